This design comes from an exercise in tuning for small area on the open sky130 flow, not from production work. At most, simulation tests tie the RTL to the original design; equivalence was not proved. Runs are listed by start time; runs that overlapped did not see each other's results, and the first one shown may already differ from the original design. Some runs may be left out. An edit can pass the tests and still lose a function that they never use. Function not checked in runs 1 and 2: the RTL went through the layout flow alone. Power figures rest on the tool's default switching activity, not on a simulated workload.

--- flow/flow/run.sh ---
#!/bin/bash
set -euo pipefail
export CTS_ARGS="-sink_clustering_enable -repair_clock_nets -dont_use_dummy_load -sink_buffer_max_cap_derate 1.0 -buf_list {sky130_fd_sc_hd__clkbuf_8 sky130_fd_sc_hd__clkbuf_16} -root_buf sky130_fd_sc_hd__clkbuf_16 -tree_buf sky130_fd_sc_hd__clkbuf_16 -sink_clustering_buffer sky130_fd_sc_hd__clkbuf_8 -sink_clustering_size 16 -sink_clustering_max_diameter 55"
export BUFFER_PORTS_ARGS="-buffer_cell sky130_fd_sc_hd__buf_1"
bash standard.sh > standard.log 2>&1
--- flow/standard.sh ---
#!/bin/bash
# synth_recipe.tcl (not shown) runs the flow's synth.tcl, then flattens the netlist and writes it again
# the make line also repeats each setting of config.mk as NAME=value (left out here)
make -C /OpenROAD-flow-scripts/flow DESIGN_CONFIG=/design/flow/config.mk WORK_HOME=/design/flow/orfs CLKGATE_MAP_FILE= SYNTH_SCRIPT=/design/flow/synth_recipe.tcl "${@:-finish}"
--- flow/config.mk ---
export PLATFORM = sky130hd
export DESIGN_NAME = scc_top
export DESIGN_NICKNAME = scc_top
export VERILOG_FILES = /design/flow/design.v
export SDC_FILE = /design/flow/constraint.sdc
export NUM_CORES = 4
export LEC_CHECK = 0
export CAP_MARGIN = 20
export CORE_MARGIN = 2
export CORE_UTILIZATION = 40
export SLEW_MARGIN = 20
export SYNTH_HIERARCHICAL = 1
--- flow/constraint.sdc ---
create_clock -name core_clock -period 7.0 [get_ports {i_emuclk}]
set_input_delay 1.4000 -clock core_clock [delete_from_list [all_inputs] [get_ports {i_emuclk}]]
set_output_delay 1.4000 -clock core_clock [all_outputs]
set_load 0.01 [all_outputs]
--- flow/design.v ---
package scc_pkg;
    typedef logic signed [7:0] sample_t;
endpackage
`timescale 1ns/1ns
module scc_c_inv (input logic a, output logic y);
    assign y = ~a;
endmodule
module scc_c_and2 (input logic a, input logic b, output logic y);
    assign y = a & b;
endmodule
module scc_c_or2 (input logic a, input logic b, output logic y);
    assign y = a | b;
endmodule
module scc_c_nand2 (input logic a, input logic b, output logic y);
    assign y = ~(a & b);
endmodule
module scc_c_nand3 (input logic a, input logic b, input logic c, output logic y);
    assign y = ~(a & b & c);
endmodule
module scc_c_nand4 (input logic a, input logic b, input logic c, input logic d, output logic y);
    assign y = ~(a & b & c & d);
endmodule
module scc_c_nor2 (input logic a, input logic b, output logic y);
    assign y = ~(a | b);
endmodule
module scc_c_or3 (input logic a, input logic b, input logic c, output logic y);
    assign y = a | b | c;
endmodule
module scc_c_xor2 (input logic a, input logic b, output logic y);
    assign y = a ^ b;
endmodule
module scc_c_xnor2 (input logic a, input logic b, output logic y);
    assign y = ~(a ^ b);
endmodule
module scc_c_xor3 (input logic a, input logic b, input logic c, output logic y);
    assign y = a ^ b ^ c;
endmodule
module scc_c_maj (input logic a, input logic b, input logic c, output logic y);
    assign y = (a & b) | (a & c) | (b & c);
endmodule
module scc_c_fa (input logic a, input logic b, input logic c, output logic s, output logic co);
    assign s  = a ^ b ^ c;
    assign co = (a & b) | (a & c) | (b & c);
endmodule
module scc_c_ha (input logic a, input logic b, output logic s, output logic co);
    assign s  = a ^ b;
    assign co = a & b;
endmodule
module scc_c_aoi222 (input logic a1, input logic a2, input logic b1, input logic b2,
                     input logic c1, input logic c2, output logic y);
    assign y = ~((a1 & a2) | (b1 & b2) | (c1 & c2));
endmodule
module scc_c_ao22 (input logic a1, input logic a2, input logic b1, input logic b2, output logic y);
    assign y = (a1 & a2) | (b1 & b2);
endmodule
module scc_dec32 (input logic [4:0] a, output logic [31:0] sel);
    logic [4:0] an;
    logic [3:0] lo_n;
    logic [7:0] hi_n;
    for (genvar k = 0; k < 5; k++) begin : g_inv
        scc_c_inv u_inv (.a(a[k]), .y(an[k]));
    end
    for (genvar j = 0; j < 4; j++) begin : g_lo
        scc_c_nand2 u_lo (.a(j[0] ? a[0] : an[0]), .b(j[1] ? a[1] : an[1]), .y(lo_n[j]));
    end
    for (genvar j = 0; j < 8; j++) begin : g_hi
        scc_c_nand3 u_hi (.a(j[0] ? a[2] : an[2]), .b(j[1] ? a[3] : an[3]), .c(j[2] ? a[4] : an[4]), .y(hi_n[j]));
    end
    for (genvar i = 0; i < 32; i++) begin : g_sel
        scc_c_nor2 u_sel (.a(lo_n[i % 4]), .b(hi_n[i / 4]), .y(sel[i]));
    end
endmodule
module scc_rd32 (input logic [31:0] s, input logic [31:0] d, output logic [2:0] p);
    logic [10:0] n;
    for (genvar k = 0; k < 10; k++) begin : g_aoi
        scc_c_aoi222 u_aoi (.a1(s[3*k]), .a2(d[3*k]), .b1(s[3*k+1]), .b2(d[3*k+1]),
                            .c1(s[3*k+2]), .c2(d[3*k+2]), .y(n[k]));
    end
    scc_c_aoi222 u_aoi_last (.a1(s[30]), .a2(d[30]), .b1(s[31]), .b2(d[31]),
                             .c1(s[31]), .c2(d[31]), .y(n[10]));
    scc_c_nand4 u_p0 (.a(n[0]), .b(n[1]), .c(n[2]), .d(n[3]), .y(p[0]));
    scc_c_nand4 u_p1 (.a(n[4]), .b(n[5]), .c(n[6]), .d(n[7]), .y(p[1]));
    scc_c_nand3 u_p2 (.a(n[8]), .b(n[9]), .c(n[10]), .y(p[2]));
endmodule
`timescale 1ns/1ns
module scc_mixer
(
    input  logic [23:0] i_s,
    input  logic [11:0] i_vol,
    input  logic [2:0]  i_en,
    output logic [9:0]  o_mix
);
    logic [11:0] ve;
    for (genvar v = 0; v < 3; v++) begin : g_ve
        assign ve[v*4 +: 4] = i_vol[v*4 +: 4] & {4{i_en[v]}};
    end
    logic pp1;
    logic pp2;
    logic pp3;
    logic pp4;
    logic pp5;
    logic pp6;
    logic pp7;
    logic pp8;
    logic pp9;
    logic pp10;
    logic pp11;
    logic pp12;
    logic pp13;
    logic pp14;
    logic pp15;
    logic pp16;
    logic pp17;
    logic pp18;
    logic pp19;
    logic pp20;
    logic pp21;
    logic pp22;
    logic pp23;
    logic pp24;
    logic pp25;
    logic pp26;
    logic pp27;
    logic pn1;
    logic pn2;
    logic pn3;
    logic pn4;
    logic ac1;
    logic fs1;
    logic fc1;
    logic ac2;
    logic fs2;
    logic fc2;
    logic fs3;
    logic fc3;
    logic ac3;
    logic pp28;
    logic pp29;
    logic pp30;
    logic pp31;
    logic pp32;
    logic pp33;
    logic pp34;
    logic pp35;
    logic pp36;
    logic pp37;
    logic pp38;
    logic pp39;
    logic pp40;
    logic pp41;
    logic pp42;
    logic pp43;
    logic pp44;
    logic pp45;
    logic pp46;
    logic pp47;
    logic pp48;
    logic pp49;
    logic pp50;
    logic pp51;
    logic pp52;
    logic pp53;
    logic pp54;
    logic pn5;
    logic pn6;
    logic pn7;
    logic pn8;
    logic ac4;
    logic fs4;
    logic fc4;
    logic ac5;
    logic fs5;
    logic fc5;
    logic fs6;
    logic fc6;
    logic ac6;
    logic pp55;
    logic pp56;
    logic pp57;
    logic pp58;
    logic pp59;
    logic pp60;
    logic pp61;
    logic pp62;
    logic pp63;
    logic pp64;
    logic pp65;
    logic pp66;
    logic pp67;
    logic pp68;
    logic pp69;
    logic pp70;
    logic pp71;
    logic pp72;
    logic pp73;
    logic pp74;
    logic pp75;
    logic pp76;
    logic pp77;
    logic pp78;
    logic pp79;
    logic pp80;
    logic pp81;
    logic pn9;
    logic pn10;
    logic pn11;
    logic pn12;
    logic ac7;
    logic fs7;
    logic fc7;
    logic ac8;
    logic fs8;
    logic fc8;
    logic fs9;
    logic fc9;
    logic ac9;
    logic fs10;
    logic fc10;
    logic fs11;
    logic fc11;
    logic fs12;
    logic fc12;
    logic fs13;
    logic fc13;
    logic fs14;
    logic fc14;
    logic fs15;
    logic fc15;
    logic fs16;
    logic fc16;
    logic fs17;
    logic fc17;
    logic fs18;
    logic fc18;
    logic hs1;
    logic hc1;
    logic fs19;
    logic fc19;
    logic fs20;
    logic fc20;
    logic fs21;
    logic fc21;
    logic fs22;
    logic fc22;
    logic fs23;
    logic fc23;
    logic fs24;
    logic fc24;
    logic fs25;
    logic fc25;
    logic fs26;
    logic fc26;
    logic fs27;
    logic fc27;
    logic fs28;
    logic fc28;
    logic fs29;
    logic fc29;
    logic fs30;
    logic fc30;
    logic fs31;
    logic fc31;
    logic fs32;
    logic fc32;
    logic fs33;
    logic fc33;
    logic fs34;
    logic fc34;
    logic fs35;
    logic fc35;
    logic fs36;
    logic fc36;
    logic fs37;
    logic fc37;
    logic fs38;
    logic fc38;
    logic gs1;
    logic gc1;
    logic fs39;
    logic fc39;
    logic fs40;
    logic fc40;
    logic fs41;
    logic fc41;
    logic fs42;
    logic fc42;
    logic fs43;
    logic fc43;
    logic fs44;
    logic fc44;
    logic fs45;
    logic fc45;
    logic fs46;
    logic fc46;
    logic fs47;
    logic fc47;
    logic hs2;
    logic hc2;
    logic gs2;
    logic gc2;
    logic fs48;
    logic fc48;
    logic fs49;
    logic fc49;
    logic fs50;
    logic fc50;
    logic fs51;
    logic fc51;
    logic fs52;
    logic fc52;
    logic fs53;
    logic fc53;
    logic fs54;
    logic fc54;
    logic fs55;
    logic fc55;
    logic hs3;
    logic hc3;
    logic fs56;
    logic fc56;
    logic fs57;
    logic fc57;
    logic fs58;
    logic fc58;
    logic fs59;
    logic fc59;
    logic fs60;
    logic fc60;
    logic fs61;
    logic fc61;
    logic fs62;
    logic fc62;
    logic fs63;
    logic fc63;
    logic fs64;
    logic fc64;
    logic fs65;
    logic fc65;
    logic fs66;
    logic fc66;
    logic gs3;
    logic gc3;
    logic hs4;
    logic hc4;
    logic [9:0] row_a, row_b, row_s;
    scc_c_and2 u1 (.a(i_s[0]), .b(ve[1]), .y(pp1));
    scc_c_and2 u2 (.a(i_s[0]), .b(ve[2]), .y(pp2));
    scc_c_and2 u3 (.a(i_s[0]), .b(ve[3]), .y(pp3));
    scc_c_and2 u4 (.a(i_s[1]), .b(ve[0]), .y(pp4));
    scc_c_and2 u5 (.a(i_s[1]), .b(ve[1]), .y(pp5));
    scc_c_and2 u6 (.a(i_s[1]), .b(ve[2]), .y(pp6));
    scc_c_and2 u7 (.a(i_s[1]), .b(ve[3]), .y(pp7));
    scc_c_and2 u8 (.a(i_s[2]), .b(ve[0]), .y(pp8));
    scc_c_and2 u9 (.a(i_s[2]), .b(ve[1]), .y(pp9));
    scc_c_and2 u10 (.a(i_s[2]), .b(ve[2]), .y(pp10));
    scc_c_and2 u11 (.a(i_s[2]), .b(ve[3]), .y(pp11));
    scc_c_and2 u12 (.a(i_s[3]), .b(ve[0]), .y(pp12));
    scc_c_and2 u13 (.a(i_s[3]), .b(ve[1]), .y(pp13));
    scc_c_and2 u14 (.a(i_s[3]), .b(ve[2]), .y(pp14));
    scc_c_and2 u15 (.a(i_s[3]), .b(ve[3]), .y(pp15));
    scc_c_and2 u16 (.a(i_s[4]), .b(ve[0]), .y(pp16));
    scc_c_and2 u17 (.a(i_s[4]), .b(ve[1]), .y(pp17));
    scc_c_and2 u18 (.a(i_s[4]), .b(ve[2]), .y(pp18));
    scc_c_and2 u19 (.a(i_s[4]), .b(ve[3]), .y(pp19));
    scc_c_and2 u20 (.a(i_s[5]), .b(ve[0]), .y(pp20));
    scc_c_and2 u21 (.a(i_s[5]), .b(ve[1]), .y(pp21));
    scc_c_and2 u22 (.a(i_s[5]), .b(ve[2]), .y(pp22));
    scc_c_and2 u23 (.a(i_s[5]), .b(ve[3]), .y(pp23));
    scc_c_and2 u24 (.a(i_s[6]), .b(ve[0]), .y(pp24));
    scc_c_and2 u25 (.a(i_s[6]), .b(ve[1]), .y(pp25));
    scc_c_and2 u26 (.a(i_s[6]), .b(ve[2]), .y(pp26));
    scc_c_and2 u27 (.a(i_s[6]), .b(ve[3]), .y(pp27));
    scc_c_nand2 u28 (.a(i_s[7]), .b(ve[0]), .y(pn1));
    scc_c_nand2 u29 (.a(i_s[7]), .b(ve[1]), .y(pn2));
    scc_c_nand2 u30 (.a(i_s[7]), .b(ve[2]), .y(pn3));
    scc_c_nand2 u31 (.a(i_s[7]), .b(ve[3]), .y(pn4));
    scc_c_and2 u32 (.a(pp1), .b(pp4), .y(ac1));
    scc_c_fa u33 (.a(pp2), .b(pp5), .c(pp8), .s(fs1), .co(fc1));
    scc_c_and2 u34 (.a(ac1), .b(fs1), .y(ac2));
    scc_c_fa u35 (.a(pp3), .b(pp6), .c(pp9), .s(fs2), .co(fc2));
    scc_c_fa u36 (.a(pp12), .b(fc1), .c(fs2), .s(fs3), .co(fc3));
    scc_c_and2 u37 (.a(ac2), .b(fs3), .y(ac3));
    scc_c_and2 u38 (.a(i_s[8]), .b(ve[5]), .y(pp28));
    scc_c_and2 u39 (.a(i_s[8]), .b(ve[6]), .y(pp29));
    scc_c_and2 u40 (.a(i_s[8]), .b(ve[7]), .y(pp30));
    scc_c_and2 u41 (.a(i_s[9]), .b(ve[4]), .y(pp31));
    scc_c_and2 u42 (.a(i_s[9]), .b(ve[5]), .y(pp32));
    scc_c_and2 u43 (.a(i_s[9]), .b(ve[6]), .y(pp33));
    scc_c_and2 u44 (.a(i_s[9]), .b(ve[7]), .y(pp34));
    scc_c_and2 u45 (.a(i_s[10]), .b(ve[4]), .y(pp35));
    scc_c_and2 u46 (.a(i_s[10]), .b(ve[5]), .y(pp36));
    scc_c_and2 u47 (.a(i_s[10]), .b(ve[6]), .y(pp37));
    scc_c_and2 u48 (.a(i_s[10]), .b(ve[7]), .y(pp38));
    scc_c_and2 u49 (.a(i_s[11]), .b(ve[4]), .y(pp39));
    scc_c_and2 u50 (.a(i_s[11]), .b(ve[5]), .y(pp40));
    scc_c_and2 u51 (.a(i_s[11]), .b(ve[6]), .y(pp41));
    scc_c_and2 u52 (.a(i_s[11]), .b(ve[7]), .y(pp42));
    scc_c_and2 u53 (.a(i_s[12]), .b(ve[4]), .y(pp43));
    scc_c_and2 u54 (.a(i_s[12]), .b(ve[5]), .y(pp44));
    scc_c_and2 u55 (.a(i_s[12]), .b(ve[6]), .y(pp45));
    scc_c_and2 u56 (.a(i_s[12]), .b(ve[7]), .y(pp46));
    scc_c_and2 u57 (.a(i_s[13]), .b(ve[4]), .y(pp47));
    scc_c_and2 u58 (.a(i_s[13]), .b(ve[5]), .y(pp48));
    scc_c_and2 u59 (.a(i_s[13]), .b(ve[6]), .y(pp49));
    scc_c_and2 u60 (.a(i_s[13]), .b(ve[7]), .y(pp50));
    scc_c_and2 u61 (.a(i_s[14]), .b(ve[4]), .y(pp51));
    scc_c_and2 u62 (.a(i_s[14]), .b(ve[5]), .y(pp52));
    scc_c_and2 u63 (.a(i_s[14]), .b(ve[6]), .y(pp53));
    scc_c_and2 u64 (.a(i_s[14]), .b(ve[7]), .y(pp54));
    scc_c_nand2 u65 (.a(i_s[15]), .b(ve[4]), .y(pn5));
    scc_c_nand2 u66 (.a(i_s[15]), .b(ve[5]), .y(pn6));
    scc_c_nand2 u67 (.a(i_s[15]), .b(ve[6]), .y(pn7));
    scc_c_nand2 u68 (.a(i_s[15]), .b(ve[7]), .y(pn8));
    scc_c_and2 u69 (.a(pp28), .b(pp31), .y(ac4));
    scc_c_fa u70 (.a(pp29), .b(pp32), .c(pp35), .s(fs4), .co(fc4));
    scc_c_and2 u71 (.a(ac4), .b(fs4), .y(ac5));
    scc_c_fa u72 (.a(pp30), .b(pp33), .c(pp36), .s(fs5), .co(fc5));
    scc_c_fa u73 (.a(pp39), .b(fc4), .c(fs5), .s(fs6), .co(fc6));
    scc_c_and2 u74 (.a(ac5), .b(fs6), .y(ac6));
    scc_c_and2 u75 (.a(i_s[16]), .b(ve[9]), .y(pp55));
    scc_c_and2 u76 (.a(i_s[16]), .b(ve[10]), .y(pp56));
    scc_c_and2 u77 (.a(i_s[16]), .b(ve[11]), .y(pp57));
    scc_c_and2 u78 (.a(i_s[17]), .b(ve[8]), .y(pp58));
    scc_c_and2 u79 (.a(i_s[17]), .b(ve[9]), .y(pp59));
    scc_c_and2 u80 (.a(i_s[17]), .b(ve[10]), .y(pp60));
    scc_c_and2 u81 (.a(i_s[17]), .b(ve[11]), .y(pp61));
    scc_c_and2 u82 (.a(i_s[18]), .b(ve[8]), .y(pp62));
    scc_c_and2 u83 (.a(i_s[18]), .b(ve[9]), .y(pp63));
    scc_c_and2 u84 (.a(i_s[18]), .b(ve[10]), .y(pp64));
    scc_c_and2 u85 (.a(i_s[18]), .b(ve[11]), .y(pp65));
    scc_c_and2 u86 (.a(i_s[19]), .b(ve[8]), .y(pp66));
    scc_c_and2 u87 (.a(i_s[19]), .b(ve[9]), .y(pp67));
    scc_c_and2 u88 (.a(i_s[19]), .b(ve[10]), .y(pp68));
    scc_c_and2 u89 (.a(i_s[19]), .b(ve[11]), .y(pp69));
    scc_c_and2 u90 (.a(i_s[20]), .b(ve[8]), .y(pp70));
    scc_c_and2 u91 (.a(i_s[20]), .b(ve[9]), .y(pp71));
    scc_c_and2 u92 (.a(i_s[20]), .b(ve[10]), .y(pp72));
    scc_c_and2 u93 (.a(i_s[20]), .b(ve[11]), .y(pp73));
    scc_c_and2 u94 (.a(i_s[21]), .b(ve[8]), .y(pp74));
    scc_c_and2 u95 (.a(i_s[21]), .b(ve[9]), .y(pp75));
    scc_c_and2 u96 (.a(i_s[21]), .b(ve[10]), .y(pp76));
    scc_c_and2 u97 (.a(i_s[21]), .b(ve[11]), .y(pp77));
    scc_c_and2 u98 (.a(i_s[22]), .b(ve[8]), .y(pp78));
    scc_c_and2 u99 (.a(i_s[22]), .b(ve[9]), .y(pp79));
    scc_c_and2 u100 (.a(i_s[22]), .b(ve[10]), .y(pp80));
    scc_c_and2 u101 (.a(i_s[22]), .b(ve[11]), .y(pp81));
    scc_c_nand2 u102 (.a(i_s[23]), .b(ve[8]), .y(pn9));
    scc_c_nand2 u103 (.a(i_s[23]), .b(ve[9]), .y(pn10));
    scc_c_nand2 u104 (.a(i_s[23]), .b(ve[10]), .y(pn11));
    scc_c_nand2 u105 (.a(i_s[23]), .b(ve[11]), .y(pn12));
    scc_c_and2 u106 (.a(pp55), .b(pp58), .y(ac7));
    scc_c_fa u107 (.a(pp56), .b(pp59), .c(pp62), .s(fs7), .co(fc7));
    scc_c_and2 u108 (.a(ac7), .b(fs7), .y(ac8));
    scc_c_fa u109 (.a(pp57), .b(pp60), .c(pp63), .s(fs8), .co(fc8));
    scc_c_fa u110 (.a(pp66), .b(fc7), .c(fs8), .s(fs9), .co(fc9));
    scc_c_and2 u111 (.a(ac8), .b(fs9), .y(ac9));
    scc_c_fa u112 (.a(pp7), .b(pp10), .c(pp13), .s(fs10), .co(fc10));
    scc_c_fa u113 (.a(pp16), .b(pp34), .c(pp37), .s(fs11), .co(fc11));
    scc_c_fa u114 (.a(pp40), .b(pp43), .c(pp61), .s(fs12), .co(fc12));
    scc_c_fa u115 (.a(pp64), .b(pp67), .c(pp70), .s(fs13), .co(fc13));
    scc_c_fa u116 (.a(fc2), .b(fc5), .c(fc8), .s(fs14), .co(fc14));
    scc_c_fa u117 (.a(fs10), .b(fs11), .c(fs12), .s(fs15), .co(fc15));
    scc_c_fa u118 (.a(fs13), .b(fc3), .c(fc6), .s(fs16), .co(fc16));
    scc_c_fa u119 (.a(fc9), .b(fs14), .c(fs15), .s(fs17), .co(fc17));
    scc_c_fa u120 (.a(ac3), .b(ac6), .c(ac9), .s(fs18), .co(fc18));
    scc_c_ha u121 (.a(fs16), .b(fs17), .s(hs1), .co(hc1));
    scc_c_fa u122 (.a(pp11), .b(pp14), .c(pp17), .s(fs19), .co(fc19));
    scc_c_fa u123 (.a(pp20), .b(pp38), .c(pp41), .s(fs20), .co(fc20));
    scc_c_fa u124 (.a(pp44), .b(pp47), .c(pp65), .s(fs21), .co(fc21));
    scc_c_fa u125 (.a(pp68), .b(pp71), .c(pp74), .s(fs22), .co(fc22));
    scc_c_fa u126 (.a(fc10), .b(fc11), .c(fc12), .s(fs23), .co(fc23));
    scc_c_fa u127 (.a(fc13), .b(fs19), .c(fs20), .s(fs24), .co(fc24));
    scc_c_fa u128 (.a(fs21), .b(fs22), .c(fc14), .s(fs25), .co(fc25));
    scc_c_fa u129 (.a(fc15), .b(fs23), .c(fs24), .s(fs26), .co(fc26));
    scc_c_fa u130 (.a(fc16), .b(fc17), .c(fs25), .s(fs27), .co(fc27));
    scc_c_fa u131 (.a(fs26), .b(fc18), .c(hc1), .s(fs28), .co(fc28));
    scc_c_fa u132 (.a(pp15), .b(pp18), .c(pp21), .s(fs29), .co(fc29));
    scc_c_fa u133 (.a(pp24), .b(pp42), .c(pp45), .s(fs30), .co(fc30));
    scc_c_fa u134 (.a(pp48), .b(pp51), .c(pp69), .s(fs31), .co(fc31));
    scc_c_fa u135 (.a(pp72), .b(pp75), .c(pp78), .s(fs32), .co(fc32));
    scc_c_fa u136 (.a(fc19), .b(fc20), .c(fc21), .s(fs33), .co(fc33));
    scc_c_fa u137 (.a(fc22), .b(fs29), .c(fs30), .s(fs34), .co(fc34));
    scc_c_fa u138 (.a(fs31), .b(fs32), .c(fc23), .s(fs35), .co(fc35));
    scc_c_fa u139 (.a(fc24), .b(fs33), .c(fs34), .s(fs36), .co(fc36));
    scc_c_fa u140 (.a(fc25), .b(fc26), .c(fs35), .s(fs37), .co(fc37));
    scc_c_fa u141 (.a(fs36), .b(fc27), .c(fs37), .s(fs38), .co(fc38));
    scc_c_xnor2 u142 (.a(pp19), .b(pp22), .y(gs1));
    scc_c_or2 u143 (.a(pp19), .b(pp22), .y(gc1));
    scc_c_fa u144 (.a(pp25), .b(pn1), .c(pp46), .s(fs39), .co(fc39));
    scc_c_fa u145 (.a(pp49), .b(pp52), .c(pn5), .s(fs40), .co(fc40));
    scc_c_fa u146 (.a(pp73), .b(pp76), .c(pp79), .s(fs41), .co(fc41));
    scc_c_fa u147 (.a(pn9), .b(gs1), .c(fc29), .s(fs42), .co(fc42));
    scc_c_fa u148 (.a(fc30), .b(fc31), .c(fc32), .s(fs43), .co(fc43));
    scc_c_fa u149 (.a(fs39), .b(fs40), .c(fs41), .s(fs44), .co(fc44));
    scc_c_fa u150 (.a(fc33), .b(fc34), .c(fs42), .s(fs45), .co(fc45));
    scc_c_fa u151 (.a(fs43), .b(fs44), .c(fc35), .s(fs46), .co(fc46));
    scc_c_fa u152 (.a(fc36), .b(fs45), .c(fc37), .s(fs47), .co(fc47));
    scc_c_ha u153 (.a(fs46), .b(fc38), .s(hs2), .co(hc2));
    scc_c_xnor2 u154 (.a(pp23), .b(pp26), .y(gs2));
    scc_c_or2 u155 (.a(pp23), .b(pp26), .y(gc2));
    scc_c_fa u156 (.a(pn2), .b(pp50), .c(pp53), .s(fs48), .co(fc48));
    scc_c_fa u157 (.a(pn6), .b(pp77), .c(pp80), .s(fs49), .co(fc49));
    scc_c_fa u158 (.a(pn10), .b(gc1), .c(gs2), .s(fs50), .co(fc50));
    scc_c_fa u159 (.a(fc39), .b(fc40), .c(fc41), .s(fs51), .co(fc51));
    scc_c_fa u160 (.a(fs48), .b(fs49), .c(fs50), .s(fs52), .co(fc52));
    scc_c_fa u161 (.a(fc42), .b(fc43), .c(fc44), .s(fs53), .co(fc53));
    scc_c_fa u162 (.a(fs51), .b(fs52), .c(fc45), .s(fs54), .co(fc54));
    scc_c_fa u163 (.a(fs53), .b(fc46), .c(fs54), .s(fs55), .co(fc55));
    scc_c_ha u164 (.a(fc47), .b(fs55), .s(hs3), .co(hc3));
    scc_c_fa u165 (.a(pp27), .b(pn3), .c(pp54), .s(fs56), .co(fc56));
    scc_c_fa u166 (.a(pn7), .b(pp81), .c(pn11), .s(fs57), .co(fc57));
    scc_c_fa u167 (.a(gc2), .b(fc48), .c(fc49), .s(fs58), .co(fc58));
    scc_c_fa u168 (.a(fs56), .b(fs57), .c(fc50), .s(fs59), .co(fc59));
    scc_c_fa u169 (.a(fc51), .b(fs58), .c(fc52), .s(fs60), .co(fc60));
    scc_c_fa u170 (.a(fs59), .b(fc53), .c(fs60), .s(fs61), .co(fc61));
    scc_c_fa u171 (.a(fc54), .b(fs61), .c(fc55), .s(fs62), .co(fc62));
    scc_c_fa u172 (.a(pn4), .b(pn8), .c(pn12), .s(fs63), .co(fc63));
    scc_c_fa u173 (.a(fc56), .b(fc57), .c(fs63), .s(fs64), .co(fc64));
    scc_c_fa u174 (.a(fc58), .b(fs64), .c(fc59), .s(fs65), .co(fc65));
    scc_c_fa u175 (.a(fc60), .b(fs65), .c(fc61), .s(fs66), .co(fc66));
    scc_c_xnor2 u176 (.a(fc63), .b(fc64), .y(gs3));
    scc_c_or2 u177 (.a(fc63), .b(fc64), .y(gc3));
    scc_c_ha u178 (.a(gs3), .b(fc65), .s(hs4), .co(hc4));
    assign row_a = {1'b1, gc3, hs4, fs66, hc3, hc2, fs47, fc28, fs27, fs18};
    assign row_b = {1'b0, hc4, fc66, fc62, fs62, hs3, hs2, fs38, fs28, hs1};
    scc_mix_add u_add (.a(row_a), .b(row_b), .s(row_s));
    assign o_mix[0] = row_s[0];
    assign o_mix[1] = row_s[1];
    assign o_mix[2] = row_s[2];
    assign o_mix[3] = row_s[3];
    assign o_mix[4] = row_s[4];
    assign o_mix[5] = row_s[5];
    assign o_mix[6] = row_s[6];
    assign o_mix[7] = row_s[7];
    assign o_mix[8] = row_s[8];
    assign o_mix[9] = row_s[9];
endmodule
module scc_mix_add (input logic [9:0] a, input logic [9:0] b, output logic [9:0] s);
    assign s = a + b;
endmodule
`timescale 1ns/1ns
module scc_top
(
    input  logic               i_emuclk,
    input  logic               i_rst_n,
    input  logic [17:0]        i_req,
    output logic [7:0]         o_db,
    output logic signed [10:0] o_sound
);
    logic       wr, rd;
    logic [7:0] addr, wdata;
    logic [7:0] wdata_r;
    assign wr    = i_req[17];
    assign rd    = i_req[16];
    assign addr  = i_req[15:8];
    assign wdata = i_req[7:0];
    assign wdata_r = wdata & {8{i_rst_n}};
    logic [31:0] asel;
    logic [2:0]  wv;
    logic [2:0]  rv;
    scc_dec32 u_adec (.a(addr[4:0]), .sel(asel));
    for (genvar v = 0; v < 3; v++) begin : g_win
        logic win;
        assign win   = (addr[7:5] == 3'(v));
        assign wv[v] = wr && win;
        assign rv[v] = rd && win && i_rst_n;
    end
    logic [2:0][11:0] freq_q;
    logic [2:0][3:0]  vol_q;
    logic [2:0]       load_q;
    logic [2:0]       en_q;
    for (genvar v = 0; v < 3; v++) begin : g_reg
        logic lo_wr, hi_wr, vol_wr;
        assign lo_wr  = wr && (addr == 8'(8'h80 + 2 * v));
        assign hi_wr  = wr && (addr == 8'(8'h81 + 2 * v));
        assign vol_wr = wr && (addr == 8'(8'h8A + v));
        always_ff @(posedge i_emuclk) begin
            if (!i_rst_n || lo_wr)  freq_q[v][7:0]  <= wdata_r;
            if (!i_rst_n || hi_wr)  freq_q[v][11:8] <= wdata_r[3:0];
            if (!i_rst_n || vol_wr) vol_q[v]        <= wdata_r[3:0];
        end
        always_ff @(posedge i_emuclk) load_q[v] <= i_rst_n && (lo_wr || hi_wr);
    end
    always_ff @(posedge i_emuclk) begin
        if (!i_rst_n || (wr && addr == 8'h8F)) en_q <= wdata_r[2:0];
    end
    logic [2:0][7:0] samp_q;
    logic [2:0][7:0][2:0] cpu_p;
    for (genvar v = 0; v < 3; v++) begin : g_voice
        logic [11:0] pcnt;
        logic [12:0] brw;
        logic [11:0] pdec;
        logic [4:0]  ptr;
        logic        zero;
        logic [31:0] psel;
        logic [7:0]  mem [32];
        logic [7:0]  play;
        assign brw[0] = 1'b1;
        for (genvar k = 0; k < 12; k++) begin : g_brw
            assign pdec[k]    = pcnt[k] ^ brw[k];
            assign brw[k + 1] = brw[k] & ~pcnt[k];
        end
        assign zero = brw[12];
        always_ff @(posedge i_emuclk) begin
            if (!i_rst_n)               pcnt <= '0;
            else if (load_q[v] || zero) pcnt <= freq_q[v];
            else                        pcnt <= pdec;
        end
        always_ff @(posedge i_emuclk) begin
            if (!i_rst_n || zero) ptr <= (ptr + 5'd1) & {5{i_rst_n}};
        end
        scc_dec32 u_pdec (.a(ptr), .sel(psel));
        for (genvar i = 0; i < 32; i++) begin : g_byte
            logic we, we_n;
            logic [7:0] nxt;
            scc_c_nand2 u_wen (.a(asel[i]), .b(wv[v]), .y(we_n));
            scc_c_inv   u_we  (.a(we_n), .y(we));
            for (genvar b = 0; b < 8; b++) begin : g_bit
                scc_c_ao22 u_hold (.a1(we), .a2(wdata[b]), .b1(we_n), .b2(mem[i][b]), .y(nxt[b]));
            end
            always_ff @(posedge i_emuclk) mem[i] <= nxt;
        end
        for (genvar b = 0; b < 8; b++) begin : g_col
            logic [31:0] col;
            logic [2:0]  pp;
            for (genvar i = 0; i < 32; i++) begin : g_c
                assign col[i] = mem[i][b];
            end
            scc_rd32 u_play (.s(psel), .d(col), .p(pp));
            scc_c_or3 u_or (.a(pp[0]), .b(pp[1]), .c(pp[2]), .y(play[b]));
            scc_rd32 u_cpu (.s(asel), .d(col), .p(cpu_p[v][b]));
        end
        always_ff @(posedge i_emuclk) samp_q[v] <= play;
    end
    logic [7:0] db_d;
    for (genvar b = 0; b < 8; b++) begin : g_db
        logic [2:0] n;
        for (genvar v = 0; v < 3; v++) begin : g_v
            scc_c_aoi222 u_g (.a1(rv[v]), .a2(cpu_p[v][b][0]), .b1(rv[v]), .b2(cpu_p[v][b][1]),
                              .c1(rv[v]), .c2(cpu_p[v][b][2]), .y(n[v]));
        end
        scc_c_nand3 u_o (.a(n[0]), .b(n[1]), .c(n[2]), .y(db_d[b]));
    end
    logic [7:0] db_q;
    always_ff @(posedge i_emuclk) db_q <= db_d;
    assign o_db = db_q;
    logic [9:0] mix;
    scc_mixer u_mix (
        .i_s   ({samp_q[2], samp_q[1], samp_q[0]}),
        .i_vol ({vol_q[2], vol_q[1], vol_q[0]}),
        .i_en  (en_q),
        .o_mix (mix)
    );
    logic [9:0] snd_q;
    always_ff @(posedge i_emuclk) snd_q <= mix & {10{i_rst_n}};
    assign o_sound = {snd_q[9], snd_q};
endmodule
==> impl_results.md, run 1 <==
* Transition time at the pin with the least slew margin at 1190 ps
* Endpoint class of the critical path: flip-flop
* CTS resizes at 0
* Core footprint at 94700 sq um
* Logic gate share of total power at 17.2%
* Worst r2r path cells at 14
* Die span in x at 313 um
* Final period utilization at 71.2%
* All-layer global routing usage at 27.1%
* Proportion of power drawn by the clock network at 27.6%
* Worst Skew at 86.4 ps
* Crit path max-delay cell type: sky130_fd_sc_hd__fa_1
* Post-Synthesis Mean Instance Area at 11.5 sq um
* Number of global-route vias before repair at 30400
* Buffers inserted during post-CTS setup optimization at 0
* Routed WL at 139000 um
* Residual overflow from global routing at 0
* FF-to-FF End: snd_q[8]
* Number of clock sinks at 915
* Largest voltage drop on the vdd net at 167 uV
* Post-synthesis sequential area ratio at 49.8%
* Sequential Power Share at 55.2%
* Layout Area Growth over Synthesis at 9.26%
* Drt pass-1 iters at 12
* Internal Dissipation at 7.64 mW
* Share of cells above drive strength 1 at 5.63%
* Req. time, crit path at 7510 ps
* Origin of the worst setup path: en_q[0]
* Crit path largest cell delay at 480 ps
* Number of design rule violations left after detail routing at 0
* Average routed wire per standard cell at 29.3 um
* # nets final at 3619
* Number of endpoints failing setup at the final stage at 0
* Antenna violations before repair at 11
* Die Span Y at 313 um
* Switching power at 3.22 mW
* Number of flops mapped to enable cells by yosys at 66
* Launching element type of the critical path: flip-flop
* Number of library cell types mapped by synthesis at 43
* First-pass GRT wire length at 202000 um
* Unrepaired setup endpoints after global routing: false
* Fill cell instance count of the final layout at 8859
* Row count at 113
* Flop2flop setup slack at 2010 ps
* H-tree levels at 3
* Placed wire-length estimate after detailed placement at 94000 um
* Gate count of the mapped netlist at 3321
* Hold crit path type: reg -> reg
* List of cells traversed by the critical path: and2_1 -> and2_1 -> fa_1 -> fa_1 -> fa_1 -> fa_1 -> fa_1 -> fa_1 -> ha_1 -> and3_1 -> a221o_1 -> o41ai_2 -> xnor2_1 -> and2_1
* Power per standard cell area at 261 nW/um^2
* I/O Pins at 39
* Post-synthesis instance area at 38100 sq um
* Post-synthesis async set-or-reset flop share at 0%
* Max frequency at 201 MHz
* Count of maximum capacitance violations at 0
* Hold Fails Final Rpt at 0
* Critical path type: reg -> reg
* Clk Tree Root Cell: sky130_fd_sc_hd__clkbuf_16
* Final period demand of the worst path at 4990 ps
* Clock tree from TritonCTS: done
* Switching share of power at 29.7%
* Total die area at 97700 sq um
* CP Data Arrival Time at 5500 ps
* Gpl congestion at 0.977
* Pin count of the biggest net entering global routing at 85
* Most common cell on crit path: sky130_fd_sc_hd__fa_1
* Yosys warning total at 13
* Max Slew Vio Count at 0
* Leakage Power at 16.1 nW
* CP endpoint: snd_q[8]
* Count of buffers inserted at the top-level ports at 38
* Initial cell density of the core at 40.2%
* Via count at 33400
* Maximum fanout along the worst path at 7
* Run status: complete, no violations
* Total power at 10.9 mW
* Post-detailed-route count of antenna-violating nets at 0
* Total clock buffers created by CTS at 87
* Clock-pin transition on the worst setup and hold timing paths at 90 ps
* Hold bufs inserted after CTS at 0
* DR vias/cell at 7.03
* Number of synthesized register bits at 915
* Number of DRC markers after the initial detailed-route iteration at 7478
* Primary flip-flop cell chosen by synthesis mapping: sky130_fd_sc_hd__dfxtp_1
* Total Neg Setup Slack at 0 ps
* Insertion delay to the later sink of the worst-skew pair at 670 ps
* Launching point of the worst reg2reg path: en_q[0]
* Slew Limit Headroom at 20.6%
* Max Root-Sink Buffers at 3
* Top area cells in the synthesized netlist: sky130_fd_sc_hd__dfxtp_1, sky130_fd_sc_hd__a22o_1, sky130_fd_sc_hd__a222oi_1
* Library cell occupying the most area in the post-synthesis netlist: sky130_fd_sc_hd__dfxtp_1
* Top cell type's share of synthesized area at 44.6%
power by group through the flow:
stage / combinational, mW / sequential [mW] / clock, mW
after floorplan: 1.25 / 6.01 / 0
after global placement: 1.81 / 6.10 / 0
after detailed placement: 1.84 / 6.10 / 0
after CTS: 1.84 / 5.98 / 3.05
after global routing: 2.09 / 6.04 / 3.22
final: 1.87 / 6.00 / 3.00
placed cells by master, fill, tap and decap left out, drive strengths merged, types with 67 or more instances in the layout:
cell    Yosys  final
a222oi    552    552
a22o      768    768
nor2      140    140
nand4      96     96
nand2     138    138
buf         4     82
and2      160    160
fa         67     67
inv       152    152
nand3      99     99
clkbuf     13     95
dfxtp     849    849
cell type report:
cell class | instances | area [sq um] | share of cell area (%)
Inverter | 152 | 571 | 1.37
Timing Repair Buffer | 90 | 564 | 1.36
Clock buffer | 87 | 1300 | 3.12
Sequential cell | 915 | 19000 | 45.6
Antenna cell | 2 | 5.00 | 0.0120
Tap cell | 1265 | 1580 | 3.80
Multi-Input combinational cell | 2237 | 18600 | 44.8
cells in the mapped netlist, types with 2 or more instances:
library cell,count
sky130_fd_sc_hd__nand4_1,96
sky130_fd_sc_hd__xor2_1,6
sky130_fd_sc_hd__inv_1,152
sky130_fd_sc_hd__nand2_1,137
sky130_fd_sc_hd__clkbuf_1,13
sky130_fd_sc_hd__edfxtp_1,66
sky130_fd_sc_hd__nor3_2,3
sky130_fd_sc_hd__nor2_1,140
sky130_fd_sc_hd__conb_1,2
sky130_fd_sc_hd__o21ai_0,54
sky130_fd_sc_hd__or2_1,6
sky130_fd_sc_hd__a22o_1,768
sky130_fd_sc_hd__nand2b_1,6
sky130_fd_sc_hd__ha_1,49
sky130_fd_sc_hd__and3_1,3
sky130_fd_sc_hd__xnor2_1,14
sky130_fd_sc_hd__nor3_1,6
sky130_fd_sc_hd__or3_1,26
sky130_fd_sc_hd__o211a_1,10
sky130_fd_sc_hd__dfxtp_1,849
sky130_fd_sc_hd__a21o_1,3
sky130_fd_sc_hd__fa_1,67
sky130_fd_sc_hd__and2_1,160
sky130_fd_sc_hd__o21ai_1,9
sky130_fd_sc_hd__nand3b_1,2
sky130_fd_sc_hd__buf_2,3
sky130_fd_sc_hd__nor2b_1,3
sky130_fd_sc_hd__a21oi_1,3
sky130_fd_sc_hd__nand3_1,99
sky130_fd_sc_hd__nor3b_1,2
sky130_fd_sc_hd__a222oi_1,552
worst min-delay path by stage:
stage | depth (start not counted) | slack, ps | to | startpoint
floorplan | 1 | 460 | g_voice[0].mem[0][0] | g_voice[0].mem[0][0]
global placement | 1 | 470 | g_voice[0].pcnt[0] | freq_q[0]
detailed placement | 1 | 480 | g_voice[1].pcnt[10] | freq_q[22]
CTS | 1 | 480 | g_voice[1].pcnt[8] | freq_q[20]
global route | 1 | 510 | g_voice[1].pcnt[8] | freq_q[20]
finish | 1 | 490 | g_voice[1].pcnt[8] | freq_q[20]
state kept, by name, summed over array words and instances (netlist names):
signal        flops
g_voice.mem     768
freq_q           36
g_voice.pcnt     36
samp_q           24
g_voice.ptr      15
vol_q            12
snd_q            10
db_q              8
en_q              3
load_q            3
per-layer routing:
metal | vias up | GRT usage, % | part of all wire (%)
met2 | 2289 | 39.3 | 41
li1 | 14500 | - | -
met1 | 16200 | 38.8 | 42
met5 | - | 0 | 0.030
met4 | 6 | 10.7 | 4.3
met3 | 337 | 6.10 | 12
Yosys stat by module, one instance, submodules excluded, excerpt:
module | cells | cell area, sq um | flip-flops and latches | copies in the design
scc_top | 1195 | 20800 | 915 | 1
scc_c_or3 | 1 | 6.26 | 0 | 24
scc_mix_add | 50 | 427 | 0 | 1
scc_c_xnor2 | 1 | 8.76 | 0 | 3
scc_c_nand4 | 1 | 6.26 | 0 | 96
scc_mixer | 14 | 82.6 | 0 | 1
scc_c_ao22 | 1 | 8.76 | 0 | 768
scc_c_fa | 1 | 20.0 | 0 | 66
scc_c_inv | 1 | 3.75 | 0 | 116
scc_c_ha | 1 | 12.5 | 0 | 4
scc_c_nand2 | 1 | 3.75 | 0 | 124
scc_c_and2 | 1 | 6.26 | 0 | 90
scc_c_or2 | 1 | 6.26 | 0 | 3
scc_c_nand3 | 1 | 5.00 | 0 | 88
scc_c_aoi222 | 1 | 10.0 | 0 | 552
scc_c_nor2 | 1 | 3.75 | 0 | 128
cell families (layout without fill, tap and decap cells):
family          count (synthesis)  count (layout)  share of synthesized area [%]
flops                         915             915                           49.8
compound gates               1405            1405                           33.6
other cells                     2               4                         0.0197
buf+inv                       169             329                           1.68
simple gates                  694             694                           9.34
fa+ha+maj                     116             116                           5.13
xor+xnor                       20              20                          0.460
metrics by stage:
step                instance area, sq um  setup WS (ps)  hold WS [ps]  instances  utilization, %
finish                             41600           2010           488       4748            43.9
global route                       41600           1740           508       4746            43.9
CTS                                41600           1990           481       4745            43.9
detailed placement                 40300           1960           475       4658            42.6
global placement                   40300           1950           469       4658            42.6
floorplan                          38100           2260           460       3321               -
critical path, delay by kind of cell, from the launching register on:
family / cells / cell delay, ps
flip-flops: 1 / 410
XOR/XNOR: 1 / 90
adder cells (fa/ha/maj): 7 / 3030
AO/OA/AOI/OAI: 2 / 590
AND/OR/NAND/NOR: 4 / 790
==> run 2: changes to the inputs <==
--- a/flow/config.mk
+++ b/flow/config.mk
@@ -8,5 +8,5 @@
 export CAP_MARGIN = 20
 export CORE_MARGIN = 2
-export CORE_UTILIZATION = 40
+export CORE_UTILIZATION = 55
 export SLEW_MARGIN = 20
 export SYNTH_HIERARCHICAL = 1
==> run 2 against run 1 <==
Setup slack got worse by 120 ps. Still clean. Clock skew decreased by 16 ps. Register-to-register slack got worse by 120 ps. Critical endpoint is now snd_q[7].
==> impl_results.md, run 2 <==
* Die span in x at 267 um (-15%)
* Post-detailed-route count of antenna-violating nets at 0 (unchanged)
* Average routed wire per standard cell at 32.1 um (+9.7%)
* Origin of the worst setup path: en_q[0]
* Critical path type: reg -> reg
* I/O Pins at 39 (unchanged)
* Simple-Gate Fraction of Synth Area at 9.34% (unchanged)
* Library cell occupying the most area in the post-synthesis netlist: sky130_fd_sc_hd__dfxtp_1
* Post-synthesis sequential area ratio at 49.8% (unchanged)
* Largest family of logic cells by synthesized area: compound AO/OA/AOI/OAI gates
* Placed wire-length estimate after detailed placement at 99300 um (+5.6%)
* Unrepaired setup endpoints after global routing: false
* Number of placed cells counting well taps at 4323 (-7.2%)
* Max Slew Vio Count at 0 (unchanged)
* CP Data Arrival Time at 5560 ps (+60 ps)
* Hold Path Stages at 1 (unchanged)
* Maximum fanout along the worst path at 8 (+1)
* Top register by number of flip-flops: g_voice.mem
* Post-layout instance count excluding filler cells at 4404 (-7.2%)
* Total die area at 71400 sq um (-27%)
* Row count at 96 (-15%)
* Number of design rule violations left after detail routing at 0 (unchanged)
* Top area cells in the synthesized netlist: sky130_fd_sc_hd__dfxtp_1, sky130_fd_sc_hd__a22o_1, sky130_fd_sc_hd__a222oi_1
* Max Root-Sink Buffers at 3 (unchanged)
* Buffers inserted during post-CTS setup optimization at 0 (unchanged)
* Regs by FF count: g_voice.mem (768), freq_q (36), g_voice.pcnt (36)
* Compound-gate portion of the synthesized area at 33.6% (unchanged)
* Post-synthesis async set-or-reset flop share at 0% (unchanged)
* Flop2flop setup slack at 1900 ps (-120 ps)
* Core footprint at 68600 sq um (-28%)
* Number of synthesized register bits at 915 (unchanged)
* Req. time, crit path at 7460 ps (-50 ps)
* Cell family with the largest share of critical-path delay: adder cells
* All-layer global routing usage at 38.4% (+11 points)
* Number of DRC markers after the initial detailed-route iteration at 7596 (+1.6%)
* Crit path largest cell delay at 590 ps (+110 ps)
* H-tree levels at 3 (unchanged)
* Adder and majority gate portion of the synthesized area at 5.13% (unchanged)
* Gpl congestion at 1.09 (+12%)
* Layout Area Growth over Synthesis at 7.72%
* First-pass GRT wire length at 207000 um (+2.5%)
* Count of maximum capacitance violations at 0 (unchanged)
* Worst Skew at 70.8 ps (-15.7 ps)
* Number of global-route vias before repair at 31900 (+4.9%)
* Leading cell type in the layout, fill and taps excluded: sky130_fd_sc_hd__dfxtp_1
* Final period demand of the worst path at 5100 ps (+118 ps)
* Drt pass-1 iters at 17 (+5)
* Xor/xnor share of the synthesized area at 0.460% (unchanged)
* Post-Synthesis Mean Instance Area at 11.5 sq um (unchanged)
* Run status: complete, no violations
* Min-Delay Startpoint: freq_q[21]
* Hold bufs inserted after CTS at 0 (unchanged)
* Share of cells above drive strength 1 at 5.30% (-0.33 points)
* Gate count of the mapped netlist at 3321 (unchanged)
* Multiplexer share of the synthesized area at 0% (unchanged)
* Die Span Y at 267 um (-15%)
* Final period utilization at 72.9% (+1.7 points)
* Largest voltage drop on the vdd net at 191 uV (+15%)
* Launching point of the worst reg2reg path: en_q[0]
* Clk Tree Root Cell: sky130_fd_sc_hd__clkbuf_16
* CTS resizes at 0 (unchanged)
* Initial cell density of the core at 55.6% (+15 points)
* Slew Limit Headroom at 24.2% (+3.5 points)
* Post-synthesis instance area at 38100 sq um (unchanged)
* CP Buf/Inv Count at 0 (unchanged)
* Total clock buffers created by CTS at 77 (-11%)
* List of cells traversed by the critical path: and2_1 -> and2_1 -> fa_1 -> fa_1 -> fa_1 -> fa_1 -> fa_1 -> ha_1 -> ha_1 -> and3_1 -> a2111oi_0 -> nor3_1 -> xor2_1 -> and2_1
* Launching element type of the critical path: flip-flop
* Via count at 34400 (+2.9%)
* DR vias/cell at 7.80 (+11%)
* Crit path max-delay cell type: sky130_fd_sc_hd__fa_1
* Setup Slack @ Placement at 1930 ps (-23.6 ps)
* # nets final at 3607 (-0.33%)
* Number of flops mapped to enable cells by yosys at 66 (unchanged)
* Number of endpoints failing setup at the final stage at 0 (unchanged)
* Number of clock sinks at 915 (unchanged)
* Clock-pin transition on the worst setup and hold timing paths at 90 ps (about the same)
* Top cell type's share of synthesized area at 44.6% (unchanged)
* Routed WL at 141000 um (+1.8%)
* Most used cells in the layout excluding fill and tap cells: sky130_fd_sc_hd__dfxtp_1, sky130_fd_sc_hd__a22o_1, sky130_fd_sc_hd__a222oi_1
* Power per standard cell area at 262 nW/um^2 (+0.48%)
* Yosys warning total at 13 (unchanged)
* Setup slack of the critical path after layout at 1900 ps (-118 ps)
* Cell with the most instances after synthesis: sky130_fd_sc_hd__dfxtp_1
* Primary flip-flop cell chosen by synthesis mapping: sky130_fd_sc_hd__dfxtp_1
* Insertion delay to the later sink of the worst-skew pair at 620 ps (-50 ps)
* Top cell types by occurrence after synthesis: sky130_fd_sc_hd__dfxtp_1, sky130_fd_sc_hd__a22o_1, sky130_fd_sc_hd__a222oi_1
* Hold Fails Final Rpt at 0 (unchanged)
* Total Neg Setup Slack at 0 ps (unchanged)
* Worst r2r path cells at 14 (unchanged)
* Residual overflow from global routing at 0 (unchanged)
* Antenna violations before repair at 13 (+2)
* Endpoint class of the critical path: flip-flop
* Max frequency at 196 MHz (-2.3%)
* Count of buffers inserted at the top-level ports at 38 (unchanged)
* Pin count of the biggest net entering global routing at 59 (-31%)
* Largest register FFs at 768 (unchanged)
* Leakage Power at 16.0 nW (-0.50%)
* Transition time at the pin with the least slew margin at 1140 ps (-53.1 ps)
* Total stage count of the critical path at 14 (unchanged)
* Clock tree from TritonCTS: done
* Most common cell on crit path: sky130_fd_sc_hd__fa_1
* Number of library cell types mapped by synthesis at 43 (unchanged)
* Hold crit path type: reg -> reg
==> run 2: cell counts after synthesis <==
Identical to the previous run, type by type.
==> run 2: cell type report <==
class	count	area, sq um
fillers	5755	27500
flip-flops and latches	915	19000
multi-input cells	2237	18600
well taps	931	1160
clock buffers	77	1160
inverters	152	571
repair buffers	88	549
diodes	4	10.0
==> run 2: worst paths after layout <==
check / endpoint
min: g_voice[1].pcnt[9]
max reg2reg: snd_q[7]
max: snd_q[7]
min reg2reg: g_voice[1].pcnt[9]
==> run 2: worst reg2reg max path: stages, from the launching register on <==
cell                        delay, ps
sky130_fd_sc_hd__edfxtp_1         410
sky130_fd_sc_hd__and2_1           240
sky130_fd_sc_hd__and2_1           190
sky130_fd_sc_hd__fa_1             590
sky130_fd_sc_hd__fa_1             470
sky130_fd_sc_hd__fa_1             440
sky130_fd_sc_hd__fa_1             440
sky130_fd_sc_hd__fa_1             380
sky130_fd_sc_hd__ha_1             310
sky130_fd_sc_hd__ha_1             360
sky130_fd_sc_hd__and3_1           250
sky130_fd_sc_hd__a2111oi_0        460
sky130_fd_sc_hd__nor3_1           120
sky130_fd_sc_hd__xor2_1           160
sky130_fd_sc_hd__and2_1           160
==> run 2: cell families (layout without fill, tap and decap cells) <==
logic type,count (synthesis),count (layout)
AND/OR/NAND/NOR,694,694
flip-flops,915,915
AO/OA/AOI/OAI,1405,1405
other,2,6
buffers and inverters,169,317
XOR/XNOR,20,20
adder cells (fa/ha/maj),116,116
==> run 2: per-stage QoR <==
step / power (mW) / utilization, % / instance area, sq um / hold slack [ps]
2_1_floorplan: 7.25 / - / 38100 / 460
3_3_place_gp: 7.91 / 58.1 / 39900 / 473
3_5_place_dp: 8.00 / 58.1 / 39900 / 477
4_1_cts: 10.7 / 59.8 / 41000 / 498
5_1_grt: 11.2 / 59.8 / 41000 / 508
6_report: 10.8 / 59.8 / 41000 / 498
==> run 2: where the power goes <==
| part | switching (mW) | internal [mW] |
|---|---|---|
| clock | 1.71 | 1.11 |
| combinational | 1.20 | 0.732 |
| sequential | 0.333 | 5.68 |
| total | 3.23 | 7.52 |
==> run 2: metal layers <==
metal | vias to the layer above | global-route usage, % | part of all wire, %
met4 | 10 | 17.8 | 5.7
met5 | - | 0 | 0.043
met2 | 2713 | 58.9 | 43
met1 | 16600 | 51.8 | 39
li1 | 14500 | - | -
met3 | 559 | 8.12 | 12
==> run 2: Yosys stat by module (local to each module, per instance), excerpt <==
module	flip-flops and latches	cells	times used	area [sq um]
scc_c_or2	0	1	3	6.26
scc_c_ao22	0	1	768	8.76
scc_c_nand4	0	1	96	6.26
scc_c_xnor2	0	1	3	8.76
scc_c_or3	0	1	24	6.26
scc_top	915	1195	1	20800
scc_c_inv	0	1	116	3.75
scc_mix_add	0	50	1	427
scc_c_and2	0	1	90	6.26
scc_c_nand2	0	1	124	3.75
scc_c_fa	0	1	66	20.0
scc_c_nor2	0	1	128	3.75
scc_c_nand3	0	1	88	5.00
scc_c_aoi222	0	1	552	10.0
==> run 3: changes to the inputs <==
--- a/flow/design.v
+++ b/flow/design.v
@@ -89,5 +89,5 @@
     input  logic [11:0] i_vol,
     input  logic [2:0]  i_en,
-    output logic [9:0]  o_mix
+    output logic [9:0]  o_mix_n
 );
     logic [11:0] ve;
@@ -126,13 +126,13 @@
     logic pn3;
     logic pn4;
-    logic ac1;
+    logic hc1;
     logic fs1;
     logic fc1;
-    logic ac2;
+    logic hc2;
     logic fs2;
     logic fc2;
     logic fs3;
     logic fc3;
-    logic ac3;
+    logic hc3;
     logic pp28;
     logic pp29;
@@ -166,13 +166,13 @@
     logic pn7;
     logic pn8;
-    logic ac4;
+    logic hc4;
     logic fs4;
     logic fc4;
-    logic ac5;
+    logic hc5;
     logic fs5;
     logic fc5;
     logic fs6;
     logic fc6;
-    logic ac6;
+    logic hc6;
     logic pp55;
     logic pp56;
@@ -206,13 +206,13 @@
     logic pn11;
     logic pn12;
-    logic ac7;
+    logic hc7;
     logic fs7;
     logic fc7;
-    logic ac8;
+    logic hc8;
     logic fs8;
     logic fc8;
     logic fs9;
     logic fc9;
-    logic ac9;
+    logic hc9;
     logic fs10;
     logic fc10;
@@ -234,5 +234,5 @@
     logic fc18;
     logic hs1;
-    logic hc1;
+    logic hc10;
     logic fs19;
     logic fc19;
@@ -296,5 +296,5 @@
     logic fc47;
     logic hs2;
-    logic hc2;
+    logic hc11;
     logic gs2;
     logic gc2;
@@ -316,5 +316,5 @@
     logic fc55;
     logic hs3;
-    logic hc3;
+    logic hc12;
     logic fs56;
     logic fc56;
@@ -342,117 +342,117 @@
     logic gc3;
     logic hs4;
-    logic hc4;
+    logic hc13;
     logic [9:0] row_a, row_b, row_s;
-    scc_c_and2 u1 (.a(i_s[0]), .b(ve[1]), .y(pp1));
-    scc_c_and2 u2 (.a(i_s[0]), .b(ve[2]), .y(pp2));
-    scc_c_and2 u3 (.a(i_s[0]), .b(ve[3]), .y(pp3));
-    scc_c_and2 u4 (.a(i_s[1]), .b(ve[0]), .y(pp4));
-    scc_c_and2 u5 (.a(i_s[1]), .b(ve[1]), .y(pp5));
-    scc_c_and2 u6 (.a(i_s[1]), .b(ve[2]), .y(pp6));
-    scc_c_and2 u7 (.a(i_s[1]), .b(ve[3]), .y(pp7));
-    scc_c_and2 u8 (.a(i_s[2]), .b(ve[0]), .y(pp8));
-    scc_c_and2 u9 (.a(i_s[2]), .b(ve[1]), .y(pp9));
-    scc_c_and2 u10 (.a(i_s[2]), .b(ve[2]), .y(pp10));
-    scc_c_and2 u11 (.a(i_s[2]), .b(ve[3]), .y(pp11));
-    scc_c_and2 u12 (.a(i_s[3]), .b(ve[0]), .y(pp12));
-    scc_c_and2 u13 (.a(i_s[3]), .b(ve[1]), .y(pp13));
-    scc_c_and2 u14 (.a(i_s[3]), .b(ve[2]), .y(pp14));
-    scc_c_and2 u15 (.a(i_s[3]), .b(ve[3]), .y(pp15));
-    scc_c_and2 u16 (.a(i_s[4]), .b(ve[0]), .y(pp16));
-    scc_c_and2 u17 (.a(i_s[4]), .b(ve[1]), .y(pp17));
-    scc_c_and2 u18 (.a(i_s[4]), .b(ve[2]), .y(pp18));
-    scc_c_and2 u19 (.a(i_s[4]), .b(ve[3]), .y(pp19));
-    scc_c_and2 u20 (.a(i_s[5]), .b(ve[0]), .y(pp20));
-    scc_c_and2 u21 (.a(i_s[5]), .b(ve[1]), .y(pp21));
-    scc_c_and2 u22 (.a(i_s[5]), .b(ve[2]), .y(pp22));
-    scc_c_and2 u23 (.a(i_s[5]), .b(ve[3]), .y(pp23));
-    scc_c_and2 u24 (.a(i_s[6]), .b(ve[0]), .y(pp24));
-    scc_c_and2 u25 (.a(i_s[6]), .b(ve[1]), .y(pp25));
-    scc_c_and2 u26 (.a(i_s[6]), .b(ve[2]), .y(pp26));
-    scc_c_and2 u27 (.a(i_s[6]), .b(ve[3]), .y(pp27));
-    scc_c_nand2 u28 (.a(i_s[7]), .b(ve[0]), .y(pn1));
-    scc_c_nand2 u29 (.a(i_s[7]), .b(ve[1]), .y(pn2));
-    scc_c_nand2 u30 (.a(i_s[7]), .b(ve[2]), .y(pn3));
-    scc_c_nand2 u31 (.a(i_s[7]), .b(ve[3]), .y(pn4));
-    scc_c_and2 u32 (.a(pp1), .b(pp4), .y(ac1));
+    scc_c_nand2 u1 (.a(i_s[0]), .b(ve[1]), .y(pp1));
+    scc_c_nand2 u2 (.a(i_s[0]), .b(ve[2]), .y(pp2));
+    scc_c_nand2 u3 (.a(i_s[0]), .b(ve[3]), .y(pp3));
+    scc_c_nand2 u4 (.a(i_s[1]), .b(ve[0]), .y(pp4));
+    scc_c_nand2 u5 (.a(i_s[1]), .b(ve[1]), .y(pp5));
+    scc_c_nand2 u6 (.a(i_s[1]), .b(ve[2]), .y(pp6));
+    scc_c_nand2 u7 (.a(i_s[1]), .b(ve[3]), .y(pp7));
+    scc_c_nand2 u8 (.a(i_s[2]), .b(ve[0]), .y(pp8));
+    scc_c_nand2 u9 (.a(i_s[2]), .b(ve[1]), .y(pp9));
+    scc_c_nand2 u10 (.a(i_s[2]), .b(ve[2]), .y(pp10));
+    scc_c_nand2 u11 (.a(i_s[2]), .b(ve[3]), .y(pp11));
+    scc_c_nand2 u12 (.a(i_s[3]), .b(ve[0]), .y(pp12));
+    scc_c_nand2 u13 (.a(i_s[3]), .b(ve[1]), .y(pp13));
+    scc_c_nand2 u14 (.a(i_s[3]), .b(ve[2]), .y(pp14));
+    scc_c_nand2 u15 (.a(i_s[3]), .b(ve[3]), .y(pp15));
+    scc_c_nand2 u16 (.a(i_s[4]), .b(ve[0]), .y(pp16));
+    scc_c_nand2 u17 (.a(i_s[4]), .b(ve[1]), .y(pp17));
+    scc_c_nand2 u18 (.a(i_s[4]), .b(ve[2]), .y(pp18));
+    scc_c_nand2 u19 (.a(i_s[4]), .b(ve[3]), .y(pp19));
+    scc_c_nand2 u20 (.a(i_s[5]), .b(ve[0]), .y(pp20));
+    scc_c_nand2 u21 (.a(i_s[5]), .b(ve[1]), .y(pp21));
+    scc_c_nand2 u22 (.a(i_s[5]), .b(ve[2]), .y(pp22));
+    scc_c_nand2 u23 (.a(i_s[5]), .b(ve[3]), .y(pp23));
+    scc_c_nand2 u24 (.a(i_s[6]), .b(ve[0]), .y(pp24));
+    scc_c_nand2 u25 (.a(i_s[6]), .b(ve[1]), .y(pp25));
+    scc_c_nand2 u26 (.a(i_s[6]), .b(ve[2]), .y(pp26));
+    scc_c_nand2 u27 (.a(i_s[6]), .b(ve[3]), .y(pp27));
+    scc_c_and2 u28 (.a(i_s[7]), .b(ve[0]), .y(pn1));
+    scc_c_and2 u29 (.a(i_s[7]), .b(ve[1]), .y(pn2));
+    scc_c_and2 u30 (.a(i_s[7]), .b(ve[2]), .y(pn3));
+    scc_c_and2 u31 (.a(i_s[7]), .b(ve[3]), .y(pn4));
+    scc_c_or2 u32 (.a(pp1), .b(pp4), .y(hc1));
     scc_c_fa u33 (.a(pp2), .b(pp5), .c(pp8), .s(fs1), .co(fc1));
-    scc_c_and2 u34 (.a(ac1), .b(fs1), .y(ac2));
+    scc_c_or2 u34 (.a(hc1), .b(fs1), .y(hc2));
     scc_c_fa u35 (.a(pp3), .b(pp6), .c(pp9), .s(fs2), .co(fc2));
     scc_c_fa u36 (.a(pp12), .b(fc1), .c(fs2), .s(fs3), .co(fc3));
-    scc_c_and2 u37 (.a(ac2), .b(fs3), .y(ac3));
-    scc_c_and2 u38 (.a(i_s[8]), .b(ve[5]), .y(pp28));
-    scc_c_and2 u39 (.a(i_s[8]), .b(ve[6]), .y(pp29));
-    scc_c_and2 u40 (.a(i_s[8]), .b(ve[7]), .y(pp30));
-    scc_c_and2 u41 (.a(i_s[9]), .b(ve[4]), .y(pp31));
-    scc_c_and2 u42 (.a(i_s[9]), .b(ve[5]), .y(pp32));
-    scc_c_and2 u43 (.a(i_s[9]), .b(ve[6]), .y(pp33));
-    scc_c_and2 u44 (.a(i_s[9]), .b(ve[7]), .y(pp34));
-    scc_c_and2 u45 (.a(i_s[10]), .b(ve[4]), .y(pp35));
-    scc_c_and2 u46 (.a(i_s[10]), .b(ve[5]), .y(pp36));
-    scc_c_and2 u47 (.a(i_s[10]), .b(ve[6]), .y(pp37));
-    scc_c_and2 u48 (.a(i_s[10]), .b(ve[7]), .y(pp38));
-    scc_c_and2 u49 (.a(i_s[11]), .b(ve[4]), .y(pp39));
-    scc_c_and2 u50 (.a(i_s[11]), .b(ve[5]), .y(pp40));
-    scc_c_and2 u51 (.a(i_s[11]), .b(ve[6]), .y(pp41));
-    scc_c_and2 u52 (.a(i_s[11]), .b(ve[7]), .y(pp42));
-    scc_c_and2 u53 (.a(i_s[12]), .b(ve[4]), .y(pp43));
-    scc_c_and2 u54 (.a(i_s[12]), .b(ve[5]), .y(pp44));
-    scc_c_and2 u55 (.a(i_s[12]), .b(ve[6]), .y(pp45));
-    scc_c_and2 u56 (.a(i_s[12]), .b(ve[7]), .y(pp46));
-    scc_c_and2 u57 (.a(i_s[13]), .b(ve[4]), .y(pp47));
-    scc_c_and2 u58 (.a(i_s[13]), .b(ve[5]), .y(pp48));
-    scc_c_and2 u59 (.a(i_s[13]), .b(ve[6]), .y(pp49));
-    scc_c_and2 u60 (.a(i_s[13]), .b(ve[7]), .y(pp50));
-    scc_c_and2 u61 (.a(i_s[14]), .b(ve[4]), .y(pp51));
-    scc_c_and2 u62 (.a(i_s[14]), .b(ve[5]), .y(pp52));
-    scc_c_and2 u63 (.a(i_s[14]), .b(ve[6]), .y(pp53));
-    scc_c_and2 u64 (.a(i_s[14]), .b(ve[7]), .y(pp54));
-    scc_c_nand2 u65 (.a(i_s[15]), .b(ve[4]), .y(pn5));
-    scc_c_nand2 u66 (.a(i_s[15]), .b(ve[5]), .y(pn6));
-    scc_c_nand2 u67 (.a(i_s[15]), .b(ve[6]), .y(pn7));
-    scc_c_nand2 u68 (.a(i_s[15]), .b(ve[7]), .y(pn8));
-    scc_c_and2 u69 (.a(pp28), .b(pp31), .y(ac4));
+    scc_c_or2 u37 (.a(hc2), .b(fs3), .y(hc3));
+    scc_c_nand2 u38 (.a(i_s[8]), .b(ve[5]), .y(pp28));
+    scc_c_nand2 u39 (.a(i_s[8]), .b(ve[6]), .y(pp29));
+    scc_c_nand2 u40 (.a(i_s[8]), .b(ve[7]), .y(pp30));
+    scc_c_nand2 u41 (.a(i_s[9]), .b(ve[4]), .y(pp31));
+    scc_c_nand2 u42 (.a(i_s[9]), .b(ve[5]), .y(pp32));
+    scc_c_nand2 u43 (.a(i_s[9]), .b(ve[6]), .y(pp33));
+    scc_c_nand2 u44 (.a(i_s[9]), .b(ve[7]), .y(pp34));
+    scc_c_nand2 u45 (.a(i_s[10]), .b(ve[4]), .y(pp35));
+    scc_c_nand2 u46 (.a(i_s[10]), .b(ve[5]), .y(pp36));
+    scc_c_nand2 u47 (.a(i_s[10]), .b(ve[6]), .y(pp37));
+    scc_c_nand2 u48 (.a(i_s[10]), .b(ve[7]), .y(pp38));
+    scc_c_nand2 u49 (.a(i_s[11]), .b(ve[4]), .y(pp39));
+    scc_c_nand2 u50 (.a(i_s[11]), .b(ve[5]), .y(pp40));
+    scc_c_nand2 u51 (.a(i_s[11]), .b(ve[6]), .y(pp41));
+    scc_c_nand2 u52 (.a(i_s[11]), .b(ve[7]), .y(pp42));
+    scc_c_nand2 u53 (.a(i_s[12]), .b(ve[4]), .y(pp43));
+    scc_c_nand2 u54 (.a(i_s[12]), .b(ve[5]), .y(pp44));
+    scc_c_nand2 u55 (.a(i_s[12]), .b(ve[6]), .y(pp45));
+    scc_c_nand2 u56 (.a(i_s[12]), .b(ve[7]), .y(pp46));
+    scc_c_nand2 u57 (.a(i_s[13]), .b(ve[4]), .y(pp47));
+    scc_c_nand2 u58 (.a(i_s[13]), .b(ve[5]), .y(pp48));
+    scc_c_nand2 u59 (.a(i_s[13]), .b(ve[6]), .y(pp49));
+    scc_c_nand2 u60 (.a(i_s[13]), .b(ve[7]), .y(pp50));
+    scc_c_nand2 u61 (.a(i_s[14]), .b(ve[4]), .y(pp51));
+    scc_c_nand2 u62 (.a(i_s[14]), .b(ve[5]), .y(pp52));
+    scc_c_nand2 u63 (.a(i_s[14]), .b(ve[6]), .y(pp53));
+    scc_c_nand2 u64 (.a(i_s[14]), .b(ve[7]), .y(pp54));
+    scc_c_and2 u65 (.a(i_s[15]), .b(ve[4]), .y(pn5));
+    scc_c_and2 u66 (.a(i_s[15]), .b(ve[5]), .y(pn6));
+    scc_c_and2 u67 (.a(i_s[15]), .b(ve[6]), .y(pn7));
+    scc_c_and2 u68 (.a(i_s[15]), .b(ve[7]), .y(pn8));
+    scc_c_or2 u69 (.a(pp28), .b(pp31), .y(hc4));
     scc_c_fa u70 (.a(pp29), .b(pp32), .c(pp35), .s(fs4), .co(fc4));
-    scc_c_and2 u71 (.a(ac4), .b(fs4), .y(ac5));
+    scc_c_or2 u71 (.a(hc4), .b(fs4), .y(hc5));
     scc_c_fa u72 (.a(pp30), .b(pp33), .c(pp36), .s(fs5), .co(fc5));
     scc_c_fa u73 (.a(pp39), .b(fc4), .c(fs5), .s(fs6), .co(fc6));
-    scc_c_and2 u74 (.a(ac5), .b(fs6), .y(ac6));
-    scc_c_and2 u75 (.a(i_s[16]), .b(ve[9]), .y(pp55));
-    scc_c_and2 u76 (.a(i_s[16]), .b(ve[10]), .y(pp56));
-    scc_c_and2 u77 (.a(i_s[16]), .b(ve[11]), .y(pp57));
-    scc_c_and2 u78 (.a(i_s[17]), .b(ve[8]), .y(pp58));
-    scc_c_and2 u79 (.a(i_s[17]), .b(ve[9]), .y(pp59));
-    scc_c_and2 u80 (.a(i_s[17]), .b(ve[10]), .y(pp60));
-    scc_c_and2 u81 (.a(i_s[17]), .b(ve[11]), .y(pp61));
-    scc_c_and2 u82 (.a(i_s[18]), .b(ve[8]), .y(pp62));
-    scc_c_and2 u83 (.a(i_s[18]), .b(ve[9]), .y(pp63));
-    scc_c_and2 u84 (.a(i_s[18]), .b(ve[10]), .y(pp64));
-    scc_c_and2 u85 (.a(i_s[18]), .b(ve[11]), .y(pp65));
-    scc_c_and2 u86 (.a(i_s[19]), .b(ve[8]), .y(pp66));
-    scc_c_and2 u87 (.a(i_s[19]), .b(ve[9]), .y(pp67));
-    scc_c_and2 u88 (.a(i_s[19]), .b(ve[10]), .y(pp68));
-    scc_c_and2 u89 (.a(i_s[19]), .b(ve[11]), .y(pp69));
-    scc_c_and2 u90 (.a(i_s[20]), .b(ve[8]), .y(pp70));
-    scc_c_and2 u91 (.a(i_s[20]), .b(ve[9]), .y(pp71));
-    scc_c_and2 u92 (.a(i_s[20]), .b(ve[10]), .y(pp72));
-    scc_c_and2 u93 (.a(i_s[20]), .b(ve[11]), .y(pp73));
-    scc_c_and2 u94 (.a(i_s[21]), .b(ve[8]), .y(pp74));
-    scc_c_and2 u95 (.a(i_s[21]), .b(ve[9]), .y(pp75));
-    scc_c_and2 u96 (.a(i_s[21]), .b(ve[10]), .y(pp76));
-    scc_c_and2 u97 (.a(i_s[21]), .b(ve[11]), .y(pp77));
-    scc_c_and2 u98 (.a(i_s[22]), .b(ve[8]), .y(pp78));
-    scc_c_and2 u99 (.a(i_s[22]), .b(ve[9]), .y(pp79));
-    scc_c_and2 u100 (.a(i_s[22]), .b(ve[10]), .y(pp80));
-    scc_c_and2 u101 (.a(i_s[22]), .b(ve[11]), .y(pp81));
-    scc_c_nand2 u102 (.a(i_s[23]), .b(ve[8]), .y(pn9));
-    scc_c_nand2 u103 (.a(i_s[23]), .b(ve[9]), .y(pn10));
-    scc_c_nand2 u104 (.a(i_s[23]), .b(ve[10]), .y(pn11));
-    scc_c_nand2 u105 (.a(i_s[23]), .b(ve[11]), .y(pn12));
-    scc_c_and2 u106 (.a(pp55), .b(pp58), .y(ac7));
+    scc_c_or2 u74 (.a(hc5), .b(fs6), .y(hc6));
+    scc_c_nand2 u75 (.a(i_s[16]), .b(ve[9]), .y(pp55));
+    scc_c_nand2 u76 (.a(i_s[16]), .b(ve[10]), .y(pp56));
+    scc_c_nand2 u77 (.a(i_s[16]), .b(ve[11]), .y(pp57));
+    scc_c_nand2 u78 (.a(i_s[17]), .b(ve[8]), .y(pp58));
+    scc_c_nand2 u79 (.a(i_s[17]), .b(ve[9]), .y(pp59));
+    scc_c_nand2 u80 (.a(i_s[17]), .b(ve[10]), .y(pp60));
+    scc_c_nand2 u81 (.a(i_s[17]), .b(ve[11]), .y(pp61));
+    scc_c_nand2 u82 (.a(i_s[18]), .b(ve[8]), .y(pp62));
+    scc_c_nand2 u83 (.a(i_s[18]), .b(ve[9]), .y(pp63));
+    scc_c_nand2 u84 (.a(i_s[18]), .b(ve[10]), .y(pp64));
+    scc_c_nand2 u85 (.a(i_s[18]), .b(ve[11]), .y(pp65));
+    scc_c_nand2 u86 (.a(i_s[19]), .b(ve[8]), .y(pp66));
+    scc_c_nand2 u87 (.a(i_s[19]), .b(ve[9]), .y(pp67));
+    scc_c_nand2 u88 (.a(i_s[19]), .b(ve[10]), .y(pp68));
+    scc_c_nand2 u89 (.a(i_s[19]), .b(ve[11]), .y(pp69));
+    scc_c_nand2 u90 (.a(i_s[20]), .b(ve[8]), .y(pp70));
+    scc_c_nand2 u91 (.a(i_s[20]), .b(ve[9]), .y(pp71));
+    scc_c_nand2 u92 (.a(i_s[20]), .b(ve[10]), .y(pp72));
+    scc_c_nand2 u93 (.a(i_s[20]), .b(ve[11]), .y(pp73));
+    scc_c_nand2 u94 (.a(i_s[21]), .b(ve[8]), .y(pp74));
+    scc_c_nand2 u95 (.a(i_s[21]), .b(ve[9]), .y(pp75));
+    scc_c_nand2 u96 (.a(i_s[21]), .b(ve[10]), .y(pp76));
+    scc_c_nand2 u97 (.a(i_s[21]), .b(ve[11]), .y(pp77));
+    scc_c_nand2 u98 (.a(i_s[22]), .b(ve[8]), .y(pp78));
+    scc_c_nand2 u99 (.a(i_s[22]), .b(ve[9]), .y(pp79));
+    scc_c_nand2 u100 (.a(i_s[22]), .b(ve[10]), .y(pp80));
+    scc_c_nand2 u101 (.a(i_s[22]), .b(ve[11]), .y(pp81));
+    scc_c_and2 u102 (.a(i_s[23]), .b(ve[8]), .y(pn9));
+    scc_c_and2 u103 (.a(i_s[23]), .b(ve[9]), .y(pn10));
+    scc_c_and2 u104 (.a(i_s[23]), .b(ve[10]), .y(pn11));
+    scc_c_and2 u105 (.a(i_s[23]), .b(ve[11]), .y(pn12));
+    scc_c_or2 u106 (.a(pp55), .b(pp58), .y(hc7));
     scc_c_fa u107 (.a(pp56), .b(pp59), .c(pp62), .s(fs7), .co(fc7));
-    scc_c_and2 u108 (.a(ac7), .b(fs7), .y(ac8));
+    scc_c_or2 u108 (.a(hc7), .b(fs7), .y(hc8));
     scc_c_fa u109 (.a(pp57), .b(pp60), .c(pp63), .s(fs8), .co(fc8));
     scc_c_fa u110 (.a(pp66), .b(fc7), .c(fs8), .s(fs9), .co(fc9));
-    scc_c_and2 u111 (.a(ac8), .b(fs9), .y(ac9));
+    scc_c_or2 u111 (.a(hc8), .b(fs9), .y(hc9));
     scc_c_fa u112 (.a(pp7), .b(pp10), .c(pp13), .s(fs10), .co(fc10));
     scc_c_fa u113 (.a(pp16), .b(pp34), .c(pp37), .s(fs11), .co(fc11));
@@ -463,28 +463,28 @@
     scc_c_fa u118 (.a(fs13), .b(fc3), .c(fc6), .s(fs16), .co(fc16));
     scc_c_fa u119 (.a(fc9), .b(fs14), .c(fs15), .s(fs17), .co(fc17));
-    scc_c_fa u120 (.a(ac3), .b(ac6), .c(ac9), .s(fs18), .co(fc18));
-    scc_c_ha u121 (.a(fs16), .b(fs17), .s(hs1), .co(hc1));
-    scc_c_fa u122 (.a(pp11), .b(pp14), .c(pp17), .s(fs19), .co(fc19));
-    scc_c_fa u123 (.a(pp20), .b(pp38), .c(pp41), .s(fs20), .co(fc20));
-    scc_c_fa u124 (.a(pp44), .b(pp47), .c(pp65), .s(fs21), .co(fc21));
-    scc_c_fa u125 (.a(pp68), .b(pp71), .c(pp74), .s(fs22), .co(fc22));
-    scc_c_fa u126 (.a(fc10), .b(fc11), .c(fc12), .s(fs23), .co(fc23));
-    scc_c_fa u127 (.a(fc13), .b(fs19), .c(fs20), .s(fs24), .co(fc24));
-    scc_c_fa u128 (.a(fs21), .b(fs22), .c(fc14), .s(fs25), .co(fc25));
-    scc_c_fa u129 (.a(fc15), .b(fs23), .c(fs24), .s(fs26), .co(fc26));
-    scc_c_fa u130 (.a(fc16), .b(fc17), .c(fs25), .s(fs27), .co(fc27));
-    scc_c_fa u131 (.a(fs26), .b(fc18), .c(hc1), .s(fs28), .co(fc28));
-    scc_c_fa u132 (.a(pp15), .b(pp18), .c(pp21), .s(fs29), .co(fc29));
-    scc_c_fa u133 (.a(pp24), .b(pp42), .c(pp45), .s(fs30), .co(fc30));
-    scc_c_fa u134 (.a(pp48), .b(pp51), .c(pp69), .s(fs31), .co(fc31));
-    scc_c_fa u135 (.a(pp72), .b(pp75), .c(pp78), .s(fs32), .co(fc32));
-    scc_c_fa u136 (.a(fc19), .b(fc20), .c(fc21), .s(fs33), .co(fc33));
-    scc_c_fa u137 (.a(fc22), .b(fs29), .c(fs30), .s(fs34), .co(fc34));
-    scc_c_fa u138 (.a(fs31), .b(fs32), .c(fc23), .s(fs35), .co(fc35));
-    scc_c_fa u139 (.a(fc24), .b(fs33), .c(fs34), .s(fs36), .co(fc36));
-    scc_c_fa u140 (.a(fc25), .b(fc26), .c(fs35), .s(fs37), .co(fc37));
-    scc_c_fa u141 (.a(fs36), .b(fc27), .c(fs37), .s(fs38), .co(fc38));
-    scc_c_xnor2 u142 (.a(pp19), .b(pp22), .y(gs1));
-    scc_c_or2 u143 (.a(pp19), .b(pp22), .y(gc1));
+    scc_c_fa u120 (.a(hc3), .b(hc6), .c(hc9), .s(fs18), .co(fc18));
+    scc_c_xnor2 u121 (.a(fs16), .b(fs17), .y(hs1));
+    scc_c_or2 u122 (.a(fs16), .b(fs17), .y(hc10));
+    scc_c_fa u123 (.a(pp11), .b(pp14), .c(pp17), .s(fs19), .co(fc19));
+    scc_c_fa u124 (.a(pp20), .b(pp38), .c(pp41), .s(fs20), .co(fc20));
+    scc_c_fa u125 (.a(pp44), .b(pp47), .c(pp65), .s(fs21), .co(fc21));
+    scc_c_fa u126 (.a(pp68), .b(pp71), .c(pp74), .s(fs22), .co(fc22));
+    scc_c_fa u127 (.a(fc10), .b(fc11), .c(fc12), .s(fs23), .co(fc23));
+    scc_c_fa u128 (.a(fc13), .b(fs19), .c(fs20), .s(fs24), .co(fc24));
+    scc_c_fa u129 (.a(fs21), .b(fs22), .c(fc14), .s(fs25), .co(fc25));
+    scc_c_fa u130 (.a(fc15), .b(fs23), .c(fs24), .s(fs26), .co(fc26));
+    scc_c_fa u131 (.a(fc16), .b(fc17), .c(fs25), .s(fs27), .co(fc27));
+    scc_c_fa u132 (.a(fs26), .b(fc18), .c(hc10), .s(fs28), .co(fc28));
+    scc_c_fa u133 (.a(pp15), .b(pp18), .c(pp21), .s(fs29), .co(fc29));
+    scc_c_fa u134 (.a(pp24), .b(pp42), .c(pp45), .s(fs30), .co(fc30));
+    scc_c_fa u135 (.a(pp48), .b(pp51), .c(pp69), .s(fs31), .co(fc31));
+    scc_c_fa u136 (.a(pp72), .b(pp75), .c(pp78), .s(fs32), .co(fc32));
+    scc_c_fa u137 (.a(fc19), .b(fc20), .c(fc21), .s(fs33), .co(fc33));
+    scc_c_fa u138 (.a(fc22), .b(fs29), .c(fs30), .s(fs34), .co(fc34));
+    scc_c_fa u139 (.a(fs31), .b(fs32), .c(fc23), .s(fs35), .co(fc35));
+    scc_c_fa u140 (.a(fc24), .b(fs33), .c(fs34), .s(fs36), .co(fc36));
+    scc_c_fa u141 (.a(fc25), .b(fc26), .c(fs35), .s(fs37), .co(fc37));
+    scc_c_fa u142 (.a(fs36), .b(fc27), .c(fs37), .s(fs38), .co(fc38));
+    scc_c_ha u143 (.a(pp19), .b(pp22), .s(gs1), .co(gc1));
     scc_c_fa u144 (.a(pp25), .b(pn1), .c(pp46), .s(fs39), .co(fc39));
     scc_c_fa u145 (.a(pp49), .b(pp52), .c(pn5), .s(fs40), .co(fc40));
@@ -496,7 +496,7 @@
     scc_c_fa u151 (.a(fs43), .b(fs44), .c(fc35), .s(fs46), .co(fc46));
     scc_c_fa u152 (.a(fc36), .b(fs45), .c(fc37), .s(fs47), .co(fc47));
-    scc_c_ha u153 (.a(fs46), .b(fc38), .s(hs2), .co(hc2));
-    scc_c_xnor2 u154 (.a(pp23), .b(pp26), .y(gs2));
-    scc_c_or2 u155 (.a(pp23), .b(pp26), .y(gc2));
+    scc_c_xnor2 u153 (.a(fs46), .b(fc38), .y(hs2));
+    scc_c_or2 u154 (.a(fs46), .b(fc38), .y(hc11));
+    scc_c_ha u155 (.a(pp23), .b(pp26), .s(gs2), .co(gc2));
     scc_c_fa u156 (.a(pn2), .b(pp50), .c(pp53), .s(fs48), .co(fc48));
     scc_c_fa u157 (.a(pn6), .b(pp77), .c(pp80), .s(fs49), .co(fc49));
@@ -507,35 +507,36 @@
     scc_c_fa u162 (.a(fs51), .b(fs52), .c(fc45), .s(fs54), .co(fc54));
     scc_c_fa u163 (.a(fs53), .b(fc46), .c(fs54), .s(fs55), .co(fc55));
-    scc_c_ha u164 (.a(fc47), .b(fs55), .s(hs3), .co(hc3));
-    scc_c_fa u165 (.a(pp27), .b(pn3), .c(pp54), .s(fs56), .co(fc56));
-    scc_c_fa u166 (.a(pn7), .b(pp81), .c(pn11), .s(fs57), .co(fc57));
-    scc_c_fa u167 (.a(gc2), .b(fc48), .c(fc49), .s(fs58), .co(fc58));
-    scc_c_fa u168 (.a(fs56), .b(fs57), .c(fc50), .s(fs59), .co(fc59));
-    scc_c_fa u169 (.a(fc51), .b(fs58), .c(fc52), .s(fs60), .co(fc60));
-    scc_c_fa u170 (.a(fs59), .b(fc53), .c(fs60), .s(fs61), .co(fc61));
-    scc_c_fa u171 (.a(fc54), .b(fs61), .c(fc55), .s(fs62), .co(fc62));
-    scc_c_fa u172 (.a(pn4), .b(pn8), .c(pn12), .s(fs63), .co(fc63));
-    scc_c_fa u173 (.a(fc56), .b(fc57), .c(fs63), .s(fs64), .co(fc64));
-    scc_c_fa u174 (.a(fc58), .b(fs64), .c(fc59), .s(fs65), .co(fc65));
-    scc_c_fa u175 (.a(fc60), .b(fs65), .c(fc61), .s(fs66), .co(fc66));
-    scc_c_xnor2 u176 (.a(fc63), .b(fc64), .y(gs3));
-    scc_c_or2 u177 (.a(fc63), .b(fc64), .y(gc3));
-    scc_c_ha u178 (.a(gs3), .b(fc65), .s(hs4), .co(hc4));
-    assign row_a = {1'b1, gc3, hs4, fs66, hc3, hc2, fs47, fc28, fs27, fs18};
-    assign row_b = {1'b0, hc4, fc66, fc62, fs62, hs3, hs2, fs38, fs28, hs1};
+    scc_c_xnor2 u164 (.a(fc47), .b(fs55), .y(hs3));
+    scc_c_or2 u165 (.a(fc47), .b(fs55), .y(hc12));
+    scc_c_fa u166 (.a(pp27), .b(pn3), .c(pp54), .s(fs56), .co(fc56));
+    scc_c_fa u167 (.a(pn7), .b(pp81), .c(pn11), .s(fs57), .co(fc57));
+    scc_c_fa u168 (.a(gc2), .b(fc48), .c(fc49), .s(fs58), .co(fc58));
+    scc_c_fa u169 (.a(fs56), .b(fs57), .c(fc50), .s(fs59), .co(fc59));
+    scc_c_fa u170 (.a(fc51), .b(fs58), .c(fc52), .s(fs60), .co(fc60));
+    scc_c_fa u171 (.a(fs59), .b(fc53), .c(fs60), .s(fs61), .co(fc61));
+    scc_c_fa u172 (.a(fc54), .b(fs61), .c(fc55), .s(fs62), .co(fc62));
+    scc_c_fa u173 (.a(pn4), .b(pn8), .c(pn12), .s(fs63), .co(fc63));
+    scc_c_fa u174 (.a(fc56), .b(fc57), .c(fs63), .s(fs64), .co(fc64));
+    scc_c_fa u175 (.a(fc58), .b(fs64), .c(fc59), .s(fs65), .co(fc65));
+    scc_c_fa u176 (.a(fc60), .b(fs65), .c(fc61), .s(fs66), .co(fc66));
+    scc_c_ha u177 (.a(fc63), .b(fc64), .s(gs3), .co(gc3));
+    scc_c_xnor2 u178 (.a(gs3), .b(fc65), .y(hs4));
+    scc_c_or2 u179 (.a(gs3), .b(fc65), .y(hc13));
+    assign row_a = {1'b0, gc3, hs4, fs66, hc12, hc11, fs47, fc28, fs27, fs18};
+    assign row_b = {1'b1, hc13, fc66, fc62, fs62, hs3, hs2, fs38, fs28, hs1};
     scc_mix_add u_add (.a(row_a), .b(row_b), .s(row_s));
-    assign o_mix[0] = row_s[0];
-    assign o_mix[1] = row_s[1];
-    assign o_mix[2] = row_s[2];
-    assign o_mix[3] = row_s[3];
-    assign o_mix[4] = row_s[4];
-    assign o_mix[5] = row_s[5];
-    assign o_mix[6] = row_s[6];
-    assign o_mix[7] = row_s[7];
-    assign o_mix[8] = row_s[8];
-    assign o_mix[9] = row_s[9];
+    assign o_mix_n[0] = row_s[0];
+    assign o_mix_n[1] = row_s[1];
+    assign o_mix_n[2] = row_s[2];
+    assign o_mix_n[3] = row_s[3];
+    assign o_mix_n[4] = row_s[4];
+    assign o_mix_n[5] = row_s[5];
+    assign o_mix_n[6] = row_s[6];
+    assign o_mix_n[7] = row_s[7];
+    assign o_mix_n[8] = row_s[8];
+    assign o_mix_n[9] = row_s[9];
 endmodule
 module scc_mix_add (input logic [9:0] a, input logic [9:0] b, output logic [9:0] s);
-    assign s = a + b;
+    assign s = a + b + 1'b1;
 endmodule
 `timescale 1ns/1ns
@@ -645,13 +646,13 @@
     always_ff @(posedge i_emuclk) db_q <= db_d;
     assign o_db = db_q;
-    logic [9:0] mix;
+    logic [9:0] mix_n;
     scc_mixer u_mix (
-        .i_s   ({samp_q[2], samp_q[1], samp_q[0]}),
-        .i_vol ({vol_q[2], vol_q[1], vol_q[0]}),
-        .i_en  (en_q),
-        .o_mix (mix)
+        .i_s     ({samp_q[2], samp_q[1], samp_q[0]}),
+        .i_vol   ({vol_q[2], vol_q[1], vol_q[0]}),
+        .i_en    (en_q),
+        .o_mix_n (mix_n)
     );
     logic [9:0] snd_q;
-    always_ff @(posedge i_emuclk) snd_q <= mix & {10{i_rst_n}};
+    always_ff @(posedge i_emuclk) snd_q <= ~(mix_n | {10{!i_rst_n}});
     assign o_sound = {snd_q[9], snd_q};
 endmodule
--- a/flow/config.mk
+++ b/flow/config.mk
@@ -8,5 +8,5 @@
 export CAP_MARGIN = 20
 export CORE_MARGIN = 2
-export CORE_UTILIZATION = 55
+export CORE_UTILIZATION = 40
 export SLEW_MARGIN = 20
 export SYNTH_HIERARCHICAL = 1
==> run 3 against run 2 <==
Still clean on timing, DRC and antenna. Die area is 36% higher. Cell count grew 7.8%. First-iteration DRC count fell by 6.8%. Count of clock-buffer cells in the layout up 19. Sequential cell count stayed put. Register-to-register slack improved by 97 ps. Worst hold slack got worse by 1.9 ps. Utilization is 15 points lower. Fmax is 1.9% higher. Critical endpoint is now snd_q[8].
==> impl_results.md, run 3 <==
* Run status: complete, no violations
* First-pass GRT wire length at 201000 um (-3.2%)
* Global routing usage on met3 at 6.28% (-1.8 points)
* Final period demand of the worst path at 5010 ps (-97.4 ps)
* Post-synthesis sequential area ratio at 50.1% (+0.27 points)
* Clk Tree Root Cell: sky130_fd_sc_hd__clkbuf_16
* Number of endpoints failing setup at the final stage at 0 (unchanged)
* Max frequency at 200 MHz (+1.9%)
* Count of maximum capacitance violations at 0 (unchanged)
* CTS resizes at 0 (unchanged)
* Switching share of power at 30.1% (+0.033 points)
* Core footprint at 93600 sq um (+36%)
* Flop2flop setup slack at 1990 ps (+100 ps)
* Leading cell type in the layout, fill and taps excluded: sky130_fd_sc_hd__dfxtp_1
* Number of synthesized register bits at 915 (unchanged)
* Hold Fails Final Rpt at 0 (unchanged)
* Sequential Power Share at 53.6% (-2.3 points)
* Library cell occupying the most area in the post-synthesis netlist: sky130_fd_sc_hd__dfxtp_1
* Hold crit path type: reg -> reg
* Transition time at the pin with the least slew margin at 1240 ps (+108 ps)
* Routed WL at 137000 um (-3.2%)
* Buffers inserted during post-CTS setup optimization at 0 (unchanged)
* Residual overflow from global routing at 0 (unchanged)
* Clock tree from TritonCTS: done
* DR vias/cell at 6.98 (-11%)
* Final period utilization at 71.5% (-1.4 points)
* Initial cell density of the core at 40.5% (-15 points)
* Switching power at 3.37 mW (+4.1%)
* Post-synthesis async set-or-reset flop share at 0% (unchanged)
* Number of design rule violations left after detail routing at 0 (unchanged)
* Leakage Power at 15.4 nW (-4.0%)
* Min-Delay Startpoint: freq_q[20]
* Average routed wire per standard cell at 28.8 um (-10%)
* Maximum fanout along the worst path at 8 (unchanged)
* Top cell types by occurrence after synthesis: sky130_fd_sc_hd__dfxtp_1, sky130_fd_sc_hd__a22o_1, sky130_fd_sc_hd__a222oi_1
* Critical path type: reg -> reg
* Top register by number of flip-flops: g_voice.mem
* Internal Dissipation at 7.82 mW (+4.0%)
* Count of buffers inserted at the top-level ports at 38 (unchanged)
* Worst r2r path cells at 15 (+1)
* Fill cell instance count of the final layout at 8917 (+55%)
* Die Span Y at 312 um (+17%)
* Total clock buffers created by CTS at 96 (+25%)
* Layout Area Growth over Synthesis at 9.58%
* Number of DRC markers after the initial detailed-route iteration at 7080 (-6.8%)
* Endpoint class of the critical path: flip-flop
* Clock-pin transition on the worst setup and hold timing paths at 100 ps (about the same)
* Gpl congestion at 0.966 (-12%)
* Number of flops mapped to enable cells by yosys at 66 (unchanged)
* Max Slew Vio Count at 0 (unchanged)
* Worst min-delay path endpoint: g_voice[1].pcnt[8]
* Primary flip-flop cell chosen by synthesis mapping: sky130_fd_sc_hd__dfxtp_1
* Launching element type of the critical path: flip-flop
* I/O Pins at 39 (unchanged)
* Number of library cell types mapped by synthesis at 41 (-4.7%)
* Gate count of the mapped netlist at 3324 (+0.090%)
* Logic gate share of total power at 18.3% (+0.4 points)
* Number of clock sinks at 915 (unchanged)
* Number of global-route vias before repair at 30600 (-4.1%)
* Slew Limit Headroom at 16.9% (-7.3 points)
* Top cell type's share of synthesized area at 44.8% (+0.24 points)
* GR Util met1 at 37.9% (-14 points)
* Total die area at 97200 sq um (+36%)
* Number of placed cells counting well taps at 4651 (+7.6%)
* Total Neg Setup Slack at 0 ps (unchanged)
* Regs by FF count: g_voice.mem (768), freq_q (36), g_voice.pcnt (36)
* Max Root-Sink Buffers at 3 (unchanged)
* Via count at 33100 (-3.6%)
* Launching point of the worst reg2reg path: en_q[0]
* Hold bufs inserted after CTS at 0 (unchanged)
* Share of cells above drive strength 1 at 5.70% (+0.39 points)
* Req. time, crit path at 7530 ps (+70 ps)
* FF-to-FF End: snd_q[8]
* Post-Synthesis Mean Instance Area at 11.4 sq um (-0.63%)
* Pin count of the biggest net entering global routing at 98 (+66%)
* Power per standard cell area at 269 nW/um^2 (+2.8%)
* # nets final at 3630 (+0.64%)
* Total power at 11.2 mW (+4.0%)
* Post-synthesis instance area at 37900 sq um (-0.54%)
* Busiest grt layer: met2
* Insertion delay to the later sink of the worst-skew pair at 660 ps (+40 ps)
* Final core occ at 44.4% (-15 points)
* CP Data Arrival Time at 5530 ps (-30 ps)
* Yosys warning total at 13 (unchanged)
* Post-layout instance count excluding filler cells at 4749 (+7.8%)
* All-layer global routing usage at 26.8% (-12 points)
* Unrepaired setup endpoints after global routing: false
* H-tree levels at 3 (unchanged)
* Antenna violations before repair at 4 (-9)
* Cell with the most instances after synthesis: sky130_fd_sc_hd__dfxtp_1
* Hold Path Stages at 1 (unchanged)
* Proportion of power drawn by the clock network at 28.1% (+2.0 points)
* Top area cells in the synthesized netlist: sky130_fd_sc_hd__dfxtp_1, sky130_fd_sc_hd__a22o_1, sky130_fd_sc_hd__a222oi_1
* Worst Skew at 81.2 ps (+10.4 ps)
* Die span in x at 312 um (+17%)
* Row count at 112 (+17%)
* Drt pass-1 iters at 17 (unchanged)
* Most used cells in the layout excluding fill and tap cells: sky130_fd_sc_hd__dfxtp_1, sky130_fd_sc_hd__a22o_1, sky130_fd_sc_hd__a222oi_1
* Largest register FFs at 768 (unchanged)
* Worst Hold Margin at 496 ps (-1.89 ps)
* Largest voltage drop on the vdd net at 213 uV (+11%)
* Placed wire-length estimate after detailed placement at 92500 um (-6.8%)
* Post-detailed-route count of antenna-violating nets at 0 (unchanged)
* Met2 layer usage reported by global route at 38.9% (-20 points)
[run 3: per-stage QoR]
step / setup WS [ps] / area (sq um)
after global routing: 1760 / 41500
final: 1990 / 41500
after floorplan: 2410 / 37900
after detailed placement: 2090 / 40100
after global placement: 2080 / 40100
after CTS: 2030 / 41500
[run 3: layout make-up]
| cell class | instances | area (sq um) | share of cell area, % |
|---|---|---|---|
| flip-flops and latches | 915 | 19000 | 45.7 |
| multi-input cells | 2235 | 18400 | 44.3 |
| repair buffers | 90 | 581 | 1.40 |
| inverters | 157 | 589 | 1.42 |
| well taps | 1254 | 1570 | 3.78 |
| diodes | 2 | 5.00 | 0.0121 |
| clock buffers | 96 | 1420 | 3.43 |
[run 3: power by group through the flow]
stage / registers (mW) / clock network [mW] / logic (mW)
finish: 6.00 / 3.14 / 2.05
global route: 6.05 / 3.39 / 2.28
CTS: 5.99 / 3.21 / 2.03
detailed placement: 6.10 / 0 / 2.02
global placement: 6.10 / 0 / 2.00
floorplan: 6.01 / 0 / 1.39
[run 3: per-module statistics from Yosys, one instance, submodules excluded, a selection]
module        flops+latches  times used  cell area, sq um  cells
scc_c_aoi222              0         552              10.0      1
scc_c_or2                 0          13              6.26      1
scc_c_fa                  0          66              20.0      1
scc_c_nand2               0         193              3.75      1
scc_c_xnor2               0           4              8.76      1
scc_c_ao22                0         768              8.76      1
scc_c_ha                  0           3              12.5      1
[run 3: worst max path at each step]
stage | start | endpoint | slack [ps]
CTS | en_q[0] | snd_q[8] | 2030
finish | en_q[0] | snd_q[8] | 1990
global placement | en_q[2] | snd_q[8] | 2080
floorplan | en_q[0] | snd_q[8] | 2410
global route | en_q[2] | snd_q[8] | 1760
detailed placement | en_q[2] | snd_q[8] | 2090
[run 3: layer usage]
metal,vias up,wire (um)
met5,-,10
met4,2,6680
met3,361,15600
met2,2207,56800
met1,16000,57700
li1,14500,-
[run 3: worst max-delay path: stages (launching register included)]
cell	delay (ps)
sky130_fd_sc_hd__edfxtp_1	370
sky130_fd_sc_hd__and2_1	290
sky130_fd_sc_hd__nand2_1	130
sky130_fd_sc_hd__fa_1	520
sky130_fd_sc_hd__fa_1	440
sky130_fd_sc_hd__fa_1	430
sky130_fd_sc_hd__fa_1	460
sky130_fd_sc_hd__fa_1	410
sky130_fd_sc_hd__fa_1	470
sky130_fd_sc_hd__ha_1	390
sky130_fd_sc_hd__and3_1	220
sky130_fd_sc_hd__a221o_1	320
sky130_fd_sc_hd__nor3_2	110
sky130_fd_sc_hd__o21bai_1	100
sky130_fd_sc_hd__xor2_1	140
sky130_fd_sc_hd__nor2b_1	100
[run 3: cells by family (layout without fill, tap and decap cells)]
logic type	count (synthesis)	after routing	share of synthesized area (%)
AND/OR/NAND/NOR	688	688	8.84
AO/OA/AOI/OAI	1409	1409	33.7
buffers and inverters	174	343	1.74
XOR/XNOR	21	21	0.485
adder cells (fa/ha/maj)	115	115	5.12
flip-flops	915	915	50.1
other	2	4	0.0198
==> run 4: changes to the inputs <==
--- a/flow/design.v
+++ b/flow/design.v
@@ -84,4 +84,46 @@
 endmodule
 `timescale 1ns/1ns
+module scc_cnt
+(
+    input  logic        i_rst_n,
+    input  logic        i_load,
+    input  logic [11:0] i_freq,
+    input  logic [11:0] i_pcnt,
+    input  logic [4:0]  i_ptr,
+    output logic [11:0] o_pcnt_d,
+    output logic        o_zero,
+    output logic [4:0]  o_ptr_d
+);
+    logic        rst;
+    logic [12:0] any;     
+    logic [11:0] dec;     
+    logic        lz, lz_r, keep_r;
+    scc_c_inv u_rst (.a(i_rst_n), .y(rst));
+    scc_c_inv u_dec0 (.a(i_pcnt[0]), .y(dec[0]));
+    assign any[1] = i_pcnt[0];
+    for (genvar k = 1; k < 12; k++) begin : g_dec
+        scc_c_xnor2 u_x (.a(i_pcnt[k]), .b(any[k]), .y(dec[k]));
+        scc_c_or2   u_o (.a(i_pcnt[k]), .b(any[k]), .y(any[k + 1]));
+    end
+    scc_c_inv u_zero (.a(any[12]), .y(o_zero));
+    scc_c_or2   u_lz   (.a(i_load), .b(o_zero), .y(lz));
+    scc_c_and2  u_lzr  (.a(lz), .b(i_rst_n), .y(lz_r));
+    scc_c_nor2  u_keep (.a(lz), .b(rst), .y(keep_r));
+    for (genvar k = 0; k < 12; k++) begin : g_d
+        scc_c_ao22 u_m (.a1(lz_r), .a2(i_freq[k]), .b1(keep_r), .b2(dec[k]), .y(o_pcnt_d[k]));
+    end
+    logic [4:0] c;
+    assign c[1] = i_ptr[0];
+    scc_c_nor2 u_p0 (.a(i_ptr[0]), .b(rst), .y(o_ptr_d[0]));
+    for (genvar k = 1; k < 5; k++) begin : g_inc
+        logic x;
+        scc_c_xnor2 u_x (.a(i_ptr[k]), .b(c[k]), .y(x));
+        scc_c_nor2  u_r (.a(x), .b(rst), .y(o_ptr_d[k]));
+        if (k < 4) begin : g_c
+            scc_c_and2 u_c (.a(i_ptr[k]), .b(c[k]), .y(c[k + 1]));
+        end
+    end
+endmodule
+`timescale 1ns/1ns
 module scc_mixer
 (
@@ -590,24 +632,24 @@
     for (genvar v = 0; v < 3; v++) begin : g_voice
         logic [11:0] pcnt;
-        logic [12:0] brw;
-        logic [11:0] pdec;
+        logic [11:0] pcnt_d;
         logic [4:0]  ptr;
+        logic [4:0]  ptr_d;
         logic        zero;
         logic [31:0] psel;
         logic [7:0]  mem [32];
         logic [7:0]  play;
-        assign brw[0] = 1'b1;
-        for (genvar k = 0; k < 12; k++) begin : g_brw
-            assign pdec[k]    = pcnt[k] ^ brw[k];
-            assign brw[k + 1] = brw[k] & ~pcnt[k];
-        end
-        assign zero = brw[12];
-        always_ff @(posedge i_emuclk) begin
-            if (!i_rst_n)               pcnt <= '0;
-            else if (load_q[v] || zero) pcnt <= freq_q[v];
-            else                        pcnt <= pdec;
-        end
+        scc_cnt u_cnt (
+            .i_rst_n  (i_rst_n),
+            .i_load   (load_q[v]),
+            .i_freq   (freq_q[v]),
+            .i_pcnt   (pcnt),
+            .i_ptr    (ptr),
+            .o_pcnt_d (pcnt_d),
+            .o_zero   (zero),
+            .o_ptr_d  (ptr_d)
+        );
+        always_ff @(posedge i_emuclk) pcnt <= pcnt_d;
         always_ff @(posedge i_emuclk) begin
-            if (!i_rst_n || zero) ptr <= (ptr + 5'd1) & {5{i_rst_n}};
+            if (!i_rst_n || zero) ptr <= ptr_d;
         end
         scc_dec32 u_pdec (.a(ptr), .sel(psel));
==> run 4 against run 3 <==
Sequential cell count is the same. Critical path type unchanged. Count of clock-buffer cells in the layout is 6 lower. Global-route usage grew 0.33 points. Still clean on timing, DRC and antenna. Combinational power up 2%.
==> impl_results.md, run 4 <==
* Run status: complete, no violations
* Average routed wire per standard cell at 29.5 um (+2.3%)
* Placed wire-length estimate after detailed placement at 94800 um (+2.5%)
* Gpl congestion at 0.988 (+2.3%)
* List of cells traversed by the critical path: and2_1 -> nand2_1 -> fa_1 -> fa_1 -> fa_1 -> fa_1 -> fa_1 -> fa_1 -> ha_1 -> and3_1 -> a221o_1 -> nor3_2 -> o21bai_1 -> xor2_1 -> nor2b_1
* Crit path max-delay cell type: sky130_fd_sc_hd__fa_1
* Leakage Power at 15.1 nW (-1.8%)
* Critical path type: reg -> reg
* Worst Skew at 77.4 ps (-3.76 ps)
* Maximum fanout along the worst path at 8 (unchanged)
* Residual overflow from global routing at 0 (unchanged)
* Multiplexer share of the synthesized area at 0% (unchanged)
* Hold Fails Final Rpt at 0 (unchanged)
* H-tree levels at 3 (unchanged)
* Number of DRC markers after the initial detailed-route iteration at 6806 (-3.9%)
* Antenna violations before repair at 8 (+4)
* Xor/xnor share of the synthesized area at 1.33% (+0.84 points)
* Layout Area Growth over Synthesis at 9.61% (about the same)
* Power per standard cell area at 271 nW/um^2 (+0.47%)
* Number of endpoints failing setup at the final stage at 0 (unchanged)
* All-layer global routing usage at 27.2% (+0.33 points)
* Regs by FF count: g_voice.mem (768), freq_q (36), g_voice.pcnt (36)
* Leading cell type in the layout, fill and taps excluded: sky130_fd_sc_hd__dfxtp_1
* Number of flops mapped to enable cells by yosys at 66 (unchanged)
* Total die area at 96600 sq um (-0.66%)
* CTS resizes at 0 (unchanged)
* Min-Delay Startpoint: freq_q[14]
* Post-synthesis sequential area ratio at 50.4% (+0.34 points)
* Fill cell instance count of the final layout at 8822 (-1.1%)
* N_diodes at 0 (-2)
* Die Span Y at 311 um (-0.33%)
* Final period utilization at 71.2% (-0.33 points)
* Adder and majority gate portion of the synthesized area at 3.96% (-1.2 points)
* Max Root-Sink Buffers at 3 (unchanged)
* Compound-gate portion of the synthesized area at 33.9% (+0.22 points)
* Pin count of the biggest net entering global routing at 75 (-23%)
* Crit path largest cell delay at 530 ps (about the same)
* Slew Limit Headroom at 33.7% (+17 points)
* Count of buffers inserted at the top-level ports at 38 (unchanged)
* Top cell types by occurrence after synthesis: sky130_fd_sc_hd__dfxtp_1, sky130_fd_sc_hd__a22o_1, sky130_fd_sc_hd__a222oi_1
* Total clock buffers created by CTS at 90 (-6.3%)
* Drt pass-1 iters at 15 (-2)
* Post-route design area at 41300 sq um (-0.64%)
* Max Slew Vio Count at 0 (unchanged)
* I/O Pins at 39 (unchanged)
* Most common cell on crit path: sky130_fd_sc_hd__fa_1
* Top area cells in the synthesized netlist: sky130_fd_sc_hd__dfxtp_1, sky130_fd_sc_hd__a22o_1, sky130_fd_sc_hd__a222oi_1
* Number of design rule violations left after detail routing at 0 (unchanged)
* Largest family of logic cells by synthesized area: compound AO/OA/AOI/OAI gates
* Library cell occupying the most area in the post-synthesis netlist: sky130_fd_sc_hd__dfxtp_1
* Most used cells in the layout excluding fill and tap cells: sky130_fd_sc_hd__dfxtp_1, sky130_fd_sc_hd__a22o_1, sky130_fd_sc_hd__a222oi_1
* Hold bufs inserted after CTS at 0 (unchanged)
* Number of library cell types mapped by synthesis at 47 (+15%)
* Number of global-route vias before repair at 30600 (+0.18%)
* Buffers inserted during post-CTS setup optimization at 0 (unchanged)
* Cell with the most instances after synthesis: sky130_fd_sc_hd__dfxtp_1
* Gate count of the mapped netlist at 3259 (-2.0%)
* Req. time, crit path at 7510 ps (-20 ps)
* Max frequency at 201 MHz (+0.46%)
* Clock-pin transition on the worst setup and hold timing paths at 100 ps (about the same)
* Total Neg Setup Slack at 0 ps (unchanged)
* Die span in x at 311 um (-0.33%)
* Core footprint at 93300 sq um (-0.30%)
* Row count at 112 (unchanged)
* Insertion delay to the later sink of the worst-skew pair at 640 ps (-20 ps)
* Clk Tree Root Cell: sky130_fd_sc_hd__clkbuf_16
* Number of synthesized register bits at 915 (unchanged)
* Share of cells above drive strength 1 at 5.74% (+0.045 points)
* Count of maximum capacitance violations at 0 (unchanged)
* Transition time at the pin with the least slew margin at 995 ps (-249 ps)
* CP Data Arrival Time at 5490 ps (-40 ps)
* Post-Synthesis Mean Instance Area at 11.6 sq um (+1.3%)
* Top register by number of flip-flops: g_voice.mem
* Top cell type's share of synthesized area at 45.2% (+0.30 points)
* Hold crit path type: reg -> reg
* Largest voltage drop on the vdd net at 158 uV (-26%)
* Origin of the worst setup path: en_q[0]
* Number of clock sinks at 915 (unchanged)
* Flop2flop setup slack at 2020 ps (+20 ps)
* Via count at 32800 (-0.89%)
* Simple-Gate Fraction of Synth Area at 8.94% (+0.10 points)
* Final period demand of the worst path at 4980 ps (-23.0 ps)
* Post-synthesis async set-or-reset flop share at 0% (unchanged)
* # nets final at 3532 (-2.7%)
* Primary flip-flop cell chosen by synthesis mapping: sky130_fd_sc_hd__dfxtp_1
* Post-synthesis instance area at 37600 sq um (-0.67%)
* First-pass GRT wire length at 202000 um (+0.69%)
* Launching point of the worst reg2reg path: en_q[0]
* Launching element type of the critical path: flip-flop
* Post-detailed-route count of antenna-violating nets at 0 (unchanged)
* Routed WL at 138000 um (+0.88%)
* Initial cell density of the core at 40.3% (-0.15 points)
* Unrepaired setup endpoints after global routing: false
* Yosys warning total at 13 (unchanged)
* Largest register FFs at 768 (unchanged)
* Endpoint class of the critical path: flip-flop
* DR vias/cell at 7.01 (+0.46%)
* Clock tree from TritonCTS: done
* Post-placement cell area at 39900 sq um (-0.49%)
## run 4: cell types whose count changed after synthesis, sizes merged, moves of 9 or more
cell,before,now
xnor2,14,53
a22o,768,804
nor2,139,149
or2,16,49
nand2,204,195
clkbuf,12,2
inv,157,129
o21ai,67,4
ha,48,12
o211a,9,0
and2,73,46
## run 4: power by group
group	internal, mW	switching [mW]	total (mW)
clock network	1.27	1.76	3.03
logic	0.854	1.24	2.10
registers	5.70	0.350	6.05
## run 4: logic make-up after synthesis
logic type	after synthesis
fa+ha+maj	79
flops	915
other cells	2
simple gates	688
buf+inv	136
compound gates	1382
xor+xnor	57
## run 4: area by class of cell
cell class,count,area (sq um),area share [%]
Inverter,129,484,1.17
Clock buffer,90,1340,3.25
Timing Repair Buffer,89,569,1.38
Sequential cell,915,19000,46.0
Multi-Input combinational cell,2208,18300,44.4
Tap cell,1254,1570,3.80
## run 4: modules after synthesis, one instance, submodules excluded, a selection
module | area, sq um | flops+latches | times used | cells
scc_mixer | 82.6 | 0 | 1 | 14
scc_c_ha | 12.5 | 0 | 3 | 1
scc_c_nand2 | 3.75 | 0 | 193 | 1
scc_c_and2 | 6.26 | 0 | 24 | 1
scc_c_inv | 3.75 | 0 | 125 | 1
scc_c_aoi222 | 10.0 | 0 | 552 | 1
scc_c_xnor2 | 8.76 | 0 | 49 | 1
scc_c_ao22 | 8.76 | 0 | 804 | 1
scc_top | 19400 | 915 | 1 | 974
scc_c_nand4 | 6.26 | 0 | 96 | 1
scc_c_nand3 | 5.00 | 0 | 88 | 1
scc_c_nor2 | 3.75 | 0 | 146 | 1
scc_mix_add | 403 | 0 | 1 | 52
scc_c_or2 | 6.26 | 0 | 49 | 1
scc_c_or3 | 6.26 | 0 | 24 | 1
## run 4: metrics by stage
| step | instances | setup WS, ps | power (mW) | util [%] | hold slack (ps) |
|---|---|---|---|---|---|
| after floorplan | 3259 | 1960 | 7.50 | - | 442 |
| after global placement | 4595 | 2040 | 8.19 | 42.8 | 444 |
| after detailed placement | 4595 | 2050 | 8.21 | 42.8 | 449 |
| after CTS | 4685 | 2010 | 11.2 | 44.2 | 445 |
| after global routing | 4685 | 1710 | 11.7 | 44.2 | 471 |
| final | 4685 | 2020 | 11.2 | 44.2 | 441 |
## run 4: layer usage
metal  track usage [%]  vias up  routed length [um]
met3              6.14      377               15400
met5                 0        -                  34
li1                  -    14400                   -
met4              12.7        6                7180
met2              40.1     2147               57800
met1              37.6    15900               57600
## run 4: path summary, 6_finish.rpt
check	end	depth (start not counted)
min	g_voice[1].pcnt[2]	1
max	snd_q[8]	15
max reg2reg	snd_q[8]	15
min reg2reg	g_voice[1].pcnt[2]	1
## run 4: critical path, delay by kind of cell, from the launching register on
family | cells | cell delay, ps
flops | 1 | 370
xor+xnor | 1 | 140
simple gates | 5 | 860
fa+ha+maj | 7 | 3110
compound gates | 2 | 420
==> run 5: changes to the inputs <==
--- a/flow/design.v
+++ b/flow/design.v
@@ -580,5 +580,29 @@
 endmodule
 module scc_mix_add (input logic [9:0] a, input logic [9:0] b, output logic [9:0] s);
-    assign s = a + b + 1'b1;
+    logic [10:0] c;
+    logic [9:5] s0, s1;
+    logic [10:5] c0, c1;
+    scc_c_xnor2 u_s0 (.a(a[0]), .b(b[0]), .y(s[0]));
+    scc_c_or2   u_c0 (.a(a[0]), .b(b[0]), .y(c[1]));
+    scc_c_fa u_l1 (.a(a[1]), .b(b[1]), .c(c[1]), .s(s[1]), .co(c[2]));
+    scc_c_fa u_l2 (.a(a[2]), .b(b[2]), .c(c[2]), .s(s[2]), .co(c[3]));
+    scc_c_fa u_l3 (.a(a[3]), .b(b[3]), .c(c[3]), .s(s[3]), .co(c[4]));
+    scc_c_fa u_l4 (.a(a[4]), .b(b[4]), .c(c[4]), .s(s[4]), .co(c[5]));
+    scc_c_ha    u_h0 (.a(a[5]), .b(b[5]), .s(s0[5]), .co(c0[6]));
+    scc_c_xnor2 u_g0 (.a(a[5]), .b(b[5]), .y(s1[5]));
+    scc_c_or2   u_g1 (.a(a[5]), .b(b[5]), .y(c1[6]));
+    scc_c_fa u_h6 (.a(a[6]), .b(b[6]), .c(c0[6]), .s(s0[6]), .co(c0[7]));
+    scc_c_fa u_k6 (.a(a[6]), .b(b[6]), .c(c1[6]), .s(s1[6]), .co(c1[7]));
+    scc_c_fa u_h7 (.a(a[7]), .b(b[7]), .c(c0[7]), .s(s0[7]), .co(c0[8]));
+    scc_c_fa u_k7 (.a(a[7]), .b(b[7]), .c(c1[7]), .s(s1[7]), .co(c1[8]));
+    scc_c_fa u_h8 (.a(a[8]), .b(b[8]), .c(c0[8]), .s(s0[8]), .co(c0[9]));
+    scc_c_fa u_k8 (.a(a[8]), .b(b[8]), .c(c1[8]), .s(s1[8]), .co(c1[9]));
+    scc_c_fa u_h9 (.a(a[9]), .b(b[9]), .c(c0[9]), .s(s0[9]), .co(c0[10]));
+    scc_c_fa u_k9 (.a(a[9]), .b(b[9]), .c(c1[9]), .s(s1[9]), .co(c1[10]));
+    logic cn;
+    scc_c_inv u_cn (.a(c[5]), .y(cn));
+    for (genvar i = 5; i < 10; i++) begin : g_sel
+        scc_c_ao22 u_m (.a1(cn), .a2(s0[i]), .b1(c[5]), .b2(s1[i]), .y(s[i]));
+    end
 endmodule
 `timescale 1ns/1ns
==> flow/flow/run.sh (replaced) <==
#!/bin/bash
set -euo pipefail
export CTS_ARGS="-sink_clustering_enable -repair_clock_nets -dont_use_dummy_load -sink_buffer_max_cap_derate 1.0 -buf_list {sky130_fd_sc_hd__clkbuf_8 sky130_fd_sc_hd__clkbuf_16} -root_buf sky130_fd_sc_hd__clkbuf_16 -tree_buf sky130_fd_sc_hd__clkbuf_16 -sink_clustering_buffer sky130_fd_sc_hd__clkbuf_8 -sink_clustering_size 18 -sink_clustering_max_diameter 60"
export BUFFER_PORTS_ARGS="-buffer_cell sky130_fd_sc_hd__buf_1"
bash standard.sh > standard.log 2>&1
==> run 5 against run 4 <==
Final area is 0.69% lower. Largest cell class unchanged. Register-to-register slack worse by 810 ps. Non-clock buffer count is 2 higher. Wire length is 3.8% lower. Clock skew is 11 ps higher. Largest power group unchanged.
==> impl_results.md, run 5 <==
* Total clock buffers created by CTS at 75 (-17%)
* H-tree levels at 3 (unchanged)
* Average routed wire per standard cell at 28.6 um (-3.0%)
* Worst r2r path cells at 15 (unchanged)
* Max Slew Vio Count at 0 (unchanged)
* Placed wire-length estimate after detailed placement at 91600 um (-3.4%)
* Transition time at the pin with the least slew margin at 1070 ps (+77.9 ps)
* Req. time, crit path at 7480 ps (-30 ps)
* Clk Tree Root Cell: sky130_fd_sc_hd__clkbuf_16
* Number of clock sinks at 915 (unchanged)
* Post-synthesis instance area at 37600 sq um (-0.19%)
* Post-Synthesis Mean Instance Area at 11.6 sq um (+0.70%)
* Post-detailed-route count of antenna-violating nets at 0 (unchanged)
* First-pass GRT wire length at 195000 um (-3.4%)
* Count of buffers inserted at the top-level ports at 38 (unchanged)
* Number of flops mapped to enable cells by yosys at 66 (unchanged)
* Top area cells in the synthesized netlist: sky130_fd_sc_hd__dfxtp_1, sky130_fd_sc_hd__a22o_1, sky130_fd_sc_hd__a222oi_1
* # nets final at 3495 (-1.0%)
* DR vias/cell at 6.95 (-0.84%)
* Hold bufs inserted after CTS at 0 (unchanged)
* Die span in x at 310 um (about the same)
* Critical path type: reg -> reg
* Via count at 32300 (-1.7%)
* Count of maximum capacitance violations at 0 (unchanged)
* CTS resizes at 0 (unchanged)
* Post-synthesis sequential area ratio at 50.5% (+0.097 points)
* Largest voltage drop on the vdd net at 162 uV (+2.4%)
* Routed WL at 133000 um (-3.8%)
* Core footprint at 93200 sq um (-0.15%)
* Total Neg Setup Slack at 0 ps (unchanged)
* Leading cell type in the layout, fill and taps excluded: sky130_fd_sc_hd__dfxtp_1
* Slew Limit Headroom at 27.7% (-6.0 points)
* Setup slack of the critical path after layout at 1200 ps (-812 ps)
* Number of DRC markers after the initial detailed-route iteration at 6261 (-8.0%)
* CP Data Arrival Time at 6280 ps (+790 ps)
* Total die area at 96400 sq um (-0.19%)
* Flop2flop setup slack at 1200 ps (-810 ps)
* Largest register FFs at 768 (unchanged)
* Number of placed cells counting well taps at 4570 (-0.54%)
* Initial cell density of the core at 40.3% (about the same)
* I/O Pins at 39 (unchanged)
* Insertion delay to the later sink of the worst-skew pair at 620 ps (-20 ps)
* Hold crit path type: reg -> reg
* Clock-pin transition on the worst setup and hold timing paths at 110 ps (about the same)
* Endpoint class of the critical path: flip-flop
* Final period demand of the worst path at 5800 ps (+812 ps)
* Residual overflow from global routing at 0 (unchanged)
* Run status: complete, no violations
* Most used cells in the layout excluding fill and tap cells: sky130_fd_sc_hd__dfxtp_1, sky130_fd_sc_hd__a22o_1, sky130_fd_sc_hd__a222oi_1
* Row count at 112 (unchanged)
* Max frequency at 173 MHz (-14%)
* Number of global-route vias before repair at 29700 (-3.1%)
* Gate count of the mapped netlist at 3230 (-0.89%)
* Cell with the most instances after synthesis: sky130_fd_sc_hd__dfxtp_1
* Hold Path Stages at 1 (unchanged)
* Top cell types by occurrence after synthesis: sky130_fd_sc_hd__dfxtp_1, sky130_fd_sc_hd__a22o_1, sky130_fd_sc_hd__a222oi_1
* Layout Area Growth over Synthesis at 9.07%
* Post-synthesis async set-or-reset flop share at 0% (unchanged)
* Area used by multi-input combinational logic at 18200 sq um (-0.53%)
* Setup Slack @ Placement at 1180 ps (-866 ps)
* Antenna violations before repair at 11 (+3)
* Sequential cell area at 19000 sq um (unchanged)
* Worst Skew at 88.2 ps (+10.8 ps)
* Drt pass-1 iters at 12 (-3)
* Share of cells above drive strength 1 at 5.40% (-0.35 points)
* Number of design rule violations left after detail routing at 0 (unchanged)
* Power per standard cell area at 262 nW/um^2 (-3.2%)
* All-layer global routing usage at 26.6% (-0.52 points)
* Gpl congestion at 0.965 (-2.3%)
* Number of library cell types mapped by synthesis at 36 (-23%)
* Number of synthesized register bits at 915 (unchanged)
* Library cell occupying the most area in the post-synthesis netlist: sky130_fd_sc_hd__dfxtp_1
* Buffers inserted during post-CTS setup optimization at 0 (unchanged)
* Fill cell instance count of the final layout at 8800 (-0.25%)
* Hold Fails Final Rpt at 0 (unchanged)
* Max Root-Sink Buffers at 3 (unchanged)
* Launching point of the worst reg2reg path: en_q[0]
* Primary flip-flop cell chosen by synthesis mapping: sky130_fd_sc_hd__dfxtp_1
* Top register by number of flip-flops: g_voice.mem
* Leakage Power at 15.0 nW (-0.97%)
* FF-to-FF End: snd_q[9]
* Maximum fanout along the worst path at 8 (unchanged)
* Clock tree from TritonCTS: done
* Yosys warning total at 13 (unchanged)
* Regs by FF count: g_voice.mem (768), freq_q (36), g_voice.pcnt (36)
* Top cell type's share of synthesized area at 45.2% (+0.087 points)
* Pin count of the biggest net entering global routing at 81 (+8.0%)
* Unrepaired setup endpoints after global routing: false
* Min-Delay Startpoint: freq_q[20]
* Number of endpoints failing setup at the final stage at 0 (unchanged)
* Post-layout instance count excluding filler cells at 4646 (-0.83%)
* Launching element type of the critical path: flip-flop
* Worst min-delay path endpoint: g_voice[1].pcnt[8]
* Final period utilization at 82.8% (+12 points)
* Die Span Y at 310 um (about the same)
run 5: stage by stage:
| stage | power [mW] | hold slack, ps | cell area, sq um | util (%) |
|---|---|---|---|---|
| floorplan | 7.33 | 442 | 37600 | - |
| global placement | 8.01 | 444 | 39800 | 42.8 |
| detailed placement | 8.03 | 451 | 39800 | 42.8 |
| CTS | 10.8 | 459 | 41000 | 44.0 |
| global route | 11.2 | 480 | 41000 | 44.0 |
| finish | 10.7 | 453 | 41000 | 44.0 |
run 5: metal layers:
layer	wire [um]	GRT usage, %
met5	65	0
met1	55100	37.1
met3	13000	3.67
met4	7620	14.0
met2	56900	40.2
run 5: Yosys stat by module (local to each module, per instance), excerpt:
module	flip-flops and latches	copies in the design	cell area (sq um)
scc_c_and2	0	24	6.26
scc_c_ao22	0	809	8.76
scc_c_aoi222	0	552	10.0
scc_c_fa	0	78	20.0
scc_c_ha	0	4	12.5
scc_c_nand2	0	193	3.75
scc_c_nand4	0	96	6.26
scc_c_or3	0	24	6.26
scc_c_xnor2	0	51	8.76
scc_top	915	1	19400
run 5: kinds of logic (layout without fill, tap and decap cells):
group | Yosys count | in the layout | synth area share, %
AOI/OAI and AO/OA | 1371 | 1371 | 33.8
xor gates and xnor gates | 51 | 51 | 1.19
adders and majority gates | 82 | 82 | 4.29
buffers and inverters | 133 | 292 | 1.38
DFF | 915 | 915 | 50.5
other | 2 | 5 | 0.0200
and+or+nand+nor | 676 | 676 | 8.77
run 5: final cells by class:
| class | count | share of cell area, % |
|---|---|---|
| repair buffers | 91 | 1.46 |
| well taps | 1254 | 3.83 |
| diodes | 1 | 0.00611 |
| inverters | 126 | 1.15 |
| multi-input cells | 2184 | 44.5 |
| flip-flops and latches | 915 | 46.3 |
| clock buffers | 75 | 2.77 |
run 5: where the power goes:
group          internal [mW]  total [mW]  switching (mW)
clock                   1.08        2.79            1.71
combinational          0.780        1.93            1.15
sequential              5.69        6.02           0.332
run 5: worst max-delay path by stage:
stage / startpoint / endpoint / slack (ps)
6_report: en_q[0] / snd_q[9] / 1200
5_1_grt: en_q[0] / snd_q[9] / 920
4_1_cts: en_q[0] / snd_q[9] / 1150
3_5_place_dp: en_q[0] / snd_q[9] / 1180
3_3_place_gp: en_q[2] / snd_q[9] / 1260
2_1_floorplan: en_q[0] / snd_q[9] / 1570
run 5: worst max-delay path, stage by stage (launching register included):
cell and delay (ps):
sky130_fd_sc_hd__edfxtp_1 390, sky130_fd_sc_hd__and2_1 320, sky130_fd_sc_hd__nand2_1 140, sky130_fd_sc_hd__fa_1 480, sky130_fd_sc_hd__fa_1 460, sky130_fd_sc_hd__fa_1 450
sky130_fd_sc_hd__fa_1 470, sky130_fd_sc_hd__fa_1 390, sky130_fd_sc_hd__fa_1 490, sky130_fd_sc_hd__or2_1 260, sky130_fd_sc_hd__fa_1 390, sky130_fd_sc_hd__fa_1 390
sky130_fd_sc_hd__fa_1 380, sky130_fd_sc_hd__fa_1 490, sky130_fd_sc_hd__a22o_1 130, sky130_fd_sc_hd__nor2b_1 50
==> run 6: changes to the inputs <==
--- a/flow/design.v
+++ b/flow/design.v
@@ -678,11 +678,14 @@
         end
         scc_dec32 u_pdec (.a(ptr), .sel(psel));
+        logic [7:0] wdv;
+        for (genvar b = 0; b < 8; b++) begin : g_wdv
+            scc_c_and2 u_wdv (.a(wdata[b]), .b(wv[v]), .y(wdv[b]));
+        end
         for (genvar i = 0; i < 32; i++) begin : g_byte
-            logic we, we_n;
+            logic we_n;
             logic [7:0] nxt;
             scc_c_nand2 u_wen (.a(asel[i]), .b(wv[v]), .y(we_n));
-            scc_c_inv   u_we  (.a(we_n), .y(we));
             for (genvar b = 0; b < 8; b++) begin : g_bit
-                scc_c_ao22 u_hold (.a1(we), .a2(wdata[b]), .b1(we_n), .b2(mem[i][b]), .y(nxt[b]));
+                scc_c_ao22 u_hold (.a1(asel[i]), .a2(wdv[b]), .b1(we_n), .b2(mem[i][b]), .y(nxt[b]));
             end
             always_ff @(posedge i_emuclk) mem[i] <= nxt;
==> run 6 against run 5 <==
Cell count down 1.1%. Combinational power decreased by 4%. Fmax up 0.19%. Setup slack improved by 11 ps. Wire length grew 2.7%. Final area up 0.24%. Critical path type unchanged. Highest routed layer unchanged.
==> impl_results.md, run 6 <==
* Run status: complete, no violations
* H-tree levels at 3 (unchanged)
* Count of buffers inserted at the top-level ports at 38 (unchanged)
* Post-synthesis instance area at 37400 sq um (-0.56%)
* Routed WL at 136000 um (+2.7%)
* Launching element type of the critical path: flip-flop
* Cell with the most instances after synthesis: sky130_fd_sc_hd__dfxtp_1
* Most used cells in the layout excluding fill and tap cells: sky130_fd_sc_hd__dfxtp_1, sky130_fd_sc_hd__a22o_1, sky130_fd_sc_hd__a222oi_1
* Count of maximum capacitance violations at 0 (unchanged)
* Power per standard cell area at 263 nW/um^2 (+0.25%)
* Worst min-delay path endpoint: g_voice[0].pcnt[8]
* DR vias/cell at 7.04 (+1.3%)
* CP Data Arrival Time at 6260 ps (-20 ps)
* Flop2flop setup slack at 1220 ps (about the same)
* Via count at 32400 (+0.24%)
* Yosys warning total at 13 (unchanged)
* Insertion delay to the later sink of the worst-skew pair at 660 ps (+40 ps)
* Initial cell density of the core at 40.2% (-0.10 points)
* Gate count of the mapped netlist at 3158 (-2.2%)
* Xor/xnor share of the synthesized area at 1.20% (+0.0067 points)
* Placed wire-length estimate after detailed placement at 91900 um (+0.34%)
* Number of DRC markers after the initial detailed-route iteration at 6266 (+0.080%)
* Proportion of power drawn by the clock network at 27.1% (+1.1 points)
* Internal Dissipation at 7.63 mW (+1.0%)
* Number of synthesized register bits at 915 (unchanged)
* All-layer global routing usage at 27.6% (+0.93 points)
* Adder and majority gate portion of the synthesized area at 4.31% (+0.024 points)
* Worst Skew at 99.5 ps (+11.3 ps)
* Req. time, crit path at 7480 ps (about the same)
* Layout Area Growth over Synthesis at 9.94%
* Number of design rule violations left after detail routing at 0 (unchanged)
* Pin count of the biggest net entering global routing at 51 (-37%)
* Maximum fanout along the worst path at 8 (unchanged)
* Buffers inserted during post-CTS setup optimization at 0 (unchanged)
* Critical path type: reg -> reg
* Setup Slack @ Placement at 1250 ps (+71.8 ps)
* Regs by FF count: g_voice.mem (768), freq_q (36), g_voice.pcnt (36)
* Final period utilization at 82.6% (-0.16 points)
* Switching share of power at 29.3% (-0.38 points)
* Number of flops mapped to enable cells by yosys at 66 (unchanged)
* Total die area at 95900 sq um (-0.55%)
* Slew Limit Headroom at 24.7% (-3.0 points)
* Launching point of the worst reg2reg path: en_q[2]
* Simple-Gate Fraction of Synth Area at 9.22% (+0.45 points)
* Compound-gate portion of the synthesized area at 34.0% (+0.19 points)
* Clk Tree Root Cell: sky130_fd_sc_hd__clkbuf_16
* Number of global-route vias before repair at 29600 (-0.11%)
* Hold crit path type: reg -> reg
* CTS resizes at 0 (unchanged)
* Hold Path Stages at 1 (unchanged)
* Residual overflow from global routing at 0 (unchanged)
* Largest voltage drop on the vdd net at 140 uV (-13%)
* Library cell occupying the most area in the post-synthesis netlist: sky130_fd_sc_hd__dfxtp_1
* Number of library cell types mapped by synthesis at 36 (unchanged)
* Origin of the worst setup path: en_q[2]
* Multiplexer share of the synthesized area at 0% (unchanged)
* Largest register FFs at 768 (unchanged)
* Logic gate share of total power at 17.2% (-0.7 points)
* Setup slack of the critical path after layout at 1220 ps (+11.2 ps)
* Share of cells above drive strength 1 at 5.84% (+0.44 points)
* Unrepaired setup endpoints after global routing: false
* First-pass GRT wire length at 199000 um (+2.1%)
* Top register by number of flip-flops: g_voice.mem
* # nets final at 3444 (-1.5%)
* Top cell type's share of synthesized area at 45.5% (+0.25 points)
* Sequential Power Share at 55.7% (-0.4 points)
* Switching power at 3.16 mW (-0.80%)
* Max Root-Sink Buffers at 3 (unchanged)
* Die Span Y at 310 um (-0.28%)
* Worst Hold Margin at 435 ps (-18.0 ps)
* Leakage Power at 14.1 nW (-6.1%)
* Leading cell type in the layout, fill and taps excluded: sky130_fd_sc_hd__dfxtp_1
* Row count at 112 (unchanged)
* Hold Fails Final Rpt at 0 (unchanged)
* Transition time at the pin with the least slew margin at 1130 ps (+54.1 ps)
* Clock-pin transition on the worst setup and hold timing paths at 110 ps (about the same)
* Post-detailed-route count of antenna-violating nets at 0 (unchanged)
* Post-synthesis async set-or-reset flop share at 0% (unchanged)
* Die span in x at 310 um (-0.28%)
* Total clock buffers created by CTS at 82 (+9.3%)
* Total Neg Setup Slack at 0 ps (unchanged)
* Top area cells in the synthesized netlist: sky130_fd_sc_hd__dfxtp_1, sky130_fd_sc_hd__a22o_1, sky130_fd_sc_hd__a222oi_1
* Max Slew Vio Count at 0 (unchanged)
* FF-to-FF End: snd_q[9]
* Number of clock sinks at 915 (unchanged)
* Largest family of logic cells by synthesized area: compound AO/OA/AOI/OAI gates
* Final period demand of the worst path at 5780 ps (-11.2 ps)
* Min-Delay Startpoint: freq_q[8]
* I/O Pins at 39 (unchanged)
* Worst r2r path cells at 15 (unchanged)
* Endpoint class of the critical path: flip-flop
* Clock tree from TritonCTS: done
* Hold bufs inserted after CTS at 0 (unchanged)
* Average routed wire per standard cell at 29.7 um (+3.9%)
* Antenna violations before repair at 6 (-5)
* Post-synthesis sequential area ratio at 50.8% (+0.28 points)
* Gpl congestion at 0.934 (-3.3%)
* Post-Synthesis Mean Instance Area at 11.8 sq um (+1.7%)
* Max frequency at 173 MHz (+0.19%)
* Drt pass-1 iters at 14 (+2)
* Top cell types by occurrence after synthesis: sky130_fd_sc_hd__dfxtp_1, sky130_fd_sc_hd__a22o_1, sky130_fd_sc_hd__a222oi_1
* Number of endpoints failing setup at the final stage at 0 (unchanged)
* Core footprint at 92900 sq um (-0.30%)
* Primary flip-flop cell chosen by synthesis mapping: sky130_fd_sc_hd__dfxtp_1
[run 6: cell type report]
| type | instances | area [sq um] |
|---|---|---|
| repair buffers | 105 | 647 |
| fillers | 8679 | 51800 |
| diodes | 2 | 5.00 |
| multi-input cells | 2208 | 18500 |
| clock buffers | 82 | 1230 |
| flip-flops and latches | 915 | 19000 |
| inverters | 30 | 113 |
| well taps | 1254 | 1570 |
[run 6: routing by layer]
layer  global-route usage (%)  routed length, um
met1                     38.7              57300
met4                     12.1               6200
met2                     41.2              58700
met3                     5.17              14100
met5                        0                 35
[run 6: stage by stage]
| stage | power, mW | utilization [%] | instances | instance area, sq um |
|---|---|---|---|---|
| after floorplan | 7.35 | - | 3160 | 37400 |
| after global placement | 7.91 | 42.9 | 4512 | 39800 |
| after detailed placement | 7.94 | 42.9 | 4512 | 39800 |
| after CTS | 10.8 | 44.2 | 4594 | 41100 |
| after global routing | 11.3 | 44.2 | 4594 | 41100 |
| final | 10.8 | 44.2 | 4596 | 41100 |
[run 6: modules after synthesis, one instance, submodules excluded, a selection]
module / cell area (sq um) / copies in the design / cells / flops+latches
scc_top: 19400 / 1 / 974 / 915
scc_mixer: 82.6 / 1 / 14 / 0
scc_c_fa: 20.0 / 78 / 1 / 0
scc_c_ha: 12.5 / 4 / 1 / 0
scc_c_aoi222: 10.0 / 552 / 1 / 0
scc_c_ao22: 8.76 / 809 / 1 / 0
scc_c_xnor2: 8.76 / 51 / 1 / 0
scc_c_and2: 6.26 / 48 / 1 / 0
scc_c_nand4: 6.26 / 96 / 1 / 0
scc_c_or2: 6.26 / 51 / 1 / 0
scc_c_or3: 6.26 / 24 / 1 / 0
scc_c_nand3: 5.00 / 88 / 1 / 0
scc_c_inv: 3.75 / 30 / 1 / 0
scc_c_nand2: 3.75 / 193 / 1 / 0
scc_c_nor2: 3.75 / 146 / 1 / 0
[run 6: cell families after synthesis]
kind of cell,count (synthesis)
other cells,2
compound gates,1371
flops,915
xor+xnor,51
fa+ha+maj,82
simple gates,700
buf+inv,37
[run 6: power by group through the flow]
stage,Sequential (mW),Combinational [mW],Clock (mW)
finish,6.01,1.86,2.92
CTS,6.00,1.84,2.98
global route,6.07,2.03,3.17
detailed placement,6.12,1.83,0
global placement,6.11,1.80,0
floorplan,6.04,1.31,0
[run 6: critical path, cell delays in order (launching register included)]
cell	delay (ps)
sky130_fd_sc_hd__edfxtp_1	390
sky130_fd_sc_hd__and2_1	330
sky130_fd_sc_hd__nand2_1	130
sky130_fd_sc_hd__fa_1	480
sky130_fd_sc_hd__fa_1	460
sky130_fd_sc_hd__fa_1	420
sky130_fd_sc_hd__fa_1	470
sky130_fd_sc_hd__fa_1	390
sky130_fd_sc_hd__fa_1	510
sky130_fd_sc_hd__or2_1	260
sky130_fd_sc_hd__fa_1	380
sky130_fd_sc_hd__fa_1	390
sky130_fd_sc_hd__fa_1	390
sky130_fd_sc_hd__fa_1	490
sky130_fd_sc_hd__a22o_1	110
sky130_fd_sc_hd__nor2b_1	40
[run 6: how the worst max path moves through the flow]
| stage | end | slack (ps) | cells after the start |
|---|---|---|---|
| after global placement | snd_q[9] | 1260 | 15 |
| final | snd_q[9] | 1220 | 15 |
| after detailed placement | snd_q[9] | 1250 | 15 |
| after global routing | snd_q[9] | 960 | 15 |
| after CTS | snd_q[9] | 1220 | 15 |
| after floorplan | snd_q[9] | 1570 | 15 |
==> run 7: changes to the inputs <==
--- a/flow/config.mk
+++ b/flow/config.mk
@@ -8,5 +8,5 @@
 export CAP_MARGIN = 20
 export CORE_MARGIN = 2
-export CORE_UTILIZATION = 40
+export CORE_UTILIZATION = 45
 export SLEW_MARGIN = 20
 export SYNTH_HIERARCHICAL = 1
==> run 7 against run 6 <==
Final area shrank 0.69%. Still clean. Sequential power about the same. Highest routed layer unchanged. Power fell by 0.71%. Largest power group unchanged.
==> impl_results.md, run 7 <==
* Post-detailed-route count of antenna-violating nets at 0 (unchanged)
* Total die area at 85300 sq um (-11%)
* Antenna violations before repair at 6 (unchanged)
* Cell with the most instances after synthesis: sky130_fd_sc_hd__dfxtp_1
* Placed wire-length estimate after detailed placement at 93300 um (+1.5%)
* Number of flops mapped to enable cells by yosys at 66 (unchanged)
* Max Root-Sink Buffers at 3 (unchanged)
* Top cell types by occurrence after synthesis: sky130_fd_sc_hd__dfxtp_1, sky130_fd_sc_hd__a22o_1, sky130_fd_sc_hd__a222oi_1
* Top register by number of flip-flops: g_voice.mem
* Launching point of the worst reg2reg path: en_q[2]
* Drt pass-1 iters at 13 (-1)
* First-pass GRT wire length at 200000 um (about the same)
* # nets final at 3438 (-0.17%)
* Top cell type's share of synthesized area at 45.5% (unchanged)
* Gpl congestion at 0.949 (+1.6%)
* Number of design rule violations left after detail routing at 0 (unchanged)
* Regs by FF count: g_voice.mem (768), freq_q (36), g_voice.pcnt (36)
* Unrepaired setup endpoints after global routing: false
* Count of maximum capacitance violations at 0 (unchanged)
* Slew Limit Headroom at 25.7% (+0.96 points)
* Proportion of power drawn by the clock network at 26.1% (-1.0 points)
* Critical path type: reg -> reg
* Run status: complete, no violations
* DR vias/cell at 7.47 (+6.1%)
* Sequential cell area at 19000 sq um (unchanged)
* Initial cell density of the core at 45.5% (+5.3 points)
* Final period demand of the worst path at 5790 ps (+8.23 ps)
* CTS resizes at 0 (unchanged)
* Leading cell type in the layout, fill and taps excluded: sky130_fd_sc_hd__dfxtp_1
* Insertion delay to the later sink of the worst-skew pair at 620 ps (-40 ps)
* Power per standard cell area at 263 nW/um^2 (about the same)
* Clock-pin transition on the worst setup and hold timing paths at 100 ps (about the same)
* Fill cell instance count of the final layout at 7212 (-17%)
* Number of clock sinks at 915 (unchanged)
* Hold Path Stages at 1 (unchanged)
* Pin count of the biggest net entering global routing at 45 (-12%)
* Number of DRC markers after the initial detailed-route iteration at 6611 (+5.5%)
* Final period utilization at 82.7% (+0.12 points)
* Post-synthesis instance area at 37400 sq um (unchanged)
* Post-Synthesis Mean Instance Area at 11.8 sq um (unchanged)
* Flop2flop setup slack at 1210 ps (about the same)
* Total clock buffers created by CTS at 74 (-9.8%)
* All-layer global routing usage at 30.5% (+2.9 points)
* Library cell occupying the most area in the post-synthesis netlist: sky130_fd_sc_hd__dfxtp_1
* Number of global-route vias before repair at 30300 (+2.4%)
* Setup slack of the critical path after layout at 1210 ps (-8.23 ps)
* Leakage Power at 14.0 nW (-0.23%)
* I/O Pins at 39 (unchanged)
* Max Slew Vio Count at 0 (unchanged)
* FF-to-FF End: snd_q[9]
* Total Neg Setup Slack at 0 ps (unchanged)
* Die Span Y at 292 um (-5.6%)
* Core footprint at 82100 sq um (-12%)
* Residual overflow from global routing at 0 (unchanged)
* Number of endpoints failing setup at the final stage at 0 (unchanged)
* Primary flip-flop cell chosen by synthesis mapping: sky130_fd_sc_hd__dfxtp_1
* Share of cells above drive strength 1 at 5.73% (-0.11 points)
* Setup Slack @ Placement at 1190 ps (-63.7 ps)
* Top area cells in the synthesized netlist: sky130_fd_sc_hd__dfxtp_1, sky130_fd_sc_hd__a22o_1, sky130_fd_sc_hd__a222oi_1
* Largest voltage drop on the vdd net at 148 uV (+5.6%)
* Area used by multi-input combinational logic at 18600 sq um (+0.11%)
* CP Data Arrival Time at 6300 ps (+40 ps)
* Total power at 10.7 mW (-0.71%)
* Switching power at 3.18 mW (+0.39%)
* Hold crit path type: reg -> reg
* Worst min-delay path endpoint: g_voice[2].pcnt[7]
* Hold bufs inserted after CTS at 0 (unchanged)
* Worst Skew at 64.3 ps (-35.2 ps)
* Logic gate share of total power at 17.6% (+0.4 points)
* Layout Area Growth over Synthesis at 9.19%
* Switching share of power at 29.6% (+0.33 points)
* Maximum fanout along the worst path at 8 (unchanged)
* Routed WL at 136000 um (about the same)
* Sequential Power Share at 56.3% (+0.6 points)
* Number of synthesized register bits at 915 (unchanged)
* Yosys warning total at 13 (unchanged)
* Req. time, crit path at 7510 ps (+30 ps)
* Number of library cell types mapped by synthesis at 36 (unchanged)
* Gate count of the mapped netlist at 3158 (unchanged)
* Buffers inserted during post-CTS setup optimization at 0 (unchanged)
* Via count at 32900 (+1.7%)
* Count of buffers inserted at the top-level ports at 38 (unchanged)
* Max frequency at 173 MHz (-0.14%)
* Launching element type of the critical path: flip-flop
* Largest register FFs at 768 (unchanged)
* Die span in x at 292 um (-5.6%)
* Average routed wire per standard cell at 30.9 um (+4.3%)
* Hold Fails Final Rpt at 0 (unchanged)
* Transition time at the pin with the least slew margin at 1110 ps (-14.4 ps)
* Post-synthesis sequential area ratio at 50.8% (unchanged)
* H-tree levels at 3 (unchanged)
* Worst r2r path cells at 15 (unchanged)
* Row count at 105 (-6.3%)
* Most used cells in the layout excluding fill and tap cells: sky130_fd_sc_hd__dfxtp_1, sky130_fd_sc_hd__a22o_1, sky130_fd_sc_hd__a222oi_1
* Post-synthesis async set-or-reset flop share at 0% (unchanged)
* Clock tree from TritonCTS: done
* Endpoint class of the critical path: flip-flop
* Clk Tree Root Cell: sky130_fd_sc_hd__clkbuf_16
* Min-Delay Startpoint: freq_q[31]
* Internal Dissipation at 7.54 mW (-1.2%)
-- run 7: cell counts after synthesis --
No cell type changed its count.
-- run 7: metal layers --
metal	vias to the layer above	wire length (um)	global-route usage, %
li1	14100	-	-
met3	280	14900	6.04
met2	2198	60100	46.6
met5	-	7	0
met4	2	5250	11.0
met1	16300	56200	42.7
-- run 7: layout make-up --
type / instances / share of cell area (%)
Clock buffer: 74 / 2.75
Timing Repair Buffer: 107 / 1.67
Tap cell: 1070 / 3.28
Sequential cell: 915 / 46.5
Antenna cell: 3 / 0.0184
Inverter: 30 / 0.276
Multi-Input combinational cell: 2208 / 45.5
-- run 7: cell families (layout without fill, tap and decap cells) --
kind of cell,after synthesis,count (layout),share of synthesized area [%]
AOI/OAI and AO/OA,1371,1371,34.0
DFF,915,915,50.8
and+or+nand+nor,700,700,9.22
adders and majority gates,82,82,4.31
xor gates and xnor gates,51,51,1.20
buffers and inverters,37,211,0.425
other,2,7,0.0201
-- run 7: worst max-delay path, cell delays in order, from the launching register on --
cell and delay [ps]:
sky130_fd_sc_hd__edfxtp_1 370, sky130_fd_sc_hd__and2_1 340, sky130_fd_sc_hd__nand2_1 130, sky130_fd_sc_hd__fa_1 490
sky130_fd_sc_hd__fa_1 460, sky130_fd_sc_hd__fa_1 430, sky130_fd_sc_hd__fa_1 470, sky130_fd_sc_hd__fa_1 390
sky130_fd_sc_hd__fa_1 500, sky130_fd_sc_hd__or2_1 270, sky130_fd_sc_hd__fa_1 380, sky130_fd_sc_hd__fa_1 380
sky130_fd_sc_hd__fa_1 410, sky130_fd_sc_hd__fa_1 510, sky130_fd_sc_hd__a22o_1 120, sky130_fd_sc_hd__nor2b_1 40
-- run 7: how the worst max path moves through the flow --
| stage | start | end | slack (ps) | cells after the start |
|---|---|---|---|---|
| 6_report | en_q[2] | snd_q[9] | 1210 | 15 |
| 5_1_grt | en_q[2] | snd_q[9] | 920 | 15 |
| 4_1_cts | en_q[2] | snd_q[9] | 1180 | 15 |
| 3_5_place_dp | en_q[2] | snd_q[9] | 1190 | 15 |
| 3_3_place_gp | en_q[2] | snd_q[9] | 1240 | 15 |
| 2_1_floorplan | en_q[0] | snd_q[9] | 1570 | 15 |
-- run 7: power by group through the flow --
stage	Combinational [mW]	Clock, mW	Sequential, mW
after CTS	1.87	2.85	6.03
final	1.88	2.80	6.04
after detailed placement	1.86	0	6.14
after global placement	1.80	0	6.12
after floorplan	1.31	0	6.04
after global routing	2.05	3.02	6.09
-- run 7: Yosys stat by module (local to each module, per instance), excerpt --
| module | flip-flops and latches | cells | cell area, sq um | times used |
|---|---|---|---|---|
| scc_c_aoi222 | 0 | 1 | 10.0 | 552 |
| scc_c_nor2 | 0 | 1 | 3.75 | 146 |
| scc_c_xnor2 | 0 | 1 | 8.76 | 51 |
| scc_c_or2 | 0 | 1 | 6.26 | 51 |
| scc_c_nand4 | 0 | 1 | 6.26 | 96 |
| scc_top | 915 | 974 | 19400 | 1 |
| scc_c_fa | 0 | 1 | 20.0 | 78 |
-- run 7: per-stage QoR --
stage / area, sq um / utilization [%] / cells / hold slack, ps
2_1_floorplan: 37400 / - / 3160 / 442
3_3_place_gp: 39600 / 48.2 / 4328 / 446
3_5_place_dp: 39600 / 48.2 / 4329 / 450
4_1_cts: 40700 / 49.6 / 4403 / 457
5_1_grt: 40800 / 49.7 / 4404 / 457
6_report: 40800 / 49.7 / 4407 / 453
==> run 8: changes to the inputs <==
--- a/flow/design.v
+++ b/flow/design.v
@@ -72,14 +72,14 @@
 endmodule
 module scc_rd32 (input logic [31:0] s, input logic [31:0] d, output logic [2:0] p);
-    logic [10:0] n;
+    logic [11:0] n;
     for (genvar k = 0; k < 10; k++) begin : g_aoi
         scc_c_aoi222 u_aoi (.a1(s[3*k]), .a2(d[3*k]), .b1(s[3*k+1]), .b2(d[3*k+1]),
                             .c1(s[3*k+2]), .c2(d[3*k+2]), .y(n[k]));
     end
-    scc_c_aoi222 u_aoi_last (.a1(s[30]), .a2(d[30]), .b1(s[31]), .b2(d[31]),
-                             .c1(s[31]), .c2(d[31]), .y(n[10]));
+    scc_c_nand2 u_n30 (.a(s[30]), .b(d[30]), .y(n[10]));
+    scc_c_nand2 u_n31 (.a(s[31]), .b(d[31]), .y(n[11]));
     scc_c_nand4 u_p0 (.a(n[0]), .b(n[1]), .c(n[2]), .d(n[3]), .y(p[0]));
     scc_c_nand4 u_p1 (.a(n[4]), .b(n[5]), .c(n[6]), .d(n[7]), .y(p[1]));
-    scc_c_nand3 u_p2 (.a(n[8]), .b(n[9]), .c(n[10]), .y(p[2]));
+    scc_c_nand4 u_p2 (.a(n[8]), .b(n[9]), .c(n[10]), .d(n[11]), .y(p[2]));
 endmodule
 `timescale 1ns/1ns
@@ -678,14 +678,11 @@
         end
         scc_dec32 u_pdec (.a(ptr), .sel(psel));
-        logic [7:0] wdv;
-        for (genvar b = 0; b < 8; b++) begin : g_wdv
-            scc_c_and2 u_wdv (.a(wdata[b]), .b(wv[v]), .y(wdv[b]));
-        end
         for (genvar i = 0; i < 32; i++) begin : g_byte
-            logic we_n;
+            logic we, we_n;
             logic [7:0] nxt;
             scc_c_nand2 u_wen (.a(asel[i]), .b(wv[v]), .y(we_n));
+            scc_c_inv   u_we  (.a(we_n), .y(we));
             for (genvar b = 0; b < 8; b++) begin : g_bit
-                scc_c_ao22 u_hold (.a1(asel[i]), .a2(wdv[b]), .b1(we_n), .b2(mem[i][b]), .y(nxt[b]));
+                scc_c_ao22 u_hold (.a1(we), .a2(wdata[b]), .b1(we_n), .b2(mem[i][b]), .y(nxt[b]));
             end
             always_ff @(posedge i_emuclk) mem[i] <= nxt;
--- a/flow/config.mk
+++ b/flow/config.mk
@@ -8,5 +8,5 @@
 export CAP_MARGIN = 20
 export CORE_MARGIN = 2
-export CORE_UTILIZATION = 45
+export CORE_UTILIZATION = 40
 export SLEW_MARGIN = 20
 export SYNTH_HIERARCHICAL = 1
==> run 8 against run 7 <==
Non-clock buffer count shrank 19. Critical path depth is the same. Setup slack lost 56 ps. Critical path type unchanged. Critical endpoint unchanged.
==> impl_results.md, run 8 <==
* Leakage Power at 15.0 nW (+6.6%)
* Count of buffers inserted at the top-level ports at 38 (unchanged)
* Max Root-Sink Buffers at 3 (unchanged)
* Leading cell type in the layout, fill and taps excluded: sky130_fd_sc_hd__dfxtp_1
* Most common cell on crit path: sky130_fd_sc_hd__fa_1
* Primary flip-flop cell chosen by synthesis mapping: sky130_fd_sc_hd__dfxtp_1
* Top cell type's share of synthesized area at 45.3% (-0.18 points)
* Number of synthesized register bits at 915 (unchanged)
* Power per standard cell area at 264 nW/um^2 (+0.60%)
* Clk Tree Root Cell: sky130_fd_sc_hd__clkbuf_16
* Library cell occupying the most area in the post-synthesis netlist: sky130_fd_sc_hd__dfxtp_1
* Hold Fails Final Rpt at 0 (unchanged)
* Transition time at the pin with the least slew margin at 1300 ps (+187 ps)
* All-layer global routing usage at 27.7% (-2.7 points)
* Total power at 10.8 mW (+1.0%)
* Placed wire-length estimate after detailed placement at 93800 um (+0.53%)
* CP Data Arrival Time at 6310 ps (about the same)
* Insertion delay to the later sink of the worst-skew pair at 650 ps (+30 ps)
* I/O Pins at 39 (unchanged)
* Core footprint at 93200 sq um (+13%)
* Req. time, crit path at 7470 ps (-40 ps)
* Gate count of the mapped netlist at 3278 (+3.8%)
* Post-Synthesis Mean Instance Area at 11.4 sq um (-3.3%)
* Cell family with the largest share of critical-path delay: adder cells
* Share of cells above drive strength 1 at 5.38% (-0.35 points)
* Residual overflow from global routing at 0 (unchanged)
* Cell with the most instances after synthesis: sky130_fd_sc_hd__dfxtp_1
* DR vias/cell at 7.02 (-6.0%)
* Total Neg Setup Slack at 0 ps (unchanged)
* Hold crit path type: reg -> reg
* Post-route design area at 41000 sq um (+0.40%)
* Post-synthesis async set-or-reset flop share at 0% (unchanged)
* Top area cells in the synthesized netlist: sky130_fd_sc_hd__dfxtp_1, sky130_fd_sc_hd__a22o_1, sky130_fd_sc_hd__a222oi_1
* Most used cells in the layout excluding fill and tap cells: sky130_fd_sc_hd__dfxtp_1, sky130_fd_sc_hd__a22o_1, sky130_fd_sc_hd__a222oi_1
* Top register by number of flip-flops: g_voice.mem
* Hold bufs inserted after CTS at 0 (unchanged)
* Clock tree from TritonCTS: done
* Yosys warning total at 13 (unchanged)
* Layout Area Growth over Synthesis at 9.19% (about the same)
* Total die area at 96200 sq um (+13%)
* Final core occ at 44.0% (-5.7 points)
* Post-placement cell area at 39700 sq um (+0.34%)
* Die Span Y at 310 um (+6.2%)
* Number of flops mapped to enable cells by yosys at 66 (unchanged)
* Launching element type of the critical path: flip-flop
* Number of library cell types mapped by synthesis at 36 (unchanged)
* Pin count of the biggest net entering global routing at 68 (+51%)
* Total stage count of the critical path at 15 (unchanged)
* Post-synthesis instance area at 37500 sq um (+0.40%)
* Number of clock sinks at 915 (unchanged)
* # nets final at 3545 (+3.1%)
* Post-detailed-route count of antenna-violating nets at 0 (unchanged)
* Max frequency at 171 MHz (-0.96%)
* Number of design rule violations left after detail routing at 0 (unchanged)
* Antenna violations before repair at 5 (-1)
* First-pass GRT wire length at 201000 um (+0.74%)
* Unrepaired setup endpoints after global routing: false
* Final period utilization at 83.5% (+0.80 points)
* Largest voltage drop on the vdd net at 130 uV (-12%)
* Setup slack of the critical path after layout at 1150 ps (-56.0 ps)
* Crit path largest cell delay at 500 ps (about the same)
* Critical path type: reg -> reg
* CTS resizes at 0 (unchanged)
* Drt pass-1 iters at 14 (+1)
* Setup Slack @ Placement at 1240 ps (+45.5 ps)
* Routed WL at 138000 um (+1.2%)
* Number of endpoints failing setup at the final stage at 0 (unchanged)
* List of cells traversed by the critical path: and2_1 -> nand2_1 -> fa_1 -> fa_1 -> fa_1 -> fa_1 -> fa_1 -> fa_1 -> or2_1 -> fa_1 -> fa_1 -> fa_1 -> fa_1 -> a22o_1 -> nor2b_1
* Max Slew Vio Count at 0 (unchanged)
* Endpoint class of the critical path: flip-flop
* Largest register FFs at 768 (unchanged)
* Number of DRC markers after the initial detailed-route iteration at 6753 (+2.1%)
* Slew Limit Headroom at 13.4% (-12 points)
* Final period demand of the worst path at 5850 ps (+56.0 ps)
* Worst r2r path cells at 15 (unchanged)
* CP Buf/Inv Count at 0 (unchanged)
* Top cell types by occurrence after synthesis: sky130_fd_sc_hd__dfxtp_1, sky130_fd_sc_hd__a22o_1, sky130_fd_sc_hd__a222oi_1
* Fill cell instance count of the final layout at 8844 (+23%)
* Initial cell density of the core at 40.3% (-5.2 points)
* Number of global-route vias before repair at 29900 (-1.5%)
* Average routed wire per standard cell at 29.4 um (-5.1%)
* H-tree levels at 3 (unchanged)
* Count of maximum capacitance violations at 0 (unchanged)
* Hold Path Stages at 1 (unchanged)
* Regs by FF count: g_voice.mem (768), freq_q (36), g_voice.pcnt (36)
* Via count at 33000 (+0.18%)
* Post-synthesis sequential area ratio at 50.6% (-0.20 points)
* Run status: complete, no violations
* Worst Skew at 81.2 ps (+16.9 ps)
* Gpl congestion at 0.980 (+3.3%)
* Clock-pin transition on the worst setup and hold timing paths at 110 ps (about the same)
* Buffers inserted during post-CTS setup optimization at 0 (unchanged)
* Crit path max-delay cell type: sky130_fd_sc_hd__fa_1
* Maximum fanout along the worst path at 8 (unchanged)
* Total clock buffers created by CTS at 80 (+8.1%)
* Row count at 112 (+6.7%)
* Die span in x at 310 um (+6.2%)
[run 8: area by class of cell]
class,count,area (sq um),share of cell area (%)
Sequential cell,915,19000,46.3
Timing Repair Buffer,88,549,1.34
Multi-Input combinational cell,2232,18200,44.4
Tap cell,1254,1570,3.83
Antenna cell,2,5.00,0.0122
Clock buffer,80,1200,2.94
Inverter,126,473,1.15
[run 8: kinds of logic after synthesis]
logic type / after synthesis / synth area share (%)
AOI/OAI and AO/OA: 1323 / 32.6
and+or+nand+nor: 772 / 9.90
DFF: 915 / 50.6
other: 2 / 0.0200
xor gates and xnor gates: 51 / 1.19
adders and majority gates: 82 / 4.30
buffers and inverters: 133 / 1.38
[run 8: power breakdown]
group | internal, mW | leakage, nW | total [mW] | switching, mW
clock network | 1.14 | 0.621 | 2.90 | 1.76
logic | 0.770 | 6.79 | 1.89 | 1.12
registers | 5.69 | 7.54 | 6.03 | 0.338
total | 7.61 | 15.0 | 10.8 | 3.22
[run 8: final timing paths]
path,start,end,slack [ps]
min,freq_q[20],g_voice[1].pcnt[8],430
max reg2reg,en_q[0],snd_q[9],1150
max,en_q[0],snd_q[9],1150
min reg2reg,freq_q[20],g_voice[1].pcnt[8],430
[run 8: modules after synthesis (local to each module, per instance), a selection]
module | flip-flops and latches | cell area, sq um
scc_c_ha | 0 | 12.5
scc_c_aoi222 | 0 | 10.0
scc_c_fa | 0 | 20.0
scc_c_xnor2 | 0 | 8.76
scc_c_nand3 | 0 | 5.00
scc_c_nor2 | 0 | 3.75
scc_c_and2 | 0 | 6.26
scc_c_or3 | 0 | 6.26
scc_c_ao22 | 0 | 8.76
scc_mixer | 0 | 82.6
scc_c_nand2 | 0 | 3.75
scc_c_or2 | 0 | 6.26
scc_c_nand4 | 0 | 6.26
scc_c_inv | 0 | 3.75
scc_top | 915 | 19400
[run 8: stage by stage]
stage / hold slack, ps / instances
floorplan: 442 / 3280
global placement: 444 / 4615
detailed placement: 449 / 4615
CTS: 444 / 4695
global route: 453 / 4695
finish: 433 / 4697
[run 8: metal layers]
metal / part of all wire, % / up-vias / global-route usage (%)
met5: 0.020 / - / 0
met4: 4.3 / 4 / 10.5
met3: 11 / 334 / 4.99
met2: 42 / 2292 / 40.4
met1: 43 / 16100 / 40.7
li1: - / 14200 / -
==> run 9: changes to the inputs <==
==> flow/flow/run.sh (replaced) <==
#!/bin/bash
set -euo pipefail
export CTS_ARGS="-sink_clustering_enable -repair_clock_nets -dont_use_dummy_load -sink_buffer_max_cap_derate 1.0 -buf_list {sky130_fd_sc_hd__clkbuf_8 sky130_fd_sc_hd__clkbuf_16} -root_buf sky130_fd_sc_hd__clkbuf_16 -tree_buf sky130_fd_sc_hd__clkbuf_16 -sink_clustering_buffer sky130_fd_sc_hd__clkbuf_8 -sink_clustering_size 16 -sink_clustering_max_diameter 60"
export BUFFER_PORTS_ARGS="-buffer_cell sky130_fd_sc_hd__buf_1"
bash standard.sh > standard.log 2>&1
--- a/flow/config.mk
+++ b/flow/config.mk
@@ -8,5 +8,5 @@
 export CAP_MARGIN = 20
 export CORE_MARGIN = 2
-export CORE_UTILIZATION = 40
+export CORE_UTILIZATION = 45
 export SLEW_MARGIN = 20
 export SYNTH_HIERARCHICAL = 1
==> run 9 against run 8 <==
First-iteration DRC count rose by 1.0%. Global-route usage is 4.9 points higher. Fmax grew 0.86%. Clock power barely moved. Synthesized cell count unchanged. Sequential cell count unchanged. Worst hold slack better by 22 ps. Final area is 0.49% lower. Highest routed layer unchanged. Utilization rose by 5.6 points. Area after synthesis did not move. Register-to-register slack improved by 50 ps. Die area fell by 11%. Largest cell class unchanged.
==> impl_results.md, run 9 <==
* Run status: complete, no violations
* Share of cells above drive strength 1 at 5.32% (-0.057 points)
* Worst min-delay path endpoint: g_voice[0].pcnt[11]
* Endpoint class of the critical path: flip-flop
* Launching point of the worst reg2reg path: en_q[0]
* Post-layout instance count excluding filler cells at 4512 (-3.9%)
* Launching element type of the critical path: flip-flop
* Total length of routed met2 wires at 61400 um (+6.6%)
* FF-to-FF End: snd_q[9]
* Number of DRC markers after the initial detailed-route iteration at 6821 (+1.0%)
* Primary flip-flop cell chosen by synthesis mapping: sky130_fd_sc_hd__dfxtp_1
* Die Span Y at 293 um (-5.6%)
* Req. time, crit path at 7500 ps (+30 ps)
* Post-synthesis async set-or-reset flop share at 0% (unchanged)
* Row count at 105 (-6.3%)
* Count of maximum capacitance violations at 0 (unchanged)
* Average routed wire per standard cell at 32.1 um (+9.3%)
* Routed metal-1 wirelength at 59000 um (+0.31%)
* Total die area at 85700 sq um (-11%)
* All-layer global routing usage at 32.6% (+4.9 points)
* H-tree levels at 3 (unchanged)
* First-pass GRT wire length at 212000 um (+5.6%)
* Clock tree from TritonCTS: done
* Unrepaired setup endpoints after global routing: false
* Insertion delay to the later sink of the worst-skew pair at 630 ps (-20 ps)
* Die span in x at 293 um (-5.6%)
* Gpl congestion at 1.05 (+7.4%)
* Most used cells in the layout excluding fill and tap cells: sky130_fd_sc_hd__dfxtp_1, sky130_fd_sc_hd__a22o_1, sky130_fd_sc_hd__a222oi_1
* Hold bufs inserted after CTS at 0 (unchanged)
* Maximum fanout along the worst path at 8 (unchanged)
* Antenna violations before repair at 5 (unchanged)
* Post-Synthesis Mean Instance Area at 11.4 sq um (unchanged)
* CP Data Arrival Time at 6290 ps (-20 ps)
* DR vias/cell at 7.49 (+6.7%)
* Top area cells in the synthesized netlist: sky130_fd_sc_hd__dfxtp_1, sky130_fd_sc_hd__a22o_1, sky130_fd_sc_hd__a222oi_1
* Core footprint at 82200 sq um (-12%)
* Yosys warning total at 13 (unchanged)
* Min-Delay Startpoint: freq_q[11]
* Hold Fails Final Rpt at 0 (unchanged)
* Worst r2r path cells at 15 (unchanged)
* Top cell types by occurrence after synthesis: sky130_fd_sc_hd__dfxtp_1, sky130_fd_sc_hd__a22o_1, sky130_fd_sc_hd__a222oi_1
* Number of flops mapped to enable cells by yosys at 66 (unchanged)
* Clock-pin transition on the worst setup and hold timing paths at 100 ps (about the same)
* Highest routing layer actually used: met5
* CTS resizes at 0 (unchanged)
* Area used by multi-input combinational logic at 18200 sq um (about the same)
* Initial cell density of the core at 45.6% (+5.4 points)
* Largest register FFs at 768 (unchanged)
* Hold crit path type: reg -> reg
* Number of synthesized register bits at 915 (unchanged)
* Clk Tree Root Cell: sky130_fd_sc_hd__clkbuf_16
* Routed WL at 145000 um (+5.0%)
* Largest voltage drop on the vdd net at 160 uV (+23%)
* Critical path type: reg -> reg
* Total Neg Setup Slack at 0 ps (unchanged)
* Post-synthesis sequential area ratio at 50.6% (unchanged)
* Count of buffers inserted at the top-level ports at 38 (unchanged)
* Number of placed cells counting well taps at 4430 (-4.0%)
* Number of endpoints failing setup at the final stage at 0 (unchanged)
* Final period utilization at 82.8% (-0.71 points)
* Transition time at the pin with the least slew margin at 1200 ps (-103 ps)
* Number of clock sinks at 915 (unchanged)
* Leading cell type in the layout, fill and taps excluded: sky130_fd_sc_hd__dfxtp_1
* Post-placement cell area at 39500 sq um (-0.51%)
* Number of library cell types mapped by synthesis at 36 (unchanged)
* Routed length on met3 at 15500 um (-0.80%)
* Top register by number of flip-flops: g_voice.mem
* Cell with the most instances after synthesis: sky130_fd_sc_hd__dfxtp_1
* Post-route design area at 40800 sq um (-0.49%)
* Max Slew Vio Count at 0 (unchanged)
* Setup Slack @ Placement at 1210 ps (-22.2 ps)
* Slew Limit Headroom at 20.2% (+6.8 points)
* # nets final at 3544 (-0.028%)
* Power per standard cell area at 267 nW/um^2 (+1.0%)
* Library cell occupying the most area in the post-synthesis netlist: sky130_fd_sc_hd__dfxtp_1
* Gate count of the mapped netlist at 3278 (unchanged)
* Worst Skew at 51.6 ps (-29.6 ps)
* Post-detailed-route count of antenna-violating nets at 0 (unchanged)
* Total power at 10.9 mW (+0.50%)
* Total clock buffers created by CTS at 80 (unchanged)
* Number of design rule violations left after detail routing at 0 (unchanged)
* Setup slack of the critical path after layout at 1200 ps (+49.6 ps)
* I/O Pins at 39 (unchanged)
* Via count at 33800 (+2.5%)
* Origin of the worst setup path: en_q[0]
* Layout Area Growth over Synthesis at 8.65%
* Fill cell instance count of the final layout at 7395 (-16%)
* Drt pass-1 iters at 15 (+1)
* Pin count of the biggest net entering global routing at 98 (+44%)
* Residual overflow from global routing at 0 (unchanged)
* Hold Path Stages at 1 (unchanged)
* Sequential cell area at 19000 sq um (unchanged)
* Placed wire-length estimate after detailed placement at 101000 um (+7.4%)
* Leakage Power at 15.0 nW (about the same)
* Max frequency at 172 MHz (+0.86%)
* Flop2flop setup slack at 1200 ps (+50 ps)
* Number of global-route vias before repair at 31900 (+6.6%)
* Regs by FF count: g_voice.mem (768), freq_q (36), g_voice.pcnt (36)
* Max Root-Sink Buffers at 3 (unchanged)
* Buffers inserted during post-CTS setup optimization at 0 (unchanged)
* Top cell type's share of synthesized area at 45.3% (unchanged)
* Final period demand of the worst path at 5800 ps (-49.6 ps)
* Post-synthesis instance area at 37500 sq um (unchanged)
==> run 9: cell types whose count changed in the layout (fill, tap and decap cells not counted) <==
cell	change
sky130_fd_sc_hd__buf_4	-4
sky130_fd_sc_hd__buf_12	+3
sky130_fd_sc_hd__nor2_2	-1
sky130_fd_sc_hd__nor2_4	+1
sky130_fd_sc_hd__o41ai_1	+1
sky130_fd_sc_hd__o41ai_2	-1
==> run 9: cell families (layout without fill, tap and decap cells) <==
| family | count (synthesis) | after routing | share of synthesized area [%] |
|---|---|---|---|
| AO/OA/AOI/OAI | 1323 | 1323 | 32.6 |
| XOR/XNOR | 51 | 51 | 1.19 |
| adder cells (fa/ha/maj) | 82 | 82 | 4.30 |
| buffers and inverters | 133 | 293 | 1.38 |
| flip-flops | 915 | 915 | 50.6 |
| other | 2 | 6 | 0.0200 |
| AND/OR/NAND/NOR | 772 | 772 | 9.90 |
==> run 9: final cells by class <==
cell class,instances,area share (%)
multi-input cells,2232,44.6
inverters,126,1.16
well taps,1070,3.29
flip-flops and latches,915,46.6
diodes,2,0.0123
repair buffers,87,1.42
clock buffers,80,2.95
==> run 9: per-module statistics from Yosys (local to each module, per instance), a selection <==
module / cell area [sq um] / flip-flops and latches
scc_c_or3: 6.26 / 0
scc_c_inv: 3.75 / 0
scc_c_nand4: 6.26 / 0
scc_c_or2: 6.26 / 0
scc_c_nand3: 5.00 / 0
scc_c_fa: 20.0 / 0
scc_c_ha: 12.5 / 0
scc_c_aoi222: 10.0 / 0
==> run 9: through the flow <==
stage	utilization (%)	hold slack, ps
after floorplan	-	442
after global routing	49.5	474
after global placement	48.1	444
after detailed placement	48.1	451
final	49.6	455
after CTS	49.5	461
==> run 9: power breakdown <==
part | switching, mW | internal (mW) | total, mW
Clock | 1.76 | 1.15 | 2.90
Combinational | 1.16 | 0.777 | 1.94
Sequential | 0.351 | 5.69 | 6.04
Total | 3.27 | 7.61 | 10.9
==> run 9: worst max-delay path, stage by stage, from the launching register on <==
cell and delay [ps]:
sky130_fd_sc_hd__edfxtp_1 370, sky130_fd_sc_hd__and2_1 300, sky130_fd_sc_hd__nand2_1 140, sky130_fd_sc_hd__fa_1 470, sky130_fd_sc_hd__fa_1 460, sky130_fd_sc_hd__fa_1 480
sky130_fd_sc_hd__fa_1 470, sky130_fd_sc_hd__fa_1 390, sky130_fd_sc_hd__fa_1 500, sky130_fd_sc_hd__or2_1 260, sky130_fd_sc_hd__fa_1 390, sky130_fd_sc_hd__fa_1 400
sky130_fd_sc_hd__fa_1 390, sky130_fd_sc_hd__fa_1 490, sky130_fd_sc_hd__a22o_1 130, sky130_fd_sc_hd__nor2b_1 40
==> run 9: worst max path at each step <==
stage,slack (ps),endpoint,cells after the start
after floorplan,1570,snd_q[9],15
after global placement,1230,snd_q[9],15
after detailed placement,1210,snd_q[9],15
after CTS,1190,snd_q[9],15
after global routing,910,snd_q[9],15
final,1200,snd_q[9],15
==> run 9: metal layers <==
metal  vias to the layer above  GRT usage (%)
met1                     16600           44.6
met2                      2444           48.9
met3                       491           6.18
li1                      14300              -
met5                         -              0
met4                         4           17.6
==> run 10: changes to the inputs <==
--- a/flow/config.mk
+++ b/flow/config.mk
@@ -8,5 +8,5 @@
 export CAP_MARGIN = 20
 export CORE_MARGIN = 2
-export CORE_UTILIZATION = 45
+export CORE_UTILIZATION = 50
 export SLEW_MARGIN = 20
 export SYNTH_HIERARCHICAL = 1
==> run 10 against run 9 <==
Still clean on timing, DRC and antenna. Register-to-register slack worse by 40 ps. Utilization is 5.1 points higher. Setup slack worse by 38 ps. Clock skew decreased by 1.2 ps. First-iteration DRC count up 1.1%. Via count decreased by 0.82%.
==> impl_results.md, run 10 <==
* CP Data Arrival Time at 6340 ps (+50 ps)
* Antenna violations before repair at 9 (+4)
* Total Neg Setup Slack at 0 ps (unchanged)
* Routed WL at 140000 um (-3.4%)
* Number of placed cells counting well taps at 4327 (-2.3%)
* Number of library cell types mapped by synthesis at 36 (unchanged)
* Critical path type: reg -> reg
* Regs by FF count: g_voice.mem (768), freq_q (36), g_voice.pcnt (36)
* Proportion of power drawn by the clock network at 26.3% (-0.4 points)
* Top cell type's share of synthesized area at 45.3% (unchanged)
* Number of design rule violations left after detail routing at 0 (unchanged)
* First-pass GRT wire length at 205000 um (-3.4%)
* Number of synthesized register bits at 915 (unchanged)
* Top area cells in the synthesized netlist: sky130_fd_sc_hd__dfxtp_1, sky130_fd_sc_hd__a22o_1, sky130_fd_sc_hd__a222oi_1
* Count of buffers inserted at the top-level ports at 38 (unchanged)
* DR vias/cell at 7.60 (+1.5%)
* Drt pass-1 iters at 14 (-1)
* Run status: complete, no violations
* Logic gate share of total power at 18.0% (+0.2 points)
* Post-synthesis instance area at 37500 sq um (unchanged)
* Sequential Power Share at 55.8% (+0.3 points)
* Final period demand of the worst path at 5840 ps (+37.8 ps)
* Clk Tree Root Cell: sky130_fd_sc_hd__clkbuf_16
* Share of cells above drive strength 1 at 5.24% (-0.083 points)
* Transition time at the pin with the least slew margin at 1220 ps (+25.5 ps)
* Gpl congestion at 1.00 (-4.9%)
* Core footprint at 74300 sq um (-9.6%)
* Row count at 100 (-4.8%)
* Max frequency at 171 MHz (-0.65%)
* Post-detailed-route count of antenna-violating nets at 0 (unchanged)
* Max Slew Vio Count at 0 (unchanged)
* Maximum fanout along the worst path at 8 (unchanged)
* Clock tree from TritonCTS: done
* Buffers inserted during post-CTS setup optimization at 0 (unchanged)
* Layout Area Growth over Synthesis at 8.28%
* Req. time, crit path at 7500 ps (about the same)
* Largest register FFs at 768 (unchanged)
* Leakage Power at 14.9 nW (about the same)
* Internal Dissipation at 7.59 mW (-0.30%)
* Initial cell density of the core at 50.5% (+4.9 points)
* Final period utilization at 83.4% (+0.54 points)
* Total clock buffers created by CTS at 78 (-2.5%)
* All-layer global routing usage at 34.9% (+2.3 points)
* Power per standard cell area at 267 nW/um^2 (-0.17%)
* Post-Synthesis Mean Instance Area at 11.4 sq um (unchanged)
* Insertion delay to the later sink of the worst-skew pair at 630 ps (about the same)
* Clock-pin transition on the worst setup and hold timing paths at 100 ps (about the same)
* Post-synthesis async set-or-reset flop share at 0% (unchanged)
* Top register by number of flip-flops: g_voice.mem
* Hold bufs inserted after CTS at 0 (unchanged)
* Number of clock sinks at 915 (unchanged)
* # nets final at 3541 (-0.085%)
* Hold crit path type: reg -> reg
* H-tree levels at 3 (unchanged)
* Slew Limit Headroom at 18.6% (-1.6 points)
* Library cell occupying the most area in the post-synthesis netlist: sky130_fd_sc_hd__dfxtp_1
* CTS resizes at 0 (unchanged)
* Residual overflow from global routing at 0 (unchanged)
* Average routed wire per standard cell at 31.7 um (-1.1%)
* I/O Pins at 39 (unchanged)
* Endpoint class of the critical path: flip-flop
* Switching share of power at 29.9% (-0.15 points)
* Die span in x at 278 um (-5.1%)
* Via count at 33500 (-0.82%)
* Number of flops mapped to enable cells by yosys at 66 (unchanged)
* Largest voltage drop on the vdd net at 170 uV (+6.6%)
* Primary flip-flop cell chosen by synthesis mapping: sky130_fd_sc_hd__dfxtp_1
* Yosys warning total at 13 (unchanged)
* Switching power at 3.24 mW (-1.0%)
* Worst Skew at 50.3 ps (-1.23 ps)
* Total die area at 77200 sq um (-9.9%)
* Gate count of the mapped netlist at 3278 (unchanged)
* Most used cells in the layout excluding fill and tap cells: sky130_fd_sc_hd__dfxtp_1, sky130_fd_sc_hd__a22o_1, sky130_fd_sc_hd__a222oi_1
* Post-synthesis sequential area ratio at 50.6% (unchanged)
* Number of global-route vias before repair at 30900 (-3.0%)
* Top cell types by occurrence after synthesis: sky130_fd_sc_hd__dfxtp_1, sky130_fd_sc_hd__a22o_1, sky130_fd_sc_hd__a222oi_1
* Die Span Y at 278 um (-5.1%)
* Hold Fails Final Rpt at 0 (unchanged)
* Count of maximum capacitance violations at 0 (unchanged)
* Post-layout instance count excluding filler cells at 4410 (-2.3%)
* Max Root-Sink Buffers at 3 (unchanged)
* Launching element type of the critical path: flip-flop
* Pin count of the biggest net entering global routing at 98 (unchanged)
* Unrepaired setup endpoints after global routing: false
* Leading cell type in the layout, fill and taps excluded: sky130_fd_sc_hd__dfxtp_1
* Cell with the most instances after synthesis: sky130_fd_sc_hd__dfxtp_1
* Placed wire-length estimate after detailed placement at 97600 um (-3.1%)
* Number of DRC markers after the initial detailed-route iteration at 6897 (+1.1%)
* Number of endpoints failing setup at the final stage at 0 (unchanged)
* Fill cell instance count of the final layout at 6444 (-13%)
[run 10: cell counts after synthesis]
No cell type changed its count.
[run 10: logic make-up after synthesis]
logic type	share of synthesized area (%)
AOI/OAI and AO/OA	32.6
xor gates and xnor gates	1.19
adders and majority gates	4.30
buffers and inverters	1.38
DFF	50.6
other	0.0200
and+or+nand+nor	9.90
[run 10: area by class of cell]
type                       instances  area, sq um  share of cell area, %
clock buffer                      78         1170                   2.89
sequential                       915        19000                   46.7
inverter                         126          473                   1.16
multi-input combinational       2232        18200                   44.8
timing repair buffer              86          582                   1.43
tap                              969         1210                   2.98
antenna                            4         10.0                 0.0246
[run 10: path summary, 6_finish.rpt]
| kind | start | endpoint | slack (ps) | cells after the start |
|---|---|---|---|---|
| worst max-delay path | en_q[0] | snd_q[9] | 1160 | 15 |
| worst min-delay path | freq_q[2] | g_voice[0].pcnt[2] | 470 | 1 |
| worst max register to register | en_q[0] | snd_q[9] | 1160 | 15 |
| worst min register to register | freq_q[2] | g_voice[0].pcnt[2] | 470 | 1 |
[run 10: worst max-delay path: stages, from the launching register on]
cell	delay, ps
sky130_fd_sc_hd__edfxtp_1	370
sky130_fd_sc_hd__and2_1	300
sky130_fd_sc_hd__nand2_1	130
sky130_fd_sc_hd__fa_1	480
sky130_fd_sc_hd__fa_1	470
sky130_fd_sc_hd__fa_1	460
sky130_fd_sc_hd__fa_1	470
sky130_fd_sc_hd__fa_1	390
sky130_fd_sc_hd__fa_1	500
sky130_fd_sc_hd__or2_1	260
sky130_fd_sc_hd__fa_1	410
sky130_fd_sc_hd__fa_1	410
sky130_fd_sc_hd__fa_1	390
sky130_fd_sc_hd__fa_1	510
sky130_fd_sc_hd__a22o_1	130
sky130_fd_sc_hd__nor2b_1	40
[run 10: modules after synthesis, one instance, submodules excluded, a selection]
module,area [sq um],flip-flops and latches
scc_c_nand4,6.26,0
scc_mixer,82.6,0
scc_c_ha,12.5,0
scc_c_xnor2,8.76,0
scc_c_nand2,3.75,0
scc_c_ao22,8.76,0
scc_c_fa,20.0,0
scc_c_or2,6.26,0
scc_c_nor2,3.75,0
scc_c_and2,6.26,0
scc_c_nand3,5.00,0
[run 10: per-stage QoR]
stage	cell area, sq um	power [mW]	hold WS, ps	utilization, %	setup WS, ps
final	40600	10.8	469	54.7	1160
after global routing	40600	11.3	496	54.6	973
after CTS	40600	10.8	473	54.6	1130
after detailed placement	39400	8.05	450	53.1	1140
after global placement	39400	7.98	446	53.1	1250
after floorplan	37500	7.32	442	-	1570
[run 10: per-layer routing]
metal,wire [um],global-route usage [%],up-vias
met4,8140,18.2,6
met5,34,0,-
met2,59500,51.4,2432
li1,-,-,14200
met3,16100,6.49,404
met1,56200,48.8,16500
[run 10: power groups by stage]
stage	clock (mW)	sequential, mW	combinational [mW]
2_1_floorplan	0	6.04	1.28
3_3_place_gp	0	6.13	1.85
3_5_place_dp	0	6.14	1.91
4_1_cts	2.89	6.03	1.92
5_1_grt	3.06	6.09	2.10
6_report	2.84	6.04	1.95

what the ideal ports hide:
Ports are ideal in the flow. The routed layouts listed here were re-timed in OpenROAD.
Step 1, drivers: a clkbuf_16 drives i_emuclk and a buf_2 each remaining input, both assumed.
Step 2 also shifts input and output timing later by t, the mid clock arrival at the registers, as if the neighbouring blocks saw the same clock.
a / b / c = ideal ports / drivers / drivers and shift; a / b = the first two.
run	shift t [ns]	slack for setup (ns)	worst hold slack (ns)	worst setup path at the end	worst register clock-pin slew, ns
run 1	0.683	2.014 / 2.014 / 2.014	0.488 / 0.488 / 0.488	register to register	0.10 / 0.10
run 2	0.660	1.896 / 1.896 / 1.896	0.498 / 0.498 / 0.498	register to register	0.11 / 0.11
run 3	0.681	1.993 / 1.993 / 1.993	0.496 / 0.496 / 0.496	register to register	0.10 / 0.10
run 4	0.673	2.016 / 2.016 / 1.878	0.441 / 0.441 / 0.441	input to register	0.11 / 0.11
run 5	0.655	1.205 / 1.205 / 1.205	0.453 / 0.453 / 0.453	register to register	0.11 / 0.11
run 6	0.689	1.216 / 1.216 / 1.216	0.435 / 0.435 / 0.435	register to register	0.11 / 0.11
run 7	0.661	1.208 / 1.208 / 1.208	0.453 / 0.453 / 0.453	register to register	0.12 / 0.12
run 8	0.679	1.152 / 1.152 / 1.152	0.433 / 0.433 / 0.433	register to register	0.12 / 0.12
run 9	0.674	1.201 / 1.201 / 1.201	0.455 / 0.455 / 0.455	register to register	0.11 / 0.11
run 10	0.675	1.164 / 1.164 / 1.164	0.469 / 0.469 / 0.469	register to register	0.11 / 0.11
After both steps every run listed still meets setup and hold. For run 4, which loses most, drivers alone change the setup slack by 0.000 ns; drivers and shift together by -0.138 ns.
